This design comes from an exercise in tuning for small area on the open sky130 flow, not from production work.
RTL that was checked went through simulation tests only; none was proved equivalent to the original.
Runs are listed by start time; runs that overlapped did not see each other's results, and the first one shown may already differ from the original design.
The series may have gaps, and a smaller design here may also do less where the tests do not look.
Function not checked in runs 3 to 7 and 11: the RTL went through the layout flow alone.
Power is estimated from default activity; no workload was simulated.

`flow/config.mk`:
```
export PLATFORM = sky130hd
export DESIGN_NAME = bf_top
export DESIGN_NICKNAME = bf_top
export VERILOG_FILES = /design/flow/design.v
export SDC_FILE = /design/flow/constraint.sdc
export NUM_CORES = 4
export LEC_CHECK = 0
export CAP_MARGIN = 20
export CORE_MARGIN = 2
export CORE_UTILIZATION = 40
export SLEW_MARGIN = 20
```
`flow/constraint.sdc`:
```
create_clock -name core_clock -period 10.0 [get_ports {clk}]
set_input_delay 2.0000 -clock core_clock [delete_from_list [all_inputs] [get_ports {clk}]]
set_output_delay 2.0000 -clock core_clock [all_outputs]
set_load 0.01 [all_outputs]
```
`flow/design.v`:
```
package bf_word_pkg;
   localparam int BUCKET_BITS = 4;
   localparam int NUM_BUCKETS = 12;
   localparam int EPOCH_BITS  = 8;
   localparam int TAG_BITS    = 16;
   localparam int ADDR_BITS   = 19;
   localparam int VEC_BITS   = NUM_BUCKETS * BUCKET_BITS;
   localparam int WORD_BITS  = VEC_BITS + EPOCH_BITS + TAG_BITS;   
   localparam int EPOCH_LSB  = TAG_BITS;
   localparam int BUCKET_LSB = TAG_BITS + EPOCH_BITS;
   typedef logic [BUCKET_BITS-1:0] bucket_t;
   typedef logic [VEC_BITS-1:0]    bucket_vec_t;    
   typedef logic [EPOCH_BITS-1:0]  epoch_t;
   typedef logic [TAG_BITS-1:0]    tag_t;
   typedef logic [ADDR_BITS-1:0]   sram_addr_t;
   typedef logic [WORD_BITS-1:0]   sram_word_t;
endpackage
package bf_ctrl_pkg;
   typedef logic req_kind_t;
   localparam logic KIND_INSERT = 1'b1;
   typedef enum logic [1:0] {
      SCRUB_RD,
      SCRUB_WR,
      REQ_RD,
      REQ_WR
   } engine_state_e;
endpackage
`timescale 1ns/100ps
module epoch_timer #(
   parameter int EPOCH_CYCLES = 2032
) (
   input  logic               clk,
   input  logic               rst,
   output bf_word_pkg::epoch_t epoch
);
   localparam int CNT_BITS = $clog2(EPOCH_CYCLES + 1);
   logic [CNT_BITS-1:0] cnt;
   always_ff @(posedge clk) begin
      if (rst) begin
         cnt   <= '0;
         epoch <= '0;
      end else if (cnt == CNT_BITS'(EPOCH_CYCLES - 1)) begin
         cnt   <= '0;
         epoch <= epoch + 1'b1;     
      end else begin
         cnt <= cnt + 1'b1;
      end
   end
endmodule
`timescale 1ns/100ps
module small_fifo #(
   parameter int WIDTH      = 8,
   parameter int DEPTH_BITS = 3
) (
   input  logic             clk,
   input  logic             rst,
   input  logic [WIDTH-1:0] din,
   input  logic             wr_en,
   input  logic             rd_en,
   output logic [WIDTH-1:0] dout,
   output logic             empty,
   output logic             nearly_full
);
   localparam int DEPTH = 1 << DEPTH_BITS;
   logic [WIDTH-1:0]      mem [DEPTH];
   logic [DEPTH_BITS-1:0] wr_ptr;
   logic [DEPTH_BITS-1:0] rd_ptr;
   logic [DEPTH_BITS:0]   count;
   logic                  do_wr;
   logic                  do_rd;
   assign do_rd = rd_en && !empty;
   assign do_wr = wr_en && (count != (DEPTH_BITS+1)'(DEPTH));   
   assign dout        = mem[rd_ptr];    
   assign empty       = (count == '0);
   assign nearly_full = (count >= (DEPTH_BITS+1)'(DEPTH - 1));
   always_ff @(posedge clk) begin
      if (do_wr)
         mem[wr_ptr] <= din;
   end
   always_ff @(posedge clk) begin
      if (rst) begin
         wr_ptr <= '0;
         rd_ptr <= '0;
         count  <= '0;
      end else begin
         if (do_wr)
            wr_ptr <= wr_ptr + 1'b1;
         if (do_rd)
            rd_ptr <= rd_ptr + 1'b1;
         case ({do_wr, do_rd})
            2'b10:   count <= count + 1'b1;
            2'b01:   count <= count - 1'b1;
            default: count <= count;
         endcase
      end
   end
endmodule
`timescale 1ns/100ps
module bucket_update (
   input  bf_word_pkg::sram_word_t word_in,
   input  bf_word_pkg::epoch_t     epoch,
   input  bf_word_pkg::sram_addr_t addr,
   input  logic                    do_op,
   input  bf_ctrl_pkg::req_kind_t  kind,
   output bf_word_pkg::sram_word_t word_out
);
   localparam int TOP_LSB = (bf_word_pkg::NUM_BUCKETS - 1) * bf_word_pkg::BUCKET_BITS;
   bf_word_pkg::epoch_t      age;
   bf_word_pkg::bucket_vec_t aged;
   bf_word_pkg::bucket_vec_t result;
   bf_word_pkg::bucket_t     top_b;
   bf_word_pkg::tag_t        tag;
   assign age = epoch - word_in[bf_word_pkg::EPOCH_LSB +: bf_word_pkg::EPOCH_BITS];   
   assign aged  = (age >= bf_word_pkg::EPOCH_BITS'(bf_word_pkg::NUM_BUCKETS)) ? '0 :
                  word_in[bf_word_pkg::BUCKET_LSB +: bf_word_pkg::VEC_BITS] >> (age * bf_word_pkg::BUCKET_BITS);
   assign top_b = aged[TOP_LSB +: bf_word_pkg::BUCKET_BITS];
   assign tag   = addr[bf_word_pkg::TAG_BITS-1:0];
   always_comb begin
      logic found;
      found  = 1'b0;
      result = aged;
      if (do_op) begin
         if (kind == bf_ctrl_pkg::KIND_INSERT) begin
            if (top_b != '1)
               result[TOP_LSB +: bf_word_pkg::BUCKET_BITS] = top_b + 1'b1;    
         end else begin
            for (int i = bf_word_pkg::NUM_BUCKETS - 1; i >= 0; i--) begin
               if (!found && aged[i*bf_word_pkg::BUCKET_BITS +: bf_word_pkg::BUCKET_BITS] != '0) begin
                  result[i*bf_word_pkg::BUCKET_BITS +: bf_word_pkg::BUCKET_BITS] = aged[i*bf_word_pkg::BUCKET_BITS +: bf_word_pkg::BUCKET_BITS] - 1'b1;
                  found = 1'b1;
               end
            end
         end
      end
   end
   assign word_out = {result, epoch, tag};
endmodule
`timescale 1ns/100ps
module bf_engine #(
   parameter int TABLE_DEPTH = 1024,
   parameter int SCRUB_BATCH = 6
) (
   input  logic                    clk,
   input  logic                    rst,
   input  bf_word_pkg::epoch_t     epoch,
   output logic                    sram_rd_req,
   output bf_word_pkg::sram_addr_t sram_rd_addr,
   output logic                    sram_wr_req,
   output bf_word_pkg::sram_addr_t sram_wr_addr,
   output bf_word_pkg::sram_word_t sram_wr_data,
   input  logic                    req_empty,
   output logic                    req_pop,
   input  bf_ctrl_pkg::req_kind_t  req_kind,
   input  bf_word_pkg::sram_addr_t req_hash0,
   input  bf_word_pkg::sram_addr_t req_hash1,
   input  logic                    data_empty,
   output logic                    data_pop,
   input  bf_word_pkg::sram_word_t data_word
);
   localparam int CNT_BITS = $clog2(SCRUB_BATCH + 1);
   localparam logic [CNT_BITS-1:0] LAST = CNT_BITS'(SCRUB_BATCH - 1);
   bf_ctrl_pkg::engine_state_e       state;
   bf_word_pkg::sram_addr_t          rd_ptr;      
   bf_word_pkg::sram_addr_t          wr_ptr;      
   logic [CNT_BITS-1:0] rd_cnt;
   logic [CNT_BITS-1:0] wr_cnt;
   logic                hash_sel;    
   bf_word_pkg::sram_addr_t          req_addr;
   bf_word_pkg::sram_addr_t          upd_addr;
   bf_word_pkg::sram_word_t          upd_word;
   logic                do_op;
   logic                wr_take;
   function automatic bf_word_pkg::sram_addr_t wrap_inc(input bf_word_pkg::sram_addr_t p);
      wrap_inc = (p == bf_word_pkg::ADDR_BITS'(TABLE_DEPTH - 1)) ? '0 : p + 1'b1;
   endfunction
   assign req_addr = hash_sel ? req_hash1 : req_hash0;
   assign do_op    = (state == bf_ctrl_pkg::REQ_WR);
   assign upd_addr = do_op ? req_addr : wr_ptr;
   assign wr_take  = (state == bf_ctrl_pkg::SCRUB_WR || state == bf_ctrl_pkg::REQ_WR) && !data_empty;
   assign data_pop = wr_take;
   assign req_pop  = do_op && !data_empty && hash_sel;    
   bucket_update u_update (
      .word_in  (data_word),
      .epoch    (epoch),
      .addr     (upd_addr),
      .do_op    (do_op),
      .kind     (req_kind),
      .word_out (upd_word)
   );
   always_ff @(posedge clk) begin
      if (rst) begin
         state       <= bf_ctrl_pkg::SCRUB_RD;
         rd_ptr      <= '0;
         wr_ptr      <= '0;
         rd_cnt      <= '0;
         wr_cnt      <= '0;
         hash_sel    <= 1'b0;
         sram_rd_req <= 1'b0;
         sram_wr_req <= 1'b0;
      end else begin
         sram_rd_req <= 1'b0;
         sram_wr_req <= wr_take;
         case (state)
            bf_ctrl_pkg::SCRUB_RD: begin
               sram_rd_req <= 1'b1;
               rd_ptr      <= wrap_inc(rd_ptr);
               if (rd_cnt == LAST) begin
                  rd_cnt <= '0;
                  state  <= bf_ctrl_pkg::SCRUB_WR;
               end else begin
                  rd_cnt <= rd_cnt + 1'b1;
               end
            end
            bf_ctrl_pkg::SCRUB_WR: begin
               if (wr_take) begin
                  wr_ptr <= wrap_inc(wr_ptr);
                  if (wr_cnt == LAST) begin
                     wr_cnt <= '0;
                     state  <= req_empty ? bf_ctrl_pkg::SCRUB_RD : bf_ctrl_pkg::REQ_RD;
                  end else begin
                     wr_cnt <= wr_cnt + 1'b1;
                  end
               end
            end
            bf_ctrl_pkg::REQ_RD: begin
               sram_rd_req <= 1'b1;
               state       <= bf_ctrl_pkg::REQ_WR;
            end
            bf_ctrl_pkg::REQ_WR: begin
               if (wr_take) begin
                  hash_sel <= !hash_sel;
                  state    <= hash_sel ? bf_ctrl_pkg::SCRUB_RD : bf_ctrl_pkg::REQ_RD;
               end
            end
            default: state <= bf_ctrl_pkg::SCRUB_RD;
         endcase
      end
   end
   always_ff @(posedge clk) begin
      if (state == bf_ctrl_pkg::SCRUB_RD)
         sram_rd_addr <= rd_ptr;
      else if (state == bf_ctrl_pkg::REQ_RD)
         sram_rd_addr <= req_addr;
      if (wr_take) begin
         sram_wr_addr <= upd_addr;
         sram_wr_data <= upd_word;    
      end
   end
endmodule
`timescale 1ns/100ps
module bf_top #(
   parameter int TABLE_DEPTH  = 1024,
   parameter int EPOCH_CYCLES = 2032,
   parameter int SCRUB_BATCH  = 6
) (
   input  logic                    clk,
   input  logic                    rst,
   input  logic                    req_valid,
   input  bf_ctrl_pkg::req_kind_t  req_kind,
   input  bf_word_pkg::sram_addr_t req_hash0,
   input  bf_word_pkg::sram_addr_t req_hash1,
   output logic                    req_ready,
   output logic                    sram_rd_req,
   output bf_word_pkg::sram_addr_t sram_rd_addr,
   input  bf_word_pkg::sram_word_t sram_rd_data,
   input  logic                    sram_rd_vld,
   output logic                    sram_wr_req,
   output bf_word_pkg::sram_addr_t sram_wr_addr,
   output bf_word_pkg::sram_word_t sram_wr_data
);
   localparam int REQ_BITS = 1 + 2 * bf_word_pkg::ADDR_BITS;
   bf_word_pkg::epoch_t              epoch;
   logic                req_full_n;    
   logic                req_nf;
   logic                req_empty;
   logic                req_pop;
   logic [REQ_BITS-1:0] req_dout;
   bf_ctrl_pkg::req_kind_t           q_kind;
   bf_word_pkg::sram_addr_t          q_hash0;
   bf_word_pkg::sram_addr_t          q_hash1;
   logic                data_empty;
   logic                data_pop;
   bf_word_pkg::sram_word_t          data_word;
   assign req_full_n = !req_nf;
   assign req_ready  = req_full_n;
   assign {q_kind, q_hash1, q_hash0} = req_dout;
   epoch_timer #(.EPOCH_CYCLES(EPOCH_CYCLES)) u_timer (
      .clk   (clk),
      .rst   (rst),
      .epoch (epoch)
   );
   small_fifo #(.WIDTH(REQ_BITS), .DEPTH_BITS(3)) req_queue (
      .clk         (clk),
      .rst         (rst),
      .din         ({req_kind, req_hash1, req_hash0}),
      .wr_en       (req_valid && req_full_n),
      .rd_en       (req_pop),
      .dout        (req_dout),
      .empty       (req_empty),
      .nearly_full (req_nf)
   );
   small_fifo #(.WIDTH(bf_word_pkg::WORD_BITS), .DEPTH_BITS(3)) rd_queue (
      .clk         (clk),
      .rst         (rst),
      .din         (sram_rd_data),
      .wr_en       (sram_rd_vld),
      .rd_en       (data_pop),
      .dout        (data_word),
      .empty       (data_empty),
      .nearly_full ()
   );
   bf_engine #(.TABLE_DEPTH(TABLE_DEPTH), .SCRUB_BATCH(SCRUB_BATCH)) u_engine (
      .clk        (clk),
      .rst        (rst),
      .epoch      (epoch),
      .sram_rd_req  (sram_rd_req),
      .sram_rd_addr (sram_rd_addr),
      .sram_wr_req  (sram_wr_req),
      .sram_wr_addr (sram_wr_addr),
      .sram_wr_data (sram_wr_data),
      .req_empty  (req_empty),
      .req_pop    (req_pop),
      .req_kind   (q_kind),
      .req_hash0  (q_hash0),
      .req_hash1  (q_hash1),
      .data_empty (data_empty),
      .data_pop   (data_pop),
      .data_word  (data_word)
   );
endmodule
```
`flow/run.sh`:
```
#!/bin/bash
# synth_recipe.tcl (not shown) runs the flow's synth.tcl, then flattens the netlist and writes it again
# the make line also repeats each setting of config.mk as NAME=value (left out here)
make -C /OpenROAD-flow-scripts/flow DESIGN_CONFIG=/design/flow/config.mk WORK_HOME=/design/flow/orfs CLKGATE_MAP_FILE= SYNTH_SCRIPT=/design/flow/synth_recipe.tcl finish
```
==> impl_metrics.csv, run 1 <==
group,metric,value,unit
synthesis,synth_comb_area_leader,"multiplexers",
sta,fmax,140,MHz
synthesis,synth_xor_area_frac,0.0208,
critical_path,reg2reg_to,"u_engine.sram_wr_data[39]",
synthesis,syn_inst,2339,
place,dp_hpwl,61100,um
critical_path,crit_path_cell_trace,"buf_4, mux4_2, mux2i_1, ha_1, o211ai_1, a211oi_1, o21ai_1, nor3_1, inv_1, ha_1, and2_1, o2111ai_1, or4b_4, or4b_1, nor4b_4, xor2_1",
synthesis,synthAdderAreaFrac,0.0138,
critical_path,crit_required,10.41,ns
detailed_routing,postRouteAntennaNets,0,
synthesis,synth-simple-area-share,0.0627,
detailed_routing,viasPerCell,5.52,
detailed_routing,wl_per_cell,24.5,um
cts,cts-root-buf,"clkbuf_16",
cts,post-cts-setup-buffers,0,
detailed_routing,routed_wl,97100,um
min_path,hp-class,"reg -> reg",
floorplanning,die-area,102000,um2
global_route,grt_pass1_wl,145000,um
finish,regArea,27500,um2
sta,relSlewSlack,0.294,
finish,multi_input_area,11500,um2
finish,postLayoutCellArea,46600,um2
synthesis,synthFlopType,"edfxtp_1",
power_and_ir_drop,totalPowerFinal,8710,uW
critical_path,path_class,"reg -> reg",
flow_run,maxCapViolations,0,
synthesis,synth_seq_area_share,0.694,
finish,layout_commonest_cell,"edfxtp_1",
critical_path,crit_end,"u_engine.sram_wr_data[39]",
floorplanning,start_util,0.404,
critical_path,cp_top_family,"simple AND/OR/NAND/NOR gates",
sta,final.period_utilization,0.716,
critical_path,cp.arrival,7.58,ns
synthesis,yosysUniqueCellTypes,91,
detailed_routing,num_vias,21900,
cts,clk_pin_slew,0.06,ns
finish,nFillCells,8274,
critical_path,worst_path_most_repeated_cell,"ha_1",
global_route,grt_max_degree,63,
cts,cts_made_buffers,100,
critical_path,max_stage_delay,0.89,ns
place,dpl_cell_area,43300,um2
floorplanning,die_h,319,um
global_route,grt_pass1_vias,22500,
power_and_ir_drop,peakVddDrop,144,uV
critical_path,crit_buf_inv,2,
detailed_routing,drc,0,
power_and_ir_drop,power.density,187,nW/um2
synthesis,synth_area,39700,um2
finish,syn2layout_area_growth,17.6,%
synthesis,ys_async_sr_fraction,0,
global_route,gr-total-overflow,0,
cts,clock_path_buffers,3,
sta,period_minus_slack,7.16,ns
cts,clock_latency,0.69,ns
sta,fin_setup_tns,0,ns
critical_path,r2r_slack,2.84,ns
synthesis,synth_compound_area_frac,0.0393,
floorplanning,ios,228,
critical_path,cp-start-kind,"register",
floorplanning,core,98300,um2
sta,setup_violations,0,
critical_path,critPathCaptureType,"register",
finish,utilization,0.474,
finish,drive_above_1_share,0.186,
sta,tightest_slew,1.06,ns
detailed_routing,first_pass_iters,5,
finish,fin_nets,2739,
cts,hold_buffers,0,
critical_path,slowest_stage,"dfxtp_4",
synthesis,synth_fp_nets,2496,
run_status,run_status,"finished clean",
sta,finalHoldViolations,0,
cts,cts.sinks,948,
floorplanning,die_w,319,um
sta,report.final.slew_viol_count,0,
synthesis,yosysWarnings,5,
place,gp_congestion,0.909,
critical_path,cp_max_fo,42,
finish,layout_common_cells,"854 x edfxtp_1, 210 x clkdlybuf4s50_1, 205 x mux4_2, 182 x nand2_1, 172 x nor2_1",
sta,rsz0062_at_grt,"false",
synthesis,synth_seq_cells,948,
cts,tritoncts,"done",
synthesis,synth_edf_count,854,
synthesis,synthMuxAreaShare,0.151,
global_route,grt_usage,0.191,
synthesis,avgSynthCellArea,17.0,um2
place,portBuffers,211,
power_and_ir_drop,power_leakage,0.0150,uW
global_route,antenna_found_initial,13,
detailed_routing,drtIter0Drc,1997,
critical_path,reg2reg_depth,16,
cts,cts_htree_levels,3,
floorplanning,rows,115,
sta,final.setup_skew,0.0271,ns
cts,cts-resized-gates,0,
critical_path,cp_num_cells,16,
logic make-up (layout without fill, tap and decap cells):
family | Yosys count | after routing
multiplexers | 332 | 332
XOR/XNOR | 94 | 94
AO/OA/AOI/OAI | 229 | 229
flip-flops | 948 | 948
adder cells (fa/ha/maj) | 42 | 42
AND/OR/NAND/NOR | 540 | 540
other | 0 | 2
buffers and inverters | 154 | 483
power by group:
group	total (uW)	internal, uW	switching (uW)	leakage (uW)
Clock	3720	2200	1520	0.00163
Combinational	552	202	350	0.00479
Sequential	4440	4410	30.0	0.00853
Total	8710	6800	1900	0.0150
metal layers:
layer | up-vias | wire length (um) | global-route usage
li1 | 9742 | - | -
met1 | 11300 | 40400 | 0.249
met2 | 637 | 48800 | 0.329
met3 | 148 | 5660 | 0.0357
met4 | 14 | 2140 | 0.0493
met5 | - | 92 | 0
sequential cells by signal (all words and copies together), names as in the netlist, 2 cells and up, named ones only:
signal                 count
rd_queue.wr_ptr            3
u_engine.sram_rd_addr     19
req_queue.rd_ptr           3
u_engine.rd_cnt            3
req_queue.wr_ptr           3
u_engine.sram_wr_data     72
u_engine.wr_cnt            3
req_queue.count            4
rd_queue.mem             448
rd_queue.count             4
u_engine.wr_ptr           19
rd_queue.rd_ptr            3
u_timer.epoch              8
req_queue.mem            312
u_engine.state             2
u_engine.rd_ptr           19
u_engine.sram_wr_addr      3
u_timer.cnt               11
cell usage after synthesis, drive strengths merged (31+ instances only):
library cell,count,area (um2)
mux2i,72,753
mux4,206,4640
o21ai,46,230
mux2,54,608
xnor2,31,272
edfxtp,854,25600
xor2,63,552
nand3,32,160
ha,39,488
clkbuf,53,199
nor2,176,661
dfxtp,94,1880
nor3,34,170
a21oi,51,255
inv,33,124
buf,66,383
nand2,183,689
worst min path at each step:
stage | from | to | slack (ns) | cells past startpoint
after floorplan | u_timer.cnt[0] | u_timer.cnt[0] | 0.43 | 1
after global placement | u_timer.cnt[0] | u_timer.cnt[0] | 0.44 | 1
after detailed placement | u_timer.cnt[0] | u_timer.cnt[0] | 0.46 | 1
after CTS | u_timer.cnt[0] | u_timer.cnt[0] | 0.47 | 1
after global routing | u_timer.cnt[0] | u_timer.cnt[0] | 0.50 | 1
final | u_timer.cnt[0] | u_timer.cnt[0] | 0.47 | 1
cell type report:
class,instances,area share
Clock inverter,63,0.0145
Tap cell,1287,0.0345
Multi-Input combinational cell,1237,0.247
Inverter,35,0.00287
Sequential cell,948,0.591
Clock buffer,125,0.0568
Antenna cell,2,0.000107
Timing Repair Buffer,260,0.0531
through the flow:
| step | hold slack [ns] | std cells | setup WS, ns |
|---|---|---|---|
| 6_report | 0.469 | 3957 | 2.84 |
| 5_1_grt | 0.505 | 3956 | 2.28 |
| 4_1_cts | 0.475 | 3955 | 2.73 |
| 3_5_place_dp | 0.462 | 3767 | 2.74 |
| 3_3_place_gp | 0.441 | 3767 | 2.84 |
| 2_1_floorplan | 0.430 | 2339 | 1.67 |
==> inputs of run 2 (changes only) <==
==> flow/design.v (replaced) <==
package bf_word_pkg;
   localparam int BUCKET_BITS = 4;
   localparam int NUM_BUCKETS = 12;
   localparam int EPOCH_BITS  = 8;
   localparam int TAG_BITS    = 16;
   localparam int ADDR_BITS   = 19;
   localparam int VEC_BITS   = NUM_BUCKETS * BUCKET_BITS;
   localparam int WORD_BITS  = VEC_BITS + EPOCH_BITS + TAG_BITS;   
   localparam int EPOCH_LSB  = TAG_BITS;
   localparam int BUCKET_LSB = TAG_BITS + EPOCH_BITS;
   typedef logic [BUCKET_BITS-1:0] bucket_t;
   typedef logic [VEC_BITS-1:0]    bucket_vec_t;    
   typedef logic [EPOCH_BITS-1:0]  epoch_t;
   typedef logic [TAG_BITS-1:0]    tag_t;
   typedef logic [ADDR_BITS-1:0]   sram_addr_t;
   typedef logic [WORD_BITS-1:0]   sram_word_t;
endpackage
package bf_ctrl_pkg;
   typedef logic req_kind_t;
   localparam logic KIND_INSERT = 1'b1;
   typedef enum logic [1:0] {
      SCRUB_RD,
      SCRUB_WR,
      REQ_RD,
      REQ_WR
   } engine_state_e;
endpackage
`timescale 1ns/100ps
module epoch_timer #(
   parameter int EPOCH_CYCLES = 2032
) (
   input  logic                clk,
   input  logic                rst,
   output bf_word_pkg::epoch_t epoch
);
   localparam int CNT_BITS = $clog2(EPOCH_CYCLES + 1);
   logic [CNT_BITS-1:0] cnt;
   always_ff @(posedge clk) begin
      if (rst) begin
         cnt   <= '0;
         epoch <= '0;
      end else if (cnt == CNT_BITS'(EPOCH_CYCLES - 1)) begin
         cnt   <= '0;
         epoch <= epoch + 1'b1;
      end else begin
         cnt <= cnt + 1'b1;
      end
   end
endmodule
`timescale 1ns/100ps
module small_fifo #(
   parameter int WIDTH = 39
) (
   input  logic             clk,
   input  logic             rst,
   input  logic [WIDTH-1:0] din,
   input  logic             wr_en,
   input  logic             rd_en,
   input  logic             head_adv,
   output logic [WIDTH-1:0] dout,
   output logic             empty,
   output logic             ready
);
   logic [WIDTH-1:0] mem [7];
   logic [2:0]       wr_ptr;
   logic [2:0]       rd_ptr;
   logic [2:0]       count;
   logic             do_wr;
   assign ready = (count != 3'd7);
   assign empty = (count == 3'd0);
   assign do_wr = wr_en && ready;
   assign dout  = mem[rd_ptr];
   always_ff @(posedge clk) begin
      if (do_wr)
         mem[wr_ptr] <= din;
   end
   always_ff @(posedge clk) begin
      if (rst) begin
         wr_ptr <= '0;
         rd_ptr <= '0;
         count  <= '0;
      end else begin
         if (do_wr)
            wr_ptr <= (wr_ptr == 3'd6) ? 3'd0 : wr_ptr + 1'b1;
         if (head_adv)
            rd_ptr <= (rd_ptr == 3'd6) ? 3'd0 : rd_ptr + 1'b1;
         case ({do_wr, rd_en})
            2'b10:   count <= count + 1'b1;
            2'b01:   count <= count - 1'b1;
            default: count <= count;
         endcase
      end
   end
endmodule
`timescale 1ns/100ps
module bucket_update (
   input  logic [47:0] vec,
   input  logic [7:0]  stamp,
   input  logic [7:0]  epoch,
   input  logic        do_op,
   input  logic        kind,
   output logic [47:0] result
);
   logic [7:0]  age;
   logic [47:0] pre;
   logic [47:0] aged;
   logic        clr;
   assign age = epoch - stamp;
   assign clr = (age[7:4] != 4'd0) || (age[3:2] == 2'b11);
   always_comb begin
      logic found;
      found = 1'b0;
      pre   = vec;
      if (do_op && !kind) begin
         for (int i = 11; i >= 0; i--) begin
            if (!found && vec[i*4 +: 4] != 4'd0) begin
               pre[i*4 +: 4] = vec[i*4 +: 4] - 1'b1;
               found = 1'b1;
            end
         end
      end
   end
   assign aged = clr ? 48'd0 : (pre >> {age[3:0], 2'b00});
   always_comb begin
      result = aged;
      if (do_op && kind) begin
         if (age != 8'd0)
            result[47:44] = 4'd1;
         else if (vec[47:44] != 4'hf)
            result[47:44] = vec[47:44] + 1'b1;
      end
   end
endmodule
`timescale 1ns/100ps
module bf_engine (
   input  logic        clk,
   input  logic        rst,
   input  logic        req_empty,
   input  logic        data_avail,
   output logic        take,
   output logic        do_op,
   output logic        req_pop,
   output logic        head_adv,
   output logic        hsel,
   output logic        sram_rd_req,
   output logic        sram_wr_req,
   output logic        rd_is_req,
   output logic        wr_is_req,
   output logic [9:0]  rp,
   output logic [9:0]  wp
);
   localparam logic [1:0] SCRUB_RD = 2'd0;
   localparam logic [1:0] SCRUB_WR = 2'd1;
   localparam logic [1:0] REQ_RD   = 2'd2;
   localparam logic [1:0] REQ_WR   = 2'd3;
   logic [1:0] state;
   logic [2:0] cnt;
   assign do_op     = (state == REQ_WR);
   assign take      = state[0] && data_avail;
   assign req_pop   = do_op && data_avail && hsel;
   assign rd_is_req = do_op;    
   assign head_adv  = sram_wr_req && wr_is_req && hsel;
   always_ff @(posedge clk)
      wr_is_req <= do_op;
   always_ff @(posedge clk) begin
      if (rst) begin
         state       <= SCRUB_RD;
         cnt         <= '0;
         hsel        <= 1'b0;
         sram_rd_req <= 1'b0;
         sram_wr_req <= 1'b0;
         rp          <= '0;
         wp          <= '0;
      end else begin
         sram_rd_req <= !state[0];
         sram_wr_req <= take;
         if (sram_rd_req && !rd_is_req)
            rp <= rp + 1'b1;
         if (sram_wr_req && !wr_is_req)
            wp <= wp + 1'b1;
         if (sram_wr_req && wr_is_req)
            hsel <= !hsel;
         case (state)
            SCRUB_RD: begin
               if (cnt == 3'd5) begin
                  cnt   <= '0;
                  state <= SCRUB_WR;
               end else begin
                  cnt <= cnt + 1'b1;
               end
            end
            SCRUB_WR: begin
               if (take) begin
                  if (cnt == 3'd5) begin
                     cnt   <= '0;
                     state <= req_empty ? SCRUB_RD : REQ_RD;
                  end else begin
                     cnt <= cnt + 1'b1;
                  end
               end
            end
            REQ_RD: state <= REQ_WR;
            default: begin
               if (take)
                  state <= hsel ? SCRUB_RD : REQ_RD;
            end
         endcase
      end
   end
endmodule
`timescale 1ns/100ps
module bf_top #(
   parameter int TABLE_DEPTH  = 1024,
   parameter int EPOCH_CYCLES = 2032,
   parameter int SCRUB_BATCH  = 6
) (
   input  logic                    clk,
   input  logic                    rst,
   input  logic                    req_valid,
   input  bf_ctrl_pkg::req_kind_t  req_kind,
   input  bf_word_pkg::sram_addr_t req_hash0,
   input  bf_word_pkg::sram_addr_t req_hash1,
   output logic                    req_ready,
   output logic                    sram_rd_req,
   output bf_word_pkg::sram_addr_t sram_rd_addr,
   input  bf_word_pkg::sram_word_t sram_rd_data,
   input  logic                    sram_rd_vld,
   output logic                    sram_wr_req,
   output bf_word_pkg::sram_addr_t sram_wr_addr,
   output bf_word_pkg::sram_word_t sram_wr_data
);
   logic [7:0]  epoch;
   logic [7:0]  epoch_q;      
   logic        req_empty;
   logic        req_pop;
   logic        head_adv;
   logic [38:0] head;
   logic        hsel;
   logic [18:0] req_addr;
   logic        take, do_op, rd_is_req, wr_is_req;
   logic [9:0]  rp, wp;
   logic [55:0] dl [1:4];
   logic [4:1]  pend;
   logic [4:1]  sel;
   logic [55:0] word;
   logic [47:0] result;
   logic [47:0] wr_vec;
   epoch_timer #(.EPOCH_CYCLES(EPOCH_CYCLES)) u_timer (
      .clk   (clk),
      .rst   (rst),
      .epoch (epoch)
   );
   small_fifo #(.WIDTH(39)) req_queue (
      .clk      (clk),
      .rst      (rst),
      .din      ({req_kind, req_hash1, req_hash0}),
      .wr_en    (req_valid),
      .rd_en    (req_pop),
      .head_adv (head_adv),
      .dout     (head),
      .empty    (req_empty),
      .ready    (req_ready)
   );
   bf_engine u_engine (
      .clk         (clk),
      .rst         (rst),
      .req_empty   (req_empty),
      .data_avail  (pend != 4'd0),
      .take        (take),
      .do_op       (do_op),
      .req_pop     (req_pop),
      .head_adv    (head_adv),
      .hsel        (hsel),
      .sram_rd_req (sram_rd_req),
      .sram_wr_req (sram_wr_req),
      .rd_is_req   (rd_is_req),
      .wr_is_req   (wr_is_req),
      .rp          (rp),
      .wp          (wp)
   );
   assign sel[4] = pend[4];
   assign sel[3] = pend[3] && !pend[4];
   assign sel[2] = pend[2] && pend[4:3] == 2'd0;
   assign sel[1] = pend[4:2] == 3'd0;
   assign word   = sel[4] ? dl[4] : sel[3] ? dl[3] : sel[2] ? dl[2] : dl[1];
   always_ff @(posedge clk) begin
      dl[1] <= sram_rd_data[71:16];
      dl[2] <= dl[1];
      dl[3] <= dl[2];
      dl[4] <= dl[3];
   end
   always_ff @(posedge clk) begin
      if (rst) begin
         pend <= '0;
      end else begin
         pend[1] <= sram_rd_vld;
         pend[2] <= pend[1] && !(take && sel[1]);
         pend[3] <= pend[2] && !(take && sel[2]);
         pend[4] <= pend[3] && !(take && sel[3]);
      end
   end
   bucket_update u_update (
      .vec    (word[55:8]),
      .stamp  (word[7:0]),
      .epoch  (epoch),
      .do_op  (do_op),
      .kind   (head[38]),
      .result (result)
   );
   always_ff @(posedge clk) begin
      wr_vec  <= result;
      epoch_q <= epoch;
   end
   assign req_addr     = hsel ? head[37:19] : head[18:0];
   assign sram_rd_addr = rd_is_req ? req_addr : {9'd0, rp};
   assign sram_wr_addr = wr_is_req ? req_addr : {9'd0, wp};
   assign sram_wr_data = {wr_vec, epoch_q, sram_wr_addr[15:0]};
endmodule
==> impl_metrics.csv, run 2 <==
group,metric,value,unit
sta,relSlewSlack,0.296,
floorplanning,start_util,0.406,
cts,cts_made_buffers,67,
cts,tritoncts,"done",
cts,hold_buffers,0,
synthesis,synth-simple-area-share,0.114,
synthesis,syn_inst,1924,
critical_path,reg2reg_depth,13,
detailed_routing,postRouteAntennaNets,0,
finish,postLayoutCellArea,29700,um2
sta,finalWorstSetupSlack,3.81,ns
synthesis,synthFlopType,"dfxtp_1",
sta,finalHoldViolations,0,
sta,period_minus_slack,6.19,ns
finish,regMostFlops,"req_queue.mem",
floorplanning,die-area,63300,um2
sta,tightest_slew,1.06,ns
power_and_ir_drop,power.density,196,nW/um2
finish,antenna_cells,0,
synthesis,synth_seq_area_share,0.615,
global_route,grt_pass1_vias,16000,
synthesis,synth_area_leaders,"edfxtp_1 33%, dfxtp_1 28%, mux4_2 6.0%",
floorplanning,die_h,252,um
finish,layout_common_cells,"338 x dfxtp_1, 273 x edfxtp_1, 210 x clkdlybuf4s50_1, 151 x nand2_1, 140 x nor2_1",
floorplanning,ios,228,
detailed_routing,drc,0,
cts,clk_pin_slew,0.06,ns
synthesis,synth_fp_nets,2071,
critical_path,crit_required,8.00,ns
floorplanning,core,60500,um2
place,dp_slack,4.35,ns
detailed_routing,num_vias,15800,
finish,drive_above_1_share,0.136,
finish,reg_top3,"req_queue.mem (273), dl (224), wr_vec (48)",
critical_path,path_class,"reg -> out",
finish,layout_commonest_cell,"dfxtp_1",
sta,final.setup_skew,0.0386,ns
synthesis,yosysWarnings,6,
finish,utilization,0.491,
synthesis,synth_compound_area_frac,0.0889,
run_status,run_status,"finished clean",
synthesis,synth_top_cells_by_count,"344 x dfxtp_1, 273 x edfxtp_1, 151 x nand2_1",
place,portBuffers,211,
synthesis,avgSynthCellArea,12.8,um2
min_path,hp-class,"reg -> reg",
place,dpl_cell_area,27300,um2
synthesis,synth_comb_area_leader,"simple AND/OR/NAND/NOR gates",
sta,report.final.slew_viol_count,0,
synthesis,ys_async_sr_fraction,0,
synthesis,synthMuxAreaShare,0.110,
synthesis,synthAdderAreaFrac,0.0169,
finish,final_cells,2953,
detailed_routing,viasPerCell,5.35,
critical_path,cp.arrival,4.19,ns
floorplanning,rows,90,
sta,final.period_utilization,0.619,
cts,cts.sinks,617,
detailed_routing,drtIter0Drc,927,
critical_path,cp_max_fo,45,
power_and_ir_drop,peakVddDrop,155,uV
global_route,gr-total-overflow,0,
synthesis,yosysUniqueCellTypes,80,
synthesis,synth_edf_count,273,
detailed_routing,first_pass_iters,5,
synthesis,synth_seq_cells,617,
sta,fmax,162,MHz
global_route,antenna_found_initial,7,
global_route,grt_usage,0.198,
finish,syn2layout_area_growth,21.0,%
place,gp_congestion,0.915,
cts,cts-root-buf,"clkbuf_16",
synthesis,yosys.area.top_type,"edfxtp_1",
synthesis,synth_xor_area_frac,0.0278,
min_path,hold_depth,0,
global_route,grt_pass1_wl,96300,um
critical_path,critPathCaptureType,"primary output",
flow_run,maxCapViolations,0,
cts,cts_htree_levels,3,
power_and_ir_drop,power_leakage,0.0105,uW
sta,fin_setup_tns,0,ns
synthesis,synth_area,24500,um2
place,dp_hpwl,42600,um
cts,clock_latency,0.61,ns
detailed_routing,routed_wl,62800,um
detailed_routing,wl_per_cell,21.3,um
cts,cts-resized-gates,0,
floorplanning,die_w,252,um
place,place_inst,2831,
finish,fin_nets,2265,
global_route,grt_max_degree,99,
synthesis,yosysMostFrequentCell,"dfxtp_1",
synthesis,netlist.area_leader.share,0.334,
sta,setup_violations,0,
finish,largest_reg_flops,273,
cts,post-cts-setup-buffers,0,
cts,clock_path_buffers,3,
sta,rsz0062_at_grt,"false",
critical_path,cp-start-kind,"register",
[run 2: cell types whose count changed in the layout (fill, tap and decap cells not counted), moves of 23 or more]
cell | previous run | this run
dfxtp_1 | 88 | 338
mux4_2 | 205 | 65
clkbuf_16 | 102 | 67
o21ai_0 | 44 | 79
nand2_1 | 182 | 151
edfxtp_1 | 854 | 273
mux2i_1 | 68 | 91
nor2_1 | 172 | 140
a21oi_1 | 51 | 87
[run 2: area by class of cell]
type	instances	area (um2)
inverter	31	116
timing repair buffer	241	2330
sequential	617	15100
tap	782	978
clock buffer	92	1910
clock inverter	30	434
multi-input combinational	1160	8820
fill	5256	30800
[run 2: worst paths after layout]
kind                                start               to  slack [ns]
worst min-delay path            dl[1][42]        dl[2][42]        0.34
worst max register to register    pend[3]        wr_vec[7]        4.49
worst max-delay path             register  sram_wr_addr[8]        3.81
worst min register to register  dl[1][42]        dl[2][42]        0.34
[run 2: worst max-delay path, stage by stage (launching register included)]
cell and delay (ns):
dfxtp_4 0.78, buf_4 0.79, mux4_2 0.60, mux4_2 0.55
mux2_2 0.31, clkdlybuf4s50_1 0.48
[run 2: power by group]
group | switching [uW] | internal [uW]
Clock | 1020 | 1520
Combinational | 325 | 209
Sequential | 36.9 | 2720
[run 2: kinds of logic (layout without fill, tap and decap cells)]
kind of cell / Yosys count / after routing
AO/OA/AOI/OAI: 331 / 331
flip-flops: 617 / 617
AND/OR/NAND/NOR: 534 / 534
multiplexers: 185 / 185
buffers and inverters: 147 / 394
XOR/XNOR: 78 / 78
adder cells (fa/ha/maj): 32 / 32
[run 2: stage by stage]
stage | hold WS [ns] | power (uW)
2_1_floorplan | 0.323 | 3120
3_3_place_gp | 0.332 | 3330
3_5_place_dp | 0.336 | 3340
4_1_cts | 0.336 | 5890
5_1_grt | 0.347 | 6040
6_report | 0.341 | 5830
[run 2: layer usage]
metal	wire, um	GRT usage	up-vias
met5	79	0	-
met2	31600	0.346	359
met1	26000	0.242	7818
li1	-	-	7501
met4	1920	0.0679	14
met3	3270	0.0448	110
==> inputs of run 3 (changes only) <==
--- a/flow/design.v
+++ b/flow/design.v
@@ -26,25 +26,27 @@
    } engine_state_e;
 endpackage
 `timescale 1ns/100ps
-module epoch_timer #(
-   parameter int EPOCH_CYCLES = 2032
-) (
+module epoch_timer (
    input  logic                clk,
    input  logic                rst,
    output bf_word_pkg::epoch_t epoch
 );
-   localparam int CNT_BITS = $clog2(EPOCH_CYCLES + 1);
-   logic [CNT_BITS-1:0] cnt;
+   localparam logic [10:0] START = 11'h001;
+   localparam logic [10:0] LAST  = 11'h6ea;
+   logic [10:0] lfsr;
+   logic        last;
+   assign last = (lfsr == LAST);
    always_ff @(posedge clk) begin
-      if (rst) begin
-         cnt   <= '0;
+      if (rst || last)
+         lfsr <= START;
+      else
+         lfsr <= {lfsr[9:0], lfsr[10] ^ lfsr[8]};
+   end
+   always_ff @(posedge clk) begin
+      if (rst)
          epoch <= '0;
-      end else if (cnt == CNT_BITS'(EPOCH_CYCLES - 1)) begin
-         cnt   <= '0;
+      else if (last)
          epoch <= epoch + 1'b1;
-      end else begin
-         cnt <= cnt + 1'b1;
-      end
    end
 endmodule
 `timescale 1ns/100ps
@@ -102,33 +104,42 @@
    output logic [47:0] result
 );
    logic [7:0]  age;
-   logic [47:0] pre;
-   logic [47:0] aged;
-   logic        clr;
+   logic [3:0]  p [12];
+   logic [3:0]  m [12];
+   logic [3:0]  r [12];
+   logic [11:0] nz, en;
+   logic        clr, c0, c4, c8;
+   logic [3:0]  f;
+   logic        rm, ins;
+   assign rm  = do_op && !kind;
+   assign ins = do_op && kind;
    assign age = epoch - stamp;
    assign clr = (age[7:4] != 4'd0) || (age[3:2] == 2'b11);
+   assign c0  = !clr && age[3:2] == 2'b00;
+   assign c4  = !clr && age[2];
+   assign c8  = !clr && age[3];
+   assign f   = 4'b0001 << age[1:0];
    always_comb begin
-      logic found;
-      found = 1'b0;
-      pre   = vec;
-      if (do_op && !kind) begin
-         for (int i = 11; i >= 0; i--) begin
-            if (!found && vec[i*4 +: 4] != 4'd0) begin
-               pre[i*4 +: 4] = vec[i*4 +: 4] - 1'b1;
-               found = 1'b1;
-            end
-         end
+      for (int i = 0; i < 12; i++) nz[i] = vec[i*4 +: 4] != 4'd0;
+      for (int i = 0; i < 12; i++) begin
+         en[i] = rm && nz[i];
+         for (int k = i + 1; k < 12; k++) en[i] = en[i] && !nz[k];
+         p[i] = vec[i*4 +: 4] - {3'd0, en[i]};
       end
-   end
-   assign aged = clr ? 48'd0 : (pre >> {age[3:0], 2'b00});
-   always_comb begin
-      result = aged;
-      if (do_op && kind) begin
-         if (age != 8'd0)
-            result[47:44] = 4'd1;
-         else if (vec[47:44] != 4'hf)
-            result[47:44] = vec[47:44] + 1'b1;
+      for (int j = 0; j < 12; j++) begin
+         m[j] = c0 ? p[j] : 4'd0;
+         if (j + 4 < 12) m[j] = m[j] | (c4 ? p[j+4] : 4'd0);
+         if (j + 8 < 12) m[j] = m[j] | (c8 ? p[j+8] : 4'd0);
+      end
+      for (int j = 0; j < 12; j++) begin
+         r[j] = f[0] ? m[j] : 4'd0;
+         if (j + 1 < 12) r[j] = r[j] | (f[1] ? m[j+1] : 4'd0);
+         if (j + 2 < 12) r[j] = r[j] | (f[2] ? m[j+2] : 4'd0);
+         if (j + 3 < 12) r[j] = r[j] | (f[3] ? m[j+3] : 4'd0);
       end
+      if (ins)
+         r[11] = (age != 8'd0) ? 4'd1 : (vec[47:44] == 4'hf) ? 4'hf : vec[47:44] + 1'b1;
+      for (int j = 0; j < 12; j++) result[j*4 +: 4] = r[j];
    end
 endmodule
 `timescale 1ns/100ps
@@ -245,7 +256,7 @@
    logic [55:0] word;
    logic [47:0] result;
    logic [47:0] wr_vec;
-   epoch_timer #(.EPOCH_CYCLES(EPOCH_CYCLES)) u_timer (
+   epoch_timer u_timer (
       .clk   (clk),
       .rst   (rst),
       .epoch (epoch)
--- a/flow/config.mk
+++ b/flow/config.mk
@@ -8,4 +8,5 @@
 export CAP_MARGIN = 20
 export CORE_MARGIN = 2
 export CORE_UTILIZATION = 40
+export CTS_BUF_LIST = sky130_fd_sc_hd__clkbuf_4
 export SLEW_MARGIN = 20
==> impl_metrics.csv, run 3 <==
group,metric,value,unit
sta,finalHoldViolations,0,
synthesis,synth_area_leaders,"edfxtp_1 34%, dfxtp_1 29%, mux4_2 5.6%",
critical_path,r2r_slack,4.61,ns
critical_path,slowest_stage,"buf_4",
cts,cts_made_buffers,159,
sta,rsz0062_at_grt,"false",
cts,clock_path_buffers,3,
synthesis,synth_edf_count,273,
power_and_ir_drop,peakVddDrop,102,uV
finish,layout_common_cells,"338 x dfxtp_1, 273 x edfxtp_1, 233 x clkbuf_4, 210 x clkdlybuf4s50_1, 131 x nand2_1",
sta,final.setup_skew,0.0507,ns
cts,cts-root-buf,"clkbuf_4",
cts,hold_buffers,0,
synthesis,yosysWarnings,9,
detailed_routing,drtIter0Drc,1059,
cts,cts-resized-gates,0,
floorplanning,ios,228,
critical_path,worst_path_most_repeated_cell,"mux4_2",
floorplanning,die_w,248,um
global_route,grt_max_degree,61,
critical_path,cp_top_family,"multiplexers",
synthesis,synth_compound_area_frac,0.0946,
synthesis,synth_top_cells_by_count,"344 x dfxtp_1, 273 x edfxtp_1, 131 x nand2_1",
detailed_routing,postRouteAntennaNets,0,
run_status,run_status,"finished clean",
critical_path,path_class,"reg -> out",
critical_path,crit_required,8.00,ns
finish,syn2layout_area_growth,19.9,%
finish,reg_top3,"req_queue.mem (273), dl (224), wr_vec (48)",
power_and_ir_drop,power.density,187,nW/um2
global_route,grt_usage,0.190,
critical_path,reg2reg_depth,17,
detailed_routing,num_vias,15400,
critical_path,crit_buf_inv,2,
global_route,gr-total-overflow,0,
cts,post-cts-setup-buffers,0,
synthesis,netlist.area_leader.share,0.344,
synthesis,synth_comb_area_leader,"simple AND/OR/NAND/NOR gates",
place,gp_congestion,0.931,
cts,cts.sinks,617,
floorplanning,die_h,248,um
sta,relSlewSlack,0.283,
place,dp_hpwl,36900,um
global_route,grt_pass1_wl,88400,um
critical_path,cp_max_fo,51,
detailed_routing,routed_wl,57800,um
sta,fmax,153,MHz
floorplanning,die-area,61500,um2
synthesis,synthFlopType,"dfxtp_1",
critical_path,cp.arrival,4.53,ns
critical_path,crit_path_cell_trace,"buf_4, mux4_2, mux4_2, mux2_2, clkdlybuf4s50_1",
cts,cts_htree_levels,4,
synthesis,synth_seq_cells,617,
min_path,holdPathEnd,"dl[4][20]",
synthesis,synth-simple-area-share,0.100,
global_route,grt_pass1_vias,15500,
sta,tightest_slew,1.08,ns
cts,clock_latency,0.96,ns
floorplanning,core,58900,um2
synthesis,syn_inst,1789,
sta,period_minus_slack,6.53,ns
critical_path,cp-start-kind,"register",
sta,hold_ws,0.316,ns
min_path,hp-class,"reg -> reg",
finish,fin_nets,2227,
detailed_routing,wl_per_cell,19.5,um
detailed_routing,viasPerCell,5.21,
sta,report.final.slew_viol_count,0,
min_path,hold_depth,0,
sta,finalWorstSetupSlack,3.47,ns
finish,largest_reg_flops,273,
place,dp_slack,4.32,ns
detailed_routing,first_pass_iters,5,
synthesis,synthAdderAreaFrac,0.0211,
synthesis,yosys.area.top_type,"edfxtp_1",
synthesis,synthMuxAreaShare,0.100,
finish,drive_above_1_share,0.191,
critical_path,max_stage_delay,0.87,ns
power_and_ir_drop,power_leakage,0.0102,uW
sta,final.period_utilization,0.653,
place,portBuffers,211,
finish,layout_commonest_cell,"dfxtp_1",
min_path,min_from,"dl[3][20]",
synthesis,synth_seq_area_share,0.633,
flow_run,maxCapViolations,0,
floorplanning,rows,89,
finish,nFillCells,5206,
synthesis,yosysUniqueCellTypes,93,
sta,setup_violations,0,
cts,clk_pin_slew,0.07,ns
power_and_ir_drop,totalPowerFinal,5340,uW
global_route,antenna_found_initial,11,
cts,tritoncts,"done",
synthesis,yosysMostFrequentCell,"dfxtp_1",
synthesis,avgSynthCellArea,13.3,um2
finish,regMostFlops,"req_queue.mem",
synthesis,synth_area,23800,um2
critical_path,critPathCaptureType,"primary output",
sta,fin_setup_tns,0,ns
critical_path,reg2reg_to,"wr_vec[3]",
synthesis,synth_fp_nets,1943,
detailed_routing,drc,0,
synthesis,ys_async_sr_fraction,0,
synthesis,synth_xor_area_frac,0.0210,
floorplanning,start_util,0.404,
run 3: layout make-up:
cell class | instances | area [um2] | area share
repair buffers | 238 | 2310 | 0.0809
flip-flops and latches | 617 | 15100 | 0.529
multi-input cells | 1037 | 8080 | 0.283
clock inverters | 34 | 245 | 0.00859
inverters | 20 | 75.1 | 0.00263
well taps | 773 | 967 | 0.0339
diodes | 7 | 17.5 | 0.000614
clock buffers | 233 | 1750 | 0.0613
run 3: cells by family (layout without fill, tap and decap cells):
group,count (synthesis),in the layout
compound gates,320,320
simple gates,461,461
mux,160,160
other cells,0,7
buf+inv,135,525
fa+ha+maj,39,39
xor+xnor,57,57
flops,617,617
run 3: worst max-delay path by stage:
stage                   start             endpoint  slack [ns]  depth (start not counted)
floorplan           req_valid  req_queue.mem[0][0]        3.61                          2
global placement     register      sram_wr_data[9]        4.33                          5
detailed placement   register      sram_wr_addr[6]        4.32                          5
CTS                  register      sram_wr_addr[6]        3.22                          5
global route         register      sram_wr_addr[9]        3.15                          5
finish               register      sram_wr_addr[6]        3.47                          5
run 3: metal layers:
metal  GRT usage  up-vias  share of wire
met1       0.234     7515           0.43
met5           0        -         0.0015
met3      0.0538      130          0.061
met4      0.0814       14          0.025
li1            -     7292              -
met2       0.314      466           0.49
run 3: power by group:
group          internal, uW  switching, uW
Combinational           187            282
Clock                  1160            964
Sequential             2710           37.6
run 3: stage by stage:
step,utilization,instances,cell area (um2)
global placement,0.450,2685,26500
global route,0.485,2959,28500
detailed placement,0.450,2685,26500
floorplan,-,1789,23800
CTS,0.484,2952,28500
finish,0.485,2959,28500
==> inputs of run 4 (changes only) <==
--- a/flow/config.mk
+++ b/flow/config.mk
@@ -7,6 +7,6 @@
 export LEC_CHECK = 0
 export CAP_MARGIN = 20
 export CORE_MARGIN = 2
-export CORE_UTILIZATION = 40
-export CTS_BUF_LIST = sky130_fd_sc_hd__clkbuf_4
+export CORE_UTILIZATION = 60
+export CTS_BUF_LIST = sky130_fd_sc_hd__clkbuf_2 sky130_fd_sc_hd__clkbuf_4
 export SLEW_MARGIN = 20
==> impl_metrics.csv, run 4 <==
group,metric,value,unit
power_and_ir_drop,power.switching,1250,uW
sta,final.setup_skew,0.0408,ns
sta,finalWorstSetupSlack,3.59,ns
sta,tightest_slew,1.09,ns
place,dp_hpwl,35200,um
run_status,run_status,"finished clean",
cts,clock_path_buffers,3,
synthesis,synth_seq_area_share,0.633,
synthesis,synth_area,23800,um2
cts,cts-root-buf,"clkbuf_4",
critical_path,worst_path_most_repeated_cell,"mux4_2",
critical_path,crit_required,8.00,ns
critical_path,crit_path_cell_trace,"buf_4, mux4_2, mux4_2, mux2_2, clkdlybuf4s50_1",
global_route,antenna_found_initial,4,
cts,cts_made_buffers,152,
synthesis,ys_async_sr_fraction,0,
floorplanning,core,38900,um2
cts,clk_pin_slew,0.06,ns
synthesis,synth_compound_area_frac,0.0946,
detailed_routing,viasPerCell,5.70,
synthesis,synthAdderAreaFrac,0.0211,
detailed_routing,drtIter0Drc,933,
sta,period_minus_slack,6.41,ns
floorplanning,die_w,203,um
detailed_routing,drc,0,
sta,final.period_utilization,0.641,
detailed_routing,routed_wl,54700,um
sta,hold_ws,0.320,ns
power_and_ir_drop,power_leakage,0.0102,uW
global_route,grt_pass1_wl,85000,um
global_route,grt_max_degree,79,
synthesis,syn_inst,1789,
synthesis,yosys.area.top_type,"edfxtp_1",
detailed_routing,wl_per_cell,20.4,um
power_and_ir_drop,comb_power_share,0.088,
finish,layout_commonest_cell,"dfxtp_1",
cts,hold_buffers,0,
synthesis,synth_edf_count,273,
critical_path,cp-start-kind,"register",
sta,relSlewSlack,0.275,
cts,cts-resized-gates,0,
finish,reg_top3,"req_queue.mem (273), dl (224), wr_vec (48)",
critical_path,cp.arrival,4.41,ns
floorplanning,ios,228,
sta,fmax,156,MHz
sta,setup_violations,0,
floorplanning,rows,72,
detailed_routing,num_vias,15300,
cts,cts_htree_levels,4,
global_route,grt_pass1_vias,15800,
global_route,grt_usage,0.270,
finish,largest_reg_flops,273,
sta,rsz0062_at_grt,"false",
synthesis,yosysMostFrequentCell,"dfxtp_1",
synthesis,synth_seq_cells,617,
power_and_ir_drop,peakVddDrop,126,uV
power_and_ir_drop,power.density,187,nW/um2
power_and_ir_drop,totalPowerFinal,5250,uW
power_and_ir_drop,clock_power_share,0.388,
finish,fin_nets,2221,
finish,regMostFlops,"req_queue.mem",
cts,cts.sinks,617,
synthesis,synth_top_cells_by_count,"344 x dfxtp_1, 273 x edfxtp_1, 131 x nand2_1",
cts,clock_latency,0.82,ns
flow_run,maxCapViolations,0,
sta,finalHoldViolations,0,
floorplanning,die-area,41300,um2
place,dp_slack,4.35,ns
detailed_routing,postRouteAntennaNets,0,
critical_path,slowest_stage,"dfxtp_4",
synthesis,yosysWarnings,9,
synthesis,synthFlopType,"dfxtp_1",
power_and_ir_drop,sw_frac_of_total,0.238,
finish,drive_above_1_share,0.183,
global_route,gr-total-overflow,0,
critical_path,max_stage_delay,0.94,ns
synthesis,synth_xor_area_frac,0.0210,
synthesis,synthMuxAreaShare,0.100,
power_and_ir_drop,p_int,4000,uW
sta,report.final.slew_viol_count,0,
synthesis,avgSynthCellArea,13.3,um2
finish,syn2layout_area_growth,18.0,%
cts,tritoncts,"done",
power_and_ir_drop,p_seq_frac,0.524,
place,portBuffers,211,
finish,utilization,0.722,
finish,layout_common_cells,"340 x dfxtp_1, 273 x edfxtp_1, 212 x clkbuf_4, 210 x clkdlybuf4s50_1, 131 x nand2_1",
critical_path,path_class,"reg -> out",
place,gp_congestion,0.955,
synthesis,synth_fp_nets,1943,
synthesis,synth_area_leaders,"edfxtp_1 34%, dfxtp_1 29%, mux4_2 5.6%",
min_path,hp-class,"reg -> reg",
critical_path,cp_max_fo,47,
cts,post-cts-setup-buffers,0,
synthesis,synth-simple-area-share,0.100,
floorplanning,start_util,0.612,
synthesis,netlist.area_leader.share,0.344,
critical_path,critPathCaptureType,"primary output",
detailed_routing,first_pass_iters,5,
synthesis,yosysUniqueCellTypes,93,
synthesis,synth_comb_area_leader,"simple AND/OR/NAND/NOR gates",
floorplanning,die_h,203,um
sta,fin_setup_tns,0,ns
-- run 4: logic make-up (layout without fill, tap and decap cells) --
group / after synthesis / in the layout
other cells: 0 / 2
flops: 617 / 617
buf+inv: 135 / 514
simple gates: 461 / 461
xor+xnor: 57 / 57
fa+ha+maj: 39 / 39
mux: 160 / 160
compound gates: 320 / 320
-- run 4: layer usage --
layer | up-vias | GRT usage | wire [um]
li1 | 7270 | - | -
met4 | 4 | 0.145 | 2470
met3 | 127 | 0.0698 | 3190
met1 | 7450 | 0.318 | 21700
met5 | - | 0 | 31
met2 | 458 | 0.456 | 27400
-- run 4: worst max-delay path: cells and delay by family (launching register included) --
kind,cells,cell delay (ns)
buffers and inverters,2,1.13
DFF,1,0.94
muxes,3,1.50
-- run 4: stage by stage --
step	cell area, um2	std cells
6_report	28100	2688
5_1_grt	28100	2688
4_1_cts	28100	2686
3_5_place_dp	26200	2431
3_3_place_gp	26200	2431
2_1_floorplan	23800	1789
-- run 4: worst paths after layout --
check        depth (start not counted)  slack [ns]               to  startpoint
min reg2reg                          0        0.32        dl[3][50]   dl[2][50]
min                                  0        0.32        dl[3][50]   dl[2][50]
max reg2reg                         22        4.70        wr_vec[7]     pend[2]
max                                  5        3.59  sram_wr_addr[8]    register
-- run 4: cell type report --
cell class | instances | area [um2]
well taps | 518 | 648
multi-input cells | 1037 | 8080
flip-flops and latches | 617 | 15100
clock buffers | 212 | 1590
inverters | 20 | 75.1
fillers | 2703 | 10800
repair buffers | 239 | 2320
clock inverters | 43 | 300
diodes | 2 | 5.00
-- run 4: power groups by stage --
stage	combinational, uW	clock (uW)	sequential, uW
6_report	464	2040	2750
3_5_place_dp	459	0	2810
5_1_grt	506	2230	2760
2_1_floorplan	294	0	2800
3_3_place_gp	454	0	2800
4_1_cts	461	2090	2750
==> inputs of run 5 (changes only) <==
--- a/flow/design.v
+++ b/flow/design.v
@@ -51,41 +51,52 @@
 endmodule
 `timescale 1ns/100ps
 module small_fifo #(
-   parameter int WIDTH = 39
+   parameter int AW = 19
 ) (
-   input  logic             clk,
-   input  logic             rst,
-   input  logic [WIDTH-1:0] din,
-   input  logic             wr_en,
-   input  logic             rd_en,
-   input  logic             head_adv,
-   output logic [WIDTH-1:0] dout,
-   output logic             empty,
-   output logic             ready
+   input  logic          clk,
+   input  logic          rst,
+   input  logic [2*AW:0] din,
+   input  logic          wr_en,
+   input  logic          rd_en,
+   input  logic          head_adv,
+   input  logic          hsel,
+   output logic [AW-1:0] addr,
+   output logic          kind,
+   output logic          empty,
+   output logic          ready
 );
-   logic [WIDTH-1:0] mem [7];
-   logic [2:0]       wr_ptr;
-   logic [2:0]       rd_ptr;
-   logic [2:0]       count;
-   logic             do_wr;
+   logic [2*AW:0] mem [7];
+   logic [6:0]    wr_oh;
+   logic [6:0]    rd_oh;
+   logic [2:0]    count;
+   logic          do_wr;
    assign ready = (count != 3'd7);
    assign empty = (count == 3'd0);
    assign do_wr = wr_en && ready;
-   assign dout  = mem[rd_ptr];
+   always_comb begin
+      addr = '0;
+      kind = 1'b0;
+      for (int i = 0; i < 7; i++) begin
+         addr = addr | (mem[i][AW-1:0] & {AW{rd_oh[i] && !hsel}})
+                     | (mem[i][2*AW-1:AW] & {AW{rd_oh[i] && hsel}});
+         kind = kind | (mem[i][2*AW] && rd_oh[i]);
+      end
+   end
    always_ff @(posedge clk) begin
-      if (do_wr)
-         mem[wr_ptr] <= din;
+      for (int i = 0; i < 7; i++)
+         if (do_wr && wr_oh[i])
+            mem[i] <= din;
    end
    always_ff @(posedge clk) begin
       if (rst) begin
-         wr_ptr <= '0;
-         rd_ptr <= '0;
-         count  <= '0;
+         wr_oh <= 7'b1;
+         rd_oh <= 7'b1;
+         count <= '0;
       end else begin
          if (do_wr)
-            wr_ptr <= (wr_ptr == 3'd6) ? 3'd0 : wr_ptr + 1'b1;
+            wr_oh <= {wr_oh[5:0], wr_oh[6]};
          if (head_adv)
-            rd_ptr <= (rd_ptr == 3'd6) ? 3'd0 : rd_ptr + 1'b1;
+            rd_oh <= {rd_oh[5:0], rd_oh[6]};
          case ({do_wr, rd_en})
             2'b10:   count <= count + 1'b1;
             2'b01:   count <= count - 1'b1;
@@ -97,24 +108,21 @@
 `timescale 1ns/100ps
 module bucket_update (
    input  logic [47:0] vec,
-   input  logic [7:0]  stamp,
-   input  logic [7:0]  epoch,
+   input  logic [3:0]  age,
+   input  logic        clr,
    input  logic        do_op,
    input  logic        kind,
    output logic [47:0] result
 );
-   logic [7:0]  age;
    logic [3:0]  p [12];
    logic [3:0]  m [12];
    logic [3:0]  r [12];
    logic [11:0] nz, en;
-   logic        clr, c0, c4, c8;
+   logic        c0, c4, c8;
    logic [3:0]  f;
    logic        rm, ins;
    assign rm  = do_op && !kind;
    assign ins = do_op && kind;
-   assign age = epoch - stamp;
-   assign clr = (age[7:4] != 4'd0) || (age[3:2] == 2'b11);
    assign c0  = !clr && age[3:2] == 2'b00;
    assign c4  = !clr && age[2];
    assign c8  = !clr && age[3];
@@ -138,7 +146,7 @@
          if (j + 3 < 12) r[j] = r[j] | (f[3] ? m[j+3] : 4'd0);
       end
       if (ins)
-         r[11] = (age != 8'd0) ? 4'd1 : (vec[47:44] == 4'hf) ? 4'hf : vec[47:44] + 1'b1;
+         r[11] = (clr || age != 4'd0) ? 4'd1 : (vec[47:44] == 4'hf) ? 4'hf : vec[47:44] + 1'b1;
       for (int j = 0; j < 12; j++) result[j*4 +: 4] = r[j];
    end
 endmodule
@@ -245,15 +253,18 @@
    logic        req_empty;
    logic        req_pop;
    logic        head_adv;
-   logic [38:0] head;
+   logic        head_kind;
    logic        hsel;
    logic [18:0] req_addr;
    logic        take, do_op, rd_is_req, wr_is_req;
    logic [9:0]  rp, wp;
-   logic [55:0] dl [1:4];
+   logic [7:0]  age_in;
+   logic [3:0]  code_in;
+   logic [52:0] dl [1:4];
    logic [4:1]  pend;
    logic [4:1]  sel;
-   logic [55:0] word;
+   logic [52:0] word;
+   logic [3:0]  age;
    logic [47:0] result;
    logic [47:0] wr_vec;
    epoch_timer u_timer (
@@ -261,14 +272,16 @@
       .rst   (rst),
       .epoch (epoch)
    );
-   small_fifo #(.WIDTH(39)) req_queue (
+   small_fifo req_queue (
       .clk      (clk),
       .rst      (rst),
       .din      ({req_kind, req_hash1, req_hash0}),
       .wr_en    (req_valid),
       .rd_en    (req_pop),
       .head_adv (head_adv),
-      .dout     (head),
+      .hsel     (hsel),
+      .addr     (req_addr),
+      .kind     (head_kind),
       .empty    (req_empty),
       .ready    (req_ready)
    );
@@ -294,8 +307,10 @@
    assign sel[2] = pend[2] && pend[4:3] == 2'd0;
    assign sel[1] = pend[4:2] == 3'd0;
    assign word   = sel[4] ? dl[4] : sel[3] ? dl[3] : sel[2] ? dl[2] : dl[1];
+   assign age_in  = epoch - sram_rd_data[23:16];
+   assign code_in = (age_in < 8'd12) ? age_in[3:0] : (age_in == 8'hff) ? 4'hf : 4'hc;
    always_ff @(posedge clk) begin
-      dl[1] <= sram_rd_data[71:16];
+      dl[1] <= {sram_rd_data[71:24], code_in, epoch[0]};
       dl[2] <= dl[1];
       dl[3] <= dl[2];
       dl[4] <= dl[3];
@@ -310,19 +325,19 @@
          pend[4] <= pend[3] && !(take && sel[3]);
       end
    end
+   assign age = word[4:1] + {3'd0, word[0] ^ epoch[0]};
    bucket_update u_update (
-      .vec    (word[55:8]),
-      .stamp  (word[7:0]),
-      .epoch  (epoch),
+      .vec    (word[52:5]),
+      .age    (age),
+      .clr    (age[3] && age[2]),
       .do_op  (do_op),
-      .kind   (head[38]),
+      .kind   (head_kind),
       .result (result)
    );
    always_ff @(posedge clk) begin
       wr_vec  <= result;
       epoch_q <= epoch;
    end
-   assign req_addr     = hsel ? head[37:19] : head[18:0];
    assign sram_rd_addr = rd_is_req ? req_addr : {9'd0, rp};
    assign sram_wr_addr = wr_is_req ? req_addr : {9'd0, wp};
    assign sram_wr_data = {wr_vec, epoch_q, sram_wr_addr[15:0]};
--- a/flow/config.mk
+++ b/flow/config.mk
@@ -8,5 +8,6 @@
 export CAP_MARGIN = 20
 export CORE_MARGIN = 2
 export CORE_UTILIZATION = 60
-export CTS_BUF_LIST = sky130_fd_sc_hd__clkbuf_2 sky130_fd_sc_hd__clkbuf_4
+export CTS_BUF_LIST = sky130_fd_sc_hd__clkbuf_4
+export CTS_CLUSTER_SIZE = 20
 export SLEW_MARGIN = 20
==> impl_metrics.csv, run 5 <==
group,metric,value,unit
place,dpl_cell_area,25500,um2
synthesis,synthAdderAreaFrac,0.0228,
synthesis,synth_top_cells_by_count,"336 x dfxtp_1, 273 x edfxtp_1, 132 x nor2_1",
detailed_routing,postRouteAntennaNets,0,
critical_path,critPathCaptureType,"primary output",
finish,regArea,14900,um2
floorplanning,rows,71,
sta,final.period_utilization,0.645,
critical_path,cp.arrival,4.45,ns
cts,cts_made_buffers,148,
floorplanning,ios,228,
synthesis,synth_xor_area_frac,0.0257,
sta,period_minus_slack,6.45,ns
power_and_ir_drop,totalPowerFinal,5110,uW
global_route,gr-total-overflow,0,
power_and_ir_drop,power_leakage,0.0101,uW
synthesis,syn_inst,1829,
synthesis,synthMuxAreaShare,0.0548,
floorplanning,die_w,200,um
finish,fin_nets,2253,
flow_run,maxCapViolations,0,
detailed_routing,wl_per_cell,21.1,um
finish,multi_input_area,7440,um2
detailed_routing,viasPerCell,5.83,
cts,cts_htree_levels,4,
detailed_routing,first_pass_iters,7,
finish,regMostFlops,"req_queue.mem",
synthesis,synth-simple-area-share,0.0882,
detailed_routing,drc,0,
cts,clk_pin_slew,0.07,ns
sta,fmax,155,MHz
cts,cts.sinks,609,
floorplanning,die-area,40100,um2
sta,rsz0062_at_grt,"false",
finish,drive_above_1_share,0.155,
critical_path,crit_path_cell_trace,"buf_4, mux2_2, a221oi_1, a21oi_1, clkdlybuf4s50_1",
sta,finalHoldViolations,0,
synthesis,synth_area_leaders,"edfxtp_1 35%, dfxtp_1 29%, a22oi_1 2.9%",
finish,final_cells,2718,
synthesis,ys_async_sr_fraction,0,
global_route,grt_max_degree,63,
global_route,grt_pass1_vias,16100,
place,gp_congestion,0.909,
floorplanning,start_util,0.611,
floorplanning,core,37800,um2
finish,largest_reg_flops,273,
synthesis,avgSynthCellArea,12.6,um2
min_path,hp-class,"reg -> reg",
critical_path,path_class,"reg -> out",
sta,tightest_slew,1.19,ns
synthesis,yosysWarnings,10,
sta,finalWorstSetupSlack,3.55,ns
critical_path,crit_buf_inv,2,
sta,report.final.slew_viol_count,0,
finish,postLayoutCellArea,27400,um2
synthesis,synth_seq_cells,609,
global_route,grt_usage,0.288,
synthesis,yosysUniqueCellTypes,83,
sta,final.setup_skew,0.0456,ns
critical_path,cp-start-kind,"register",
sta,relSlewSlack,0.205,
sta,fin_setup_tns,0,ns
synthesis,yosysMostFrequentCell,"dfxtp_1",
synthesis,yosys.area.top_type,"edfxtp_1",
finish,nFillCells,2774,
synthesis,synth_seq_area_share,0.646,
place,dp_slack,4.22,ns
synthesis,synth_comb_area_leader,"compound AO/OA/AOI/OAI gates",
power_and_ir_drop,peakVddDrop,127,uV
critical_path,crit_required,8.00,ns
critical_path,cp_max_fo,50,
synthesis,netlist.area_leader.share,0.355,
cts,tritoncts,"done",
synthesis,synth_fp_nets,1985,
finish,layout_commonest_cell,"dfxtp_1",
finish,reg_top3,"req_queue.mem (273), dl (211), wr_vec (48)",
critical_path,slowest_stage,"a221oi_1",
cts,hold_buffers,0,
cts,post-cts-setup-buffers,0,
synthesis,synth_compound_area_frac,0.130,
critical_path,cp_top_family,"compound AO/OA/AOI/OAI gates",
sta,setup_violations,0,
floorplanning,die_h,200,um
run_status,run_status,"finished clean",
detailed_routing,routed_wl,57500,um
place,place_inst,2458,
synthesis,synthFlopType,"dfxtp_1",
critical_path,max_stage_delay,0.95,ns
cts,clock_latency,0.86,ns
finish,layout_common_cells,"332 x dfxtp_1, 273 x edfxtp_1, 213 x clkbuf_4, 210 x clkdlybuf4s50_1, 132 x nor2_1",
place,dp_hpwl,35800,um
cts,cts-resized-gates,0,
cts,cts-root-buf,"clkbuf_4",
synthesis,synth_edf_count,273,
finish,syn2layout_area_growth,18.4,%
detailed_routing,drtIter0Drc,1230,
global_route,grt_pass1_wl,89400,um
global_route,antenna_found_initial,1,
power_and_ir_drop,power.density,187,nW/um2
place,portBuffers,211,
cts,clock_path_buffers,3,
synthesis,synth_area,23100,um2
detailed_routing,num_vias,15800,
[run 5: cell count changes after synthesis, sizes merged, moves of 19 or more]
cell   previous run  this run
a22oi            38        90
nand2           131       106
and2             32        13
o21ai            77        58
mux4             59         8
mux2i            66        40
mux2             35        61
inv              19        40
[run 5: final timing paths]
path	from	endpoint	slack, ns	depth (start not counted)
worst min-delay path	dl[2][16]	dl[3][16]	0.33	0
worst max register to register	pend[4]	wr_vec[11]	4.15	18
worst min register to register	dl[2][16]	dl[3][16]	0.33	0
worst max-delay path	u_engine.hsel	sram_wr_data[9]	3.55	5
[run 5: final cells by class]
cell class / count / area share
sequential: 609 / 0.546
multi-input combinational: 1054 / 0.272
timing repair buffer: 241 / 0.0853
clock buffer: 213 / 0.0584
tap: 511 / 0.0234
clock inverter: 45 / 0.00937
inverter: 43 / 0.00590
antenna: 2 / 0.000183
[run 5: metrics by stage]
stage	hold slack, ns	util
after floorplan	0.322	-
after global placement	0.328	0.674
after detailed placement	0.336	0.674
after CTS	0.327	0.723
after global routing	0.341	0.723
final	0.330	0.723
[run 5: logic make-up (layout without fill, tap and decap cells)]
family          after synthesis  in the layout
xor+xnor                     64             64
other cells                   0              2
compound gates              422            422
simple gates                418            418
fa+ha+maj                    41             41
buf+inv                     166            542
flops                       609            609
mux                         109            109
[run 5: power breakdown]
part           total (uW)  internal, uW  switching (uW)
logic                 394           172             223
clock network        2000          1050             943
registers            2720          2680            35.5
[run 5: metal layers]
metal / up-vias / GRT usage / share of wire
met1: 7753 / 0.334 / 0.39
met2: 544 / 0.512 / 0.52
met4: 0 / 0.127 / 0.034
met5: - / 0 / 0
met3: 117 / 0.0662 / 0.062
li1: 7432 / - / -
==> inputs of run 6 (changes only) <==
--- a/flow/config.mk
+++ b/flow/config.mk
@@ -8,6 +8,7 @@
 export CAP_MARGIN = 20
 export CORE_MARGIN = 2
 export CORE_UTILIZATION = 60
-export CTS_BUF_LIST = sky130_fd_sc_hd__clkbuf_4
+export CTS_BUF_LIST = sky130_fd_sc_hd__clkbuf_8
+export CTS_CLUSTER_DIAMETER = 60
 export CTS_CLUSTER_SIZE = 20
 export SLEW_MARGIN = 20
==> impl_metrics.csv, run 6 <==
group,metric,value,unit
critical_path,reg2reg_depth,18,
synthesis,synth_area_leaders,"edfxtp_1 35%, dfxtp_1 29%, a22oi_1 2.9%",
finish,layout_common_cells,"332 x dfxtp_1, 273 x edfxtp_1, 210 x clkdlybuf4s50_1, 132 x nor2_1, 106 x nand2_1",
synthesis,synth_fp_nets,1985,
synthesis,synth_seq_cells,609,
sta,rsz0062_at_grt,"false",
sta,setup_violations,0,
place,place_inst,2458,
finish,drive_above_1_share,0.0897,
finish,final_cells,2530,
critical_path,cp.arrival,4.22,ns
place,dp_hpwl,35800,um
cts,cts_made_buffers,40,
sta,tightest_slew,1.19,ns
place,portBuffers,211,
detailed_routing,num_vias,15100,
cts,clock_latency,0.65,ns
floorplanning,die-area,40100,um2
global_route,grt_max_degree,63,
cts,clk_pin_slew,0.11,ns
cts,tritoncts,"done",
detailed_routing,routed_wl,55900,um
finish,layout_commonest_cell,"dfxtp_1",
flow_run,maxCapViolations,0,
cts,cts-resized-gates,0,
global_route,grt_pass1_wl,86400,um
critical_path,critPathCaptureType,"primary output",
detailed_routing,first_pass_iters,5,
critical_path,cp_max_fo,50,
cts,cts.sinks,609,
floorplanning,ios,228,
floorplanning,die_w,200,um
run_status,run_status,"finished clean",
synthesis,synth_area,23100,um2
synthesis,avgSynthCellArea,12.6,um2
min_path,hp-class,"reg -> reg",
cts,cts-root-buf,"clkbuf_8",
synthesis,synth_edf_count,273,
detailed_routing,drc,0,
floorplanning,core,37800,um2
critical_path,r2r_slack,4.09,ns
global_route,grt_usage,0.278,
sta,finalHoldViolations,0,
global_route,grt_pass1_vias,15000,
critical_path,r2r-start,"pend[4]",
cts,post-cts-setup-buffers,0,
global_route,gr-total-overflow,0,
finish,nFillCells,2862,
sta,fin_setup_tns,0,ns
finish,fin_nets,2145,
floorplanning,rows,71,
sta,period_minus_slack,6.22,ns
finish,reg_top3,"req_queue.mem (273), dl (211), wr_vec (48)",
synthesis,ys_async_sr_fraction,0,
sta,final.period_utilization,0.622,
critical_path,startpoint,"u_engine.hsel",
finish,largest_reg_flops,273,
synthesis,yosys.area.top_type,"edfxtp_1",
synthesis,syn_inst,1829,
critical_path,cp-start-kind,"register",
detailed_routing,drtIter0Drc,1116,
synthesis,yosysWarnings,10,
critical_path,crit_end,"sram_wr_data[7]",
finish,syn2layout_area_growth,13.7,%
cts,clock_path_buffers,3,
detailed_routing,wl_per_cell,22.1,um
critical_path,crit_required,8.00,ns
cts,cts_htree_levels,2,
floorplanning,start_util,0.611,
synthesis,synthFlopType,"dfxtp_1",
sta,fmax,161,MHz
synthesis,yosysMostFrequentCell,"dfxtp_1",
finish,multi_input_area,7440,um2
detailed_routing,viasPerCell,5.97,
place,gp_congestion,0.909,
critical_path,path_class,"reg -> out",
cts,hold_buffers,0,
sta,final.setup_skew,0.0183,ns
critical_path,reg2reg_to,"wr_vec[11]",
sta,report.final.slew_viol_count,0,
power_and_ir_drop,power_leakage,0.00947,uW
floorplanning,die_h,200,um
finish,regMostFlops,"req_queue.mem",
finish,regArea,14900,um2
synthesis,synth_seq_area_share,0.646,
detailed_routing,postRouteAntennaNets,0,
synthesis,netlist.area_leader.share,0.355,
synthesis,yosysUniqueCellTypes,83,
synthesis,synth_top_cells_by_count,"336 x dfxtp_1, 273 x edfxtp_1, 132 x nor2_1",
power_and_ir_drop,power.density,164,nW/um2
sta,relSlewSlack,0.204,
global_route,antenna_found_initial,0,
power_and_ir_drop,peakVddDrop,140,uV
[run 6: cell count changes in the layout (fill, tap and decap cells not counted), moves of 2 or more]
cell,delta
inv_2,-2
inv_6,+3
inv_1,+10
clkinv_4,+3
clkbuf_8,+42
clkinv_2,+7
clkinv_1,-37
clkbuf_4,-213
bufinv_16,-3
[run 6: worst min-delay path by stage]
stage / to / from / cells after the start
final: dl[4][39] / dl[3][39] / 0
after global routing: dl[3][30] / dl[2][30] / 0
after CTS: dl[3][33] / dl[2][33] / 0
after detailed placement: dl[3][2] / dl[2][2] / 0
after global placement: dl[3][34] / dl[2][34] / 0
after floorplan: dl[2][26] / dl[1][26] / 0
[run 6: cell families after synthesis]
logic type | synth area share
flip-flops | 0.646
AO/OA/AOI/OAI | 0.130
AND/OR/NAND/NOR | 0.0882
buffers and inverters | 0.0332
multiplexers | 0.0548
XOR/XNOR | 0.0257
adder cells (fa/ha/maj) | 0.0228
[run 6: per-layer routing]
metal | part of all wire | vias to the layer above | global-route usage
met5 | 0 | - | 0
met1 | 0.39 | 7447 | 0.335
met4 | 0.032 | 0 | 0.102
met2 | 0.52 | 467 | 0.502
li1 | - | 7105 | -
met3 | 0.057 | 92 | 0.0462
[run 6: layout make-up]
cell class | instances | area share
sequential | 609 | 0.568
multi-input combinational | 1054 | 0.283
timing repair buffer | 241 | 0.0888
tap | 511 | 0.0243
clock buffer | 42 | 0.0220
clock inverter | 29 | 0.00724
inverter | 43 | 0.00614
antenna | 1 | 0.0000952
[run 6: worst max-delay path, stage by stage (launching register included)]
cell and delay (ns):
dfxtp_4 0.76, buf_4 0.62, mux2_2 0.40, a221oi_1 1.00, a21oi_1 0.21, clkdlybuf4s50_1 0.54
[run 6: stage by stage]
stage	cell area (um2)	total power (uW)	setup WS, ns	utilization	hold WS (ns)
CTS	26300	4350	3.70	0.694	0.345
finish	26300	4310	3.78	0.694	0.351
detailed placement	25500	3160	4.22	0.674	0.336
floorplan	23100	2990	5.63	-	0.322
global route	26300	4480	3.58	0.694	0.350
global placement	25500	3160	4.27	0.674	0.328
[run 6: power breakdown]
group	switching, uW	internal (uW)
Sequential	35.2	2680
Combinational	222	172
Clock	781	425
==> inputs of run 7 (changes only) <==
==> flow/flow/run.sh (new file) <==
#!/bin/bash
# Own layout flow: the standard layout (standard.sh, all steps), with two
# changes made through ORFS's own variables:
#  - the port buffers that global placement inserts use the smallest buffer,
#    sky130_fd_sc_hd__buf_1, instead of the tool's pick;
#  - clock tree synthesis inserts no dummy loads, uses clkbuf_8 and clusters
#    of at most 20 sinks within 60 um.
# make's full output goes to standard.log here; ORFS's per-step logs are in
# orfs/logs/.
set -euo pipefail
export BUFFER_PORTS_ARGS="-buffer_cell sky130_fd_sc_hd__buf_1"
export CTS_ARGS="-sink_clustering_enable -repair_clock_nets -dont_use_dummy_load -buf_list sky130_fd_sc_hd__clkbuf_8 -sink_clustering_size 20 -sink_clustering_max_diameter 60"
bash standard.sh finish > standard.log 2>&1
==> flow/standard.sh (new file) <==
#!/bin/bash
# synth_recipe.tcl (not shown) runs the flow's synth.tcl, then flattens the netlist and writes it again
# the make line also repeats each setting of config.mk as NAME=value (left out here)
make -C /OpenROAD-flow-scripts/flow DESIGN_CONFIG=/design/flow/config.mk WORK_HOME=/design/flow/orfs CLKGATE_MAP_FILE= SYNTH_SCRIPT=/design/flow/synth_recipe.tcl "${@:-finish}"
--- a/flow/config.mk
+++ b/flow/config.mk
@@ -8,7 +8,4 @@
 export CAP_MARGIN = 20
 export CORE_MARGIN = 2
 export CORE_UTILIZATION = 60
-export CTS_BUF_LIST = sky130_fd_sc_hd__clkbuf_8
-export CTS_CLUSTER_DIAMETER = 60
-export CTS_CLUSTER_SIZE = 20
 export SLEW_MARGIN = 20
removed: flow/run.sh
==> impl_metrics.csv, run 7 <==
group,metric,value,unit
run_status,run_status,"finished clean",
synthesis,synth_area_leaders,"edfxtp_1 35%, dfxtp_1 29%, a22oi_1 2.9%",
global_route,grt_pass1_vias,14700,
power_and_ir_drop,power.density,167,nW/um2
cts,tritoncts,"done",
critical_path,critPathCaptureType,"primary output",
global_route,gr-total-overflow,0,
place,gp_congestion,0.868,
synthesis,yosysWarnings,10,
power_and_ir_drop,power.switching,964,uW
sta,fmax,167,MHz
sta,fin_setup_tns,0,ns
critical_path,cp_max_fo,59,
power_and_ir_drop,p_seq_frac,0.657,
power_and_ir_drop,sw_frac_of_total,0.233,
global_route,met1_usage,0.331,
synthesis,yosys.area.top_type,"edfxtp_1",
power_and_ir_drop,comb_power_share,0.084,
synthesis,syn_inst,1829,
sta,period_minus_slack,5.98,ns
global_route,grt_usage,0.275,
global_route,top_usage_layer,"met2",
detailed_routing,first_pass_iters,5,
synthesis,synth_seq_cells,609,
finish,layout_common_cells,"333 x dfxtp_1, 273 x edfxtp_1, 210 x buf_1, 132 x nor2_1, 106 x nand2_1",
detailed_routing,viasPerCell,5.94,
finish,drive_above_1_share,0.0819,
finish,layout_commonest_cell,"dfxtp_1",
synthesis,synthAdderAreaFrac,0.0228,
place,dpl_cell_area,24200,um2
cts,cts_htree_levels,2,
detailed_routing,routed_wl,54900,um
sta,hold_ws,0.296,ns
cts,post-cts-setup-buffers,0,
critical_path,crit_required,8.00,ns
synthesis,synth_fp_nets,1985,
floorplanning,rows,71,
detailed_routing,drtIter0Drc,1130,
floorplanning,die-area,40100,um2
synthesis,synth_seq_area_share,0.646,
cts,cts_made_buffers,40,
global_route,grtUsageMet3,0.0475,
finish,final_cells,2505,
finish,postLayoutCellArea,24800,um2
power_and_ir_drop,peakVddDrop,149,uV
sta,setup_violations,0,
sta,report.final.slew_viol_count,0,
place,place_inst,2460,
flow_run,maxCapViolations,0,
finish,utilization,0.655,
global_route,use_met2,0.487,
synthesis,avgSynthCellArea,12.6,um2
synthesis,synthFlopType,"dfxtp_1",
floorplanning,die_h,200,um
synthesis,synth_compound_area_frac,0.130,
detailed_routing,wl_per_cell,21.9,um
cts,hold_buffers,0,
critical_path,path_class,"reg -> out",
sta,relSlewSlack,0.280,
finish,largest_reg_flops,273,
sta,final.setup_skew,0.0672,ns
synthesis,synthMuxAreaShare,0.0548,
cts,cts.sinks,609,
sta,tightest_slew,1.08,ns
place,portBuffers,211,
cts,cts-root-buf,"clkbuf_8",
critical_path,cp-start-kind,"register",
global_route,antenna_found_initial,4,
finish,syn2layout_area_growth,7.24,%
sta,finalHoldViolations,0,
sta,rsz0062_at_grt,"false",
synthesis,yosysUniqueCellTypes,83,
synthesis,synth_comb_area_leader,"compound AO/OA/AOI/OAI gates",
floorplanning,start_util,0.611,
global_route,grt_max_degree,68,
power_and_ir_drop,p_int,3170,uW
global_route,grt_pass1_wl,84700,um
synthesis,netlist.area_leader.share,0.355,
detailed_routing,num_vias,14900,
synthesis,yosysMostFrequentCell,"dfxtp_1",
synthesis,ys_async_sr_fraction,0,
floorplanning,ios,228,
sta,final.period_utilization,0.598,
synthesis,synth_top_cells_by_count,"336 x dfxtp_1, 273 x edfxtp_1, 132 x nor2_1",
critical_path,cp.arrival,3.98,ns
finish,reg_top3,"req_queue.mem (273), dl (211), wr_vec (48)",
synthesis,synth_area,23100,um2
detailed_routing,drc,0,
cts,clock_latency,0.66,ns
finish,nFillCells,2967,
min_path,hp-class,"reg -> reg",
synthesis,synth_edf_count,273,
synthesis,synth_xor_area_frac,0.0257,
cts,cts-resized-gates,0,
power_and_ir_drop,clock_power_share,0.259,
cts,clk_pin_slew,0.11,ns
finish,fin_nets,2148,
cts,clock_path_buffers,3,
finish,regMostFlops,"req_queue.mem",
power_and_ir_drop,power_leakage,0.00882,uW
detailed_routing,postRouteAntennaNets,0,
place,dp_hpwl,34900,um
floorplanning,die_w,200,um
synthesis,synth-simple-area-share,0.0882,
floorplanning,core,37800,um2
[run 7: changes by cell type in the layout (fill, tap and decap cells not counted), sizes merged]
| cell | delta |
|---|---|
| inv | -14 |
| buf | +212 |
| clkinv | -12 |
| clkbuf | -1 |
| clkdlybuf4s50 | -210 |
| clkinvlp | -2 |
| bufinv | -1 |
| diode | +3 |
[run 7: worst max-delay path, stage by stage (launching register included)]
cell and delay (ns):
dfxtp_4 0.84, buf_4 0.54, mux2_2 0.39, a21oi_1 0.12, o21ai_0 0.11, a221oi_1 0.87, o21ai_0 0.24, buf_1 0.18
[run 7: path summary, 6_finish.rpt]
path / startpoint / end / slack [ns] / depth (start not counted)
worst max register to register: pend[3] / wr_vec[11] / 4.43 / 19
worst min register to register: dl[3][8] / dl[4][8] / 0.30 / 0
worst min-delay path: dl[3][8] / dl[4][8] / 0.30 / 0
worst max-delay path: u_engine.hsel / sram_rd_addr[1] / 4.02 / 7
[run 7: area by class of cell]
| type | count | area, um2 | share of cell area |
|---|---|---|---|
| flip-flops and latches | 609 | 14900 | 0.602 |
| multi-input cells | 1054 | 7440 | 0.300 |
| repair buffers | 244 | 1060 | 0.0426 |
| well taps | 511 | 639 | 0.0258 |
| clock buffers | 40 | 551 | 0.0222 |
| inverters | 43 | 161 | 0.00651 |
| diodes | 4 | 10.0 | 0.000404 |
[run 7: metrics by stage]
| step | total power [uW] | worst slack [ns] |
|---|---|---|
| global placement | 3110 | 4.54 |
| detailed placement | 3120 | 4.52 |
| finish | 4130 | 4.02 |
| CTS | 4160 | 4.09 |
| global route | 4290 | 3.90 |
| floorplan | 2990 | 5.63 |
[run 7: logic make-up (layout without fill, tap and decap cells)]
| logic type | after synthesis | after routing |
|---|---|---|
| flops | 609 | 609 |
| compound gates | 422 | 422 |
| simple gates | 418 | 418 |
| buf+inv | 166 | 327 |
| mux | 109 | 109 |
| xor+xnor | 64 | 64 |
| fa+ha+maj | 41 | 41 |
| other cells | 0 | 4 |
[run 7: power by group through the flow]
| stage | combinational (uW) | sequential (uW) | clock (uW) |
|---|---|---|---|
| detailed placement | 344 | 2770 | 0 |
| finish | 348 | 2720 | 1070 |
| global placement | 340 | 2770 | 0 |
| floorplan | 215 | 2770 | 0 |
| CTS | 346 | 2720 | 1100 |
| global route | 378 | 2730 | 1190 |
[run 7: per-layer routing]
layer / up-vias / part of all wire
met5: - / 0.00029
met4: 2 / 0.042
met3: 114 / 0.055
met2: 424 / 0.51
met1: 7268 / 0.40
li1: 7071 / -
==> inputs of run 8 (changes only) <==
--- a/flow/design.v
+++ b/flow/design.v
@@ -163,10 +163,8 @@
    output logic        hsel,
    output logic        sram_rd_req,
    output logic        sram_wr_req,
-   output logic        rd_is_req,
-   output logic        wr_is_req,
-   output logic [9:0]  rp,
-   output logic [9:0]  wp
+   output logic        addr_is_req,
+   output logic [9:0]  scrub_addr
 );
    localparam logic [1:0] SCRUB_RD = 2'd0;
    localparam logic [1:0] SCRUB_WR = 2'd1;
@@ -174,6 +172,12 @@
    localparam logic [1:0] REQ_WR   = 2'd3;
    logic [1:0] state;
    logic [2:0] cnt;
+   logic       rd_is_req;
+   logic       wr_is_req;
+   logic [9:0] wp;    
+   logic [2:0] rj;    
+   assign addr_is_req = sram_rd_req ? rd_is_req : wr_is_req;
+   assign scrub_addr  = wp + {7'd0, rj};
    assign do_op     = (state == REQ_WR);
    assign take      = state[0] && data_avail;
    assign req_pop   = do_op && data_avail && hsel;
@@ -188,13 +192,13 @@
          hsel        <= 1'b0;
          sram_rd_req <= 1'b0;
          sram_wr_req <= 1'b0;
-         rp          <= '0;
+         rj          <= '0;
          wp          <= '0;
       end else begin
          sram_rd_req <= !state[0];
          sram_wr_req <= take;
          if (sram_rd_req && !rd_is_req)
-            rp <= rp + 1'b1;
+            rj <= (rj == 3'd5) ? 3'd0 : rj + 1'b1;
          if (sram_wr_req && !wr_is_req)
             wp <= wp + 1'b1;
          if (sram_wr_req && wr_is_req)
@@ -256,8 +260,9 @@
    logic        head_kind;
    logic        hsel;
    logic [18:0] req_addr;
-   logic        take, do_op, rd_is_req, wr_is_req;
-   logic [9:0]  rp, wp;
+   logic        take, do_op, addr_is_req;
+   logic [9:0]  scrub_addr;
+   logic [18:0] addr;
    logic [7:0]  age_in;
    logic [3:0]  code_in;
    logic [52:0] dl [1:4];
@@ -297,10 +302,8 @@
       .hsel        (hsel),
       .sram_rd_req (sram_rd_req),
       .sram_wr_req (sram_wr_req),
-      .rd_is_req   (rd_is_req),
-      .wr_is_req   (wr_is_req),
-      .rp          (rp),
-      .wp          (wp)
+      .addr_is_req (addr_is_req),
+      .scrub_addr  (scrub_addr)
    );
    assign sel[4] = pend[4];
    assign sel[3] = pend[3] && !pend[4];
@@ -338,7 +341,8 @@
       wr_vec  <= result;
       epoch_q <= epoch;
    end
-   assign sram_rd_addr = rd_is_req ? req_addr : {9'd0, rp};
-   assign sram_wr_addr = wr_is_req ? req_addr : {9'd0, wp};
-   assign sram_wr_data = {wr_vec, epoch_q, sram_wr_addr[15:0]};
+   assign addr         = addr_is_req ? req_addr : {9'd0, scrub_addr};
+   assign sram_rd_addr = addr;
+   assign sram_wr_addr = addr;
+   assign sram_wr_data = {wr_vec, epoch_q, addr[15:0]};
 endmodule
==> flow/flow/run.sh (replaced) <==
#!/bin/bash
# Own layout flow: the standard layout (standard.sh, all steps), with two
# changes made through ORFS's own variables:
#  - the port buffers that global placement inserts use the smallest buffer,
#    sky130_fd_sc_hd__buf_1, instead of the tool's pick;
#  - clock tree synthesis inserts no dummy loads, uses clkbuf_8 and clusters
#    of at most 16 sinks within 50 um.
# make's full output goes to standard.log here; ORFS's per-step logs are in
# orfs/logs/.
set -euo pipefail
export BUFFER_PORTS_ARGS="-buffer_cell sky130_fd_sc_hd__buf_1"
export CTS_ARGS="-sink_clustering_enable -repair_clock_nets -dont_use_dummy_load -buf_list sky130_fd_sc_hd__clkbuf_8 -sink_clustering_size 16 -sink_clustering_max_diameter 50"
bash standard.sh finish > standard.log 2>&1
==> impl_metrics.csv, run 8 <==
group,metric,value,unit
critical_path,r2r-start,"pend[2]",
finish,nFillCells,2965,
cts,cts_made_buffers,50,
global_route,gr-total-overflow,0,
place,gp_congestion,0.889,
cts,cts-root-buf,"clkbuf_8",
min_path,holdPathEnd,"dl[3][22]",
global_route,grt_usage,0.267,
finish,utilization,0.656,
synthesis,synth_edf_count,273,
critical_path,critPathCaptureType,"register",
sta,report.final.slew_viol_count,0,
cts,clock_path_buffers,3,
cts,hold_buffers,0,
finish,largest_reg_flops,273,
finish,multi_input_area,7500,um2
critical_path,crit_required,10.53,ns
global_route,grt_pass1_vias,15200,
synthesis,yosysMostFrequentCell,"dfxtp_1",
floorplanning,die_w,201,um
min_path,min_from,"dl[2][22]",
sta,fin_setup_tns,0,ns
critical_path,cp.arrival,6.11,ns
power_and_ir_drop,sw_frac_of_total,0.231,
place,portBuffers,211,
power_and_ir_drop,p_int,3200,uW
cts,post-cts-setup-buffers,0,
cts,cts.sinks,602,
detailed_routing,num_vias,15100,
cts,tritoncts,"done",
floorplanning,ios,228,
flow_run,maxCapViolations,0,
sta,tightest_slew,0.741,ns
critical_path,startpoint,"pend[2]",
cts,cts-resized-gates,0,
place,dp_hpwl,33400,um
detailed_routing,first_pass_iters,5,
sta,relSlewSlack,0.506,
synthesis,synth_area,23200,um2
detailed_routing,postRouteAntennaNets,0,
detailed_routing,viasPerCell,5.96,
synthesis,synth_seq_area_share,0.638,
finish,antenna_cells,0,
sta,fmax,179,MHz
critical_path,cp_max_fo,47,
synthesis,synth_seq_cells,602,
cts,clk_pin_slew,0.09,ns
synthesis,ys_async_sr_fraction,0,
synthesis,avgSynthCellArea,12.3,um2
power_and_ir_drop,power.density,168,nW/um2
cts,clock_latency,0.64,ns
critical_path,reg2reg_to,"wr_vec[3]",
finish,regArea,14800,um2
synthesis,netlist.area_leader.share,0.354,
detailed_routing,wl_per_cell,21.2,um
sta,final.setup_skew,0.0445,ns
power_and_ir_drop,power.switching,958,uW
floorplanning,core,37800,um2
sta,final.period_utilization,0.558,
min_path,hp-class,"reg -> reg",
critical_path,cp-start-kind,"register",
finish,reg_top3,"req_queue.mem (273), dl (211), wr_vec (48)",
power_and_ir_drop,comb_power_share,0.072,
sta,period_minus_slack,5.58,ns
sta,hold_ws,0.313,ns
global_route,grt_max_degree,64,
sta,rsz0062_at_grt,"false",
global_route,antenna_found_initial,3,
finish,layout_commonest_cell,"dfxtp_1",
critical_path,reg2reg_depth,21,
synthesis,synth_area_leaders,"edfxtp_1 35%, dfxtp_1 28%, mux2i_1 2.9%",
finish,layout_common_cells,"325 x dfxtp_1, 273 x edfxtp_1, 210 x buf_1, 127 x nor2_1, 116 x nand2_1",
finish,syn2layout_area_growth,7.08,%
floorplanning,start_util,0.612,
run_status,run_status,"finished clean",
finish,drive_above_1_share,0.0790,
power_and_ir_drop,clock_power_share,0.282,
detailed_routing,drc,0,
power_and_ir_drop,peakVddDrop,125,uV
power_and_ir_drop,p_seq_frac,0.645,
sta,setup_violations,0,
power_and_ir_drop,power_leakage,0.00883,uW
detailed_routing,routed_wl,53700,um
floorplanning,rows,71,
synthesis,synthFlopType,"dfxtp_1",
finish,fin_nets,2186,
synthesis,syn_inst,1878,
synthesis,yosysWarnings,10,
power_and_ir_drop,totalPowerFinal,4160,uW
critical_path,r2r_slack,4.42,ns
sta,finalHoldViolations,0,
synthesis,yosysUniqueCellTypes,87,
floorplanning,die_h,201,um
critical_path,path_class,"reg -> reg",
cts,cts_htree_levels,2,
min_path,hold_depth,0,
synthesis,synth_top_cells_by_count,"329 x dfxtp_1, 273 x edfxtp_1, 127 x nor2_1",
synthesis,synth_fp_nets,2037,
global_route,grt_pass1_wl,84400,um
detailed_routing,drtIter0Drc,1075,
floorplanning,die-area,40200,um2
finish,regMostFlops,"req_queue.mem",
synthesis,yosys.area.top_type,"edfxtp_1",
[run 8: cell types whose count changed after synthesis, sizes merged, moves of 8 or more]
cell,delta
a222oi,+10
nand3,+11
a21oi,+25
nand2,+10
a22oi,-17
a221oi,-10
mux2,-15
mux2i,+28
mux4,-8
a22o,-9
a31oi,-10
buf,+23
nand4,+10
[run 8: layer usage]
metal	routed length (um)	share of wire	GRT usage	up-vias
li1	-	-	-	7158
met4	2200	0.041	0.111	6
met5	39	0.00073	0	-
met3	2780	0.052	0.0481	131
met2	27100	0.50	0.465	406
met1	21600	0.40	0.329	7408
[run 8: power by group through the flow]
stage,registers (uW),clock network [uW],logic (uW)
finish,2680,1170,300
global route,2690,1300,330
CTS,2680,1210,300
detailed placement,2740,0,299
global placement,2740,0,295
floorplan,2730,0,188
[run 8: worst max-delay path, stage by stage (launching register included)]
cell and delay, ns:
dfxtp_2 0.32, buf_4 0.57, nor3_4 0.08, buf_4 0.29, a22o_1 0.23, a21oi_1 0.50
ha_1 0.25, o21ai_0 0.10, nor4_1 0.51, and4_1 0.29, nand4_1 0.17, nor2_1 0.16
nand2_1 0.13, nor3b_1 0.29, ha_1 0.23, inv_1 0.05, nor3b_1 0.24, xor2_1 0.17
nor3_1 0.10, a2111oi_2 0.35, a31oi_1 0.12, a22o_1 0.29
[run 8: kinds of logic (layout without fill, tap and decap cells)]
group                    Yosys count  in the layout  share of synthesized area
buffers and inverters            190            337                     0.0398
AND/OR/NAND/NOR                  446            446                     0.0938
multiplexers                     114            114                     0.0517
adder cells (fa/ha/maj)           44             44                     0.0247
AO/OA/AOI/OAI                    424            424                      0.129
flip-flops                       602            602                      0.638
XOR/XNOR                          58             58                     0.0231
[run 8: cell type report]
type | count | share of cell area
inverter | 46 | 0.00696
multi-input combinational | 1086 | 0.302
sequential | 602 | 0.596
tap | 511 | 0.0258
timing repair buffer | 241 | 0.0410
clock buffer | 50 | 0.0277
[run 8: worst max-delay path by stage]
stage	to	cells after the start	slack, ns
detailed placement	wr_vec[3]	21	4.44
CTS	wr_vec[3]	21	4.40
floorplan	sram_wr_addr[4]	7	5.74
global route	wr_vec[3]	21	4.03
global placement	wr_vec[3]	21	4.60
finish	wr_vec[3]	21	4.42
[run 8: through the flow]
stage	cell area, um2	setup slack, ns	cells
2_1_floorplan	23200	5.74	1878
3_3_place_gp	24100	4.60	2486
3_5_place_dp	24100	4.44	2486
4_1_cts	24800	4.40	2536
5_1_grt	24800	4.03	2536
6_report	24800	4.42	2536
==> inputs of run 9 (changes only) <==
==> flow/run.sh (new file) <==
#!/bin/bash
# synth_recipe.tcl (not shown) runs the flow's synth.tcl, then flattens the netlist and writes it again
# the make line also repeats each setting of config.mk as NAME=value (left out here)
make -C /OpenROAD-flow-scripts/flow DESIGN_CONFIG=/design/flow/config.mk WORK_HOME=/design/flow/orfs CLKGATE_MAP_FILE= SYNTH_SCRIPT=/design/flow/synth_recipe.tcl finish
--- a/flow/config.mk
+++ b/flow/config.mk
@@ -8,4 +8,7 @@
 export CAP_MARGIN = 20
 export CORE_MARGIN = 2
 export CORE_UTILIZATION = 60
+export CTS_BUF_LIST = sky130_fd_sc_hd__clkbuf_8
+export CTS_CLUSTER_DIAMETER = 50
+export CTS_CLUSTER_SIZE = 16
 export SLEW_MARGIN = 20
removed: flow/flow/run.sh
removed: flow/standard.sh
==> impl_metrics.csv, run 9 <==
group,metric,value,unit
synthesis,synth_area_leaders,"edfxtp_1 35%, dfxtp_1 28%, mux2i_1 2.9%",
finish,reg_top3,"req_queue.mem (273), dl (211), wr_vec (48)",
critical_path,cp-start-kind,"register",
global_route,grt_usage,0.270,
floorplanning,rows,71,
synthesis,yosysUniqueCellTypes,87,
finish,layout_common_cells,"321 x dfxtp_1, 273 x edfxtp_1, 210 x clkdlybuf4s50_1, 127 x nor2_1, 116 x nand2_1",
power_and_ir_drop,clock_power_share,0.322,
critical_path,cp.arrival,3.99,ns
finish,largest_reg_flops,273,
global_route,antenna_found_initial,2,
synthesis,synth_fp_nets,2037,
finish,layout_commonest_cell,"dfxtp_1",
sta,final.setup_skew,0.0159,ns
floorplanning,die_w,201,um
power_and_ir_drop,power_leakage,0.00952,uW
sta,setup_violations,0,
min_path,hp-class,"reg -> reg",
place,dp_hpwl,33500,um
finish,syn2layout_area_growth,14.0,%
cts,cts.sinks,602,
finish,nFillCells,2832,
cts,clock_latency,0.67,ns
sta,finalHoldViolations,0,
cts,cts-root-buf,"clkbuf_8",
place,place_inst,2481,
finish,final_cells,2561,
detailed_routing,drtIter0Drc,1137,
power_and_ir_drop,power.density,169,nW/um2
place,gp_congestion,0.910,
critical_path,cp_max_fo,72,
global_route,grt_max_degree,78,
cts,clock_path_buffers,3,
place,portBuffers,211,
sta,hold_ws,0.341,ns
finish,postLayoutCellArea,26400,um2
place,dpl_cell_area,25400,um2
sta,final.period_utilization,0.599,
floorplanning,die_h,201,um
cts,cts_htree_levels,2,
cts,cts-resized-gates,0,
synthesis,netlist.area_leader.share,0.354,
power_and_ir_drop,p_int,3450,uW
sta,fmax,167,MHz
synthesis,yosysWarnings,10,
synthesis,synthFlopType,"dfxtp_1",
detailed_routing,first_pass_iters,5,
critical_path,critPathCaptureType,"primary output",
floorplanning,core,37800,um2
power_and_ir_drop,p_seq_frac,0.601,
cts,post-cts-setup-buffers,0,
cts,cts_made_buffers,48,
sta,period_minus_slack,5.99,ns
detailed_routing,postRouteAntennaNets,0,
critical_path,crit_required,8.00,ns
synthesis,syn_inst,1878,
sta,report.final.slew_viol_count,0,
synthesis,synth_top_cells_by_count,"329 x dfxtp_1, 273 x edfxtp_1, 127 x nor2_1",
finish,utilization,0.698,
floorplanning,die-area,40200,um2
floorplanning,start_util,0.612,
detailed_routing,routed_wl,53900,um
synthesis,synth_seq_area_share,0.638,
synthesis,avgSynthCellArea,12.3,um2
finish,drive_above_1_share,0.0874,
floorplanning,ios,228,
detailed_routing,num_vias,15300,
cts,clk_pin_slew,0.10,ns
synthesis,yosysMostFrequentCell,"dfxtp_1",
sta,rsz0062_at_grt,"false",
cts,hold_buffers,0,
finish,fin_nets,2179,
run_status,run_status,"finished clean",
detailed_routing,wl_per_cell,21.0,um
power_and_ir_drop,power.switching,1020,uW
global_route,gr-total-overflow,0,
sta,tightest_slew,1.03,ns
power_and_ir_drop,comb_power_share,0.077,
detailed_routing,drc,0,
cts,tritoncts,"done",
synthesis,synth_seq_cells,602,
global_route,grt_pass1_vias,15200,
detailed_routing,viasPerCell,5.96,
synthesis,synth_area,23200,um2
flow_run,maxCapViolations,0,
synthesis,synth_edf_count,273,
power_and_ir_drop,peakVddDrop,132,uV
sta,relSlewSlack,0.313,
synthesis,ys_async_sr_fraction,0,
power_and_ir_drop,sw_frac_of_total,0.228,
global_route,grt_pass1_wl,85100,um
synthesis,yosys.area.top_type,"edfxtp_1",
sta,fin_setup_tns,0,ns
critical_path,path_class,"reg -> out",
finish,regMostFlops,"req_queue.mem",
[run 9: worst max-delay path, stage by stage, from the launching register on]
cell and delay, ns:
dfxtp_2 0.62, buf_4 0.73, mux2_2 0.41, a221o_1 0.35
nor3_1 0.42, a21oi_1 0.18, clkdlybuf4s50_1 0.54
[run 9: power groups by stage]
| stage | logic, uW | clock network (uW) | registers, uW |
|---|---|---|---|
| 3_5_place_dp | 340 | 0 | 2740 |
| 3_3_place_gp | 337 | 0 | 2740 |
| 6_report | 343 | 1440 | 2680 |
| 4_1_cts | 342 | 1470 | 2680 |
| 5_1_grt | 372 | 1560 | 2690 |
| 2_1_floorplan | 188 | 0 | 2730 |
[run 9: logic make-up after synthesis]
group           after synthesis  synth area share
flops                       602             0.638
simple gates                446            0.0938
compound gates              424             0.129
buf+inv                     190            0.0398
mux                         114            0.0517
xor+xnor                     58            0.0231
fa+ha+maj                    44            0.0247
[run 9: stage by stage]
stage | total power, uW | setup slack (ns)
CTS | 4490 | 3.96
global route | 4620 | 3.88
finish | 4470 | 4.01
floorplan | 2920 | 5.74
detailed placement | 3080 | 4.56
global placement | 3070 | 4.59
[run 9: path summary, 6_finish.rpt]
check	start	end	slack [ns]	cells past startpoint
worst min-delay path	dl[2][18]	dl[3][18]	0.34	0
worst max register to register	pend[3]	wr_vec[3]	4.55	20
worst max-delay path	u_engine.hsel	sram_wr_addr[6]	4.01	6
worst min register to register	dl[2][18]	dl[3][18]	0.34	0
[run 9: per-layer routing]
layer / GRT usage / part of all wire / wire, um / vias to the layer above
met5: 0 / 0.00015 / 8 / -
met4: 0.128 / 0.044 / 2360 / 2
met3: 0.0386 / 0.054 / 2910 / 134
met2: 0.468 / 0.50 / 27200 / 465
met1: 0.335 / 0.40 / 21400 / 7467
li1: - / - / - / 7200
[run 9: layout make-up]
| cell class | instances | area (um2) | share of cell area |
|---|---|---|---|
| clock inverter | 26 | 290 | 0.0110 |
| clock buffer | 53 | 729 | 0.0276 |
| antenna | 1 | 2.50 | 0.0000947 |
| inverter | 46 | 173 | 0.00653 |
| sequential | 602 | 14800 | 0.560 |
| multi-input combinational | 1086 | 7500 | 0.284 |
| tap | 511 | 639 | 0.0242 |
| timing repair buffer | 236 | 2290 | 0.0868 |
==> inputs of run 10 (changes only) <==
--- a/flow/design.v
+++ b/flow/design.v
@@ -130,9 +130,14 @@
    always_comb begin
       for (int i = 0; i < 12; i++) nz[i] = vec[i*4 +: 4] != 4'd0;
       for (int i = 0; i < 12; i++) begin
+         logic [3:0] v;
+         v = vec[i*4 +: 4];
          en[i] = rm && nz[i];
          for (int k = i + 1; k < 12; k++) en[i] = en[i] && !nz[k];
-         p[i] = vec[i*4 +: 4] - {3'd0, en[i]};
+         p[i][0] = v[0] ^ en[i];
+         p[i][1] = v[1] ^ (en[i] && !v[0]);
+         p[i][2] = v[2] ^ (en[i] && !v[0] && !v[1]);
+         p[i][3] = v[3] && !(en[i] && !v[0] && !v[1] && !v[2]);
       end
       for (int j = 0; j < 12; j++) begin
          m[j] = c0 ? p[j] : 4'd0;
==> flow/flow/run.sh (new file) <==
#!/bin/bash
# Own layout flow: the standard layout (standard.sh, all steps), with
# three changes:
#  - synthesis runs the standard flow's own script (synth_recipe.tcl) unchanged except that
#    ABC maps the logic with an area-oriented script (flow/abc_area.script)
#    in place of ORFS's speed script; the registers are mapped as before;
#  - the port buffers that global placement inserts use the smallest buffer,
#    sky130_fd_sc_hd__buf_1 (ORFS variable BUFFER_PORTS_ARGS);
#  - clock tree synthesis inserts no dummy loads, uses clkbuf_8 and clusters
#    of at most 16 sinks within 50 um (ORFS variable CTS_ARGS).
# make's full output goes to standard.log here; ORFS's per-step logs are in
# orfs/logs/.
set -euo pipefail
here=$(pwd)
{
  cat <<'TCL'
# synth_recipe.tcl with ABC's -script replaced by $::env(MY_ABC_SCRIPT)
proc abc {args} {
  set i [lsearch -exact $args -script]
  if { $i >= 0 } {
    set args [lreplace $args $i [expr {$i + 1}] -script $::env(MY_ABC_SCRIPT)]
  }
  yosys abc {*}$args
}
TCL
  cat "$here/synth_recipe.tcl"
} > "$here/my_synth.tcl"
export MY_ABC_SCRIPT="$here/flow/abc_area.script"
export BUFFER_PORTS_ARGS="-buffer_cell sky130_fd_sc_hd__buf_1"
export CTS_ARGS="-sink_clustering_enable -repair_clock_nets -dont_use_dummy_load -buf_list sky130_fd_sc_hd__clkbuf_8 -sink_clustering_size 16 -sink_clustering_max_diameter 50"
bash standard.sh "SYNTH_SCRIPT=$here/my_synth.tcl" finish > standard.log 2>&1
==> flow/flow/abc_area.script (new file) <==
strash
dch -f
map -a
strash
dch -f
map -a
strash
dch -f
map -a
topo
==> flow/standard.sh (new file) <==
#!/bin/bash
# synth_recipe.tcl (not shown) runs the flow's synth.tcl, then flattens the netlist and writes it again
# the make line also repeats each setting of config.mk as NAME=value (left out here)
make -C /OpenROAD-flow-scripts/flow DESIGN_CONFIG=/design/flow/config.mk WORK_HOME=/design/flow/orfs CLKGATE_MAP_FILE= SYNTH_SCRIPT=/design/flow/synth_recipe.tcl "${@:-finish}"
--- a/flow/config.mk
+++ b/flow/config.mk
@@ -8,7 +8,4 @@
 export CAP_MARGIN = 20
 export CORE_MARGIN = 2
 export CORE_UTILIZATION = 60
-export CTS_BUF_LIST = sky130_fd_sc_hd__clkbuf_8
-export CTS_CLUSTER_DIAMETER = 50
-export CTS_CLUSTER_SIZE = 16
 export SLEW_MARGIN = 20
removed: flow/run.sh
==> impl_metrics.csv, run 10 <==
group,metric,value,unit
run_status,run_status,"finished clean",
synthesis,synth_top_cells_by_count,"329 x dfxtp_1, 273 x edfxtp_1, 221 x nand2_1",
global_route,antenna_found_initial,2,
sta,relSlewSlack,0.328,
critical_path,startpoint,"u_engine.state[0]",
sta,setup_violations,0,
synthesis,synth_edf_count,273,
synthesis,avgSynthCellArea,12.3,um2
sta,finalHoldViolations,0,
critical_path,reg2reg_depth,19,
synthesis,ys_async_sr_fraction,0,
finish,regMostFlops,"req_queue.mem",
floorplanning,core,35400,um2
finish,layout_commonest_cell,"dfxtp_1",
power_and_ir_drop,peakVddDrop,145,uV
synthesis,synth_area_leaders,"edfxtp_1 38%, dfxtp_1 31%, a22oi_1 5.6%",
power_and_ir_drop,power.density,175,nW/um2
detailed_routing,postRouteAntennaNets,0,
cts,tritoncts,"done",
finish,utilization,0.665,
cts,post-cts-setup-buffers,0,
critical_path,crit_required,8.00,ns
finish,reg_top3,"req_queue.mem (273), dl (211), wr_vec (48)",
floorplanning,die_h,193,um
floorplanning,start_util,0.607,
synthesis,yosysWarnings,10,
detailed_routing,viasPerCell,5.95,
synthesis,syn_inst,1748,
global_route,grt_pass1_vias,14200,
cts,hold_buffers,0,
synthesis,yosysUniqueCellTypes,38,
critical_path,r2r-start,"pend[3]",
critical_path,cp-start-kind,"register",
floorplanning,ios,228,
finish,fin_nets,2179,
critical_path,crit_end,"sram_wr_addr[1]",
detailed_routing,wl_per_cell,21.3,um
global_route,grt_usage,0.278,
detailed_routing,met2_length,24900,um
synthesis,synth_fp_nets,1919,
finish,multi_input_area,5870,um2
place,gp_congestion,0.970,
synthesis,synthFlopType,"dfxtp_1",
detailed_routing,wl_met3,4010,um
cts,cts-root-buf,"clkbuf_8",
detailed_routing,first_pass_iters,5,
floorplanning,die_w,193,um
finish,regArea,14800,um2
min_path,hold_depth,0,
detailed_routing,routed_wl,52400,um
detailed_routing,top_layer,"met5",
detailed_routing,num_vias,14700,
synthesis,synth_area,21500,um2
finish,nFillCells,2755,
sta,report.final.slew_viol_count,0,
critical_path,cp_max_fo,20,
global_route,grt_max_degree,44,
sta,fmax,156,MHz
finish,layout_common_cells,"329 x dfxtp_1, 273 x edfxtp_1, 221 x nand2_1, 211 x buf_1, 159 x a22oi_1",
cts,clk_pin_slew,0.09,ns
global_route,gr-total-overflow,0,
place,dp_hpwl,34300,um
sta,rsz0062_at_grt,"false",
critical_path,reg2reg_to,"wr_vec[7]",
min_path,hp-class,"reg -> reg",
cts,clock_latency,0.64,ns
finish,drive_above_1_share,0.0608,
flow_run,maxCapViolations,0,
detailed_routing,drtIter0Drc,1078,
detailed_routing,drc,0,
critical_path,r2r_slack,4.83,ns
finish,syn2layout_area_growth,9.63,%
sta,tightest_slew,1.00,ns
cts,cts_made_buffers,48,
synthesis,yosysMostFrequentCell,"dfxtp_1",
synthesis,synth_seq_area_share,0.688,
finish,largest_reg_flops,273,
cts,clock_path_buffers,3,
critical_path,path_class,"reg -> out",
synthesis,yosys.area.top_type,"edfxtp_1",
cts,cts.sinks,602,
place,portBuffers,211,
sta,period_minus_slack,6.40,ns
sta,fin_setup_tns,0,ns
critical_path,cp.arrival,4.40,ns
cts,cts-resized-gates,0,
sta,final.setup_skew,0.0513,ns
synthesis,synth_seq_cells,602,
sta,final.period_utilization,0.640,
detailed_routing,wl_met1,21500,um
power_and_ir_drop,power_leakage,0.00825,uW
floorplanning,die-area,37300,um2
synthesis,netlist.area_leader.share,0.382,
critical_path,critPathCaptureType,"primary output",
global_route,grt_pass1_wl,80700,um
floorplanning,rows,69,
cts,cts_htree_levels,2,
## run 10: worst min-delay path by stage
stage | start | endpoint | slack (ns)
6_report | dl[3][18] | dl[4][18] | 0.29
5_1_grt | dl[3][18] | dl[4][18] | 0.29
4_1_cts | dl[3][18] | dl[4][18] | 0.30
3_5_place_dp | dl[3][38] | dl[4][38] | 0.34
3_3_place_gp | dl[3][25] | dl[4][25] | 0.33
2_1_floorplan | dl[1][45] | dl[2][45] | 0.33
## run 10: layer usage
metal,up-vias,global-route usage
met3,119,0.0446
met2,638,0.456
met5,-,0
li1,6941,-
met4,2,0.119
met1,6986,0.371
## run 10: cell families after synthesis
family	after synthesis	share of synthesized area
adder cells (fa/ha/maj)	56	0.0337
XOR/XNOR	12	0.00489
AND/OR/NAND/NOR	460	0.0894
buffers and inverters	194	0.0402
flip-flops	602	0.688
AO/OA/AOI/OAI	424	0.144
## run 10: layout make-up
cell class                 instances  area share
sequential                       602       0.628
multi-input combinational        952       0.249
timing repair buffer             246      0.0451
clock buffer                      48      0.0280
inverter                         158      0.0252
tap                              461      0.0245
antenna                            1    0.000106
## run 10: critical path, stage by stage (launching register included)
cell      delay, ns
dfxtp_1        0.43
clkinv_1       0.13
nor2_1         0.26
nor2_1         0.09
a21oi_1        0.77
clkinv_1       1.10
a221oi_1       0.57
a32oi_1        0.25
buf_1          0.18
## run 10: through the flow
stage	total power, uW	instances	setup WS [ns]	hold WS, ns	cell area, um2
2_1_floorplan	2920	1748	3.66	0.331	21500
3_3_place_gp	3040	2418	4.43	0.333	22900
3_5_place_dp	3050	2418	4.25	0.337	22900
4_1_cts	4160	2466	3.61	0.297	23500
5_1_grt	4290	2467	3.22	0.294	23600
6_report	4130	2468	3.60	0.294	23600
## run 10: where the power goes
part           leakage [uW]  total [uW]  internal (uW)  switching, uW
clock network      0.000345        1140            429            710
logic               0.00269         307           92.6            215
registers           0.00522        2680           2650           30.4
total               0.00825        4130           3180            955
==> inputs of run 11 (changes only) <==
--- a/flow/design.v
+++ b/flow/design.v
@@ -140,15 +140,15 @@
          p[i][3] = v[3] && !(en[i] && !v[0] && !v[1] && !v[2]);
       end
       for (int j = 0; j < 12; j++) begin
-         m[j] = c0 ? p[j] : 4'd0;
-         if (j + 4 < 12) m[j] = m[j] | (c4 ? p[j+4] : 4'd0);
-         if (j + 8 < 12) m[j] = m[j] | (c8 ? p[j+8] : 4'd0);
+         m[j] = f[0] ? p[j] : 4'd0;
+         if (j + 1 < 12) m[j] = m[j] | (f[1] ? p[j+1] : 4'd0);
+         if (j + 2 < 12) m[j] = m[j] | (f[2] ? p[j+2] : 4'd0);
+         if (j + 3 < 12) m[j] = m[j] | (f[3] ? p[j+3] : 4'd0);
       end
       for (int j = 0; j < 12; j++) begin
-         r[j] = f[0] ? m[j] : 4'd0;
-         if (j + 1 < 12) r[j] = r[j] | (f[1] ? m[j+1] : 4'd0);
-         if (j + 2 < 12) r[j] = r[j] | (f[2] ? m[j+2] : 4'd0);
-         if (j + 3 < 12) r[j] = r[j] | (f[3] ? m[j+3] : 4'd0);
+         r[j] = c0 ? m[j] : 4'd0;
+         if (j + 4 < 12) r[j] = r[j] | (c4 ? m[j+4] : 4'd0);
+         if (j + 8 < 12) r[j] = r[j] | (c8 ? m[j+8] : 4'd0);
       end
       if (ins)
          r[11] = (clr || age != 4'd0) ? 4'd1 : (vec[47:44] == 4'hf) ? 4'hf : vec[47:44] + 1'b1;
==> flow/flow/abc_area.script (replaced) <==
strash
&get -n
&deepsyn -T 60
&put
dch -f
map -a
strash
dch -f
map -a
topo
--- a/flow/config.mk
+++ b/flow/config.mk
@@ -7,5 +7,5 @@
 export LEC_CHECK = 0
 export CAP_MARGIN = 20
 export CORE_MARGIN = 2
-export CORE_UTILIZATION = 60
+export CORE_UTILIZATION = 70
 export SLEW_MARGIN = 20
==> impl_metrics.csv, run 11 <==
group,metric,value,unit
synthesis,avgSynthCellArea,12.3,um2
min_path,hp-class,"reg -> reg",
critical_path,r2r-start,"pend[4]",
place,dpl_cell_area,22700,um2
sta,fin_setup_tns,0,ns
sta,fmax,178,MHz
floorplanning,start_util,0.705,
global_route,gr-total-overflow,0,
floorplanning,core,30300,um2
critical_path,worst_path_most_repeated_cell,"nor2_1",
synthesis,synth_seq_cells,602,
sta,period_minus_slack,5.62,ns
detailed_routing,routed_wl,51300,um
finish,largest_reg_flops,273,
synthesis,synth_area,21400,um2
global_route,grt_pass1_wl,77500,um
synthesis,yosysMostFrequentCell,"dfxtp_1",
sta,tightest_slew,1.07,ns
sta,report.final.slew_viol_count,0,
floorplanning,die_w,179,um
place,dp_hpwl,33500,um
global_route,grt_pass1_vias,14200,
global_route,antenna_found_initial,2,
critical_path,critPathCaptureType,"primary output",
detailed_routing,drtIter0Drc,1204,
global_route,grt_max_degree,54,
floorplanning,rows,64,
sta,hold_ws,0.294,ns
cts,cts.sinks,602,
detailed_routing,num_vias,14800,
sta,final.period_utilization,0.562,
finish,regMostFlops,"req_queue.mem",
floorplanning,ios,228,
synthesis,synth_area_leaders,"edfxtp_1 38%, dfxtp_1 31%, nor2_1 3.9%",
cts,clock_path_buffers,3,
critical_path,crit_required,8.00,ns
critical_path,path_class,"reg -> out",
critical_path,cp_max_fo,18,
power_and_ir_drop,power.density,178,nW/um2
power_and_ir_drop,peakVddDrop,130,uV
synthesis,ys_async_sr_fraction,0,
place,portBuffers,211,
critical_path,cp-start-kind,"register",
sta,relSlewSlack,0.284,
critical_path,startpoint,"u_engine.state[0]",
cts,post-cts-setup-buffers,0,
synthesis,synth_top_cells_by_count,"329 x dfxtp_1, 273 x edfxtp_1, 223 x nor2_1",
finish,reg_top3,"req_queue.mem (273), dl (211), wr_vec (48)",
detailed_routing,postRouteAntennaNets,0,
sta,final.setup_skew,0.0544,ns
finish,layout_common_cells,"329 x dfxtp_1, 273 x edfxtp_1, 220 x nor2_1, 211 x buf_1, 156 x clkinv_1",
synthesis,yosysWarnings,10,
cts,cts_htree_levels,2,
cts,clk_pin_slew,0.09,ns
detailed_routing,drc,0,
synthesis,syn_inst,1746,
finish,syn2layout_area_growth,9.08,%
cts,cts_made_buffers,48,
critical_path,r2r_slack,4.90,ns
power_and_ir_drop,power_leakage,0.00818,uW
run_status,run_status,"finished clean",
floorplanning,die_h,179,um
cts,tritoncts,"done",
synthesis,yosysUniqueCellTypes,45,
critical_path,slowest_stage,"clkinv_1",
global_route,grt_usage,0.317,
min_path,holdPathEnd,"dl[2][47]",
sta,setup_violations,0,
cts,cts-resized-gates,0,
critical_path,max_stage_delay,0.71,ns
finish,layout_commonest_cell,"dfxtp_1",
detailed_routing,wl_per_cell,21.4,um
synthesis,synthFlopType,"dfxtp_1",
synthesis,synth_edf_count,273,
synthesis,netlist.area_leader.share,0.383,
critical_path,reg2reg_to,"wr_vec[12]",
place,gp_congestion,0.922,
floorplanning,die-area,32000,um2
finish,utilization,0.769,
min_path,hold_depth,0,
critical_path,cp.arrival,3.62,ns
finish,drive_above_1_share,0.0605,
cts,cts-root-buf,"clkbuf_8",
detailed_routing,viasPerCell,6.17,
critical_path,reg2reg_depth,15,
detailed_routing,first_pass_iters,5,
min_path,min_from,"dl[1][47]",
finish,fin_nets,2172,
finish,postLayoutCellArea,23300,um2
synthesis,synth_seq_area_share,0.691,
flow_run,maxCapViolations,0,
sta,finalHoldViolations,0,
sta,rsz0062_at_grt,"false",
synthesis,yosys.area.top_type,"edfxtp_1",
synthesis,synth_fp_nets,1917,
critical_path,crit_path_cell_trace,"clkinv_1, nor2_1, nor2_1, a21oi_1, buf_4, clkinv_1, a221o_2, nor2_1, a32oi_1, buf_1",
cts,hold_buffers,0,
cts,clock_latency,0.60,ns
run 11: cell count changes after synthesis, moves of 10 or more:
cell	previous run	this run
nor2_1	135	223
nor3_1	24	34
nand4_1	24	10
a22o_2	15	3
o221ai_1	19	30
o21ai_0	31	68
nor4_1	8	21
a22oi_1	159	89
o22a_2	6	19
nand2_1	221	139
run 11: area by class of cell:
| type | count | area, um2 |
|---|---|---|
| Antenna cell | 5 | 12.5 |
| Clock buffer | 48 | 661 |
| Fill cell | 1970 | 7010 |
| Inverter | 156 | 586 |
| Multi-Input combinational cell | 952 | 5790 |
| Sequential cell | 602 | 14800 |
| Tap cell | 396 | 495 |
| Timing Repair Buffer | 241 | 1020 |
run 11: critical path, delay by kind of cell (launching register included):
| kind | cells | cell delay, ns |
|---|---|---|
| AOI/OAI and AO/OA | 3 | 0.87 |
| buffers and inverters | 4 | 1.26 |
| and+or+nand+nor | 3 | 0.44 |
| DFF | 1 | 0.43 |
run 11: kinds of logic after synthesis:
logic type	after synthesis	synth area share
adder cells (fa/ha/maj)	56	0.0338
buffers and inverters	192	0.0400
multiplexers	2	0.000935
XOR/XNOR	13	0.00532
AND/OR/NAND/NOR	472	0.0925
AO/OA/AOI/OAI	409	0.137
flip-flops	602	0.691
run 11: worst max-delay path by stage:
stage                     slack, ns              end  cells past startpoint
after floorplan                5.47  sram_wr_addr[8]                      9
after global placement         4.82       wr_vec[12]                     15
after detailed placement       4.78       wr_vec[12]                     15
after CTS                      4.36  sram_wr_data[8]                     10
after global routing           4.14  sram_wr_data[8]                     10
final                          4.38  sram_wr_data[8]                     10
run 11: routing by layer:
metal	global-route usage	routed length [um]	vias up
met5	0	0	-
met4	0.141	2030	0
met3	0.0458	3770	141
met2	0.545	25600	720
met1	0.401	19900	7057
li1	-	-	6890
run 11: through the flow:
stage	setup slack (ns)	cells	total power [uW]
floorplan	5.47	1746	2940
global placement	4.82	2347	3060
detailed placement	4.78	2347	3070
CTS	4.36	2395	4170
global route	4.14	2397	4290
finish	4.38	2400	4150
run 11: where the power goes:
part,total [uW],internal (uW),switching [uW],leakage (uW)
Clock,1130,429,704,0.000345
Sequential,2670,2640,30.4,0.00521
Combinational,347,104,243,0.00262
==> inputs of run 12 (changes only) <==
--- a/flow/design.v
+++ b/flow/design.v
@@ -66,8 +66,14 @@
    output logic          ready
 );
    logic [2*AW:0] mem [7];
+   logic [2:0]    wr_p;
+   logic [2:0]    rd_p;
    logic [6:0]    wr_oh;
    logic [6:0]    rd_oh;
+   always_comb for (int i = 0; i < 7; i++) begin
+      wr_oh[i] = (wr_p == 3'(i));
+      rd_oh[i] = (rd_p == 3'(i));
+   end
    logic [2:0]    count;
    logic          do_wr;
    assign ready = (count != 3'd7);
@@ -89,14 +95,14 @@
    end
    always_ff @(posedge clk) begin
       if (rst) begin
-         wr_oh <= 7'b1;
-         rd_oh <= 7'b1;
+         wr_p <= '0;
+         rd_p <= '0;
          count <= '0;
       end else begin
          if (do_wr)
-            wr_oh <= {wr_oh[5:0], wr_oh[6]};
+            wr_p <= (wr_p == 3'd6) ? 3'd0 : wr_p + 1'b1;
          if (head_adv)
-            rd_oh <= {rd_oh[5:0], rd_oh[6]};
+            rd_p <= (rd_p == 3'd6) ? 3'd0 : rd_p + 1'b1;
          case ({do_wr, rd_en})
             2'b10:   count <= count + 1'b1;
             2'b01:   count <= count - 1'b1;
==> impl_metrics.csv, run 12 <==
group,metric,value,unit
run_status,run_status,"finished clean",
critical_path,crit_required,10.41,ns
detailed_routing,top_layer,"met5",
global_route,grt_pass1_vias,14600,
finish,syn2layout_area_growth,9.08,%
critical_path,r2r-start,"pend[3]",
critical_path,max_stage_delay,0.98,ns
place,portBuffers,211,
place,dp_hpwl,32800,um
cts,cts-resized-gates,0,
synthesis,synth_area_leaders,"edfxtp_1 39%, dfxtp_1 30%, a22oi_1 4.2%",
critical_path,startpoint,"pend[3]",
critical_path,reg2reg_to,"wr_vec[47]",
detailed_routing,postRouteAntennaNets,0,
finish,drive_above_1_share,0.0603,
sta,finalWorstSetupSlack,3.02,ns
detailed_routing,wl_met3,4520,um
finish,nFillCells,1929,
cts,cts.sinks,594,
finish,fin_nets,2131,
sta,final.period_utilization,0.698,
synthesis,yosysUniqueCellTypes,41,
cts,clock_latency,0.62,ns
detailed_routing,drtIter0Drc,1463,
detailed_routing,routed_wl,51500,um
synthesis,ys_async_sr_fraction,0,
critical_path,critPathCaptureType,"register",
power_and_ir_drop,power_leakage,0.00806,uW
sta,fmax,143,MHz
finish,layout_commonest_cell,"dfxtp_1",
sta,tightest_slew,0.960,ns
synthesis,synth_seq_cells,594,
cts,cts-root-buf,"clkbuf_8",
critical_path,crit_buf_inv,4,
power_and_ir_drop,peakVddDrop,161,uV
synthesis,yosys.area.top_type,"edfxtp_1",
critical_path,cp-start-kind,"register",
critical_path,cp_max_fo,30,
floorplanning,die-area,31700,um2
sta,setup_violations,0,
critical_path,cp.arrival,7.39,ns
synthesis,avgSynthCellArea,12.4,um2
sta,rsz0062_at_grt,"false",
sta,report.final.slew_viol_count,0,
synthesis,netlist.area_leader.share,0.386,
global_route,grt_usage,0.325,
min_path,holdPathEnd,"dl[4][47]",
sta,fin_setup_tns,0,ns
detailed_routing,num_vias,14900,
synthesis,synth_top_cells_by_count,"321 x dfxtp_1, 273 x edfxtp_1, 169 x clkinv_1",
synthesis,synthFlopType,"dfxtp_1",
critical_path,crit_path_cell_trace,"nor2_1, clkinv_1, nor2_2, clkinv_1, o22ai_1, nor2_1, ha_1, ha_1, xor2_1, nor2_1, clkinv_1, nor2_1, clkinv_1, a2111oi_0",
critical_path,slowest_stage,"clkinv_1",
min_path,hp-class,"reg -> reg",
critical_path,path_class,"reg -> reg",
place,gp_congestion,0.936,
global_route,gr-total-overflow,0,
finish,largest_reg_flops,273,
detailed_routing,first_pass_iters,5,
finish,regMostFlops,"req_queue.mem",
cts,hold_buffers,0,
floorplanning,die_w,178,um
cts,cts_made_buffers,46,
min_path,hold_depth,0,
cts,clock_path_buffers,3,
synthesis,syn_inst,1706,
cts,tritoncts,"done",
place,dp_slack,3.42,ns
floorplanning,core,29800,um2
power_and_ir_drop,power.density,178,nW/um2
synthesis,synth_edf_count,273,
detailed_routing,viasPerCell,6.33,
detailed_routing,wl_per_cell,21.9,um
detailed_routing,met2_length,25100,um
cts,clk_pin_slew,0.09,ns
sta,period_minus_slack,6.98,ns
synthesis,yosysWarnings,10,
critical_path,cp_top_family,"buffers and inverters",
critical_path,reg2reg_depth,14,
detailed_routing,wl_met1,19800,um
critical_path,r2r_slack,3.02,ns
synthesis,synth_fp_nets,1879,
floorplanning,rows,63,
sta,relSlewSlack,0.358,
finish,layout_common_cells,"321 x dfxtp_1, 273 x edfxtp_1, 211 x buf_1, 169 x clkinv_1, 146 x nor2_1",
global_route,grt_max_degree,40,
cts,cts_htree_levels,2,
global_route,antenna_found_initial,2,
synthesis,synth_seq_area_share,0.689,
cts,post-cts-setup-buffers,0,
detailed_routing,drc,0,
synthesis,synth_area,21200,um2
synthesis,yosysMostFrequentCell,"dfxtp_1",
min_path,min_from,"dl[3][47]",
sta,finalHoldViolations,0,
global_route,grt_pass1_wl,78200,um
floorplanning,ios,228,
flow_run,maxCapViolations,0,
finish,reg_top3,"req_queue.mem (273), dl (211), wr_vec (48)",
floorplanning,die_h,178,um
sta,final.setup_skew,0.0765,ns
floorplanning,start_util,0.713,
==> run 12: changes by cell type after synthesis, moves of 6 or more <==
cell	change
a31oi_1	+9
a221oi_1	+17
clkinv_1	+13
o21ai_0	-34
nor2_1	-67
nand4_1	+6
a22o_2	+7
nand3_1	+14
a22oi_1	+31
nand2_1	+6
a21oi_1	+9
dfxtp_1	-8
nor4_1	-16
==> run 12: report_power, final <==
group          internal (uW)  switching (uW)
clock network            412             690
registers               2640            37.4
logic                    105             236
total                   3150             963
==> run 12: worst max path at each step <==
stage,endpoint,slack [ns],depth (start not counted)
final,wr_vec[47],3.02,14
after CTS,wr_vec[47],3.26,14
after floorplan,wr_vec[47],4.05,14
after detailed placement,wr_vec[0],3.42,16
after global routing,wr_vec[47],2.63,14
after global placement,wr_vec[14],3.49,16
==> run 12: logic make-up after synthesis <==
logic type      after synthesis  synth area share
flops                       594             0.689
compound gates              430             0.148
simple gates                409            0.0812
buf+inv                     205            0.0426
fa+ha+maj                    58            0.0352
xor+xnor                      9           0.00371
mux                           1          0.000471
==> run 12: layout make-up <==
class                   count  area [um2]  share of cell area
multi-input cells         907        5770               0.249
inverters                 169         634              0.0274
clock buffers              46         633              0.0273
flip-flops and latches    594       14600               0.631
well taps                 390         488              0.0211
diodes                      3        7.51            0.000324
repair buffers            240        1010              0.0436
==> run 12: per-stage QoR <==
stage	area (um2)	power [uW]	instances	hold WS, ns	util
global route	23200	4250	2347	0.293	0.777
global placement	22500	3050	2300	0.333	0.756
CTS	23200	4130	2346	0.291	0.777
detailed placement	22500	3060	2300	0.335	0.756
finish	23200	4120	2349	0.287	0.777
floorplan	21200	2930	1706	0.326	-
==> run 12: routing by layer <==
metal	GRT usage	up-vias
met1	0.412	7128
met2	0.546	766
met5	0	-
met4	0.155	2
li1	-	6821
met3	0.0580	151
==> inputs of run 13 (changes only) <==
--- a/flow/flow/run.sh
+++ b/flow/flow/run.sh
@@ -27,5 +27,5 @@
 } > "$here/my_synth.tcl"
 export MY_ABC_SCRIPT="$here/flow/abc_area.script"
 export BUFFER_PORTS_ARGS="-buffer_cell sky130_fd_sc_hd__buf_1"
-export CTS_ARGS="-sink_clustering_enable -repair_clock_nets -dont_use_dummy_load -buf_list sky130_fd_sc_hd__clkbuf_8 -sink_clustering_size 16 -sink_clustering_max_diameter 50"
+export CTS_ARGS="-sink_clustering_enable -repair_clock_nets -dont_use_dummy_load -buf_list sky130_fd_sc_hd__clkbuf_16 -sink_clustering_size 30 -sink_clustering_max_diameter 70"
 bash standard.sh "SYNTH_SCRIPT=$here/my_synth.tcl" finish > standard.log 2>&1
==> impl_metrics.csv, run 13 <==
group,metric,value,unit
critical_path,crit_buf_inv,6,
sta,final.period_utilization,0.639,
sta,report.final.slew_viol_count,0,
critical_path,path_class,"reg -> reg",
cts,clock_latency,0.59,ns
place,place_inst,2378,
cts,cts_made_buffers,27,
critical_path,cp-start-kind,"register",
detailed_routing,drc,0,
critical_path,cp_top_family,"buffers and inverters",
critical_path,critPathCaptureType,"register",
synthesis,synth_fp_nets,1957,
synthesis,netlist.area_leader.share,0.383,
place,gp_congestion,0.978,
global_route,grt_usage,0.340,
floorplanning,rows,63,
global_route,grt_pass1_vias,14700,
floorplanning,die_w,179,um
synthesis,avgSynthCellArea,12.0,um2
synthesis,synth_area,21400,um2
synthesis,synth_seq_area_share,0.684,
run_status,run_status,"finished clean",
cts,cts.sinks,594,
floorplanning,start_util,0.716,
cts,clock_path_buffers,3,
synthesis,yosysMostFrequentCell,"dfxtp_1",
finish,regMostFlops,"req_queue.mem",
synthesis,yosys.area.top_type,"edfxtp_1",
critical_path,crit_path_cell_trace,"buf_4, nor2_1, clkinv_1, nor2_2, clkinv_1, o22ai_1, nor2_1, ha_1, ha_1, clkinv_1, nor2_1, clkinv_1, nor2_1, clkinv_1, o22ai_1, a221oi_1, o221ai_1",
sta,rsz0062_at_grt,"false",
synthesis,synth_seq_cells,594,
detailed_routing,num_vias,15100,
synthesis,synth_area_leaders,"edfxtp_1 38%, dfxtp_1 30%, a22oi_1 3.9%",
sta,tightest_slew,1.00,ns
min_path,hp-class,"reg -> reg",
place,portBuffers,211,
critical_path,worst_path_most_repeated_cell,"clkinv_1",
sta,fin_setup_tns,0,ns
floorplanning,die_h,179,um
finish,syn2layout_area_growth,9.25,%
finish,final_cells,2407,
sta,final.setup_skew,0.0793,ns
cts,cts_htree_levels,1,
finish,fin_nets,2190,
cts,post-cts-setup-buffers,0,
detailed_routing,first_pass_iters,6,
floorplanning,core,29900,um2
finish,reg_top3,"req_queue.mem (273), dl (211), wr_vec (48)",
detailed_routing,postRouteAntennaNets,0,
synthesis,synth_edf_count,273,
floorplanning,ios,228,
sta,fmax,157,MHz
finish,layout_common_cells,"321 x dfxtp_1, 273 x edfxtp_1, 219 x nand2_1, 211 x buf_1, 179 x clkinv_1",
cts,cts-root-buf,"clkbuf_16",
synthesis,ys_async_sr_fraction,0,
finish,layout_commonest_cell,"dfxtp_1",
finish,largest_reg_flops,273,
cts,hold_buffers,0,
cts,cts-resized-gates,0,
sta,finalHoldViolations,0,
critical_path,r2r_slack,3.61,ns
critical_path,slowest_stage,"ha_1",
detailed_routing,viasPerCell,6.29,
finish,drive_above_1_share,0.0496,
critical_path,cp.arrival,6.83,ns
place,dp_hpwl,35400,um
detailed_routing,drtIter0Drc,1541,
sta,setup_violations,0,
detailed_routing,routed_wl,54500,um
synthesis,yosysUniqueCellTypes,43,
synthesis,synthFlopType,"dfxtp_1",
global_route,grt_pass1_wl,81400,um
global_route,grt_max_degree,40,
global_route,antenna_found_initial,1,
critical_path,cp_max_fo,35,
global_route,gr-total-overflow,0,
sta,period_minus_slack,6.39,ns
finish,nFillCells,1866,
synthesis,synth_top_cells_by_count,"321 x dfxtp_1, 273 x edfxtp_1, 219 x nand2_1",
cts,tritoncts,"done",
critical_path,crit_required,10.44,ns
finish,utilization,0.782,
floorplanning,die-area,32000,um2
sta,relSlewSlack,0.326,
detailed_routing,wl_per_cell,22.6,um
cts,clk_pin_slew,0.10,ns
synthesis,yosysWarnings,10,
synthesis,syn_inst,1784,
power_and_ir_drop,power.density,179,nW/um2
flow_run,maxCapViolations,0,
power_and_ir_drop,power_leakage,0.00816,uW
power_and_ir_drop,peakVddDrop,222,uV
critical_path,max_stage_delay,0.89,ns
==> run 13: cell types whose count changed in the layout (fill, tap and decap cells not counted), moves of 5 or more <==
cell	change
o21ai_0	+24
o221ai_1	-5
clkbuf_8	-46
nand4_1	+16
nor2_1	+10
a22oi_1	-9
a221oi_1	-22
clkinv_1	+10
clkbuf_16	+27
nand3_1	-10
o22ai_1	-14
and3_2	-5
nand2_1	+74
==> run 13: power breakdown <==
group,switching [uW],internal (uW),leakage (uW)
registers,36.2,2630,0.00515
logic,256,104,0.00267
clock network,670,481,0.000333
total,962,3220,0.00816
==> run 13: final cells by class <==
cell class / count / area (um2) / area share
antenna: 2 / 5.00 / 0.000214
clock buffer: 27 / 676 / 0.0289
inverter: 179 / 672 / 0.0288
multi-input combinational: 975 / 5890 / 0.252
sequential: 594 / 14600 / 0.626
tap: 390 / 488 / 0.0209
timing repair buffer: 240 / 1010 / 0.0432
==> run 13: layer usage <==
layer | vias to the layer above | share of wire | GRT usage
met5 | - | 0 | 0
li1 | 6926 | - | -
met4 | 0 | 0.049 | 0.153
met3 | 164 | 0.083 | 0.0466
met2 | 803 | 0.50 | 0.589
met1 | 7241 | 0.37 | 0.427
==> run 13: metrics by stage <==
step / cell area [um2] / setup slack, ns / hold slack, ns / power, uW
final: 23400 / 3.61 / 0.286 / 4180
after global routing: 23400 / 3.11 / 0.274 / 4310
after CTS: 23400 / 3.82 / 0.273 / 4190
after detailed placement: 22700 / 3.92 / 0.337 / 3080
after global placement: 22700 / 3.87 / 0.334 / 3070
after floorplan: 21400 / 4.15 / 0.331 / 2930
==> run 13: path summary, 6_finish.rpt <==
| path | depth (start not counted) | end | start |
|---|---|---|---|
| setup / recovery | 17 | wr_vec[15] | pend[4] |
| hold / removal | 0 | dl[2][44] | dl[1][44] |
| setup reg to reg | 17 | wr_vec[15] | pend[4] |
| hold reg to reg | 0 | dl[2][44] | dl[1][44] |
==> run 13: logic make-up after synthesis <==
family | synth area share
compound gates | 0.135
xor+xnor | 0.00369
fa+ha+maj | 0.0350
buf+inv | 0.0441
flops | 0.684
mux | 0.00187
simple gates | 0.0964
==> run 13: worst register-to-register path, cell delays in order (launching register included) <==
cell	delay [ns]
dfxtp_1	0.31
buf_4	0.25
nor2_1	0.39
clkinv_1	0.22
nor2_2	0.15
clkinv_1	0.66
o22ai_1	0.36
nor2_1	0.09
ha_1	0.22
ha_1	0.89
clkinv_1	0.56
nor2_1	0.45
clkinv_1	0.40
nor2_1	0.57
clkinv_1	0.32
o22ai_1	0.18
a221oi_1	0.07
o221ai_1	0.15
==> inputs of run 14 (changes only) <==
--- a/flow/design.v
+++ b/flow/design.v
@@ -29,11 +29,11 @@
 module epoch_timer (
    input  logic                clk,
    input  logic                rst,
-   output bf_word_pkg::epoch_t epoch
+   output bf_word_pkg::epoch_t epoch,
+   output logic [10:0]         lfsr
 );
    localparam logic [10:0] START = 11'h001;
    localparam logic [10:0] LAST  = 11'h6ea;
-   logic [10:0] lfsr;
    logic        last;
    assign last = (lfsr == LAST);
    always_ff @(posedge clk) begin
@@ -264,7 +264,9 @@
    output bf_word_pkg::sram_word_t sram_wr_data
 );
    logic [7:0]  epoch;
+   logic [10:0] lfsr;
    logic [7:0]  epoch_q;      
+   logic [3:0]  since;        
    logic        req_empty;
    logic        req_pop;
    logic        head_adv;
@@ -276,18 +278,23 @@
    logic [18:0] addr;
    logic [7:0]  age_in;
    logic [3:0]  code_in;
-   logic [52:0] dl [1:4];
+   logic [51:0] dl [1:4];
    logic [4:1]  pend;
    logic [4:1]  sel;
-   logic [52:0] word;
+   logic [51:0] word;
    logic [3:0]  age;
    logic [47:0] result;
    logic [47:0] wr_vec;
    epoch_timer u_timer (
       .clk   (clk),
       .rst   (rst),
-      .epoch (epoch)
+      .epoch (epoch),
+      .lfsr  (lfsr)
    );
+   assign since[0] = lfsr == 11'd1;
+   assign since[1] = since[0] || lfsr == 11'd2;
+   assign since[2] = since[1] || lfsr == 11'd4;
+   assign since[3] = since[2] || lfsr == 11'd8;
    small_fifo req_queue (
       .clk      (clk),
       .rst      (rst),
@@ -324,7 +331,7 @@
    assign age_in  = epoch - sram_rd_data[23:16];
    assign code_in = (age_in < 8'd12) ? age_in[3:0] : (age_in == 8'hff) ? 4'hf : 4'hc;
    always_ff @(posedge clk) begin
-      dl[1] <= {sram_rd_data[71:24], code_in, epoch[0]};
+      dl[1] <= {sram_rd_data[71:24], code_in};
       dl[2] <= dl[1];
       dl[3] <= dl[2];
       dl[4] <= dl[3];
@@ -339,9 +346,9 @@
          pend[4] <= pend[3] && !(take && sel[3]);
       end
    end
-   assign age = word[4:1] + {3'd0, word[0] ^ epoch[0]};
+   assign age = word[3:0] + {3'd0, (sel & since) != 4'd0};
    bucket_update u_update (
-      .vec    (word[52:5]),
+      .vec    (word[51:4]),
       .age    (age),
       .clr    (age[3] && age[2]),
       .do_op  (do_op),
--- a/flow/flow/run.sh
+++ b/flow/flow/run.sh
@@ -27,5 +27,5 @@
 } > "$here/my_synth.tcl"
 export MY_ABC_SCRIPT="$here/flow/abc_area.script"
 export BUFFER_PORTS_ARGS="-buffer_cell sky130_fd_sc_hd__buf_1"
-export CTS_ARGS="-sink_clustering_enable -repair_clock_nets -dont_use_dummy_load -buf_list sky130_fd_sc_hd__clkbuf_16 -sink_clustering_size 30 -sink_clustering_max_diameter 70"
+export CTS_ARGS="-sink_clustering_enable -repair_clock_nets -dont_use_dummy_load -buf_list sky130_fd_sc_hd__clkbuf_8 -sink_clustering_size 16 -sink_clustering_max_diameter 50"
 bash standard.sh "SYNTH_SCRIPT=$here/my_synth.tcl" finish > standard.log 2>&1
==> impl_metrics.csv, run 14 <==
group,metric,value,unit
finish,antenna_cells,0,
floorplanning,rows,63,
critical_path,cp-start-kind,"register",
cts,cts-resized-gates,0,
sta,report.final.slew_viol_count,0,
cts,clock_latency,0.61,ns
sta,finalHoldViolations,0,
floorplanning,die_w,178,um
global_route,grt_pass1_vias,14600,
detailed_routing,top_layer,"met5",
cts,clk_pin_slew,0.09,ns
detailed_routing,wl_met1,19700,um
power_and_ir_drop,power.density,178,nW/um2
synthesis,synth_top_cells_by_count,"318 x dfxtp_1, 273 x edfxtp_1, 191 x nand2_1",
sta,period_minus_slack,6.53,ns
synthesis,synth_seq_area_share,0.686,
floorplanning,die-area,31800,um2
critical_path,cp_max_fo,45,
place,dp_hpwl,33900,um
detailed_routing,postRouteAntennaNets,0,
power_and_ir_drop,power_leakage,0.00805,uW
place,portBuffers,211,
synthesis,yosysUniqueCellTypes,39,
synthesis,synth_area_leaders,"edfxtp_1 39%, dfxtp_1 30%, a22oi_1 4.5%",
detailed_routing,viasPerCell,6.35,
synthesis,yosys.area.top_type,"edfxtp_1",
synthesis,syn_inst,1732,
finish,reg_top3,"req_queue.mem (273), dl (208), wr_vec (48)",
critical_path,cp.arrival,7.00,ns
detailed_routing,num_vias,15000,
finish,layout_common_cells,"317 x dfxtp_1, 273 x edfxtp_1, 211 x buf_1, 191 x nand2_1, 163 x clkinv_1",
cts,cts.sinks,591,
finish,utilization,0.777,
detailed_routing,first_pass_iters,5,
run_status,run_status,"finished clean",
cts,post-cts-setup-buffers,0,
synthesis,synth_seq_cells,591,
critical_path,max_stage_delay,0.93,ns
global_route,grt_usage,0.330,
sta,tightest_slew,1.11,ns
place,dpl_cell_area,22500,um2
finish,largest_reg_flops,273,
cts,tritoncts,"done",
global_route,grt_max_degree,55,
finish,syn2layout_area_growth,9.06,%
synthesis,yosysWarnings,10,
detailed_routing,drtIter0Drc,1489,
critical_path,cp_top_family,"buffers and inverters",
floorplanning,ios,228,
critical_path,worst_path_most_repeated_cell,"clkinv_1",
sta,rsz0062_at_grt,"false",
finish,regMostFlops,"req_queue.mem",
global_route,antenna_found_initial,2,
finish,layout_commonest_cell,"dfxtp_1",
synthesis,yosysMostFrequentCell,"dfxtp_1",
synthesis,avgSynthCellArea,12.3,um2
sta,fmax,153,MHz
synthesis,synth_area,21200,um2
sta,final.period_utilization,0.653,
detailed_routing,routed_wl,52000,um
global_route,grt_pass1_wl,79800,um
critical_path,crit_buf_inv,5,
critical_path,slowest_stage,"clkinv_1",
place,gp_congestion,0.946,
min_path,hp-class,"reg -> reg",
floorplanning,start_util,0.713,
cts,cts_htree_levels,2,
cts,cts-root-buf,"clkbuf_8",
cts,clock_path_buffers,3,
power_and_ir_drop,peakVddDrop,172,uV
floorplanning,die_h,178,um
detailed_routing,met2_length,25800,um
sta,final.setup_skew,0.0543,ns
sta,relSlewSlack,0.255,
global_route,gr-total-overflow,0,
finish,postLayoutCellArea,23200,um2
critical_path,critPathCaptureType,"register",
finish,drive_above_1_share,0.0516,
detailed_routing,drc,0,
detailed_routing,wl_met3,4700,um
critical_path,crit_path_cell_trace,"clkinv_1, nor2_4, buf_4, a22oi_1, nand2_1, ha_1, xnor2_1, clkinv_1, nor2_1, clkinv_1, nor2_1, clkinv_1, a211oi_1, a211oi_1, o221ai_1",
detailed_routing,wl_per_cell,22.0,um
synthesis,synth_fp_nets,1905,
finish,fin_nets,2152,
synthesis,netlist.area_leader.share,0.386,
cts,cts_made_buffers,46,
synthesis,synth_edf_count,273,
synthesis,ys_async_sr_fraction,0,
cts,hold_buffers,0,
critical_path,path_class,"reg -> reg",
synthesis,synthFlopType,"dfxtp_1",
floorplanning,core,29800,um2
sta,fin_setup_tns,0,ns
critical_path,crit_required,10.47,ns
sta,setup_violations,0,
flow_run,maxCapViolations,0,
[run 14: cell count changes after synthesis, sizes merged, moves of 6 or more]
cell	delta
a211oi	+6
a32o	+19
o22a	-13
nor2	-22
o21ai	-6
clkinv	-16
nand4	-14
nand2	-28
nand3	+8
a22oi	+16
o221ai	-9
a221oi	+14
[run 14: area by class of cell]
type	count	area (um2)
Clock buffer	46	633
Fill cell	1919	6630
Inverter	163	612
Multi-Input combinational cell	943	5900
Sequential cell	591	14600
Tap cell	390	488
Timing Repair Buffer	234	965
[run 14: worst paths after layout]
path / to / start / slack, ns / cells after the start
setup / recovery: wr_vec[3] / pend[2] / 3.47 / 15
hold / removal: dl[4][45] / dl[3][45] / 0.33 / 0
setup reg to reg: wr_vec[3] / pend[2] / 3.47 / 15
hold reg to reg: dl[4][45] / dl[3][45] / 0.33 / 0
[run 14: cell families after synthesis]
family | count (synthesis) | synth area share
AND/OR/NAND/NOR | 448 | 0.0883
adder cells (fa/ha/maj) | 58 | 0.0352
buffers and inverters | 198 | 0.0412
XOR/XNOR | 11 | 0.00454
flip-flops | 591 | 0.686
AO/OA/AOI/OAI | 423 | 0.144
multiplexers | 3 | 0.00141
[run 14: worst register-to-register path: stages (launching register included)]
cell and delay (ns):
dfxtp_1 0.69, clkinv_1 0.66, nor2_4 0.26, buf_4 0.48, a22oi_1 0.15, nand2_1 0.14, ha_1 0.16, xnor2_1 0.18
clkinv_1 0.11, nor2_1 0.73, clkinv_1 0.93, nor2_1 0.71, clkinv_1 0.57, a211oi_1 0.47, a211oi_1 0.08, o221ai_1 0.09
[run 14: metal layers]
metal,vias up,global-route usage
met5,-,0
met2,845,0.568
met4,2,0.124
li1,6872,-
met1,7167,0.423
met3,136,0.0526
[run 14: report_power, final]
part	total (uW)	internal [uW]	switching [uW]
logic	350	106	244
registers	2660	2620	36.3
clock network	1100	412	691
[run 14: metrics by stage]
stage	hold WS, ns	cells	worst slack (ns)	power (uW)
after global placement	0.334	2321	3.70	3050
after global routing	0.321	2367	3.06	4250
after detailed placement	0.337	2321	3.71	3060
after CTS	0.318	2367	3.63	4120
final	0.327	2367	3.47	4110
after floorplan	0.331	1732	3.70	2920
==> inputs of run 15 (changes only) <==
--- a/flow/config.mk
+++ b/flow/config.mk
@@ -8,4 +8,5 @@
 export CAP_MARGIN = 20
 export CORE_MARGIN = 2
 export CORE_UTILIZATION = 70
+export GPL_TIMING_DRIVEN = 0
 export SLEW_MARGIN = 20
==> impl_metrics.csv, run 15 <==
group,metric,value,unit
global_route,grt_pass1_vias,14800,
detailed_routing,wl_per_cell,22.5,um
power_and_ir_drop,power_leakage,0.00833,uW
cts,clock_latency,0.61,ns
finish,drive_above_1_share,0.0730,
critical_path,cp_num_cells,11,
sta,setup_violations,0,
cts,cts-root-buf,"clkbuf_8",
power_and_ir_drop,peakVddDrop,153,uV
floorplanning,rows,63,
critical_path,r2r-start,"pend[4]",
finish,layout_common_cells,"317 x dfxtp_1, 273 x edfxtp_1, 210 x buf_1, 191 x nand2_1, 163 x clkinv_1",
sta,final.setup_skew,0.0649,ns
sta,final.period_utilization,0.712,
place,dp_hpwl,36400,um
critical_path,critPathCaptureType,"primary output",
synthesis,synth_top_cells_by_count,"318 x dfxtp_1, 273 x edfxtp_1, 191 x nand2_1",
finish,fin_nets,2190,
cts,tritoncts,"done",
synthesis,yosys.area.top_type,"edfxtp_1",
synthesis,synthFlopType,"dfxtp_1",
global_route,grt_pass1_wl,80900,um
finish,reg_top3,"req_queue.mem (273), dl (208), wr_vec (48)",
synthesis,synth_seq_cells,591,
cts,post-cts-setup-buffers,0,
min_path,min_from,"dl[3][45]",
detailed_routing,routed_wl,54100,um
synthesis,synth_edf_count,273,
floorplanning,die_w,178,um
finish,regArea,14600,um2
critical_path,reg2reg_depth,18,
place,portBuffers,211,
synthesis,yosysUniqueCellTypes,39,
cts,clk_pin_slew,0.09,ns
global_route,grt_usage,0.337,
detailed_routing,first_pass_iters,6,
floorplanning,core,29800,um2
synthesis,yosysMostFrequentCell,"dfxtp_1",
detailed_routing,postRouteAntennaNets,0,
cts,clock_path_buffers,3,
synthesis,synth_area,21200,um2
cts,cts-resized-gates,0,
sta,report.final.slew_viol_count,0,
min_path,hp-class,"reg -> reg",
floorplanning,start_util,0.713,
sta,relSlewSlack,0.262,
global_route,grt_max_degree,56,
floorplanning,ios,228,
global_route,gr-total-overflow,0,
place,place_inst,2358,
sta,fmax,141,MHz
flow_run,maxCapViolations,0,
finish,multi_input_area,5940,um2
synthesis,synth_area_leaders,"edfxtp_1 39%, dfxtp_1 30%, a22oi_1 4.5%",
floorplanning,die_h,178,um
critical_path,cp-start-kind,"register",
detailed_routing,drc,0,
finish,nFillCells,1800,
run_status,run_status,"finished clean",
finish,largest_reg_flops,273,
min_path,holdPathEnd,"dl[4][45]",
synthesis,ys_async_sr_fraction,0,
sta,rsz0062_at_grt,"false",
critical_path,cp.arrival,5.12,ns
critical_path,r2r_slack,2.97,ns
finish,syn2layout_area_growth,11.7,%
critical_path,cp_max_fo,16,
min_path,hold_depth,0,
detailed_routing,viasPerCell,6.41,
cts,cts_made_buffers,47,
power_and_ir_drop,power.density,175,nW/um2
critical_path,max_stage_delay,1.04,ns
place,dp_slack,3.17,ns
sta,fin_setup_tns,0,ns
synthesis,netlist.area_leader.share,0.386,
place,gp_congestion,0.957,
global_route,antenna_found_initial,2,
synthesis,synth_fp_nets,1905,
synthesis,synth_seq_area_share,0.686,
critical_path,cp_top_family,"compound AO/OA/AOI/OAI gates",
cts,cts.sinks,591,
detailed_routing,drtIter0Drc,1494,
sta,finalWorstSetupSlack,2.88,ns
finish,utilization,0.796,
sta,finalHoldViolations,0,
synthesis,avgSynthCellArea,12.3,um2
critical_path,crit_path_cell_trace,"clkinv_1, nor2_1, nor2_1, a21oi_2, clkinv_1, a221oi_1, nand4_1, a221oi_1, a32oi_1, buf_4, buf_1",
detailed_routing,num_vias,15400,
critical_path,slowest_stage,"clkinv_1",
critical_path,crit_buf_inv,4,
cts,hold_buffers,0,
cts,cts_htree_levels,2,
critical_path,crit_required,8.00,ns
sta,period_minus_slack,7.12,ns
synthesis,yosysWarnings,10,
finish,regMostFlops,"req_queue.mem",
finish,final_cells,2406,
sta,tightest_slew,1.10,ns
critical_path,reg2reg_to,"wr_vec[3]",
sta,hold_ws,0.295,ns
critical_path,path_class,"reg -> out",
synthesis,syn_inst,1732,
floorplanning,die-area,31800,um2
finish,layout_commonest_cell,"dfxtp_1",
[run 15: metal layers]
metal	global-route usage	routed length [um]
met3	0.0539	4650
met4	0.162	2350
met1	0.426	20300
met2	0.572	26800
met5	0	13
[run 15: area by class of cell]
type,count,area share
Multi-Input combinational cell,943,0.250
Sequential cell,591,0.614
Clock buffer,47,0.0273
Buffer,35,0.0111
Inverter,163,0.0258
Antenna cell,1,0.000105
Timing Repair Buffer,236,0.0510
Tap cell,390,0.0206
[run 15: metrics by stage]
stage,area [um2],total power (uW)
4_1_cts,23700,4160
3_3_place_gp,22500,3060
2_1_floorplan,21200,2920
6_report,23700,4160
5_1_grt,23700,4280
3_5_place_dp,23100,3080
[run 15: kinds of logic (layout without fill, tap and decap cells)]
family,Yosys count,after routing,share of synthesized area
simple gates,448,448,0.0883
compound gates,423,423,0.144
flops,591,591,0.686
xor+xnor,11,11,0.00454
fa+ha+maj,58,58,0.0352
mux,3,3,0.00141
other cells,0,1,0
buf+inv,198,481,0.0412
[run 15: how the worst max path moves through the flow]
stage | start | end | slack [ns]
6_report | u_engine.state[0] | sram_wr_addr[5] | 2.88
4_1_cts | u_engine.state[0] | sram_wr_addr[5] | 3.03
5_1_grt | pend[4] | wr_vec[3] | 2.58
2_1_floorplan | pend[4] | wr_vec[3] | 3.70
3_5_place_dp | pend[4] | wr_vec[3] | 3.17
3_3_place_gp | pend[4] | wr_vec[3] | -0.61
[run 15: where the power goes]
part,switching [uW],total (uW),internal (uW)
clock network,699,1120,421
logic,250,374,124
registers,38.4,2660,2620
==> inputs of run 16 (changes only) <==
--- a/flow/config.mk
+++ b/flow/config.mk
@@ -7,6 +7,5 @@
 export LEC_CHECK = 0
 export CAP_MARGIN = 20
 export CORE_MARGIN = 2
-export CORE_UTILIZATION = 70
-export GPL_TIMING_DRIVEN = 0
+export CORE_UTILIZATION = 80
 export SLEW_MARGIN = 20
==> impl_metrics.csv, run 16 <==
group,metric,value,unit
synthesis,synth_top_cells_by_count,"318 x dfxtp_1, 273 x edfxtp_1, 191 x nand2_1",
critical_path,crit_required,8.00,ns
critical_path,crit_path_cell_trace,"clkinv_1, nor2_1, clkinv_1, nor2_1, clkinv_1, nor2_1, buf_4, a22oi_1, o2111a_1, a41oi_1, buf_1",
global_route,gr-total-overflow,0,
critical_path,critPathCaptureType,"primary output",
floorplanning,core,26100,um2
synthesis,avgSynthCellArea,12.3,um2
detailed_routing,drtIter0Drc,2379,
sta,report.final.slew_viol_count,0,
critical_path,r2r-start,"pend[4]",
min_path,hp-class,"reg -> reg",
floorplanning,die_h,167,um
cts,cts-resized-gates,0,
cts,tritoncts,"done",
critical_path,slowest_stage,"nor2_1",
cts,cts_made_buffers,45,
floorplanning,die-area,27900,um2
synthesis,synth_seq_cells,591,
cts,clock_latency,0.62,ns
floorplanning,start_util,0.815,
finish,layout_commonest_cell,"dfxtp_1",
critical_path,path_class,"reg -> out",
synthesis,netlist.area_leader.share,0.386,
cts,clock_path_buffers,3,
sta,final.setup_skew,0.0822,ns
detailed_routing,drc,0,
critical_path,cp_max_fo,10,
place,dp_hpwl,36900,um
synthesis,synth_area_leaders,"edfxtp_1 39%, dfxtp_1 30%, a22oi_1 4.5%",
power_and_ir_drop,power.density,179,nW/um2
synthesis,yosys.area.top_type,"edfxtp_1",
critical_path,cp.arrival,4.57,ns
flow_run,maxCapViolations,0,
floorplanning,die_w,167,um
finish,drive_above_1_share,0.0516,
sta,tightest_slew,1.17,ns
critical_path,reg2reg_to,"wr_vec[3]",
cts,cts-root-buf,"clkbuf_8",
run_status,run_status,"finished clean",
critical_path,max_stage_delay,0.91,ns
power_and_ir_drop,peakVddDrop,217,uV
finish,regArea,14600,um2
synthesis,synth_area,21200,um2
critical_path,r2r_slack,3.63,ns
cts,post-cts-setup-buffers,0,
sta,fmax,152,MHz
sta,finalWorstSetupSlack,3.43,ns
detailed_routing,wl_per_cell,25.6,um
finish,largest_reg_flops,273,
cts,cts_htree_levels,2,
detailed_routing,first_pass_iters,6,
critical_path,reg2reg_depth,19,
synthesis,synth_edf_count,273,
sta,hold_ws,0.304,ns
detailed_routing,num_vias,16200,
synthesis,syn_inst,1732,
finish,nFillCells,1080,
place,portBuffers,211,
detailed_routing,viasPerCell,7.02,
finish,multi_input_area,5900,um2
floorplanning,ios,228,
global_route,grt_pass1_vias,16400,
min_path,min_from,"dl[2][35]",
finish,syn2layout_area_growth,8.72,%
finish,layout_common_cells,"317 x dfxtp_1, 273 x edfxtp_1, 211 x buf_1, 191 x nand2_1, 163 x clkinv_1",
detailed_routing,routed_wl,59300,um
global_route,grt_usage,0.419,
sta,setup_violations,0,
sta,final.period_utilization,0.657,
synthesis,yosysMostFrequentCell,"dfxtp_1",
sta,rsz0062_at_grt,"false",
synthesis,synth_seq_area_share,0.686,
power_and_ir_drop,power_leakage,0.00805,uW
cts,cts.sinks,591,
sta,relSlewSlack,0.218,
synthesis,synth_fp_nets,1905,
floorplanning,rows,59,
synthesis,yosysUniqueCellTypes,39,
finish,regMostFlops,"req_queue.mem",
global_route,antenna_found_initial,1,
power_and_ir_drop,totalPowerFinal,4130,uW
sta,period_minus_slack,6.57,ns
global_route,grt_max_degree,56,
synthesis,synthFlopType,"dfxtp_1",
sta,fin_setup_tns,0,ns
place,dp_slack,3.80,ns
synthesis,yosysWarnings,10,
sta,finalHoldViolations,0,
min_path,hold_depth,0,
finish,fin_nets,2152,
cts,hold_buffers,0,
global_route,grt_pass1_wl,89800,um
cts,clk_pin_slew,0.10,ns
critical_path,cp-start-kind,"register",
min_path,holdPathEnd,"dl[3][35]",
finish,reg_top3,"req_queue.mem (273), dl (208), wr_vec (48)",
synthesis,ys_async_sr_fraction,0,
finish,utilization,0.886,
detailed_routing,postRouteAntennaNets,0,
place,gp_congestion,0.936,
[run 16: logic make-up after synthesis]
group           count (synthesis)  share of synthesized area
compound gates                423                      0.144
xor+xnor                       11                    0.00454
fa+ha+maj                      58                     0.0352
buf+inv                       198                     0.0412
flops                         591                      0.686
mux                             3                    0.00141
simple gates                  448                     0.0883
[run 16: through the flow]
stage / area (um2) / cells
after floorplan: 21200 / 1732
after global placement: 22500 / 2266
after detailed placement: 22500 / 2266
after CTS: 23100 / 2311
after global routing: 23100 / 2312
final: 23100 / 2313
[run 16: worst max-delay path by stage]
| stage | startpoint | endpoint | slack [ns] | depth (start not counted) |
|---|---|---|---|---|
| finish | req_queue.rd_p[1] | sram_rd_addr[0] | 3.43 | 11 |
| global route | pend[4] | wr_vec[47] | 3.13 | 17 |
| CTS | req_queue.rd_p[1] | sram_rd_addr[0] | 3.67 | 11 |
| detailed placement | pend[4] | wr_vec[3] | 3.80 | 19 |
| global placement | pend[4] | wr_vec[3] | 3.85 | 19 |
| floorplan | pend[4] | wr_vec[3] | 3.70 | 17 |
[run 16: area by class of cell]
type / instances / share of cell area
clock buffers: 45 / 0.0268
well taps: 335 / 0.0182
multi-input cells: 943 / 0.256
repair buffers: 235 / 0.0421
flip-flops and latches: 591 / 0.631
inverters: 163 / 0.0265
diodes: 1 / 0.000108
[run 16: layer usage]
| metal | global-route usage | vias up | routed length, um |
|---|---|---|---|
| li1 | - | 6863 | - |
| met1 | 0.495 | 7589 | 19900 |
| met2 | 0.714 | 1436 | 28900 |
| met3 | 0.0837 | 344 | 6730 |
| met4 | 0.253 | 0 | 3790 |
| met5 | 0 | - | 0 |
[run 16: critical path: cells and delay by family, from the launching register on]
family / cells / cell delay, ns
buffers and inverters: 5 / 1.19
flip-flops: 1 / 0.43
AO/OA/AOI/OAI: 3 / 0.67
AND/OR/NAND/NOR: 3 / 1.66
[run 16: where the power goes]
part	internal, uW	switching [uW]	total, uW
sequential	2620	41.4	2670
clock	404	704	1110
combinational	106	256	361
total	3130	1000	4130
==> inputs of run 17 (changes only) <==
--- a/flow/flow/run.sh
+++ b/flow/flow/run.sh
@@ -27,5 +27,5 @@
 } > "$here/my_synth.tcl"
 export MY_ABC_SCRIPT="$here/flow/abc_area.script"
 export BUFFER_PORTS_ARGS="-buffer_cell sky130_fd_sc_hd__buf_1"
-export CTS_ARGS="-sink_clustering_enable -repair_clock_nets -dont_use_dummy_load -buf_list sky130_fd_sc_hd__clkbuf_8 -sink_clustering_size 16 -sink_clustering_max_diameter 50"
+export CTS_ARGS="-sink_clustering_enable -repair_clock_nets -dont_use_dummy_load -buf_list sky130_fd_sc_hd__clkbuf_4 -sink_clustering_size 8 -sink_clustering_max_diameter 35"
 bash standard.sh "SYNTH_SCRIPT=$here/my_synth.tcl" finish > standard.log 2>&1
--- a/flow/config.mk
+++ b/flow/config.mk
@@ -7,5 +7,5 @@
 export LEC_CHECK = 0
 export CAP_MARGIN = 20
 export CORE_MARGIN = 2
-export CORE_UTILIZATION = 80
+export CORE_UTILIZATION = 70
 export SLEW_MARGIN = 20
==> impl_metrics.csv, run 17 <==
group,metric,value,unit
floorplanning,core,29800,um2
detailed_routing,wl_per_cell,22.4,um
detailed_routing,routed_wl,54300,um
floorplanning,ios,228,
global_route,grt_pass1_vias,15600,
critical_path,path_class,"reg -> reg",
critical_path,critPathCaptureType,"register",
power_and_ir_drop,peakVddDrop,175,uV
synthesis,ys_async_sr_fraction,0,
synthesis,synth_edf_count,273,
synthesis,synthFlopType,"dfxtp_1",
critical_path,cp_max_fo,54,
power_and_ir_drop,power.density,178,nW/um2
synthesis,synthAdderAreaFrac,0.0351,
global_route,use_met2,0.577,
synthesis,synth-simple-area-share,0.0876,
sta,setup_violations,0,
cts,hold_buffers,0,
synthesis,avgSynthCellArea,12.2,um2
global_route,grt_pass1_wl,82600,um
finish,fin_nets,2209,
sta,final.period_utilization,0.626,
global_route,grtUsageMet3,0.0727,
synthesis,synth_seq_area_share,0.683,
sta,rsz0062_at_grt,"false",
sta,relSlewSlack,0.323,
cts,cts_htree_levels,3,
synthesis,synth_compound_area_frac,0.144,
floorplanning,die_h,179,um
global_route,gr-total-overflow,0,
finish,utilization,0.781,
critical_path,reg2reg_to,"wr_vec[13]",
sta,fin_setup_tns,0,ns
synthesis,synth_area_leaders,"edfxtp_1 38%, dfxtp_1 30%, a22oi_1 4.7%",
critical_path,max_stage_delay,0.68,ns
detailed_routing,viasPerCell,6.41,
critical_path,r2r-start,"pend[4]",
finish,drive_above_1_share,0.0693,
run_status,run_status,"finished clean",
cts,cts_made_buffers,91,
synthesis,synth_comb_area_leader,"compound AO/OA/AOI/OAI gates",
critical_path,crit_end,"wr_vec[13]",
synthesis,synth_fp_nets,1918,
cts,cts.sinks,591,
cts,clock_path_buffers,3,
finish,reg_top3,"req_queue.mem (273), dl (208), wr_vec (48)",
cts,cts-root-buf,"clkbuf_4",
synthesis,syn_inst,1745,
synthesis,yosysUniqueCellTypes,41,
synthesis,synth_top_cells_by_count,"318 x dfxtp_1, 273 x edfxtp_1, 185 x nand2_1",
critical_path,cp.arrival,6.84,ns
detailed_routing,drc,0,
floorplanning,die_w,179,um
cts,clock_latency,0.77,ns
cts,tritoncts,"done",
critical_path,cp-start-kind,"register",
sta,report.final.slew_viol_count,0,
place,portBuffers,211,
synthesis,yosysMostFrequentCell,"dfxtp_1",
global_route,top_usage_layer,"met2",
cts,post-cts-setup-buffers,0,
critical_path,reg2reg_depth,19,
sta,finalHoldViolations,0,
floorplanning,start_util,0.716,
critical_path,r2r_slack,3.74,ns
global_route,grt_max_degree,55,
finish,layout_commonest_cell,"dfxtp_1",
finish,regMostFlops,"req_queue.mem",
place,dpl_cell_area,22600,um2
detailed_routing,drtIter0Drc,1654,
finish,layout_common_cells,"317 x dfxtp_1, 273 x edfxtp_1, 211 x buf_1, 185 x nand2_1, 177 x clkinv_1",
power_and_ir_drop,power_leakage,0.00815,uW
detailed_routing,first_pass_iters,6,
global_route,antenna_found_initial,5,
sta,final.setup_skew,0.0924,ns
floorplanning,die-area,31900,um2
detailed_routing,num_vias,15600,
finish,largest_reg_flops,273,
global_route,grt_usage,0.343,
finish,syn2layout_area_growth,9.20,%
synthesis,synth_xor_area_frac,0.00452,
place,dp_hpwl,35000,um
critical_path,slowest_stage,"nor2_1",
finish,final_cells,2427,
critical_path,crit_buf_inv,7,
synthesis,synthMuxAreaShare,0.00235,
critical_path,worst_path_most_repeated_cell,"clkinv_1",
critical_path,startpoint,"pend[4]",
floorplanning,rows,63,
synthesis,netlist.area_leader.share,0.384,
synthesis,synth_area,21300,um2
finish,nFillCells,1823,
synthesis,yosysWarnings,10,
critical_path,crit_path_cell_trace,"buf_4, nor2_1, buf_4, clkinv_1, nor2_4, a211oi_1, a22oi_1, a2111oi_0, ha_1, ha_1, xnor2_1, clkinv_1, nor2_1, clkinv_1, nor2_1, clkinv_1, nor2_1, clkinv_1, o211ai_1",
sta,period_minus_slack,6.26,ns
critical_path,cp_top_family,"buffers and inverters",
flow_run,maxCapViolations,0,
min_path,hp-class,"reg -> reg",
synthesis,yosys.area.top_type,"edfxtp_1",
critical_path,cp_num_cells,19,
sta,tightest_slew,1.01,ns
sta,fmax,160,MHz
place,place_inst,2333,
detailed_routing,postRouteAntennaNets,0,
global_route,met1_usage,0.420,
place,gp_congestion,0.971,
cts,cts-resized-gates,0,
critical_path,crit_required,10.59,ns
cts,clk_pin_slew,0.09,ns
finish,postLayoutCellArea,23300,um2
synthesis,synth_seq_cells,591,
run 17: cell types whose count changed after synthesis, moves of 6 or more:
| cell | previous run | this run |
|---|---|---|
| a221oi_1 | 46 | 53 |
| nand2_1 | 191 | 185 |
| nand3_1 | 42 | 50 |
| a22oi_1 | 127 | 133 |
| clkinv_1 | 163 | 177 |
| nor2_1 | 144 | 137 |
| o22ai_1 | 39 | 27 |
| a32o_1 | 24 | 30 |
run 17: cell families after synthesis:
kind of cell / after synthesis
AOI/OAI and AO/OA: 425
xor gates and xnor gates: 11
and+or+nand+nor: 443
muxes: 5
adders and majority gates: 58
buffers and inverters: 212
DFF: 591
run 17: layout make-up:
class,instances,area (um2),area share
Clock buffer,91,683,0.0293
Timing Repair Buffer,233,957,0.0411
Tap cell,390,488,0.0210
Antenna cell,3,7.51,0.000322
Multi-Input combinational cell,942,5920,0.254
Inverter,177,664,0.0285
Sequential cell,591,14600,0.626
run 17: worst reg2reg max path, stage by stage (launching register included):
cell,delay [ns]
dfxtp_2,0.31
buf_4,0.52
nor2_1,0.14
buf_4,0.25
clkinv_1,0.16
nor2_4,0.04
a211oi_1,0.21
a22oi_1,0.09
a2111oi_0,0.46
ha_1,0.31
ha_1,0.19
xnor2_1,0.17
clkinv_1,0.13
nor2_1,0.41
clkinv_1,0.64
nor2_1,0.69
clkinv_1,0.49
nor2_1,0.38
clkinv_1,0.24
o211ai_1,0.33
run 17: metrics by stage:
step	hold slack [ns]	total power [uW]	setup WS [ns]
final	0.309	4140	3.74
after global routing	0.313	4290	3.34
after CTS	0.312	4150	3.87
after detailed placement	0.335	3050	3.95
after global placement	0.333	3040	3.90
after floorplan	0.331	2910	3.68
run 17: worst min-delay path by stage:
stage | to | cells after the start | start | slack, ns
2_1_floorplan | dl[4][10] | 0 | dl[3][10] | 0.33
3_3_place_gp | dl[4][48] | 0 | dl[3][48] | 0.33
3_5_place_dp | dl[3][48] | 0 | dl[2][48] | 0.34
4_1_cts | dl[3][34] | 0 | dl[2][34] | 0.31
5_1_grt | dl[3][34] | 0 | dl[2][34] | 0.31
6_report | dl[3][34] | 0 | dl[2][34] | 0.31
run 17: per-layer routing:
metal	vias up	share of wire
met5	-	0.00050
met4	4	0.042
met3	195	0.097
met2	939	0.49
met1	7373	0.37
li1	7039	-
run 17: report_power, final:
group | leakage [uW] | total (uW) | internal (uW) | switching [uW]
clock | 0.000419 | 1140 | 417 | 720
combinational | 0.00260 | 346 | 99.3 | 247
sequential | 0.00513 | 2650 | 2620 | 36.5
==> inputs of run 18 (changes only) <==
--- a/flow/flow/run.sh
+++ b/flow/flow/run.sh
@@ -27,5 +27,5 @@
 } > "$here/my_synth.tcl"
 export MY_ABC_SCRIPT="$here/flow/abc_area.script"
 export BUFFER_PORTS_ARGS="-buffer_cell sky130_fd_sc_hd__buf_1"
-export CTS_ARGS="-sink_clustering_enable -repair_clock_nets -dont_use_dummy_load -buf_list sky130_fd_sc_hd__clkbuf_4 -sink_clustering_size 8 -sink_clustering_max_diameter 35"
+export CTS_ARGS="-sink_clustering_enable -repair_clock_nets -dont_use_dummy_load -buf_list {sky130_fd_sc_hd__clkbuf_4 sky130_fd_sc_hd__clkbuf_8} -sink_clustering_size 12 -sink_clustering_max_diameter 45"
 bash standard.sh "SYNTH_SCRIPT=$here/my_synth.tcl" finish > standard.log 2>&1
==> impl_metrics.csv, run 18 <==
group,metric,value,unit
run_status,run_status,"finished clean",
critical_path,r2r-start,"pend[4]",
critical_path,startpoint,"pend[4]",
flow_run,maxCapViolations,0,
finish,largest_reg_flops,273,
synthesis,synth_area,21300,um2
floorplanning,rows,63,
global_route,gr-total-overflow,0,
detailed_routing,first_pass_iters,6,
synthesis,synth_fp_nets,1918,
critical_path,cp-start-kind,"register",
critical_path,critPathCaptureType,"register",
synthesis,yosysMostFrequentCell,"dfxtp_1",
finish,drive_above_1_share,0.0540,
critical_path,cp_max_fo,54,
floorplanning,ios,228,
finish,fin_nets,2176,
cts,hold_buffers,0,
synthesis,synth_seq_area_share,0.683,
floorplanning,die-area,31900,um2
detailed_routing,viasPerCell,6.43,
detailed_routing,drtIter0Drc,1662,
sta,rsz0062_at_grt,"false",
finish,reg_top3,"req_queue.mem (273), dl (208), wr_vec (48)",
sta,final.period_utilization,0.621,
synthesis,syn_inst,1745,
detailed_routing,wl_per_cell,22.9,um
sta,report.final.slew_viol_count,0,
synthesis,yosys.area.top_type,"edfxtp_1",
cts,clk_pin_slew,0.08,ns
floorplanning,die_h,179,um
cts,clock_path_buffers,3,
detailed_routing,postRouteAntennaNets,0,
power_and_ir_drop,power_leakage,0.00815,uW
synthesis,ys_async_sr_fraction,0,
sta,finalHoldViolations,0,
finish,utilization,0.785,
detailed_routing,routed_wl,54800,um
cts,cts-resized-gates,0,
critical_path,reg2reg_depth,19,
global_route,grt_pass1_vias,15400,
sta,tightest_slew,1.00,ns
synthesis,synth_edf_count,273,
sta,period_minus_slack,6.21,ns
synthesis,synth_area_leaders,"edfxtp_1 38%, dfxtp_1 30%, a22oi_1 4.7%",
critical_path,reg2reg_to,"wr_vec[13]",
floorplanning,start_util,0.716,
critical_path,path_class,"reg -> reg",
cts,post-cts-setup-buffers,0,
synthesis,yosysWarnings,10,
power_and_ir_drop,peakVddDrop,196,uV
synthesis,yosysUniqueCellTypes,41,
finish,syn2layout_area_growth,9.72,%
synthesis,netlist.area_leader.share,0.384,
critical_path,crit_end,"wr_vec[13]",
synthesis,synthFlopType,"dfxtp_1",
synthesis,avgSynthCellArea,12.2,um2
place,place_inst,2333,
cts,cts-root-buf,"clkbuf_8",
sta,relSlewSlack,0.329,
finish,layout_common_cells,"317 x dfxtp_1, 273 x edfxtp_1, 211 x buf_1, 185 x nand2_1, 177 x clkinv_1",
cts,cts_made_buffers,58,
place,dp_hpwl,35000,um
critical_path,crit_required,10.46,ns
floorplanning,die_w,179,um
sta,setup_violations,0,
sta,fin_setup_tns,0,ns
power_and_ir_drop,power.density,181,nW/um2
cts,clock_latency,0.64,ns
sta,final.setup_skew,0.0786,ns
finish,layout_commonest_cell,"dfxtp_1",
critical_path,cp.arrival,6.68,ns
finish,final_cells,2392,
detailed_routing,drc,0,
global_route,grt_pass1_wl,83000,um
finish,regMostFlops,"req_queue.mem",
global_route,grt_usage,0.344,
place,portBuffers,211,
place,gp_congestion,0.971,
global_route,antenna_found_initial,3,
min_path,hp-class,"reg -> reg",
sta,fmax,161,MHz
synthesis,synth_seq_cells,591,
cts,cts_htree_levels,2,
global_route,grt_max_degree,55,
cts,cts.sinks,591,
floorplanning,core,29800,um2
detailed_routing,num_vias,15400,
critical_path,r2r_slack,3.79,ns
cts,tritoncts,"done",
synthesis,synth_top_cells_by_count,"318 x dfxtp_1, 273 x edfxtp_1, 185 x nand2_1",
==> run 18: worst min path at each step <==
stage,from,end,slack (ns),cells after the start
6_report,dl[2][28],dl[3][28],0.30,0
5_1_grt,dl[2][28],dl[3][28],0.30,0
2_1_floorplan,dl[3][10],dl[4][10],0.33,0
4_1_cts,dl[2][28],dl[3][28],0.30,0
3_3_place_gp,dl[3][48],dl[4][48],0.33,0
3_5_place_dp,dl[2][48],dl[3][48],0.34,0
==> run 18: worst max-delay path: stages (launching register included) <==
cell and delay [ns]:
dfxtp_2 0.32, buf_4 0.51, nor2_1 0.11, buf_4 0.25, clkinv_1 0.16, nor2_4 0.04
a211oi_1 0.21, a22oi_1 0.09, a2111oi_0 0.47, ha_1 0.28, ha_1 0.17, xnor2_1 0.17
clkinv_1 0.13, nor2_1 0.41, clkinv_1 0.62, nor2_1 0.67, clkinv_1 0.48, nor2_1 0.37
clkinv_1 0.24, o211ai_1 0.33
==> run 18: cell families after synthesis <==
logic type                 synth area share
xor gates and xnor gates            0.00452
AOI/OAI and AO/OA                     0.144
muxes                               0.00235
buffers and inverters                0.0435
DFF                                   0.683
and+or+nand+nor                      0.0876
adders and majority gates            0.0351
==> run 18: power breakdown <==
group	internal (uW)	switching, uW
Clock	513	721
Combinational	99.2	248
Sequential	2620	37.2
==> run 18: area by class of cell <==
cell class / count / area, um2
repair buffers: 233 / 957
inverters: 177 / 664
fillers: 1767 / 6400
flip-flops and latches: 591 / 14600
diodes: 1 / 2.50
clock buffers: 58 / 798
multi-input cells: 942 / 5920
well taps: 390 / 488
==> run 18: through the flow <==
step	total power [uW]	setup WS (ns)	hold slack, ns	instance area, um2
after floorplan	2910	3.68	0.331	21300
after global placement	3040	3.90	0.333	22600
after detailed placement	3050	3.95	0.335	22600
after CTS	4240	3.84	0.295	23400
after global routing	4360	3.29	0.297	23400
final	4240	3.79	0.300	23400
==> run 18: per-layer routing <==
layer  share of wire  track usage
met5         0.00035            0
met4           0.049        0.168
met3           0.091       0.0656
met2            0.49        0.586
met1            0.37        0.424
==> inputs of run 19 (changes only) <==
--- a/flow/flow/run.sh
+++ b/flow/flow/run.sh
@@ -27,5 +27,5 @@
 } > "$here/my_synth.tcl"
 export MY_ABC_SCRIPT="$here/flow/abc_area.script"
 export BUFFER_PORTS_ARGS="-buffer_cell sky130_fd_sc_hd__buf_1"
-export CTS_ARGS="-sink_clustering_enable -repair_clock_nets -dont_use_dummy_load -buf_list {sky130_fd_sc_hd__clkbuf_4 sky130_fd_sc_hd__clkbuf_8} -sink_clustering_size 12 -sink_clustering_max_diameter 45"
+export CTS_ARGS="-sink_clustering_enable -repair_clock_nets -dont_use_dummy_load -buf_list sky130_fd_sc_hd__clkbuf_8 -sink_clustering_size 16 -sink_clustering_max_diameter 50"
 bash standard.sh "SYNTH_SCRIPT=$here/my_synth.tcl" finish > standard.log 2>&1
--- a/flow/config.mk
+++ b/flow/config.mk
@@ -5,7 +5,7 @@
 export SDC_FILE = /design/flow/constraint.sdc
 export NUM_CORES = 4
 export LEC_CHECK = 0
-export CAP_MARGIN = 20
+export CAP_MARGIN = 5
 export CORE_MARGIN = 2
 export CORE_UTILIZATION = 70
-export SLEW_MARGIN = 20
+export SLEW_MARGIN = 5
==> impl_metrics.csv, run 19 <==
group,metric,value,unit
critical_path,path_class,"reg -> reg",
floorplanning,ios,228,
sta,rsz0062_at_grt,"false",
synthesis,yosysUniqueCellTypes,39,
synthesis,netlist.area_leader.share,0.386,
critical_path,slowest_stage,"clkinv_1",
sta,fin_setup_tns,0,ns
detailed_routing,num_vias,15000,
cts,cts_made_buffers,46,
power_and_ir_drop,power.density,178,nW/um2
synthesis,synth_edf_count,273,
detailed_routing,routed_wl,52000,um
critical_path,critPathCaptureType,"register",
min_path,hp-class,"reg -> reg",
critical_path,crit_required,10.47,ns
floorplanning,die_w,178,um
run_status,run_status,"finished clean",
place,portBuffers,211,
sta,tightest_slew,1.11,ns
finish,nFillCells,1919,
cts,cts-resized-gates,0,
global_route,gr-total-overflow,0,
sta,fmax,153,MHz
critical_path,max_stage_delay,0.93,ns
finish,regArea,14600,um2
synthesis,synthFlopType,"dfxtp_1",
detailed_routing,postRouteAntennaNets,0,
sta,period_minus_slack,6.53,ns
synthesis,yosys.area.top_type,"edfxtp_1",
finish,regMostFlops,"req_queue.mem",
cts,clk_pin_slew,0.09,ns
critical_path,cp.arrival,7.00,ns
cts,tritoncts,"done",
sta,report.final.slew_viol_count,0,
global_route,grt_pass1_vias,14600,
floorplanning,die_h,178,um
global_route,grt_usage,0.330,
finish,syn2layout_area_growth,9.06,%
flow_run,maxCapViolations,0,
cts,clock_latency,0.61,ns
synthesis,synth_area,21200,um2
critical_path,cp_top_family,"buffers and inverters",
floorplanning,die-area,31800,um2
cts,hold_buffers,0,
finish,layout_commonest_cell,"dfxtp_1",
sta,setup_violations,0,
critical_path,crit_path_cell_trace,"clkinv_1, nor2_4, buf_4, a22oi_1, nand2_1, ha_1, xnor2_1, clkinv_1, nor2_1, clkinv_1, nor2_1, clkinv_1, a211oi_1, a211oi_1, o221ai_1",
synthesis,synth_seq_cells,591,
synthesis,yosysWarnings,10,
finish,drive_above_1_share,0.0516,
sta,final.setup_skew,0.0543,ns
sta,finalHoldViolations,0,
synthesis,ys_async_sr_fraction,0,
detailed_routing,first_pass_iters,5,
synthesis,synth_area_leaders,"edfxtp_1 39%, dfxtp_1 30%, a22oi_1 4.5%",
power_and_ir_drop,peakVddDrop,172,uV
finish,postLayoutCellArea,23200,um2
floorplanning,rows,63,
detailed_routing,wl_per_cell,22.0,um
finish,layout_common_cells,"317 x dfxtp_1, 273 x edfxtp_1, 211 x buf_1, 191 x nand2_1, 163 x clkinv_1",
cts,post-cts-setup-buffers,0,
floorplanning,start_util,0.713,
global_route,grt_pass1_wl,79800,um
detailed_routing,drtIter0Drc,1489,
finish,antenna_cells,0,
sta,relSlewSlack,0.255,
critical_path,worst_path_most_repeated_cell,"clkinv_1",
cts,clock_path_buffers,3,
critical_path,cp_max_fo,45,
finish,fin_nets,2152,
synthesis,avgSynthCellArea,12.3,um2
place,dp_hpwl,33900,um
synthesis,synth_top_cells_by_count,"318 x dfxtp_1, 273 x edfxtp_1, 191 x nand2_1",
sta,final.period_utilization,0.653,
cts,cts_htree_levels,2,
synthesis,synth_seq_area_share,0.686,
finish,reg_top3,"req_queue.mem (273), dl (208), wr_vec (48)",
place,dpl_cell_area,22500,um2
detailed_routing,drc,0,
finish,multi_input_area,5900,um2
synthesis,yosysMostFrequentCell,"dfxtp_1",
cts,cts.sinks,591,
power_and_ir_drop,power_leakage,0.00805,uW
cts,cts-root-buf,"clkbuf_8",
global_route,grt_max_degree,55,
sta,hold_ws,0.327,ns
global_route,antenna_found_initial,2,
synthesis,synth_fp_nets,1905,
floorplanning,core,29800,um2
detailed_routing,viasPerCell,6.35,
finish,largest_reg_flops,273,
place,gp_congestion,0.946,
critical_path,crit_buf_inv,5,
synthesis,syn_inst,1732,
critical_path,cp-start-kind,"register",
==> run 19: kinds of logic after synthesis <==
logic type | count (synthesis) | share of synthesized area
flip-flops | 591 | 0.686
XOR/XNOR | 11 | 0.00454
buffers and inverters | 198 | 0.0412
multiplexers | 3 | 0.00141
adder cells (fa/ha/maj) | 58 | 0.0352
AO/OA/AOI/OAI | 423 | 0.144
AND/OR/NAND/NOR | 448 | 0.0883
==> run 19: cell type report <==
type,count,share of cell area
Clock buffer,46,0.0273
Sequential cell,591,0.629
Timing Repair Buffer,234,0.0416
Tap cell,390,0.0211
Inverter,163,0.0264
Multi-Input combinational cell,943,0.255
==> run 19: layer usage <==
layer / routed length [um] / GRT usage
met5: 13 / 0
met4: 1810 / 0.124
met3: 4700 / 0.0526
met2: 25800 / 0.568
met1: 19700 / 0.423
==> run 19: through the flow <==
step           setup WS [ns]  cells   util  power (uW)
6_report                3.47   2367  0.777        4110
4_1_cts                 3.63   2367  0.777        4120
3_3_place_gp            3.70   2321  0.756        3050
3_5_place_dp            3.71   2321  0.756        3060
2_1_floorplan           3.70   1732      -        2920
5_1_grt                 3.06   2367  0.777        4250
==> run 19: report_power, final <==
group	internal, uW	total [uW]	switching [uW]
Sequential	2620	2660	36.3
Combinational	106	350	244
Clock	412	1100	691
Total	3140	4110	972
==> run 19: final timing paths <==
path	slack [ns]	from	end	depth (start not counted)
max	3.47	pend[2]	wr_vec[3]	15
min reg2reg	0.33	dl[3][45]	dl[4][45]	0
max reg2reg	3.47	pend[2]	wr_vec[3]	15
min	0.33	dl[3][45]	dl[4][45]	0

-- separate check: timing with driven ports --
Ports are ideal in the flow. The routed layouts listed here were re-timed in OpenROAD.
Step 1 assumes that a clkbuf_16 drives the clock port and a buf_2 every other input.
Step 2 moves the port delays by t, midway between the first and last clock arrival at a register: inputs arrive t later, outputs are due t later. That takes back most of the time a late clock gives input paths.
Three values: ideal ports, drivers, drivers and shift; two values: the first two.
| run | t, ns | slack for setup (ns) | worst setup path after step 2 |
|---|---|---|---|
| run 1 | 0.736 | 2.835 / 2.835 / 2.835 | register to register |
| run 2 | 0.659 | 3.813 / 3.752 / 4.412 | register to output |
| run 3 | 0.990 | 3.475 / 3.419 / 4.410 | register to output |
| run 4 | 0.851 | 3.593 / 3.538 / 4.389 | register to output |
| run 5 | 0.886 | 3.550 / 3.497 / 4.150 | register to register |
| run 6 | 0.689 | 3.781 / 3.729 / 4.092 | register to register |
| run 7 | 0.679 | 4.016 / 3.961 / 4.432 | register to register |
| run 8 | 0.683 | 4.419 / 4.410 / 4.419 | register to register |
| run 9 | 0.715 | 4.007 / 3.954 / 4.550 | register to register |
| run 10 | 0.670 | 3.604 / 3.550 / 4.220 | register to output |
| run 11 | 0.626 | 4.377 / 4.328 / 4.903 | register to register |
| run 12 | 0.631 | 3.021 / 3.021 / 3.021 | register to register |
| run 13 | 0.609 | 3.610 / 3.610 / 3.610 | register to register |
| run 14 | 0.629 | 3.466 / 3.466 / 3.466 | register to register |
| run 15 | 0.629 | 2.884 / 2.835 / 2.969 | register to register |
| run 16 | 0.632 | 3.426 / 3.375 / 3.626 | register to register |
| run 17 | 0.773 | 3.745 / 3.745 / 3.745 | register to register |
| run 18 | 0.659 | 3.787 / 3.787 / 3.787 | register to register |
| run 19 | 0.629 | 3.466 / 3.466 / 3.466 | register to register |
After both steps setup and hold are still met in every run listed.
